Background: an optimization exercise with open tools, aiming at small area and a short achievable clock period. Do not read the settings as production practice. Where RTL was checked, it was by simulation tests only, not by an equivalence proof against the original. The runs stand in the order in which they began. Some may have run side by side, so a run need not build on the results above it, and the first need not be the original design. The series may have gaps, and a smaller design here may also do less where the tests do not look. For runs 2 to 4, 6, 8, 11, 13, 14, 19, 20 and 22, only the layout was checked, not whether the RTL still works.

==> design/flow/design.v <==
package rbdeq_pkg;
  localparam int unsigned DEPTH = 16;
  localparam int unsigned CNT_W = $clog2(DEPTH + 1);
  localparam int unsigned WORD_W = 32;
  localparam int unsigned RING = DEPTH - 2;
  typedef enum logic [2:0] {
    FUNC_PUSH_FRONT = 3'd0,
    FUNC_PUSH_BACK  = 3'd1,
    FUNC_POP_FRONT  = 3'd2,
    FUNC_POP_BACK   = 3'd3,
    FUNC_NONE       = 3'd4
  } func_e;
  typedef enum logic [1:0] {
    ST_DONE       = 2'd0,
    ST_FULL       = 2'd1,
    ST_EMPTY      = 2'd2
  } status_e;
  typedef struct packed {
    logic [2:0]               func;
    logic signed [WORD_W-1:0] push_value;
  } cmd_t;
  typedef struct packed {
    logic signed [WORD_W-1:0] popped_value;
    logic [1:0]               status;
    logic [4:0]               count_after;
    logic signed [WORD_W-1:0] first_value;
    logic signed [WORD_W-1:0] last_value;
  } res_t;
endpackage
module rbdeq_cell (
  input  logic                                clk_i,
  input  logic                                we_i,
  input  logic signed [rbdeq_pkg::WORD_W-1:0] wdata_i,
  output logic signed [rbdeq_pkg::WORD_W-1:0] data_o
);
  always_ff @(posedge clk_i) begin
    if (we_i) data_o <= wdata_i;
  end
endmodule
module ring_buffer_double_ended_queue (
  input  logic         clk_i,
  input  logic         rst_ni,
  input  logic         start_i,
  input  logic [34:0]  cmd_i_flat,
  output logic         busy_o,
  output logic         done_o,
  output logic [102:0] result_o_flat
);
  localparam int unsigned RING = rbdeq_pkg::RING;
  localparam int unsigned W    = rbdeq_pkg::WORD_W;
  rbdeq_pkg::cmd_t cmd_i;
  rbdeq_pkg::res_t result_o;
  assign cmd_i         = rbdeq_pkg::cmd_t'(cmd_i_flat);
  assign result_o_flat = result_o;
  logic [rbdeq_pkg::CNT_W-1:0] count_q, count_d;
  logic [RING-1:0]             head_q, head_d, tail_q, tail_d;
  logic [RING-1:0]             head_prev, head_next, tail_prev, tail_next;
  logic signed [W-1:0]         front_q, front_d, back_q, back_d;
  logic signed [W-1:0]         popped_q, popped_d;
  logic [1:0]                  status_q, status_d;
  logic                        done_q;
  logic signed [W-1:0]         ring_data [RING];
  logic signed [W-1:0]         ring_front, ring_back, ring_wdata;
  logic [RING-1:0]             ring_we;
  logic accept, empty, one, two, full;
  logic push_f, push_b, pop_f, pop_b;
  assign busy_o = 1'b0;
  assign accept = start_i;
  assign empty = (count_q == 5'd0);
  assign one   = (count_q == 5'd1);
  assign two   = (count_q == 5'd2);
  assign full  = count_q[4];
  assign push_f = accept && (cmd_i.func == rbdeq_pkg::FUNC_PUSH_FRONT) && !full;
  assign push_b = accept && (cmd_i.func == rbdeq_pkg::FUNC_PUSH_BACK)  && !full;
  assign pop_f  = accept && (cmd_i.func == rbdeq_pkg::FUNC_POP_FRONT)  && !empty;
  assign pop_b  = accept && (cmd_i.func == rbdeq_pkg::FUNC_POP_BACK)   && !empty;
  assign head_prev = {head_q[0], head_q[RING-1:1]};
  assign head_next = {head_q[RING-2:0], head_q[RING-1]};
  assign tail_prev = {tail_q[0], tail_q[RING-1:1]};
  assign tail_next = {tail_q[RING-2:0], tail_q[RING-1]};
  for (genvar i = 0; i < RING; i++) begin : g_ring
    rbdeq_cell u_cell (
      .clk_i  (clk_i),
      .we_i   (ring_we[i]),
      .wdata_i(ring_wdata),
      .data_o (ring_data[i])
    );
  end
  always_comb begin
    ring_front = '0;
    ring_back  = '0;
    for (int i = 0; i < RING; i++) begin
      ring_front = ring_front | (head_q[i] ? ring_data[i] : '0);
      ring_back  = ring_back  | (tail_prev[i] ? ring_data[i] : '0);
    end
  end
  assign ring_wdata = cmd_i.func[0] ? back_q : front_q;
  assign ring_we    = ({RING{push_f && !empty && !one}} & head_prev) |
                      ({RING{push_b && !empty && !one}} & tail_q);
  always_comb begin
    head_d = head_q;
    tail_d = tail_q;
    if (push_f && !empty && !one)        head_d = head_prev;
    if (pop_f && !one && !two)           head_d = head_next;
    if (push_b && !empty && !one)        tail_d = tail_next;
    if (pop_b && !one && !two)           tail_d = tail_prev;
  end
  always_comb begin
    front_d = empty ? '0 : front_q;
    if (push_f || (push_b && empty)) front_d = cmd_i.push_value;
    if (pop_f) front_d = one ? '0 : two ? back_q : ring_front;
    if (pop_b && one) front_d = '0;
  end
  always_comb begin
    back_d = empty ? '0 : back_q;
    if (push_b || (push_f && empty)) back_d = cmd_i.push_value;
    if (pop_b) back_d = one ? '0 : two ? front_q : ring_back;
    if (pop_f && one) back_d = '0;
  end
  always_comb begin
    count_d  = count_q;
    status_d = rbdeq_pkg::ST_DONE;
    popped_d = '0;
    if (push_f || push_b) count_d = count_q + 1'b1;
    if (pop_f || pop_b)   count_d = count_q - 1'b1;
    if (pop_f) popped_d = front_q;
    if (pop_b) popped_d = back_q;
    if (accept && full && cmd_i.func[2:1] == 2'b00)   status_d = rbdeq_pkg::ST_FULL;
    if (accept && empty && cmd_i.func[2:1] == 2'b01)  status_d = rbdeq_pkg::ST_EMPTY;
  end
  always_ff @(posedge clk_i or negedge rst_ni) begin
    if (!rst_ni) begin
      count_q <= '0;
      done_q  <= 1'b0;
      head_q  <= RING'(1);
      tail_q  <= RING'(1);
    end else begin
      count_q <= count_d;
      done_q  <= accept;
      head_q  <= head_d;
      tail_q  <= tail_d;
    end
  end
  always_ff @(posedge clk_i) begin
    front_q  <= front_d;
    back_q   <= back_d;
    popped_q <= popped_d;
    status_q <= status_d;
  end
  assign done_o                = done_q;
  assign result_o.popped_value = popped_q;
  assign result_o.status       = status_q;
  assign result_o.count_after  = 5'(count_q);
  assign result_o.first_value  = front_q;
  assign result_o.last_value   = back_q;
endmodule
==> design/flow/run.sh <==
#!/bin/bash
# synth_recipe.tcl (not shown) runs the flow's synth.tcl, then flattens the netlist and writes it again
# the make line also repeats each setting of config.mk as NAME=value (left out here)
make -C /OpenROAD-flow-scripts/flow DESIGN_CONFIG=/design/flow/config.mk WORK_HOME=/design/flow/orfs CLKGATE_MAP_FILE= SYNTH_SCRIPT=/design/flow/synth_recipe.tcl finish
==> design/flow/config.mk <==
export PLATFORM = sky130hd
export DESIGN_NAME = ring_buffer_double_ended_queue
export DESIGN_NICKNAME = ring_buffer_double_ended_queue
export VERILOG_FILES = /design/flow/design.v
export SDC_FILE = /design/flow/constraint.sdc
export NUM_CORES = 4
export LEC_CHECK = 0
export CAP_MARGIN = 20
export CORE_MARGIN = 2
export CORE_UTILIZATION = 40
export SLEW_MARGIN = 20
==> design/flow/constraint.sdc <==
create_clock -name core_clock -period 5.0 [get_ports {clk_i}]
set_input_delay 1.0000 -clock core_clock [delete_from_list [all_inputs] [get_ports {clk_i}]]
set_output_delay 1.0000 -clock core_clock [all_outputs]
set_load 0.01 [all_outputs]
==> results of run 1 <==
[worst min-delay path: cells and delay by family (launching register included)]
| family | cells | cell delay (ns) |
|---|---|---|
| simple gates | 1 | 0.10 |
| compound gates | 1 | 0.05 |
| flops | 1 | 0.33 |
[final timing paths]
| path | from | endpoint | slack (ns) |
|---|---|---|---|
| max | count_q[0] | front_q[17] | 1.58 |
| min | back_q[24] | back_q[24] | 0.54 |
| max reg2reg | count_q[0] | front_q[17] | 1.58 |
| min reg2reg | back_q[24] | back_q[24] | 0.54 |
| max in group asynchronous | rst_ni | tail_q[13] | 3.81 |
| min in group asynchronous | rst_ni | done_q | 0.79 |
[layout make-up]
type | instances | area [um^2]
Clock buffer | 79 | 1690
Clock inverter | 37 | 304
Fill cell | 5268 | 32200
Inverter | 4 | 15.0
Multi-Input combinational cell | 1079 | 7790
Sequential cell | 580 | 16300
Tap cell | 790 | 988
Timing Repair Buffer | 213 | 2070
[registers in the layout, summed over array words and instances, names as in the netlist]
name and count:
front_q 32, back_q 32, popped_q 32, status_q 2
tail_q 14, head_q 14, done_q 1, count_q 5
g_ring.u_cell.data_o 448
[per-layer routing]
layer  up-vias  global-route usage [%]  part of all wire, %
li1       7882                       -                    -
met1      9721                    38.2                   37
met2      1727                    45.3                   45
met3       407                    6.89                   13
met4         0                    13.0                  5.3
met5         -                       0                    0
[logic make-up (layout without fill, tap and decap cells)]
group	Yosys count	in the layout	share of synthesized area, %
AND/OR/NAND/NOR	303	303	6.27
adder cells (fa/ha/maj)	4	4	0.202
flip-flops	580	580	65.8
other	1	1	0.0152
AO/OA/AOI/OAI	722	722	22.3
XOR/XNOR	3	3	0.106
buffers and inverters	194	333	3.33
multiplexers	46	46	2.02
[cells in the final DEF (no fill, tap or decap), types with 2 or more instances in the layout]
| cell | instances |
|---|---|
| ha_1 | 4 |
| dfstp_2 | 2 |
| a31oi_1 | 38 |
| a22oi_1 | 334 |
| a22o_1 | 64 |
| nor2_1 | 51 |
| o21ai_0 | 33 |
| a311oi_1 | 32 |
| o221ai_1 | 64 |
| nor2_4 | 15 |
| edfxtp_1 | 448 |
| clkbuf_1 | 11 |
| clkbuf_8 | 5 |
| clkdlybuf4s50_1 | 140 |
| buf_12 | 9 |
| clkinvlp_4 | 4 |
| a211oi_2 | 2 |
| bufinv_16 | 4 |
| mux2i_1 | 14 |
| nor2b_1 | 32 |
| buf_4 | 63 |
| inv_1 | 4 |
| xor2_1 | 2 |
| clkinv_2 | 16 |
| a21oi_1 | 47 |
| dfxtp_1 | 98 |
| inv_6 | 3 |
| mux2_2 | 32 |
| nand4_1 | 67 |
| nand2b_2 | 2 |
| clkbuf_16 | 63 |
| nand2_1 | 57 |
| clkinv_4 | 2 |
| a211oi_4 | 2 |
| a221oi_1 | 64 |
| nand3_1 | 67 |
| a21oi_2 | 3 |
| dfrtp_1 | 30 |
| o211ai_1 | 34 |
| clkinv_1 | 8 |
[through the flow]
| stage | setup WS [ns] | hold slack (ns) |
|---|---|---|
| after floorplan | 1.12 | 0.530 |
| after global placement | 1.16 | 0.520 |
| after detailed placement | 1.08 | 0.530 |
| after CTS | 1.51 | 0.538 |
| after global routing | 1.42 | 0.568 |
| final | 1.58 | 0.536 |
==> flow_summary.json, run 1 <==
{
  "cts.repair.resized": 0,
  "cp.depth": 10,
  "initial_core_util_pct": 40.3,
  "gp_congestion": 0.877,
  "stdcell_count": 2782,
  "cts.htree.levels": 2,
  "cts_made_buffers": 61,
  "path_class": "flip-flop to flip-flop",
  "tritoncts": "built",
  "final_cell_area_um2": 29100,
  "crit_top_cell": "buf_4",
  "hp-class": "flip-flop to flip-flop",
  "cts_buffer_depth": 3,
  "min_path_cells": 2,
  "final_nets": 1981,
  "layout_min_cycle_time_ns": 3.42,
  "critPathMaxStageDelay_ns": 0.53,
  "slowest_stage": "buf_4",
  "drv_slew": 0,
  "setup_tns_ns": 0,
  "vias_per_cell": 7.09,
  "grt.total_usage_pct": 28.9,
  "wl_per_cell_um": 33.8,
  "timing.critical_path.max_delay_family": "buffers and inverters",
  "cts_sinks": 580,
  "area_delta_synth_final_pct": 17.8,
  "synth_edf_count": 448,
  "status": "timing/DRC/antenna clean",
  "placementRows": 91,
  "netlist_top_cells_area": "edfxtp_1, a22oi_1, dfxtp_1",
  "die_x_um": 253,
  "ys_seq_elements": 580,
  "antenna_cells": 0,
  "finalCritPeriodShare_pct": 68.3,
  "root_buffer": "clkbuf_16",
  "crit_path_end_kind": "flip-flop",
  "postCtsHoldBufs": 0,
  "drc": 0,
  "clk_latency_ns": 0.64,
  "rsz0062_at_grt": "false",
  "hold_violations": 0,
  "yosysSeqAreaShare_pct": 65.8,
  "ys_types": 50,
  "critPathArrivalTime_ns": 3.99,
  "synth_top_cell_area_share_pct": 54.4,
  "setup_viol": 0,
  "synthArstFlopShare_pct": 5.86,
  "cp_data_required_time_ns": 5.57,
  "ant_nets": 0,
  "initialDrtViolationCount": 2859,
  "finClkSkew_ns": 0.0237,
  "postCtsSetupBuffers": 0,
  "chipHeight_um": 253,
  "syn_area_um2": 24700,
  "synth_cells": 1853,
  "drt_first_pass_iters": 7,
  "cap_violations": 0,
  "synthFlopType": "edfxtp_1",
  "grt_pass1_vias": 19300,
  "startpoint_type": "flip-flop",
  "worst_pin_slew_ns": 1.27,
  "max_slew_margin_pct": 15.2,
  "place_inst": 2665,
  "yosys.area.top_type": "edfxtp_1",
  "clkTransAtPathRegs_ns": 0.06,
  "hpwl_um": 51200,
  "fin_util_pct": 47.5,
  "critPathBufInv": 4,
  "fmax_ghz": 0.293,
  "totalWireLength_um": 94100,
  "synthMostInstantiatedCell": "edfxtp_1",
  "r2r_cells": 10,
  "portBuffers": 141,
  "grt_max_degree": 79,
  "final_layout_size_suffix_gt1_share_pct": 11.9,
  "netlist_top_cells_count": "edfxtp_1, a22oi_1, clkbuf_1",
  "path_max_fanout": 35,
  "yosysWarnings": 3,
  "vias": 19700,
  "grt_pass1_wl_um": 134000,
  "core_area_um2": 61400,
  "io_pins": 143,
  "dieArea_um2": 63800,
  "dpl_cell_area_um2": 27100,
  "avgSynthCellArea_um2": 13.3,
  "worstPathCellList": "inv_1 -> ha_1 -> nor3b_4 -> buf_4 -> nand2b_2 -> buf_4 -> a221o_1 -> buf_4 -> o21ai_0 -> a21oi_1",
  "antenna_found_initial": 0,
  "grt_overflow": 0,
  "syn-num-nets": 1895
}
Power of run 1 is not shown: the default activity estimate is doubtful for this run.
==> inputs of run 2 (changes only) <==
--- a/design/flow/design.v
+++ b/design/flow/design.v
@@ -60,7 +60,8 @@
   logic [1:0]                  status_q, status_d;
   logic                        done_q;
   logic signed [W-1:0]         ring_data [RING];
-  logic signed [W-1:0]         ring_front, ring_back, ring_wdata;
+  logic signed [W-1:0]         ring_rdata, ring_wdata;
+  logic [RING-1:0]             ring_rsel;
   logic [RING-1:0]             ring_we;
   logic accept, empty, one, two, full;
   logic push_f, push_b, pop_f, pop_b;
@@ -86,12 +87,11 @@
       .data_o (ring_data[i])
     );
   end
+  assign ring_rsel = cmd_i.func[0] ? tail_prev : head_q;
   always_comb begin
-    ring_front = '0;
-    ring_back  = '0;
+    ring_rdata = '0;
     for (int i = 0; i < RING; i++) begin
-      ring_front = ring_front | (head_q[i] ? ring_data[i] : '0);
-      ring_back  = ring_back  | (tail_prev[i] ? ring_data[i] : '0);
+      ring_rdata = ring_rdata | (ring_rsel[i] ? ring_data[i] : '0);
     end
   end
   assign ring_wdata = cmd_i.func[0] ? back_q : front_q;
@@ -108,13 +108,13 @@
   always_comb begin
     front_d = empty ? '0 : front_q;
     if (push_f || (push_b && empty)) front_d = cmd_i.push_value;
-    if (pop_f) front_d = one ? '0 : two ? back_q : ring_front;
+    if (pop_f) front_d = one ? '0 : two ? back_q : ring_rdata;
     if (pop_b && one) front_d = '0;
   end
   always_comb begin
     back_d = empty ? '0 : back_q;
     if (push_b || (push_f && empty)) back_d = cmd_i.push_value;
-    if (pop_b) back_d = one ? '0 : two ? front_q : ring_back;
+    if (pop_b) back_d = one ? '0 : two ? front_q : ring_rdata;
     if (pop_f && one) back_d = '0;
   end
   always_comb begin
--- a/design/flow/config.mk
+++ b/design/flow/config.mk
@@ -7,5 +7,5 @@
 export LEC_CHECK = 0
 export CAP_MARGIN = 20
 export CORE_MARGIN = 2
-export CORE_UTILIZATION = 40
+export CORE_UTILIZATION = 60
 export SLEW_MARGIN = 20
==> flow_summary.json, run 2 <==
{
  "status": "timing/DRC/antenna clean",
  "root_buffer": "clkbuf_16",
  "final_nets": 1639,
  "yosysWarnings": 3,
  "critPathBufInv": 3,
  "synthMostInstantiatedCell": "edfxtp_1",
  "grt_pass1_vias": 14300,
  "min_path_cells": 2,
  "ys_seq_elements": 580,
  "whs_endpoint": "head_q[0]",
  "hold_violations": 0,
  "layout_min_cycle_time_ns": 3.30,
  "cp_data_required_time_ns": 5.53,
  "largest_register": "g_ring.u_cell.data_o",
  "rsz0062_at_grt": "false",
  "grt_max_degree": 68,
  "postCtsHoldBufs": 0,
  "tritoncts": "built",
  "synth_comb_area_leader": "compound AO/OA/AOI/OAI gates",
  "critPathMaxStageDelay_ns": 0.85,
  "drt_first_pass_iters": 7,
  "synth_compound_area_share_pct": 14.5,
  "hpwl_um": 33700,
  "crit_top_cell": "buf_4",
  "synthAdderAreaFrac_pct": 0.228,
  "ant_nets": 0,
  "synth_xor_area_share_pct": 0.120,
  "final_layout_size_suffix_gt1_share_pct": 12.0,
  "max_slew_margin_pct": 24.5,
  "clkTransAtPathRegs_ns": 0.06,
  "worst_pin_slew_ns": 1.13,
  "die_x_um": 195,
  "initial_core_util_pct": 60.5,
  "finClkSkew_ns": 0.0146,
  "cts_sinks": 580,
  "clk_latency_ns": 0.61,
  "synthFlopType": "edfxtp_1",
  "avgSynthCellArea_um2": 14.9,
  "regArea_um2": 16300,
  "synth_edf_count": 448,
  "reg2reg_to": "tail_q[9]",
  "placementRows": 70,
  "fmax_ghz": 0.303,
  "grt_pass1_wl_um": 90200,
  "wl_per_cell_um": 28.8,
  "critPathArrivalTime_ns": 3.83,
  "ys_types": 49,
  "grt_overflow": 0,
  "ff2ff_setup_slack_ns": 1.71,
  "slowest_stage": "nand2_1",
  "crit_path_end_kind": "flip-flop",
  "hp-class": "flip-flop to flip-flop",
  "setup_tns_ns": 0,
  "syn_area_um2": 21900,
  "layout_common_cells": "edfxtp_1, a22oi_1, clkdlybuf4s50_1",
  "synth_top_cell_area_share_pct": 61.4,
  "r2r_cells": 6,
  "cts_made_buffers": 56,
  "n_fill_cell": 2393,
  "finalCritPeriodShare_pct": 65.9,
  "drv_slew": 0,
  "fin_util_pct": 71.3,
  "layout_commonest_cell": "edfxtp_1",
  "hold_start": "head_q[0]",
  "chipHeight_um": 195,
  "synth_mux_area_share_pct": 3.37,
  "yosysSeqAreaShare_pct": 74.2,
  "syn-num-nets": 1509,
  "multiInputGateArea_um2": 5380,
  "yosys.area.top_type": "edfxtp_1",
  "gp_congestion": 0.809,
  "synth_cells": 1467,
  "cts.htree.levels": 2,
  "worstPathCellList": "buf_4 -> inv_1 -> nand2_1 -> buf_4 -> a32oi_1 -> o21ai_0",
  "timing.critical_path.max_delay_family": "buffers and inverters",
  "portBuffers": 141,
  "grt.total_usage_pct": 32.1,
  "largest_reg_flops": 448,
  "path_class": "input port to flip-flop",
  "synthArstFlopShare_pct": 5.86,
  "cts.repair.resized": 0,
  "cap_violations": 0,
  "startpoint_type": "input port",
  "drc": 0,
  "vias": 14500,
  "cp.depth": 6,
  "synth-simple-area-share_pct": 5.58,
  "dieArea_um2": 38100,
  "totalWireLength_um": 60700,
  "area_delta_synth_final_pct": 18.0,
  "cts_buffer_depth": 3,
  "path_max_fanout": 66,
  "antenna_cells": 0,
  "initialDrtViolationCount": 1806,
  "rr_startpoint": "count_q[2]",
  "core_area_um2": 36300,
  "netlist_top_cells_area": "edfxtp_1, dfxtp_1, a22oi_1",
  "io_pins": 143,
  "antenna_found_initial": 1,
  "postCtsSetupBuffers": 0,
  "netlist_top_cells_count": "edfxtp_1, a22oi_1, nand2_1",
  "setup_viol": 0,
  "vias_per_cell": 6.86
}
-- run 2: per-layer routing --
layer	vias up	share of wire, %	wire length [um]	GRT usage, %
met5	-	0	0	0
met4	0	3.2	1960	12.5
met3	122	10	6190	6.17
met2	814	46	28100	49.6
met1	7353	40	24500	45.9
li1	6191	-	-	-
-- run 2: worst max path at each step --
stage                    from                           to  slack (ns)
2_1_floorplan  cmd_i_flat[32]  g_ring[10].u_cell.data_o[0]        1.15
3_3_place_gp   cmd_i_flat[33]  g_ring[1].u_cell.data_o[11]        1.16
3_5_place_dp   cmd_i_flat[33]   g_ring[1].u_cell.data_o[5]        1.17
4_1_cts            count_q[2]                    tail_q[9]        1.76
5_1_grt            count_q[2]                    tail_q[9]        1.58
6_report       cmd_i_flat[32]                   back_q[18]        1.70
-- run 2: cell type report --
class | count | area share, %
Clock buffer | 71 | 5.91
Sequential cell | 580 | 62.9
Inverter | 3 | 0.0435
Timing Repair Buffer | 175 | 6.63
Multi-Input combinational cell | 781 | 20.8
Tap cell | 468 | 2.26
Clock inverter | 34 | 1.48
-- run 2: worst register-to-register path, stage by stage (launching register included) --
cell,delay (ns)
dfrtp_1,0.54
nor3_4,0.58
nand2_2,0.56
buf_4,0.49
nand2_1,0.68
nor2_1,0.15
a31oi_1,0.21
-- run 2: per-stage QoR --
stage	hold WS, ns	cell area [um^2]	setup slack, ns	instances
after floorplan	0.459	21900	1.15	1467
after global placement	0.500	24000	1.16	2007
after detailed placement	0.504	24000	1.17	2007
after CTS	0.521	25900	1.76	2112
after global routing	0.543	25900	1.58	2112
final	0.518	25900	1.70	2112
-- run 2: cells by family (layout without fill, tap and decap cells) --
family / Yosys count / in the layout
DFF: 580 / 580
and+or+nand+nor: 260 / 260
muxes: 68 / 68
xor gates and xnor gates: 3 / 3
buffers and inverters: 106 / 283
other: 1 / 1
adders and majority gates: 4 / 4
AOI/OAI and AO/OA: 445 / 445
Power of run 2 is not shown: the default activity estimate is doubtful for this run.
==> inputs of run 3 (changes only) <==
--- a/design/flow/config.mk
+++ b/design/flow/config.mk
@@ -8,4 +8,5 @@
 export CAP_MARGIN = 20
 export CORE_MARGIN = 2
 export CORE_UTILIZATION = 60
+export SETUP_SLACK_MARGIN = 2.6
 export SLEW_MARGIN = 20
==> flow_summary.json, run 3 <==
{
  "status": "timing/DRC/antenna clean",
  "ys_types": 49,
  "synth_top_cell_area_share_pct": 61.4,
  "avgSynthCellArea_um2": 14.9,
  "cap_violations": 0,
  "cts.htree.levels": 2,
  "timing.critical_path.max_delay_family": "compound AO/OA/AOI/OAI gates",
  "root_buffer": "clkbuf_16",
  "synth_cells": 1467,
  "grt_pass1_vias": 14600,
  "grt_overflow": 0,
  "n_fill_cell": 2365,
  "wl_per_cell_um": 29.4,
  "final_nets": 1677,
  "clk_latency_ns": 0.62,
  "finalCritPeriodShare_pct": 48.5,
  "initial_core_util_pct": 60.5,
  "totalWireLength_um": 63200,
  "grt_max_degree": 68,
  "clkTransAtPathRegs_ns": 0.06,
  "antenna_cells": 0,
  "grtUsageMet1_pct": 45.1,
  "rsz0062_at_grt": "true",
  "setup_tns_ns": 0,
  "min_path_cells": 2,
  "ant_nets": 0,
  "layout_commonest_cell": "edfxtp_1",
  "ys_seq_elements": 580,
  "cts_buffer_depth": 3,
  "largest_reg_flops": 448,
  "vias_per_cell": 6.83,
  "final_layout_size_suffix_gt1_share_pct": 16.0,
  "hp-class": "flip-flop to flip-flop",
  "placementRows": 70,
  "setup_viol": 0,
  "drc": 0,
  "critPathArrivalTime_ns": 2.91,
  "syn-num-nets": 1509,
  "hpwl_um": 33100,
  "crit_path_end_kind": "flip-flop",
  "startpoint_type": "flip-flop",
  "regArea_um2": 16300,
  "vias": 14700,
  "layout_common_cells": "edfxtp_1, a22oi_1, nand2_1",
  "path_class": "flip-flop to flip-flop",
  "cts_made_buffers": 57,
  "slowest_stage": "or3b_4",
  "gp_congestion": 0.796,
  "grt.total_usage_pct": 32.6,
  "critPathBufInv": 3,
  "cts_sinks": 580,
  "path_max_fanout": 14,
  "antenna_found_initial": 1,
  "yosys.area.top_type": "edfxtp_1",
  "initialDrtViolationCount": 1973,
  "worst_pin_slew_ns": 0.870,
  "critPathMaxStageDelay_ns": 0.45,
  "netlist_top_cells_count": "edfxtp_1, a22oi_1, nand2_1",
  "yosysWarnings": 3,
  "fmax_ghz": 0.413,
  "drt_first_pass_iters": 6,
  "chipHeight_um": 195,
  "max_slew_margin_pct": 42.0,
  "tritoncts": "built",
  "ff2ff_setup_slack_ns": 2.58,
  "largest_register": "g_ring.u_cell.data_o",
  "syn_area_um2": 21900,
  "reg2reg_to": "front_q[10]",
  "hold_start": "head_q[0]",
  "synthArstFlopShare_pct": 5.86,
  "worstPathCellList": "buf_4 -> inv_1 -> ha_4 -> or3b_4 -> o21ai_2 -> a32oi_4 -> buf_6 -> a32oi_1 -> o21ai_0",
  "dieArea_um2": 38100,
  "grt_pass1_wl_um": 91500,
  "synthMostInstantiatedCell": "edfxtp_1",
  "core_area_um2": 36300,
  "yosysSeqAreaShare_pct": 74.2,
  "finClkSkew_ns": 0.0113,
  "whs_endpoint": "head_q[0]",
  "multiInputGateArea_um2": 5790,
  "busiest_layer": "met2",
  "area_delta_synth_final_pct": 20.9,
  "grtUsageMet2_pct": 52.2,
  "synth_edf_count": 448,
  "met3_usage_pct": 5.09,
  "cp_data_required_time_ns": 5.49,
  "synthFlopType": "edfxtp_1",
  "rr_startpoint": "count_q[0]",
  "io_pins": 143,
  "hold_violations": 0,
  "die_x_um": 195,
  "drv_slew": 0,
  "layout_min_cycle_time_ns": 2.42,
  "portBuffers": 141,
  "r2r_cells": 9,
  "netlist_top_cells_area": "edfxtp_1, dfxtp_1, a22oi_1"
}
run 3: cell types whose count changed in the layout (fill, tap and decap cells not counted), sizes merged, moves of 7 or more:
cell and delta:
buf +32, dlygate4sd2 +104, clkdlybuf4s50 -107, bufinv -7, clkbuf +17
run 3: how the worst max path moves through the flow:
stage	slack [ns]	to	depth (start not counted)	from
2_1_floorplan	2.08	g_ring[10].u_cell.data_o[0]	4	cmd_i_flat[33]
5_1_grt	2.52	back_q[23]	9	count_q[0]
3_5_place_dp	1.08	back_q[23]	7	cmd_i_flat[33]
4_1_cts	2.52	front_q[26]	8	count_q[0]
3_3_place_gp	1.18	front_q[22]	7	cmd_i_flat[34]
6_report	2.58	front_q[10]	9	count_q[0]
run 3: timing repair:
action | 4_1_cts | 5_1_grt
pin swaps | 10 | 1
hold buffers | 0 | 0
setup buffers | 32 | 1
cloned | 2 | 4
resized for setup | 184 | 30
endpoints found under the setup margin | 667 | 268
run 3: cell families (layout without fill, tap and decap cells):
group / count (synthesis) / after routing / synth area share, %
other: 1 / 1 / 0.0171
adder cells (fa/ha/maj): 4 / 4 / 0.228
multiplexers: 68 / 71 / 3.37
buffers and inverters: 106 / 318 / 1.97
AO/OA/AOI/OAI: 445 / 446 / 14.5
XOR/XNOR: 3 / 3 / 0.120
AND/OR/NAND/NOR: 260 / 260 / 5.58
flip-flops: 580 / 580 / 74.2
run 3: cell type report:
class                      count  area share [%]
inverter                       3          0.0425
multi-input combinational    785            21.9
clock buffer                  85            6.16
timing repair buffer         208            7.81
sequential                   580            61.4
tap                          468            2.21
clock inverter                22           0.510
run 3: per-stage QoR:
step	std cells	hold WS, ns	setup slack, ns	util, %	cell area [um^2]
global placement	2005	0.483	1.18	66.3	24100
CTS	2146	0.499	2.52	72.5	26300
global route	2151	0.526	2.52	73.1	26500
finish	2151	0.508	2.58	73.1	26500
detailed placement	2005	0.488	1.08	66.3	24100
floorplan	1467	0.460	2.08	-	22200
run 3: worst register-to-register path, cell delays in order (launching register included):
cell,delay (ns)
dfrtp_1,0.40
buf_4,0.16
inv_1,0.15
ha_4,0.20
or3b_4,0.45
o21ai_2,0.19
a32oi_4,0.18
buf_6,0.23
a32oi_1,0.23
o21ai_0,0.12
run 3: per-layer routing:
layer	share of wire [%]	wire length (um)	vias up
met4	3.2	2030	0
met2	48	30300	900
met5	0	0	-
met3	9.5	6020	140
met1	39	24900	7399
li1	-	-	6261
Power of run 3 is not shown: the default activity estimate is doubtful for this run.
==> inputs of run 4 (changes only) <==
==> design/flow/flow/run.sh (new file) <==
#!/bin/bash
# Layout flow: the standard ORFS flow (standard.sh), unchanged except that the
# port buffers are plain sky130 buf_2 cells instead of the delay-cell buffers that
# buffer_ports picks by default.
set -euo pipefail
export BUFFER_PORTS_ARGS="-buffer_cell sky130_fd_sc_hd__buf_2"
bash standard.sh > standard_flow.log 2>&1
==> design/flow/standard.sh (new file) <==
#!/bin/bash
# synth_recipe.tcl (not shown) runs the flow's synth.tcl, then flattens the netlist and writes it again
# the make line also repeats each setting of config.mk as NAME=value (left out here)
make -C /OpenROAD-flow-scripts/flow DESIGN_CONFIG=/design/flow/config.mk WORK_HOME=/design/flow/orfs CLKGATE_MAP_FILE= SYNTH_SCRIPT=/design/flow/synth_recipe.tcl "${@:-finish}"
--- a/design/flow/config.mk
+++ b/design/flow/config.mk
@@ -8,5 +8,5 @@
 export CAP_MARGIN = 20
 export CORE_MARGIN = 2
 export CORE_UTILIZATION = 60
-export SETUP_SLACK_MARGIN = 2.6
+export SETUP_SLACK_MARGIN = 2.7
 export SLEW_MARGIN = 20
removed: design/flow/run.sh
==> flow_summary.json, run 4 <==
{
  "initialDrtViolationCount": 1833,
  "grt_pass1_vias": 14100,
  "yosysSeqAreaShare_pct": 74.2,
  "synthArstFlopShare_pct": 5.86,
  "slowest_stage": "or4b_4",
  "dieArea_um2": 38100,
  "max_slew_margin_pct": 45.8,
  "chipHeight_um": 195,
  "ys_types": 49,
  "cts_buffer_depth": 3,
  "synthFlopType": "edfxtp_1",
  "setup_viol": 0,
  "yosys.area.top_type": "edfxtp_1",
  "critPathCapture": "g_ring[13].u_cell.data_o[23]",
  "drc": 0,
  "n_fill_cell": 2352,
  "r2r_cells": 9,
  "hold_violations": 0,
  "yosysWarnings": 3,
  "worstSetupStartpoint": "cmd_i_flat[33]",
  "crit_top_cell": "buf_12",
  "reg2reg_to": "back_q[9]",
  "cts_sinks": 580,
  "crit_path_end_kind": "flip-flop",
  "wl_per_cell_um": 30.7,
  "drv_slew": 0,
  "fmax_ghz": 0.430,
  "layout_common_cells": "edfxtp_1, a22oi_1, buf_2",
  "initial_core_util_pct": 60.5,
  "totalWireLength_um": 65600,
  "ys_seq_elements": 580,
  "status": "timing/DRC/antenna clean",
  "die_x_um": 195,
  "io_pins": 143,
  "cp_data_required_time_ns": 5.29,
  "layout_min_cycle_time_ns": 2.32,
  "finClkSkew_ns": 0.0163,
  "avgSynthCellArea_um2": 14.9,
  "grt.total_usage_pct": 33.0,
  "synth_top_cell_area_share_pct": 61.4,
  "path_max_fanout": 18,
  "vias": 14800,
  "grt_overflow": 0,
  "worstPathCellList": "buf_2 -> or4b_4 -> a21o_4 -> nor2_4 -> buf_12 -> buf_12",
  "grt_pass1_wl_um": 91500,
  "largest_reg_flops": 448,
  "clkTransAtPathRegs_ns": 0.06,
  "path_class": "input port to flip-flop",
  "rr_startpoint": "count_q[0]",
  "largest_register": "g_ring.u_cell.data_o",
  "cts_made_buffers": 56,
  "antenna_found_initial": 1,
  "rsz0062_at_grt": "true",
  "ff2ff_setup_slack_ns": 2.76,
  "layout_commonest_cell": "edfxtp_1",
  "synth_edf_count": 448,
  "critPathArrivalTime_ns": 2.62,
  "drt_first_pass_iters": 6,
  "finalCritPeriodShare_pct": 46.5,
  "syn_area_um2": 21900,
  "hpwl_um": 31000,
  "vias_per_cell": 6.94,
  "worst_pin_slew_ns": 0.813,
  "startpoint_type": "input port",
  "cap_violations": 0,
  "cts.htree.levels": 2,
  "gp_congestion": 0.758,
  "root_buffer": "clkbuf_16",
  "grt_max_degree": 37,
  "critPathMaxStageDelay_ns": 0.59,
  "final_layout_size_suffix_gt1_share_pct": 24.0,
  "clk_latency_ns": 0.61,
  "core_area_um2": 36300,
  "setup_tns_ns": 0,
  "ant_nets": 0,
  "synth_cells": 1467,
  "netlist_top_cells_count": "edfxtp_1, a22oi_1, nand2_1",
  "synthMostInstantiatedCell": "edfxtp_1",
  "placementRows": 70,
  "netlist_top_cells_area": "edfxtp_1, dfxtp_1, a22oi_1",
  "syn-num-nets": 1509,
  "portBuffers": 141,
  "tritoncts": "built",
  "final_nets": 1664,
  "area_delta_synth_final_pct": 18.9,
  "hp-class": "input port to async pin"
}
## run 4: cell counts after synthesis
No cell type changed its count.
## run 4: through the flow
step / setup WS [ns] / hold WS, ns / instances / cell area, um^2 / util [%]
2_1_floorplan: 2.08 / 0.460 / 1467 / 22400 / -
3_3_place_gp: 1.25 / 0.483 / 2000 / 23400 / 64.6
3_5_place_dp: 1.19 / 0.493 / 2000 / 23400 / 64.6
4_1_cts: 2.68 / 0.486 / 2123 / 25800 / 71.1
5_1_grt: 2.64 / 0.514 / 2139 / 26100 / 71.9
6_report: 2.68 / 0.488 / 2139 / 26100 / 71.9
## run 4: worst min path at each step
stage / slack (ns) / depth (start not counted) / to
after floorplan: 0.46 / 2 / head_q[0]
after global placement: 0.48 / 2 / head_q[0]
after detailed placement: 0.49 / 2 / head_q[0]
after CTS: 0.49 / 1 / tail_q[7]
after global routing: 0.51 / 2 / head_q[0]
final: 0.49 / 1 / tail_q[6]
## run 4: cells by family after synthesis
family / after synthesis / share of synthesized area [%]
DFF: 580 / 74.2
AOI/OAI and AO/OA: 445 / 14.5
and+or+nand+nor: 260 / 5.58
buffers and inverters: 106 / 1.97
muxes: 68 / 3.37
adders and majority gates: 4 / 0.228
xor gates and xnor gates: 3 / 0.120
other: 1 / 0.0171
## run 4: what timing repair did
action	4_1_cts	5_1_grt
setup endpoints to repair	578	420
setup buffers	14	9
cloned	3	6
hold buffers	0	0
gates resized for setup	70	15
pin swaps	9	3
## run 4: routing by layer
metal  global-route usage, %  wire length, um
met1                    48.3            26600
met3                    5.04             6730
met4                    9.90             1430
met2                    51.8            30900
met5                       0                0
## run 4: layout make-up
class                      count  area (um^2)  share of cell area [%]
antenna                        1         2.50                 0.00960
timing repair buffer         194         1480                    5.68
multi-input combinational    787         5840                    22.4
sequential                   580        16300                    62.4
tap                          468          586                    2.25
clock inverter                19          251                   0.965
clock buffer                  87         1620                    6.22
inverter                       3         11.3                  0.0432
## run 4: critical path: cells and delay by family
family | cells | cell delay, ns
AO/OA/AOI/OAI | 1 | 0.30
buffers and inverters | 3 | 0.54
AND/OR/NAND/NOR | 2 | 0.75
Power of run 4 is not shown: the default activity estimate is doubtful for this run.
==> inputs of run 5 (changes only) <==
--- a/design/flow/design.v
+++ b/design/flow/design.v
@@ -53,6 +53,8 @@
   assign cmd_i         = rbdeq_pkg::cmd_t'(cmd_i_flat);
   assign result_o_flat = result_o;
   logic [rbdeq_pkg::CNT_W-1:0] count_q, count_d;
+  logic                        empty_q, one_q, two_q, full_q;
+  logic                        empty_d, one_d, two_d, full_d;
   logic [RING-1:0]             head_q, head_d, tail_q, tail_d;
   logic [RING-1:0]             head_prev, head_next, tail_prev, tail_next;
   logic signed [W-1:0]         front_q, front_d, back_q, back_d;
@@ -61,20 +63,28 @@
   logic                        done_q;
   logic signed [W-1:0]         ring_data [RING];
   logic signed [W-1:0]         ring_rdata, ring_wdata;
-  logic [RING-1:0]             ring_rsel;
-  logic [RING-1:0]             ring_we;
-  logic accept, empty, one, two, full;
-  logic push_f, push_b, pop_f, pop_b;
+  logic [RING-1:0]             ring_rsel, ring_we;
+  logic accept, three, fifteen, ge2, ge3;
+  logic req_pf, req_pb, req_qf, req_qb, req_push, req_pop;
+  logic push_f, push_b, pop_f, pop_b, push_ring_f, push_ring_b;
+  logic f_pv, f_back, f_ring, f_hold;
+  logic b_pv, b_front, b_ring, b_hold;
   assign busy_o = 1'b0;
   assign accept = start_i;
-  assign empty = (count_q == 5'd0);
-  assign one   = (count_q == 5'd1);
-  assign two   = (count_q == 5'd2);
-  assign full  = count_q[4];
-  assign push_f = accept && (cmd_i.func == rbdeq_pkg::FUNC_PUSH_FRONT) && !full;
-  assign push_b = accept && (cmd_i.func == rbdeq_pkg::FUNC_PUSH_BACK)  && !full;
-  assign pop_f  = accept && (cmd_i.func == rbdeq_pkg::FUNC_POP_FRONT)  && !empty;
-  assign pop_b  = accept && (cmd_i.func == rbdeq_pkg::FUNC_POP_BACK)   && !empty;
+  assign ge2     = !empty_q && !one_q;
+  assign ge3     = ge2 && !two_q;
+  assign three   = (count_q == 5'd3);
+  assign fifteen = (count_q == 5'd15);
+  assign req_pf   = accept && (cmd_i.func == rbdeq_pkg::FUNC_PUSH_FRONT);
+  assign req_pb   = accept && (cmd_i.func == rbdeq_pkg::FUNC_PUSH_BACK);
+  assign req_qf   = accept && (cmd_i.func == rbdeq_pkg::FUNC_POP_FRONT);
+  assign req_qb   = accept && (cmd_i.func == rbdeq_pkg::FUNC_POP_BACK);
+  assign req_push = accept && (cmd_i.func[2:1] == 2'b00);
+  assign req_pop  = accept && (cmd_i.func[2:1] == 2'b01);
+  assign push_f   = req_pf && !full_q;
+  assign push_b   = req_pb && !full_q;
+  assign pop_f    = req_qf && !empty_q;
+  assign pop_b    = req_qb && !empty_q;
   assign head_prev = {head_q[0], head_q[RING-1:1]};
   assign head_next = {head_q[RING-2:0], head_q[RING-1]};
   assign tail_prev = {tail_q[0], tail_q[RING-1:1]};
@@ -94,29 +104,30 @@
       ring_rdata = ring_rdata | (ring_rsel[i] ? ring_data[i] : '0);
     end
   end
-  assign ring_wdata = cmd_i.func[0] ? back_q : front_q;
-  assign ring_we    = ({RING{push_f && !empty && !one}} & head_prev) |
-                      ({RING{push_b && !empty && !one}} & tail_q);
+  assign push_ring_f = ge2 && !full_q && req_pf;
+  assign push_ring_b = ge2 && !full_q && req_pb;
+  assign ring_wdata  = cmd_i.func[0] ? back_q : front_q;
+  assign ring_we     = ({RING{push_ring_f}} & head_prev) | ({RING{push_ring_b}} & tail_q);
   always_comb begin
     head_d = head_q;
     tail_d = tail_q;
-    if (push_f && !empty && !one)        head_d = head_prev;
-    if (pop_f && !one && !two)           head_d = head_next;
-    if (push_b && !empty && !one)        tail_d = tail_next;
-    if (pop_b && !one && !two)           tail_d = tail_prev;
+    if (push_ring_f)         head_d = head_prev;
+    if (req_qf && ge3)       head_d = head_next;
+    if (push_ring_b)         tail_d = tail_next;
+    if (req_qb && ge3)       tail_d = tail_prev;
   end
-  always_comb begin
-    front_d = empty ? '0 : front_q;
-    if (push_f || (push_b && empty)) front_d = cmd_i.push_value;
-    if (pop_f) front_d = one ? '0 : two ? back_q : ring_rdata;
-    if (pop_b && one) front_d = '0;
-  end
-  always_comb begin
-    back_d = empty ? '0 : back_q;
-    if (push_b || (push_f && empty)) back_d = cmd_i.push_value;
-    if (pop_b) back_d = one ? '0 : two ? front_q : ring_rdata;
-    if (pop_f && one) back_d = '0;
-  end
+  assign f_pv    = push_f || (req_pb && empty_q);
+  assign f_back  = req_qf && two_q;
+  assign f_ring  = req_qf && ge3;
+  assign f_hold  = !empty_q && !push_f && !req_qf && !(req_qb && one_q);
+  assign b_pv    = push_b || (req_pf && empty_q);
+  assign b_front = req_qb && two_q;
+  assign b_ring  = req_qb && ge3;
+  assign b_hold  = !empty_q && !push_b && !req_qb && !(req_qf && one_q);
+  assign front_d = ({W{f_pv}} & cmd_i.push_value) | ({W{f_back}} & back_q) |
+                   ({W{f_ring}} & ring_rdata) | ({W{f_hold}} & front_q);
+  assign back_d  = ({W{b_pv}} & cmd_i.push_value) | ({W{b_front}} & front_q) |
+                   ({W{b_ring}} & ring_rdata) | ({W{b_hold}} & back_q);
   always_comb begin
     count_d  = count_q;
     status_d = rbdeq_pkg::ST_DONE;
@@ -125,17 +136,29 @@
     if (pop_f || pop_b)   count_d = count_q - 1'b1;
     if (pop_f) popped_d = front_q;
     if (pop_b) popped_d = back_q;
-    if (accept && full && cmd_i.func[2:1] == 2'b00)   status_d = rbdeq_pkg::ST_FULL;
-    if (accept && empty && cmd_i.func[2:1] == 2'b01)  status_d = rbdeq_pkg::ST_EMPTY;
+    if (req_push && full_q)  status_d = rbdeq_pkg::ST_FULL;
+    if (req_pop && empty_q)  status_d = rbdeq_pkg::ST_EMPTY;
   end
+  assign empty_d = (empty_q && !req_push) || (one_q && req_pop);
+  assign one_d   = (empty_q && req_push) || (one_q && !req_push && !req_pop) || (two_q && req_pop);
+  assign two_d   = (one_q && req_push) || (two_q && !req_push && !req_pop) || (three && req_pop);
+  assign full_d  = (full_q && !req_pop) || (fifteen && req_push);
   always_ff @(posedge clk_i or negedge rst_ni) begin
     if (!rst_ni) begin
       count_q <= '0;
+      empty_q <= 1'b1;
+      one_q   <= 1'b0;
+      two_q   <= 1'b0;
+      full_q  <= 1'b0;
       done_q  <= 1'b0;
       head_q  <= RING'(1);
       tail_q  <= RING'(1);
     end else begin
       count_q <= count_d;
+      empty_q <= empty_d;
+      one_q   <= one_d;
+      two_q   <= two_d;
+      full_q  <= full_d;
       done_q  <= accept;
       head_q  <= head_d;
       tail_q  <= tail_d;
==> flow_summary.json, run 5 <==
{
  "gp_congestion": 0.798,
  "grt_pass1_vias": 13800,
  "yosysSeqAreaShare_pct": 74.1,
  "largest_reg_flops": 448,
  "dieArea_um2": 38400,
  "yosysWarnings": 3,
  "synthFlopType": "edfxtp_1",
  "layout_commonest_cell": "edfxtp_1",
  "synthMostInstantiatedCell": "edfxtp_1",
  "crit_path_end_kind": "flip-flop",
  "finClkSkew_ns": 0.0159,
  "netlist_top_cells_area": "edfxtp_1, dfxtp_1, a22oi_1",
  "netlist_top_cells_count": "edfxtp_1, a22oi_1, nand2_1",
  "largest_register": "g_ring.u_cell.data_o",
  "worstPathCellList": "buf_4 -> or3b_4 -> or2_4 -> buf_4 -> nor2_4 -> buf_12",
  "fmax_ghz": 0.435,
  "avgSynthCellArea_um2": 15.7,
  "worst_pin_slew_ns": 0.887,
  "ant_nets": 0,
  "io_pins": 143,
  "wl_per_cell_um": 29.7,
  "vias": 14300,
  "grt_overflow": 0,
  "totalWireLength_um": 63100,
  "chipHeight_um": 196,
  "initialDrtViolationCount": 1688,
  "synthArstFlopShare_pct": 6.51,
  "ys_types": 47,
  "rsz0062_at_grt": "true",
  "syn_area_um2": 22100,
  "whs_ns": 0.506,
  "ys_seq_elements": 584,
  "cts.htree.levels": 2,
  "setup_tns_ns": 0,
  "crit_top_cell": "buf_4",
  "layout_common_cells": "edfxtp_1, a22oi_1, buf_2",
  "cts_made_buffers": 58,
  "status": "timing/DRC/antenna clean",
  "timing.critical_path.max_delay_family": "simple AND/OR/NAND/NOR gates",
  "drc": 0,
  "layout_min_cycle_time_ns": 2.30,
  "antenna_found_initial": 1,
  "stdcell_count": 2123,
  "clkTransAtPathRegs_ns": 0.06,
  "critPathMaxStageDelay_ns": 0.42,
  "core_area_um2": 36400,
  "path_class": "input port to flip-flop",
  "place_inst": 1959,
  "setup_ws_ns": 2.70,
  "placementRows": 70,
  "portBuffers": 141,
  "slowest_stage": "or3b_4",
  "root_buffer": "clkbuf_16",
  "grt.total_usage_pct": 33.2,
  "critPathBufInv": 3,
  "max_slew_margin_pct": 40.9,
  "setup_viol": 0,
  "final_layout_size_suffix_gt1_share_pct": 30.2,
  "grt_pass1_wl_um": 92200,
  "path_max_fanout": 16,
  "startpoint_type": "input port",
  "synth_cells": 1409,
  "finalCritPeriodShare_pct": 46.0,
  "syn-num-nets": 1451,
  "cts_sinks": 584,
  "hpwl_um": 30900,
  "postCtsHoldBufs": 0,
  "synth_edf_count": 448,
  "grt_max_degree": 39,
  "die_x_um": 196,
  "area_delta_synth_final_pct": 19.1,
  "yosys.area.top_type": "edfxtp_1",
  "critPathArrivalTime_ns": 2.60,
  "antenna_cells": 0,
  "hold_violations": 0,
  "tritoncts": "built",
  "post-place-ws_ns": 1.20,
  "synth_top_cell_area_share_pct": 60.9,
  "initial_core_util_pct": 60.6,
  "vias_per_cell": 6.71,
  "clk_latency_ns": 0.61,
  "cts_buffer_depth": 3,
  "hp-class": "input port to async pin",
  "final_nets": 1648,
  "drv_slew": 0,
  "drt_first_pass_iters": 9,
  "cp_data_required_time_ns": 5.30,
  "cap_violations": 0
}
-- run 5: metal layers --
layer | track usage (%) | up-vias | part of all wire [%]
met1 | 47.2 | 7324 | 40
li1 | - | 6072 | -
met5 | 0 | - | 0.021
met4 | 11.1 | 2 | 3.1
met2 | 53.2 | 727 | 48
met3 | 5.48 | 125 | 8.7
-- run 5: logic make-up after synthesis --
kind of cell    Yosys count  synth area share, %
compound gates          397                 13.4
xor+xnor                  4                0.159
fa+ha+maj                 4                0.260
buf+inv                  92                 2.64
flops                   584                 74.1
mux                      63                 3.24
other cells               1               0.0170
simple gates            264                 6.17
-- run 5: final timing paths --
kind | start | end | slack, ns | cells after the start
setup / recovery | cmd_i_flat[33] | g_ring[13].u_cell.data_o[14] | 2.70 | 6
hold / removal | rst_ni | count_q[2] | 0.51 | 1
setup reg to reg | full_q | g_ring[13].u_cell.data_o[14] | 2.75 | 5
hold reg to reg | head_q[0] | head_q[0] | 0.51 | 2
max in group asynchronous | rst_ni | full_q | 3.88 | 1
min in group core_clock | head_q[0] | head_q[0] | 0.51 | 2
-- run 5: through the flow --
stage	util [%]	cell area, um^2
after detailed placement	65.0	23700
after floorplan	-	22800
final	72.2	26300
after CTS	72.0	26200
after global placement	65.0	23700
after global routing	72.2	26300
-- run 5: area by class of cell --
class | instances | area [um^2]
clock buffers | 81 | 1620
clock inverters | 28 | 235
fillers | 2375 | 10100
inverters | 3 | 22.5
multi-input cells | 737 | 5860
flip-flops and latches | 584 | 16400
well taps | 468 | 586
repair buffers | 222 | 1610
-- run 5: repair_timing --
item                                    CTS  global route
resized for setup                        43            13
cloned                                    6             0
pin swaps                                15             1
setup buffers                            43             6
endpoints found under the setup margin  683           139
-- run 5: worst reg2reg max path, cell delays in order (launching register included) --
cell     delay (ns)
dfrtp_2        0.48
or3_1          0.45
or2_4          0.30
buf_4          0.19
nor2_4         0.24
buf_12         0.23
Power of run 5 is not shown: the default activity estimate is doubtful for this run.
==> inputs of run 6 (changes only) <==
--- a/design/flow/design.v
+++ b/design/flow/design.v
@@ -53,8 +53,8 @@
   assign cmd_i         = rbdeq_pkg::cmd_t'(cmd_i_flat);
   assign result_o_flat = result_o;
   logic [rbdeq_pkg::CNT_W-1:0] count_q, count_d;
-  logic                        empty_q, one_q, two_q, full_q;
-  logic                        empty_d, one_d, two_d, full_d;
+  logic                        empty_q, one_q, two_q, ge3_q, mid_q, full_q;
+  logic                        empty_d, one_d, two_d, ge3_d, mid_d, full_d;
   logic [RING-1:0]             head_q, head_d, tail_q, tail_d;
   logic [RING-1:0]             head_prev, head_next, tail_prev, tail_next;
   logic signed [W-1:0]         front_q, front_d, back_q, back_d;
@@ -64,15 +64,13 @@
   logic signed [W-1:0]         ring_data [RING];
   logic signed [W-1:0]         ring_rdata, ring_wdata;
   logic [RING-1:0]             ring_rsel, ring_we;
-  logic accept, three, fifteen, ge2, ge3;
+  logic accept, three, fifteen;
   logic req_pf, req_pb, req_qf, req_qb, req_push, req_pop;
   logic push_f, push_b, pop_f, pop_b, push_ring_f, push_ring_b;
   logic f_pv, f_back, f_ring, f_hold;
   logic b_pv, b_front, b_ring, b_hold;
   assign busy_o = 1'b0;
   assign accept = start_i;
-  assign ge2     = !empty_q && !one_q;
-  assign ge3     = ge2 && !two_q;
   assign three   = (count_q == 5'd3);
   assign fifteen = (count_q == 5'd15);
   assign req_pf   = accept && (cmd_i.func == rbdeq_pkg::FUNC_PUSH_FRONT);
@@ -104,25 +102,25 @@
       ring_rdata = ring_rdata | (ring_rsel[i] ? ring_data[i] : '0);
     end
   end
-  assign push_ring_f = ge2 && !full_q && req_pf;
-  assign push_ring_b = ge2 && !full_q && req_pb;
+  assign push_ring_f = mid_q && req_pf;
+  assign push_ring_b = mid_q && req_pb;
   assign ring_wdata  = cmd_i.func[0] ? back_q : front_q;
   assign ring_we     = ({RING{push_ring_f}} & head_prev) | ({RING{push_ring_b}} & tail_q);
   always_comb begin
     head_d = head_q;
     tail_d = tail_q;
     if (push_ring_f)         head_d = head_prev;
-    if (req_qf && ge3)       head_d = head_next;
+    if (req_qf && ge3_q)     head_d = head_next;
     if (push_ring_b)         tail_d = tail_next;
-    if (req_qb && ge3)       tail_d = tail_prev;
+    if (req_qb && ge3_q)     tail_d = tail_prev;
   end
   assign f_pv    = push_f || (req_pb && empty_q);
   assign f_back  = req_qf && two_q;
-  assign f_ring  = req_qf && ge3;
+  assign f_ring  = req_qf && ge3_q;
   assign f_hold  = !empty_q && !push_f && !req_qf && !(req_qb && one_q);
   assign b_pv    = push_b || (req_pf && empty_q);
   assign b_front = req_qb && two_q;
-  assign b_ring  = req_qb && ge3;
+  assign b_ring  = req_qb && ge3_q;
   assign b_hold  = !empty_q && !push_b && !req_qb && !(req_qf && one_q);
   assign front_d = ({W{f_pv}} & cmd_i.push_value) | ({W{f_back}} & back_q) |
                    ({W{f_ring}} & ring_rdata) | ({W{f_hold}} & front_q);
@@ -142,6 +140,9 @@
   assign empty_d = (empty_q && !req_push) || (one_q && req_pop);
   assign one_d   = (empty_q && req_push) || (one_q && !req_push && !req_pop) || (two_q && req_pop);
   assign two_d   = (one_q && req_push) || (two_q && !req_push && !req_pop) || (three && req_pop);
+  assign ge3_d   = (ge3_q && !(three && req_pop)) || (two_q && req_push);
+  assign mid_d   = (one_q && req_push) || (full_q && req_pop) ||
+                   (mid_q && !(two_q && req_pop) && !(fifteen && req_push));
   assign full_d  = (full_q && !req_pop) || (fifteen && req_push);
   always_ff @(posedge clk_i or negedge rst_ni) begin
     if (!rst_ni) begin
@@ -149,6 +150,8 @@
       empty_q <= 1'b1;
       one_q   <= 1'b0;
       two_q   <= 1'b0;
+      ge3_q   <= 1'b0;
+      mid_q   <= 1'b0;
       full_q  <= 1'b0;
       done_q  <= 1'b0;
       head_q  <= RING'(1);
@@ -158,6 +161,8 @@
       empty_q <= empty_d;
       one_q   <= one_d;
       two_q   <= two_d;
+      ge3_q   <= ge3_d;
+      mid_q   <= mid_d;
       full_q  <= full_d;
       done_q  <= accept;
       head_q  <= head_d;
--- a/design/flow/config.mk
+++ b/design/flow/config.mk
@@ -8,5 +8,8 @@
 export CAP_MARGIN = 20
 export CORE_MARGIN = 2
 export CORE_UTILIZATION = 60
-export SETUP_SLACK_MARGIN = 2.7
+export CTS_BUF_LIST = sky130_fd_sc_hd__clkbuf_16
+export CTS_CLUSTER_DIAMETER = 60
+export CTS_CLUSTER_SIZE = 25
+export SETUP_SLACK_MARGIN = 2.8
 export SLEW_MARGIN = 20
==> flow_summary.json, run 6 <==
{
  "largest_reg_flops": 448,
  "wl_per_cell_um": 36.4,
  "post-place-ws_ns": 1.34,
  "synth_xor_area_share_pct": 0.159,
  "netlist_top_cells_area": "edfxtp_1, dfxtp_1, a22oi_1",
  "chipHeight_um": 196,
  "clkTransAtPathRegs_ns": 0.08,
  "drc": 0,
  "vias_per_cell": 7.26,
  "synth_edf_count": 448,
  "worstPathCellList": "buf_8 -> and2b_4 -> nand2b_4 -> nor3b_4 -> buf_12 -> buf_8 -> buf_6 -> and2_4 -> buf_6 -> or2_4 -> buf_12",
  "synth_compound_area_share_pct": 13.9,
  "grt_pass1_wl_um": 107000,
  "final_layout_size_suffix_gt1_share_pct": 37.6,
  "cts.htree.levels": 2,
  "critPathArrivalTime_ns": 2.64,
  "vias": 15500,
  "synth_cells": 1367,
  "setup_ws_ns": 2.65,
  "avgSynthCellArea_um2": 16.1,
  "max_slew_margin_pct": 19.1,
  "die_x_um": 196,
  "yosysWarnings": 3,
  "final_nets": 1677,
  "cp_data_required_time_ns": 5.29,
  "finClkSkew_ns": 0.0334,
  "fmax_ghz": 0.426,
  "tritoncts": "built",
  "multiInputGateArea_um2": 6290,
  "yosys.area.top_type": "edfxtp_1",
  "setup_tns_ns": 0,
  "initial_core_util_pct": 60.6,
  "portBuffers": 141,
  "critPathMaxStageDelay_ns": 0.26,
  "grt_pass1_vias": 14500,
  "rsz0062_at_grt": "true",
  "whs_ns": 0.525,
  "dpl_cell_area_um2": 23600,
  "synth-simple-area-share_pct": 6.12,
  "synth_top_cell_area_share_pct": 61.0,
  "totalWireLength_um": 77800,
  "hpwl_um": 31500,
  "cap_violations": 0,
  "synthAdderAreaFrac_pct": 0.261,
  "io_pins": 143,
  "layout_commonest_cell": "edfxtp_1",
  "gp_congestion": 0.805,
  "synth_mux_area_share_pct": 2.67,
  "cts_made_buffers": 37,
  "startpoint_type": "input port",
  "hp-class": "flip-flop to flip-flop",
  "finalCritPeriodShare_pct": 47.0,
  "grt.total_usage_pct": 39.8,
  "setup_viol": 0,
  "yosysSeqAreaShare_pct": 74.4,
  "grt_overflow": 0,
  "hold_violations": 0,
  "placementRows": 70,
  "area_delta_synth_final_pct": 25.3,
  "drv_slew": 0,
  "syn-num-nets": 1409,
  "ys_seq_elements": 586,
  "path_class": "input port to flip-flop",
  "cts_sinks": 586,
  "synth_comb_area_leader": "compound AO/OA/AOI/OAI gates",
  "worst_pin_slew_ns": 1.21,
  "layout_min_cycle_time_ns": 2.35,
  "clk_latency_ns": 0.57,
  "grt_max_degree": 41,
  "initialDrtViolationCount": 2643,
  "antenna_found_initial": 3,
  "ant_nets": 0,
  "synthArstFlopShare_pct": 6.83,
  "regArea_um2": 16400,
  "path_max_fanout": 6,
  "final_cell_area_um2": 27600,
  "status": "timing/DRC/antenna clean",
  "core_area_um2": 36400,
  "synthFlopType": "edfxtp_1",
  "postCtsHoldBufs": 0,
  "slowest_stage": "and2b_4",
  "ys_types": 52,
  "dieArea_um2": 38300,
  "root_buffer": "clkbuf_16",
  "synthMostInstantiatedCell": "edfxtp_1",
  "largest_register": "g_ring.u_cell.data_o",
  "layout_common_cells": "edfxtp_1, buf_2, a22oi_1",
  "n_fill_cell": 2142,
  "drt_first_pass_iters": 7,
  "netlist_top_cells_count": "edfxtp_1, a22oi_1, dfxtp_1",
  "crit_path_end_kind": "flip-flop",
  "syn_area_um2": 22100,
  "cts_buffer_depth": 3
}
run 6: changes by cell type in the layout (fill, tap and decap cells not counted), moves of 14 or more:
cell,before,now
a221o_1,0,28
a22oi_1,182,132
a22oi_2,70,93
and2_4,0,20
buf_12,14,66
buf_6,3,21
clkbuf_1,15,0
clkbuf_16,58,43
mux2_2,23,7
mux2_4,24,40
mux2i_1,15,1
nand2_1,109,52
nor2_4,20,4
or2_4,1,29
run 6: worst max-delay path: cells and delay by family:
family / cells / cell delay [ns]
AND/OR/NAND/NOR: 5 / 0.88
buffers and inverters: 6 / 0.74
run 6: final cells by class:
cell class	count	area share (%)
diodes	2	0.0181
clock buffers	39	3.53
clock inverters	29	1.00
inverters	1	0.0317
multi-input cells	715	22.7
flip-flops and latches	586	59.4
well taps	468	2.12
repair buffers	294	11.1
run 6: metrics by stage:
| stage | instances | util (%) |
|---|---|---|
| floorplan | 1367 | - |
| global placement | 1902 | 64.9 |
| detailed placement | 1902 | 64.9 |
| CTS | 2102 | 74.6 |
| global route | 2133 | 75.9 |
| finish | 2134 | 75.9 |
run 6: timing repair:
action                                  CTS  global route
cloned                                   28             7
resized for setup                       103            36
pin swaps                                32            24
setup buffers                           104            23
endpoints found under the setup margin  775           503
run 6: metal layers:
metal / global-route usage [%] / share of wire, %
met1: 55.1 / 35
met2: 60.7 / 45
met3: 8.66 / 14
met4: 19.5 / 6.3
met5: 0 / 0.010
run 6: path summary, 6_finish.rpt:
kind | start | end | slack, ns | depth (start not counted)
worst min register to register | count_q[4] | count_q[4] | 0.53 | 1
min in group asynchronous | rst_ni | head_q[10] | 0.57 | 1
worst max register to register | empty_q | front_q[30] | 2.77 | 4
worst max-delay path | cmd_i_flat[34] | g_ring[5].u_cell.data_o[6] | 2.65 | 11
max in group asynchronous | rst_ni | count_q[2] | 3.78 | 1
worst min-delay path | count_q[4] | count_q[4] | 0.53 | 1
run 6: cell families after synthesis:
| kind of cell | count (synthesis) |
|---|---|
| simple gates | 235 |
| buf+inv | 89 |
| xor+xnor | 4 |
| flops | 586 |
| other cells | 1 |
| fa+ha+maj | 4 |
| mux | 50 |
| compound gates | 398 |
Power of run 6 is not shown: the default activity estimate is doubtful for this run.
==> inputs of run 7 (changes only) <==
==> design/flow/design.v: back to that of run 5 <==
==> flow_summary.json, run 7 <==
{
  "antenna_found_initial": 0,
  "core_area_um2": 36400,
  "dieArea_um2": 38400,
  "fmax_ghz": 0.443,
  "cap_violations": 0,
  "yosysSeqAreaShare_pct": 74.1,
  "hold_violations": 0,
  "clk_latency_ns": 0.57,
  "tritoncts": "built",
  "critPathBufInv": 4,
  "syn-num-nets": 1451,
  "drt_first_pass_iters": 10,
  "timing.critical_path.max_delay_family": "simple AND/OR/NAND/NOR gates",
  "crit_top_cell": "buf_12",
  "ys_seq_elements": 584,
  "ys_types": 47,
  "slowest_stage": "or3b_4",
  "worst_pin_slew_ns": 0.891,
  "totalWireLength_um": 65900,
  "yosys.area.top_type": "edfxtp_1",
  "syn_area_um2": 22100,
  "synthFlopType": "edfxtp_1",
  "synth_edf_count": 448,
  "wl_per_cell_um": 31.1,
  "yosysWarnings": 3,
  "cp_data_required_time_ns": 5.29,
  "path_max_fanout": 8,
  "initial_core_util_pct": 60.6,
  "critPathMaxStageDelay_ns": 0.43,
  "grt_pass1_vias": 13700,
  "critPathArrivalTime_ns": 2.54,
  "r2r_cells": 6,
  "synth_cells": 1409,
  "portBuffers": 141,
  "max_slew_margin_pct": 40.6,
  "rsz0062_at_grt": "true",
  "rr_startpoint": "full_q",
  "root_buffer": "clkbuf_16",
  "final_nets": 1666,
  "startpoint_type": "input port",
  "netlist_top_cells_area": "edfxtp_1, dfxtp_1, a22oi_1",
  "setup_tns_ns": 0,
  "setup_viol": 0,
  "synthMostInstantiatedCell": "edfxtp_1",
  "cts_made_buffers": 37,
  "worstSetupStartpoint": "cmd_i_flat[33]",
  "vias_per_cell": 6.77,
  "finalCritPeriodShare_pct": 45.2,
  "drc": 0,
  "area_delta_synth_final_pct": 20.2,
  "netlist_top_cells_count": "edfxtp_1, a22oi_1, nand2_1",
  "ant_nets": 0,
  "postCtsHoldBufs": 0,
  "largest_reg_flops": 448,
  "layout_min_cycle_time_ns": 2.26,
  "hp-class": "flip-flop to flip-flop",
  "path_class": "input port to flip-flop",
  "crit_path_end_kind": "flip-flop",
  "final_layout_size_suffix_gt1_share_pct": 32.3,
  "largest_register": "g_ring.u_cell.data_o",
  "grt_pass1_wl_um": 93500,
  "initialDrtViolationCount": 1848,
  "cp.depth": 7,
  "io_pins": 143,
  "wl_met1_um": 25900,
  "top_layer": "met4",
  "reg2reg_to": "g_ring[7].u_cell.data_o[6]",
  "synthArstFlopShare_pct": 6.51,
  "wl_met2_um": 31000,
  "grt.total_usage_pct": 34.2,
  "layout_commonest_cell": "edfxtp_1",
  "hpwl_um": 31600,
  "cts_buffer_depth": 3,
  "cts.htree.levels": 2,
  "avgSynthCellArea_um2": 15.7,
  "antenna_cells": 0,
  "layout_common_cells": "edfxtp_1, a22oi_1, buf_2",
  "grt_max_degree": 39,
  "ff2ff_setup_slack_ns": 2.80,
  "die_x_um": 196,
  "vias": 14300,
  "finClkSkew_ns": 0.0332,
  "chipHeight_um": 196,
  "status": "timing/DRC/antenna clean",
  "clkTransAtPathRegs_ns": 0.09,
  "gp_congestion": 0.771,
  "cts_sinks": 584,
  "worstPathCellList": "buf_12 -> or3b_4 -> or2_4 -> buf_6 -> nor2_4 -> buf_12 -> clkbuf_16",
  "grt_overflow": 0,
  "synth_top_cell_area_share_pct": 60.9,
  "drv_slew": 0,
  "placementRows": 70,
  "critPathCapture": "g_ring[7].u_cell.data_o[6]",
  "wl_met3_um": 6790
}
## run 7: worst min path at each step
stage               start         end  slack, ns  depth (start not counted)
5_1_grt        count_q[4]  count_q[4]       0.52                          1
6_report       count_q[4]  count_q[4]       0.48                          1
3_3_place_gp   count_q[4]  count_q[4]       0.47                          1
2_1_floorplan   head_q[0]   head_q[0]       0.46                          2
4_1_cts        count_q[4]  count_q[4]       0.48                          1
3_5_place_dp   count_q[4]  count_q[4]       0.47                          1
## run 7: area by class of cell
cell class,count,area (um^2)
clock buffer,37,926
clock inverter,28,295
fill,2347,9870
inverter,3,22.5
multi-input combinational,738,5990
sequential,584,16400
tap,468,586
timing repair buffer,260,2370
## run 7: logic make-up (layout without fill, tap and decap cells)
group                      Yosys count  after routing  synth area share (%)
AOI/OAI and AO/OA                  397            397                  13.4
xor gates and xnor gates             4              4                 0.159
adders and majority gates            4              4                 0.260
buffers and inverters               92            328                  2.64
DFF                                584            584                  74.1
muxes                               63             64                  3.24
other                                1              1                0.0170
and+or+nand+nor                    264            268                  6.17
## run 7: stage by stage
stage,util [%],cells,hold WS (ns),cell area (um^2),setup WS (ns)
finish,72.9,2118,0.478,26600,2.74
floorplan,-,1409,0.459,22900,2.12
global placement,65.3,1961,0.467,23800,1.32
CTS,72.0,2099,0.483,26200,2.73
detailed placement,65.3,1961,0.472,23800,1.29
global route,72.9,2118,0.520,26600,2.72
## run 7: what timing repair did
item,4_1_cts,5_1_grt
setup buffers,61,13
resized for setup,84,14
gates cloned,12,6
pin swaps,23,11
setup endpoints to repair,772,225
## run 7: per-layer routing
layer | track usage, % | vias up
li1 | - | 6094
met1 | 48.5 | 7319
met2 | 53.7 | 824
met3 | 5.86 | 111
met4 | 13.4 | 0
met5 | 0 | -
## run 7: worst reg2reg max path, cell delays in order, from the launching register on
cell and delay (ns):
dfrtp_2 0.49, or3_4 0.42, or2_4 0.31, buf_6 0.15
nor2_4 0.23, buf_12 0.16, clkbuf_16 0.18
Power of run 7 is not shown: the default activity estimate is doubtful for this run.
==> inputs of run 8 (changes only) <==
--- a/design/flow/design.v
+++ b/design/flow/design.v
@@ -29,12 +29,45 @@
 endpackage
 module rbdeq_cell (
   input  logic                                clk_i,
-  input  logic                                we_i,
+  input  logic                                push_f_i,
+  input  logic                                push_b_i,
+  input  logic                                sel_f_i,
+  input  logic                                sel_b_i,
   input  logic signed [rbdeq_pkg::WORD_W-1:0] wdata_i,
   output logic signed [rbdeq_pkg::WORD_W-1:0] data_o
 );
+  logic we;
+  assign we = (push_f_i && sel_f_i) || (push_b_i && sel_b_i);
   always_ff @(posedge clk_i) begin
-    if (we_i) data_o <= wdata_i;
+    if (we) data_o <= wdata_i;
+  end
+endmodule
+module rbdeq_end_next (
+  input  logic                                sel_push_i,
+  input  logic                                sel_other_i,
+  input  logic                                sel_ring_i,
+  input  logic                                sel_hold_i,
+  input  logic signed [rbdeq_pkg::WORD_W-1:0] push_i,
+  input  logic signed [rbdeq_pkg::WORD_W-1:0] other_i,
+  input  logic signed [rbdeq_pkg::WORD_W-1:0] ring_i,
+  input  logic signed [rbdeq_pkg::WORD_W-1:0] hold_i,
+  output logic signed [rbdeq_pkg::WORD_W-1:0] next_o
+);
+  assign next_o = ({rbdeq_pkg::WORD_W{sel_push_i}}  & push_i)  |
+                  ({rbdeq_pkg::WORD_W{sel_other_i}} & other_i) |
+                  ({rbdeq_pkg::WORD_W{sel_ring_i}}  & ring_i)  |
+                  ({rbdeq_pkg::WORD_W{sel_hold_i}}  & hold_i);
+endmodule
+module rbdeq_read (
+  input  logic [rbdeq_pkg::RING-1:0]          sel_i,
+  input  logic [rbdeq_pkg::RING*rbdeq_pkg::WORD_W-1:0] words_i,
+  output logic signed [rbdeq_pkg::WORD_W-1:0] data_o
+);
+  always_comb begin
+    data_o = '0;
+    for (int i = 0; i < rbdeq_pkg::RING; i++) begin
+      data_o = data_o | (sel_i[i] ? words_i[i*rbdeq_pkg::WORD_W +: rbdeq_pkg::WORD_W] : '0);
+    end
   end
 endmodule
 module ring_buffer_double_ended_queue (
@@ -53,8 +86,8 @@
   assign cmd_i         = rbdeq_pkg::cmd_t'(cmd_i_flat);
   assign result_o_flat = result_o;
   logic [rbdeq_pkg::CNT_W-1:0] count_q, count_d;
-  logic                        empty_q, one_q, two_q, full_q;
-  logic                        empty_d, one_d, two_d, full_d;
+  logic                        empty_q, one_q, two_q, ge3_q, mid_q, full_q;
+  logic                        empty_d, one_d, two_d, ge3_d, mid_d, full_d;
   logic [RING-1:0]             head_q, head_d, tail_q, tail_d;
   logic [RING-1:0]             head_prev, head_next, tail_prev, tail_next;
   logic signed [W-1:0]         front_q, front_d, back_q, back_d;
@@ -63,16 +96,15 @@
   logic                        done_q;
   logic signed [W-1:0]         ring_data [RING];
   logic signed [W-1:0]         ring_rdata, ring_wdata;
-  logic [RING-1:0]             ring_rsel, ring_we;
-  logic accept, three, fifteen, ge2, ge3;
+  logic [RING-1:0]             ring_rsel;
+  logic [RING*W-1:0]           ring_words;
+  logic accept, three, fifteen;
   logic req_pf, req_pb, req_qf, req_qb, req_push, req_pop;
   logic push_f, push_b, pop_f, pop_b, push_ring_f, push_ring_b;
   logic f_pv, f_back, f_ring, f_hold;
   logic b_pv, b_front, b_ring, b_hold;
   assign busy_o = 1'b0;
   assign accept = start_i;
-  assign ge2     = !empty_q && !one_q;
-  assign ge3     = ge2 && !two_q;
   assign three   = (count_q == 5'd3);
   assign fifteen = (count_q == 5'd15);
   assign req_pf   = accept && (cmd_i.func == rbdeq_pkg::FUNC_PUSH_FRONT);
@@ -91,43 +123,63 @@
   assign tail_next = {tail_q[RING-2:0], tail_q[RING-1]};
   for (genvar i = 0; i < RING; i++) begin : g_ring
     rbdeq_cell u_cell (
-      .clk_i  (clk_i),
-      .we_i   (ring_we[i]),
-      .wdata_i(ring_wdata),
-      .data_o (ring_data[i])
+      .clk_i   (clk_i),
+      .push_f_i(req_pf),
+      .push_b_i(req_pb),
+      .sel_f_i (mid_q && head_prev[i]),
+      .sel_b_i (mid_q && tail_q[i]),
+      .wdata_i (ring_wdata),
+      .data_o  (ring_data[i])
     );
+    assign ring_words[i*W +: W] = ring_data[i];
   end
   assign ring_rsel = cmd_i.func[0] ? tail_prev : head_q;
-  always_comb begin
-    ring_rdata = '0;
-    for (int i = 0; i < RING; i++) begin
-      ring_rdata = ring_rdata | (ring_rsel[i] ? ring_data[i] : '0);
-    end
-  end
-  assign push_ring_f = ge2 && !full_q && req_pf;
-  assign push_ring_b = ge2 && !full_q && req_pb;
+  rbdeq_read u_read (
+    .sel_i  (ring_rsel),
+    .words_i(ring_words),
+    .data_o (ring_rdata)
+  );
+  assign push_ring_f = mid_q && req_pf;
+  assign push_ring_b = mid_q && req_pb;
   assign ring_wdata  = cmd_i.func[0] ? back_q : front_q;
-  assign ring_we     = ({RING{push_ring_f}} & head_prev) | ({RING{push_ring_b}} & tail_q);
   always_comb begin
     head_d = head_q;
     tail_d = tail_q;
     if (push_ring_f)         head_d = head_prev;
-    if (req_qf && ge3)       head_d = head_next;
+    if (req_qf && ge3_q)     head_d = head_next;
     if (push_ring_b)         tail_d = tail_next;
-    if (req_qb && ge3)       tail_d = tail_prev;
+    if (req_qb && ge3_q)     tail_d = tail_prev;
   end
   assign f_pv    = push_f || (req_pb && empty_q);
   assign f_back  = req_qf && two_q;
-  assign f_ring  = req_qf && ge3;
+  assign f_ring  = req_qf && ge3_q;
   assign f_hold  = !empty_q && !push_f && !req_qf && !(req_qb && one_q);
   assign b_pv    = push_b || (req_pf && empty_q);
   assign b_front = req_qb && two_q;
-  assign b_ring  = req_qb && ge3;
+  assign b_ring  = req_qb && ge3_q;
   assign b_hold  = !empty_q && !push_b && !req_qb && !(req_qf && one_q);
-  assign front_d = ({W{f_pv}} & cmd_i.push_value) | ({W{f_back}} & back_q) |
-                   ({W{f_ring}} & ring_rdata) | ({W{f_hold}} & front_q);
-  assign back_d  = ({W{b_pv}} & cmd_i.push_value) | ({W{b_front}} & front_q) |
-                   ({W{b_ring}} & ring_rdata) | ({W{b_hold}} & back_q);
+  rbdeq_end_next u_front_next (
+    .sel_push_i (f_pv),
+    .sel_other_i(f_back),
+    .sel_ring_i (f_ring),
+    .sel_hold_i (f_hold),
+    .push_i     (cmd_i.push_value),
+    .other_i    (back_q),
+    .ring_i     (ring_rdata),
+    .hold_i     (front_q),
+    .next_o     (front_d)
+  );
+  rbdeq_end_next u_back_next (
+    .sel_push_i (b_pv),
+    .sel_other_i(b_front),
+    .sel_ring_i (b_ring),
+    .sel_hold_i (b_hold),
+    .push_i     (cmd_i.push_value),
+    .other_i    (front_q),
+    .ring_i     (ring_rdata),
+    .hold_i     (back_q),
+    .next_o     (back_d)
+  );
   always_comb begin
     count_d  = count_q;
     status_d = rbdeq_pkg::ST_DONE;
@@ -142,6 +194,9 @@
   assign empty_d = (empty_q && !req_push) || (one_q && req_pop);
   assign one_d   = (empty_q && req_push) || (one_q && !req_push && !req_pop) || (two_q && req_pop);
   assign two_d   = (one_q && req_push) || (two_q && !req_push && !req_pop) || (three && req_pop);
+  assign ge3_d   = (ge3_q && !(three && req_pop)) || (two_q && req_push);
+  assign mid_d   = (one_q && req_push) || (full_q && req_pop) ||
+                   (mid_q && !(two_q && req_pop) && !(fifteen && req_push));
   assign full_d  = (full_q && !req_pop) || (fifteen && req_push);
   always_ff @(posedge clk_i or negedge rst_ni) begin
     if (!rst_ni) begin
@@ -149,6 +204,8 @@
       empty_q <= 1'b1;
       one_q   <= 1'b0;
       two_q   <= 1'b0;
+      ge3_q   <= 1'b0;
+      mid_q   <= 1'b0;
       full_q  <= 1'b0;
       done_q  <= 1'b0;
       head_q  <= RING'(1);
@@ -158,6 +215,8 @@
       empty_q <= empty_d;
       one_q   <= one_d;
       two_q   <= two_d;
+      ge3_q   <= ge3_d;
+      mid_q   <= mid_d;
       full_q  <= full_d;
       done_q  <= accept;
       head_q  <= head_d;
--- a/design/flow/config.mk
+++ b/design/flow/config.mk
@@ -13,3 +13,4 @@
 export CTS_CLUSTER_SIZE = 25
 export SETUP_SLACK_MARGIN = 2.8
 export SLEW_MARGIN = 20
+export SYNTH_HIERARCHICAL = 1
==> flow_summary.json, run 8 <==
{
  "layout_common_cells": "edfxtp_1, a22oi_1, buf_2",
  "chipHeight_um": 198,
  "setup_tns_ns": 0,
  "grt_pass1_vias": 14500,
  "layout_commonest_cell": "edfxtp_1",
  "postCtsHoldBufs": 0,
  "synth_top_cell_area_share_pct": 59.7,
  "initialDrtViolationCount": 2829,
  "vias": 16400,
  "slowest_stage": "dfrtp_1",
  "cp_data_required_time_ns": 5.45,
  "grt.total_usage_pct": 38.9,
  "clkTransAtPathRegs_ns": 0.07,
  "grt_max_degree": 47,
  "ys_types": 45,
  "rsz0062_at_grt": "true",
  "crit_path_end_kind": "flip-flop",
  "final_layout_size_suffix_gt1_share_pct": 29.2,
  "hold_violations": 0,
  "path_class": "flip-flop to flip-flop",
  "timing.critical_path.max_delay_family": "compound AO/OA/AOI/OAI gates",
  "synth_edf_count": 448,
  "hp-class": "flip-flop to flip-flop",
  "drv_slew": 0,
  "dieArea_um2": 39100,
  "setup_viol": 0,
  "fmax_ghz": 0.443,
  "avgSynthCellArea_um2": 15.2,
  "core_area_um2": 36800,
  "tritoncts": "built",
  "cts_sinks": 586,
  "netlist_top_cells_area": "edfxtp_1, a22oi_1, dfxtp_1",
  "grt_overflow": 0,
  "ys_seq_elements": 586,
  "drt_first_pass_iters": 5,
  "syn_area_um2": 22500,
  "totalWireLength_um": 82800,
  "startpoint_type": "flip-flop",
  "vias_per_cell": 7.31,
  "syn-num-nets": 1519,
  "synthArstFlopShare_pct": 6.83,
  "wl_per_cell_um": 37.0,
  "critPathArrivalTime_ns": 2.71,
  "max_slew_margin_pct": 38.0,
  "worstPathCellList": "mux2_8 -> a22o_1 -> a221oi_2 -> nand4_1 -> a22oi_1 -> nand2_1",
  "finClkSkew_ns": 0.0262,
  "die_x_um": 198,
  "io_pins": 143,
  "netlist_top_cells_count": "edfxtp_1, a22oi_1, nand2_1",
  "synthMostInstantiatedCell": "edfxtp_1",
  "yosys.area.top_type": "edfxtp_1",
  "cts.htree.levels": 2,
  "largest_reg_flops": 448,
  "portBuffers": 141,
  "ant_nets": 0,
  "largest_register": "g_ring.u_cell.data_o",
  "n_fill_cell": 2227,
  "drc": 0,
  "synthFlopType": "edfxtp_1",
  "root_buffer": "clkbuf_16",
  "placementRows": 70,
  "cts_buffer_depth": 3,
  "layout_min_cycle_time_ns": 2.26,
  "critPathMaxStageDelay_ns": 0.60,
  "yosysWarnings": 10,
  "grt_pass1_wl_um": 105000,
  "worst_pin_slew_ns": 0.930,
  "area_delta_synth_final_pct": 23.0,
  "yosysSeqAreaShare_pct": 72.9,
  "critPathBufInv": 0,
  "cap_violations": 0,
  "gp_congestion": 0.754,
  "antenna_found_initial": 3,
  "path_max_fanout": 8,
  "status": "timing/DRC/antenna clean",
  "synth_cells": 1477,
  "final_nets": 1785,
  "clk_latency_ns": 0.59,
  "finalCritPeriodShare_pct": 45.2,
  "fin_util_pct": 75.3,
  "cts_made_buffers": 37,
  "hpwl_um": 31800,
  "initial_core_util_pct": 61.2
}
==> run 8: changes by cell type in the layout (fill, tap and decap cells not counted), sizes merged, moves of 33 or more <==
cell	change
a222oi	-62
a22o	+60
a22oi	+36
and3	+63
nand3	-33
o21ai	-48
==> run 8: layout make-up <==
type / count / area (um^2) / share of cell area [%]
flip-flops and latches: 586 / 16400 / 59.3
multi-input cells: 821 / 6560 / 23.7
repair buffers: 291 / 2920 / 10.6
clock buffers: 37 / 926 / 3.34
well taps: 468 / 586 / 2.11
clock inverters: 27 / 235 / 0.849
inverters: 6 / 36.3 / 0.131
diodes: 2 / 5.00 / 0.0181
==> run 8: what timing repair did <==
| action | CTS | global route |
|---|---|---|
| setup buffers | 28 | 90 |
| setup endpoints to repair | 770 | 398 |
| resized for setup | 58 | 41 |
| cloned | 27 | 13 |
| pin swaps | 17 | 32 |
==> run 8: final timing paths <==
check                                 from          to  slack (ns)  depth (start not counted)
worst max-delay path            tail_q[11]  back_q[31]        2.74                          6
worst min-delay path            count_q[4]  count_q[4]        0.48                          1
worst max register to register  tail_q[11]  back_q[31]        2.74                          6
worst min register to register  count_q[4]  count_q[4]        0.48                          1
max in group asynchronous           rst_ni       mid_q        3.79                          1
min in group asynchronous           rst_ni      done_q        0.57                          1
==> run 8: metrics by stage <==
stage          std cells  cell area (um^2)  hold slack, ns  setup WS [ns]
6_report            2238             27700           0.482           2.74
5_1_grt             2236             27700           0.510           2.68
4_1_cts             2133             26000           0.491           2.72
3_5_place_dp        2014             23800           0.481          0.942
3_3_place_gp        2012             23700           0.480           1.00
2_1_floorplan       1477             22800           0.489           2.28
==> run 8: logic make-up after synthesis <==
family	Yosys count	share of synthesized area, %
adder cells (fa/ha/maj)	4	0.256
AO/OA/AOI/OAI	431	15.0
buffers and inverters	103	2.51
flip-flops	586	72.9
other	1	0.0167
multiplexers	51	2.52
XOR/XNOR	4	0.156
AND/OR/NAND/NOR	297	6.56
==> run 8: per-module statistics from Yosys, one instance, submodules excluded <==
module                          flip-flops and latches  area [um^2]
rbdeq_end_next                                       0          679
ring_buffer_double_ended_queue                     138         5020
rbdeq_read                                           0         2560
rbdeq_cell                                          32          970
==> run 8: routing by layer <==
| layer | vias to the layer above | wire length, um | GRT usage (%) |
|---|---|---|---|
| li1 | 6511 | - | - |
| met1 | 8130 | 27900 | 51.3 |
| met2 | 1409 | 36800 | 58.8 |
| met3 | 308 | 12000 | 10.7 |
| met4 | 2 | 6120 | 22.1 |
| met5 | - | 13 | 0 |
Power of run 8 is not shown: the default activity estimate is doubtful for this run.
==> inputs of run 9 (changes only) <==
==> design/flow/design.v: back to that of run 5 <==
--- a/design/flow/config.mk
+++ b/design/flow/config.mk
@@ -11,6 +11,6 @@
 export CTS_BUF_LIST = sky130_fd_sc_hd__clkbuf_16
 export CTS_CLUSTER_DIAMETER = 60
 export CTS_CLUSTER_SIZE = 25
+export PLACE_DENSITY = 0.75
 export SETUP_SLACK_MARGIN = 2.8
 export SLEW_MARGIN = 20
-export SYNTH_HIERARCHICAL = 1
==> flow_summary.json, run 9 <==
{
  "status": "timing/DRC/antenna clean",
  "netlist_top_cells_area": "edfxtp_1, dfxtp_1, a22oi_1",
  "critPathCapture": "g_ring[3].u_cell.data_o[17]",
  "finClkSkew_ns": 0.0190,
  "core_area_um2": 36400,
  "clkTransAtPathRegs_ns": 0.09,
  "cp_data_required_time_ns": 5.28,
  "vias_per_cell": 6.96,
  "rsz0062_at_grt": "true",
  "ys_types": 47,
  "setup_viol": 0,
  "io_pins": 143,
  "grt.total_usage_pct": 33.6,
  "yosysWarnings": 3,
  "totalWireLength_um": 65500,
  "n_fill_cell": 2147,
  "grt_pass1_vias": 14100,
  "die_x_um": 196,
  "layout_min_cycle_time_ns": 2.27,
  "gp_congestion": 0.807,
  "yosysSeqAreaShare_pct": 74.1,
  "synth_edf_count": 448,
  "final_nets": 1678,
  "path_class": "input port to flip-flop",
  "hp-class": "flip-flop to flip-flop",
  "layout_commonest_cell": "edfxtp_1",
  "syn-num-nets": 1451,
  "max_slew_margin_pct": 38.8,
  "synth_top_cell_area_share_pct": 60.9,
  "synthArstFlopShare_pct": 6.51,
  "startpoint_type": "input port",
  "layout_common_cells": "edfxtp_1, a22oi_1, buf_2",
  "yosys.area.top_type": "edfxtp_1",
  "busiest_layer": "met2",
  "worst_pin_slew_ns": 0.918,
  "largest_reg_flops": 448,
  "grt_pass1_wl_um": 92900,
  "clk_latency_ns": 0.56,
  "cts_sinks": 584,
  "met3_usage_pct": 7.55,
  "cap_violations": 0,
  "critPathArrivalTime_ns": 2.55,
  "grt_overflow": 0,
  "grtUsageMet1_pct": 44.7,
  "postCtsHoldBufs": 0,
  "hold_violations": 0,
  "fmax_ghz": 0.440,
  "drt_first_pass_iters": 8,
  "ant_nets": 0,
  "tritoncts": "built",
  "setup_tns_ns": 0,
  "initialDrtViolationCount": 2329,
  "placementRows": 70,
  "final_layout_size_suffix_gt1_share_pct": 32.7,
  "area_delta_synth_final_pct": 21.1,
  "path_max_fanout": 7,
  "initial_core_util_pct": 60.6,
  "cts_buffer_depth": 3,
  "cts_made_buffers": 35,
  "hpwl_um": 29400,
  "dieArea_um2": 38400,
  "grtUsageMet2_pct": 53.8,
  "finalCritPeriodShare_pct": 45.4,
  "chipHeight_um": 196,
  "r2r_cells": 8,
  "rr_startpoint": "full_q",
  "syn_area_um2": 22100,
  "reg2reg_to": "g_ring[3].u_cell.data_o[17]",
  "synthFlopType": "edfxtp_1",
  "wl_per_cell_um": 30.8,
  "synth_cells": 1409,
  "worstSetupStartpoint": "cmd_i_flat[33]",
  "drc": 0,
  "drv_slew": 0,
  "cts.htree.levels": 2,
  "avgSynthCellArea_um2": 15.7,
  "largest_register": "g_ring.u_cell.data_o",
  "ff2ff_setup_slack_ns": 2.77,
  "grt_max_degree": 39,
  "ys_seq_elements": 584,
  "root_buffer": "clkbuf_16",
  "vias": 14800,
  "netlist_top_cells_count": "edfxtp_1, a22oi_1, nand2_1",
  "synthMostInstantiatedCell": "edfxtp_1",
  "portBuffers": 141,
  "crit_path_end_kind": "flip-flop",
  "antenna_found_initial": 2
}
-- run 9: cell types whose count changed after synthesis, moves of 22 or more --
cell,change
nand3_1,+33
o21ai_0,+43
and2_1,-30
buf_2,-25
a22o_1,-46
a22oi_1,-36
a221oi_2,-28
a222oi_1,+62
nor2b_1,+31
and3_1,-63
nand4_1,-22
-- run 9: cell families after synthesis --
family | count (synthesis) | synth area share, %
multiplexers | 63 | 3.24
XOR/XNOR | 4 | 0.159
flip-flops | 584 | 74.1
AND/OR/NAND/NOR | 264 | 6.17
adder cells (fa/ha/maj) | 4 | 0.260
other | 1 | 0.0170
AO/OA/AOI/OAI | 397 | 13.4
buffers and inverters | 92 | 2.64
-- run 9: final cells by class --
type / count / area, um^2 / share of cell area, %
multi-input cells: 741 / 6050 / 22.6
inverters: 3 / 22.5 / 0.0842
diodes: 1 / 2.50 / 0.00935
flip-flops and latches: 584 / 16400 / 61.2
repair buffers: 271 / 2540 / 9.49
clock inverters: 25 / 256 / 0.959
well taps: 468 / 586 / 2.19
clock buffers: 37 / 926 / 3.46
-- run 9: worst min-delay path by stage --
stage / startpoint / end / cells after the start
6_report: head_q[0] / head_q[0] / 2
5_1_grt: head_q[0] / head_q[0] / 2
4_1_cts: head_q[0] / head_q[0] / 2
3_5_place_dp: head_q[0] / head_q[0] / 2
3_3_place_gp: head_q[0] / head_q[0] / 2
2_1_floorplan: head_q[0] / head_q[0] / 2
-- run 9: per-stage QoR --
| step | utilization [%] | hold slack, ns | cells | instance area, um^2 | setup WS (ns) |
|---|---|---|---|---|---|
| final | 73.4 | 0.507 | 2130 | 26800 | 2.73 |
| after global placement | 65.1 | 0.476 | 1953 | 23700 | 1.26 |
| after CTS | 72.2 | 0.509 | 2095 | 26300 | 2.68 |
| after global routing | 73.4 | 0.529 | 2129 | 26800 | 2.72 |
| after floorplan | - | 0.459 | 1409 | 22900 | 2.12 |
| after detailed placement | 65.1 | 0.496 | 1953 | 23700 | 1.19 |
-- run 9: what timing repair did --
action	in CTS	in global routing
pin swaps	19	16
gates resized for setup	105	20
setup endpoints to repair	787	300
setup buffers	60	30
gates cloned	20	4
-- run 9: layer usage --
metal / up-vias / share of wire (%) / wire length, um
li1: 6127 / - / -
met1: 7441 / 36 / 23600
met2: 1076 / 47 / 31100
met3: 172 / 13 / 8490
met4: 2 / 3.6 / 2390
met5: - / 0.020 / 13
-- run 9: critical path, cell delays in order --
cell	delay (ns)
buf_12	0.10
or3b_4	0.41
or2_4	0.28
buf_8	0.15
buf_6	0.12
nor2_4	0.09
buf_12	0.16
buf_12	0.11
buf_16	0.11
Power of run 9 is not shown: the default activity estimate is doubtful for this run.
==> inputs of run 10 (changes only) <==
==> design/flow/config.mk (replaced) <==
export PLATFORM = sky130hd
export DESIGN_NAME = ring_buffer_double_ended_queue
export DESIGN_NICKNAME = ring_buffer_double_ended_queue
export VERILOG_FILES = /design/flow/design.v
export SDC_FILE = /design/flow/constraint.sdc
export NUM_CORES = 4
export LEC_CHECK = 0
export CAP_MARGIN = 0
export CORE_MARGIN = 2
export CORE_UTILIZATION = 60
export CTS_BUF_LIST = sky130_fd_sc_hd__clkbuf_16
export CTS_CLUSTER_DIAMETER = 60
export CTS_CLUSTER_SIZE = 25
export SETUP_SLACK_MARGIN = 2.9
export SLEW_MARGIN = 0
==> flow_summary.json, run 10 <==
{
  "status": "timing/DRC/antenna clean",
  "tritoncts": "built",
  "clkTransAtPathRegs_ns": 0.08,
  "initialDrtViolationCount": 2784,
  "synth_top_cell_area_share_pct": 60.9,
  "yosysSeqAreaShare_pct": 74.1,
  "vias_per_cell": 7.20,
  "chipHeight_um": 196,
  "max_slew_margin_pct": 38.6,
  "core_area_um2": 36400,
  "synth_comb_area_leader": "compound AO/OA/AOI/OAI gates",
  "largest_register": "g_ring.u_cell.data_o",
  "fmax_ghz": 0.434,
  "hold_violations": 0,
  "syn-num-nets": 1451,
  "portBuffers": 141,
  "rsz0062_at_grt": "true",
  "layout_min_cycle_time_ns": 2.31,
  "whs_endpoint": "back_q[21]",
  "ff2ff_setup_slack_ns": 2.85,
  "clk_latency_ns": 0.58,
  "cts_made_buffers": 37,
  "final_layout_size_suffix_gt1_share_pct": 39.1,
  "path_class": "input port to flip-flop",
  "synth_xor_area_share_pct": 0.159,
  "timing.critical_path.max_delay_family": "simple AND/OR/NAND/NOR gates",
  "totalWireLength_um": 78700,
  "io_pins": 143,
  "startpoint_type": "input port",
  "crit_path_end_kind": "flip-flop",
  "postCtsHoldBufs": 0,
  "synth_compound_area_share_pct": 13.4,
  "finClkSkew_ns": 0.0235,
  "setup_tns_ns": 0,
  "synth-simple-area-share_pct": 6.17,
  "grt_max_degree": 39,
  "rr_startpoint": "full_q",
  "worstPathCellList": "buf_8 -> nand2b_4 -> or3_4 -> inv_8 -> ha_4 -> a21o_1 -> a21oi_2 -> mux2i_1 -> nor2_1 -> xor2_1",
  "cts_sinks": 584,
  "synthArstFlopShare_pct": 6.51,
  "reg2reg_to": "g_ring[3].u_cell.data_o[17]",
  "ant_nets": 0,
  "vias": 15700,
  "avgSynthCellArea_um2": 15.7,
  "drt_first_pass_iters": 9,
  "grt_pass1_vias": 14100,
  "min_path_cells": 2,
  "cts_buffer_depth": 3,
  "root_buffer": "clkbuf_16",
  "cap_violations": 0,
  "drv_slew": 0,
  "final_nets": 1728,
  "layout_commonest_cell": "edfxtp_1",
  "placementRows": 70,
  "synth_edf_count": 448,
  "hold_start": "front_q[21]",
  "synthFlopType": "edfxtp_1",
  "wl_per_cell_um": 36.1,
  "critPathArrivalTime_ns": 2.76,
  "hp-class": "flip-flop to flip-flop",
  "ys_types": 47,
  "critPathBufInv": 2,
  "synthAdderAreaFrac_pct": 0.260,
  "grt.total_usage_pct": 36.9,
  "grt_pass1_wl_um": 99900,
  "die_x_um": 196,
  "antenna_found_initial": 2,
  "synthMostInstantiatedCell": "edfxtp_1",
  "gp_congestion": 0.778,
  "ys_seq_elements": 584,
  "slowest_stage": "or3_4",
  "drc": 0,
  "synth_mux_area_share_pct": 3.24,
  "hpwl_um": 32500,
  "netlist_top_cells_area": "edfxtp_1, dfxtp_1, a22oi_1",
  "setup_viol": 0,
  "area_delta_synth_final_pct": 27.8,
  "largest_reg_flops": 448,
  "synth_cells": 1409,
  "syn_area_um2": 22100,
  "critPathMaxStageDelay_ns": 0.42,
  "worst_pin_slew_ns": 0.921,
  "finalCritPeriodShare_pct": 46.1,
  "n_fill_cell": 2015,
  "yosys.area.top_type": "edfxtp_1",
  "initial_core_util_pct": 60.6,
  "antenna_cells": 0,
  "path_max_fanout": 4,
  "netlist_top_cells_count": "edfxtp_1, a22oi_1, nand2_1",
  "cp_data_required_time_ns": 5.45,
  "yosysWarnings": 3,
  "cts.htree.levels": 2,
  "dieArea_um2": 38400,
  "grt_overflow": 0,
  "r2r_cells": 7,
  "layout_common_cells": "edfxtp_1, a22oi_1, buf_2"
}
[run 10: cell counts after synthesis]
No cell type changed its count.
[run 10: worst reg2reg max path: stages (launching register included)]
cell and delay, ns:
dfrtp_2 0.44, or3_4 0.42, or2_4 0.28, buf_12 0.16, nor2_4 0.13, buf_12 0.14, buf_12 0.12, buf_12 0.15
[run 10: per-stage QoR]
step / std cells / setup slack (ns) / instance area [um^2] / hold WS (ns) / util (%)
floorplan: 1409 / 2.12 / 23000 / 0.459 / -
global placement: 1963 / 1.18 / 23800 / 0.471 / 65.4
global route: 2180 / 2.67 / 28200 / 0.544 / 77.5
CTS: 2124 / 2.73 / 26800 / 0.521 / 73.6
finish: 2180 / 2.69 / 28200 / 0.513 / 77.5
detailed placement: 1963 / 1.10 / 23800 / 0.480 / 65.4
[run 10: worst max path at each step]
stage	startpoint	endpoint	slack, ns	depth (start not counted)
2_1_floorplan	cmd_i_flat[32]	g_ring[12].u_cell.data_o[0]	2.12	8
3_3_place_gp	cmd_i_flat[32]	back_q[5]	1.18	7
3_5_place_dp	cmd_i_flat[32]	back_q[11]	1.10	7
4_1_cts	cmd_i_flat[34]	count_q[4]	2.73	10
5_1_grt	cmd_i_flat[34]	count_q[4]	2.67	10
6_report	cmd_i_flat[34]	count_q[4]	2.69	10
[run 10: cells by family (layout without fill, tap and decap cells)]
| logic type | Yosys count | in the layout |
|---|---|---|
| other | 1 | 1 |
| xor gates and xnor gates | 4 | 4 |
| muxes | 63 | 69 |
| and+or+nand+nor | 264 | 268 |
| DFF | 584 | 584 |
| AOI/OAI and AO/OA | 397 | 397 |
| buffers and inverters | 92 | 385 |
| adders and majority gates | 4 | 4 |
[run 10: final cells by class]
class	instances	area, um^2	share of cell area (%)
sequential	584	16500	58.3
multi-input combinational	743	6330	22.4
timing repair buffer	317	3650	12.9
clock buffer	37	926	3.28
tap	468	586	2.07
clock inverter	28	274	0.970
inverter	3	22.5	0.0797
[run 10: timing repair]
action,4_1_cts,5_1_grt
gates resized for setup,168,102
pin swaps,22,45
cloned,21,35
endpoints found under the setup margin,842,557
setup buffers,75,21
[run 10: layer usage]
layer | track usage, % | vias to the layer above | wire, um
met4 | 14.3 | 0 | 4610
met2 | 58.7 | 1320 | 36100
li1 | - | 6226 | -
met1 | 52.2 | 7858 | 27400
met5 | 0 | - | 0
met3 | 5.54 | 289 | 10500
Power of run 10 is not shown: the default activity estimate is doubtful for this run.
==> inputs of run 11 (changes only) <==
==> design/flow/design.v: back to that of run 2 <==
--- a/design/flow/config.mk
+++ b/design/flow/config.mk
@@ -11,5 +11,5 @@
 export CTS_BUF_LIST = sky130_fd_sc_hd__clkbuf_16
 export CTS_CLUSTER_DIAMETER = 60
 export CTS_CLUSTER_SIZE = 25
-export SETUP_SLACK_MARGIN = 2.9
+export SETUP_SLACK_MARGIN = 2.8
 export SLEW_MARGIN = 0
==> flow_summary.json, run 11 <==
{
  "clk_latency_ns": 0.58,
  "drc": 0,
  "totalWireLength_um": 72200,
  "whs_ns": 0.522,
  "placementRows": 70,
  "cap_violations": 0,
  "grt_pass1_vias": 14400,
  "gp_congestion": 0.781,
  "final_layout_size_suffix_gt1_share_pct": 29.7,
  "netlist_top_cells_area": "edfxtp_1, dfxtp_1, a22oi_1",
  "rsz0062_at_grt": "true",
  "root_buffer": "clkbuf_16",
  "cp_data_required_time_ns": 5.27,
  "ys_seq_elements": 580,
  "avgSynthCellArea_um2": 14.9,
  "grt_pass1_wl_um": 96200,
  "layout_commonest_cell": "edfxtp_1",
  "portBuffers": 141,
  "drt_first_pass_iters": 6,
  "ys_types": 49,
  "clkTransAtPathRegs_ns": 0.08,
  "cts_made_buffers": 37,
  "fmax_ghz": 0.430,
  "core_area_um2": 36300,
  "setup_viol": 0,
  "layout_common_cells": "edfxtp_1, a22oi_1, buf_2",
  "hold_violations": 0,
  "antenna_found_initial": 0,
  "ant_nets": 0,
  "yosysSeqAreaShare_pct": 74.2,
  "syn-num-nets": 1509,
  "startpoint_type": "input port",
  "dieArea_um2": 38100,
  "tritoncts": "built",
  "synth_mux_area_share_pct": 3.37,
  "path_max_fanout": 16,
  "finClkSkew_ns": 0.0205,
  "cts_sinks": 580,
  "initial_core_util_pct": 60.5,
  "drv_slew": 0,
  "status": "timing/DRC/antenna clean",
  "io_pins": 143,
  "path_class": "input port to flip-flop",
  "hp-class": "flip-flop to flip-flop",
  "vias": 15600,
  "cts.htree.levels": 2,
  "max_slew_margin_pct": 26.4,
  "wl_per_cell_um": 32.8,
  "synthMostInstantiatedCell": "edfxtp_1",
  "synth_compound_area_share_pct": 14.5,
  "regArea_um2": 16300,
  "synth-simple-area-share_pct": 5.58,
  "layout_min_cycle_time_ns": 2.33,
  "finalCritPeriodShare_pct": 46.5,
  "initialDrtViolationCount": 2220,
  "synth_comb_area_leader": "compound AO/OA/AOI/OAI gates",
  "setup_tns_ns": 0,
  "n_fill_cell": 2201,
  "synth_xor_area_share_pct": 0.120,
  "fin_util_pct": 75.3,
  "crit_path_end_kind": "flip-flop",
  "synthAdderAreaFrac_pct": 0.228,
  "grt.total_usage_pct": 34.8,
  "largest_reg_flops": 448,
  "worst_pin_slew_ns": 1.07,
  "area_delta_synth_final_pct": 24.5,
  "yosys.area.top_type": "edfxtp_1",
  "synthArstFlopShare_pct": 5.86,
  "synth_cells": 1467,
  "largest_register": "g_ring.u_cell.data_o",
  "synth_top_cell_area_share_pct": 61.4,
  "yosysWarnings": 3,
  "die_x_um": 195,
  "synth_edf_count": 448,
  "multiInputGateArea_um2": 6180,
  "hpwl_um": 32700,
  "vias_per_cell": 7.07,
  "final_nets": 1749,
  "synthFlopType": "edfxtp_1",
  "antenna_cells": 0,
  "grt_max_degree": 68,
  "chipHeight_um": 195,
  "netlist_top_cells_count": "edfxtp_1, a22oi_1, nand2_1",
  "critPathArrivalTime_ns": 2.59,
  "cts_buffer_depth": 3,
  "syn_area_um2": 21900,
  "grt_overflow": 0
}
-- run 11: kinds of logic after synthesis --
logic type	Yosys count
DFF	580
and+or+nand+nor	260
adders and majority gates	4
xor gates and xnor gates	3
muxes	68
AOI/OAI and AO/OA	445
other	1
buffers and inverters	106
-- run 11: area by class of cell --
cell class | count | share of cell area [%]
Sequential cell | 580 | 59.6
Multi-Input combinational cell | 797 | 22.6
Tap cell | 468 | 2.15
Inverter | 3 | 0.0504
Clock inverter | 27 | 1.07
Timing Repair Buffer | 288 | 11.1
Clock buffer | 37 | 3.39
-- run 11: path summary, 6_finish.rpt --
check | start | endpoint | slack (ns) | cells after the start
worst max register to register | count_q[0] | back_q[4] | 2.74 | 9
min in group asynchronous | rst_ni | done_q | 0.53 | 1
worst max-delay path | cmd_i_flat[33] | g_ring[10].u_cell.data_o[5] | 2.67 | 7
max in group asynchronous | rst_ni | count_q[2] | 3.92 | 1
worst min register to register | back_q[16] | back_q[16] | 0.52 | 2
worst min-delay path | back_q[16] | back_q[16] | 0.52 | 2
-- run 11: critical path: stages --
cell    delay (ns)
buf_12        0.11
or4b_4        0.58
a21o_4        0.26
buf_4         0.17
nor2_4        0.11
buf_12        0.15
buf_12        0.18
-- run 11: through the flow --
step           instance area [um^2]  setup WS (ns)  cells
4_1_cts                       26100           2.69   2153
5_1_grt                       27300           2.66   2200
3_3_place_gp                  23400           1.53   2000
3_5_place_dp                  23400           1.49   2000
6_report                      27300           2.67   2200
2_1_floorplan                 22500           2.08   1467
-- run 11: metal layers --
layer / up-vias / part of all wire [%] / track usage (%)
met5: - / 0 / 0
met4: 0 / 4.4 / 12.1
met3: 195 / 12 / 5.60
met2: 1094 / 47 / 55.7
met1: 7860 / 38 / 49.3
li1: 6411 / - / -
-- run 11: timing repair --
| action | CTS | global route |
|---|---|---|
| gates cloned | 23 | 21 |
| setup buffers | 66 | 26 |
| gates resized for setup | 107 | 84 |
| pin swaps | 22 | 35 |
| hold buffers | 0 | 0 |
| endpoints found under the hold margin | 0 | 0 |
| endpoints found under the setup margin | 860 | 361 |
Power of run 11 is not shown: the default activity estimate is doubtful for this run.
==> inputs of run 12 (changes only) <==
==> design/flow/design.v: back to that of run 5 <==
==> flow_summary.json, run 12 <==
{
  "vias_per_cell": 6.77,
  "cp_data_required_time_ns": 5.44,
  "die_x_um": 196,
  "synth_edf_count": 448,
  "layout_min_cycle_time_ns": 2.23,
  "syn_area_um2": 22100,
  "path_class": "input port to flip-flop",
  "cts.htree.levels": 2,
  "cts_buffer_depth": 3,
  "grt_max_degree": 39,
  "place_inst": 1961,
  "status": "timing/DRC/antenna clean",
  "critPathArrivalTime_ns": 2.67,
  "dpl_cell_area_um2": 23800,
  "whs_ns": 0.484,
  "cts_made_buffers": 37,
  "gp_congestion": 0.771,
  "synth_cells": 1409,
  "largest_register": "g_ring.u_cell.data_o",
  "dieArea_um2": 38400,
  "final_layout_size_suffix_gt1_share_pct": 31.7,
  "setup_tns_ns": 0,
  "area_delta_synth_final_pct": 19.2,
  "grt_pass1_vias": 13400,
  "fmax_ghz": 0.449,
  "max_slew_margin_pct": 41.5,
  "grt_pass1_wl_um": 92200,
  "crit_path_end_kind": "flip-flop",
  "drv_slew": 0,
  "final_cell_area_um2": 26300,
  "initial_core_util_pct": 60.6,
  "synthArstFlopShare_pct": 6.51,
  "finClkSkew_ns": 0.0242,
  "portBuffers": 141,
  "n_fill_cell": 2371,
  "chipHeight_um": 196,
  "avgSynthCellArea_um2": 15.7,
  "synth_top_cell_area_share_pct": 60.9,
  "netlist_top_cells_count": "edfxtp_1, a22oi_1, nand2_1",
  "layout_common_cells": "edfxtp_1, a22oi_1, buf_2",
  "slowest_stage": "or3_4",
  "hold_violations": 0,
  "totalWireLength_um": 64700,
  "ys_seq_elements": 584,
  "root_buffer": "clkbuf_16",
  "io_pins": 143,
  "cap_violations": 0,
  "cts_sinks": 584,
  "worstPathCellList": "buf_6 -> nand2b_4 -> or3_4 -> inv_8 -> ha_4 -> a21o_1 -> a21oi_2 -> mux2i_1 -> nor2_1 -> xor2_1",
  "netlist_top_cells_area": "edfxtp_1, dfxtp_1, a22oi_1",
  "core_area_um2": 36400,
  "syn-num-nets": 1451,
  "setup_viol": 0,
  "antenna_cells": 0,
  "drc": 0,
  "startpoint_type": "input port",
  "wl_per_cell_um": 30.7,
  "hpwl_um": 31700,
  "ant_nets": 0,
  "grt_overflow": 0,
  "final_nets": 1656,
  "critPathMaxStageDelay_ns": 0.38,
  "yosysWarnings": 3,
  "rsz0062_at_grt": "true",
  "vias": 14300,
  "yosysSeqAreaShare_pct": 74.1,
  "drt_first_pass_iters": 7,
  "clkTransAtPathRegs_ns": 0.07,
  "ys_types": 47,
  "placementRows": 70,
  "layout_commonest_cell": "edfxtp_1",
  "postCtsHoldBufs": 0,
  "stdcell_count": 2108,
  "hp-class": "flip-flop to flip-flop",
  "path_max_fanout": 4,
  "finalCritPeriodShare_pct": 44.5,
  "tritoncts": "built",
  "grt.total_usage_pct": 33.9,
  "synthMostInstantiatedCell": "edfxtp_1",
  "initialDrtViolationCount": 1994,
  "yosys.area.top_type": "edfxtp_1",
  "worst_pin_slew_ns": 0.878,
  "antenna_found_initial": 0,
  "clk_latency_ns": 0.57,
  "largest_reg_flops": 448,
  "synthFlopType": "edfxtp_1"
}
==> run 12: cell count changes after synthesis, sizes merged, moves of 18 or more <==
cell / change
o21ai: -38
a22oi: +82
nor2b: +33
and3: -30
a222oi: +30
o221ai: -18
clkbuf: -58
a21oi: -28
buf: +44
a32oi: -66
==> run 12: path summary, 6_finish.rpt <==
| check | startpoint | end | slack, ns | cells past startpoint |
|---|---|---|---|---|
| hold reg to reg | count_q[4] | count_q[4] | 0.48 | 1 |
| min in group asynchronous | rst_ni | tail_q[13] | 0.56 | 1 |
| setup / recovery | cmd_i_flat[34] | count_q[4] | 2.77 | 10 |
| setup reg to reg | full_q | g_ring[6].u_cell.data_o[3] | 2.82 | 6 |
| max in group asynchronous | rst_ni | full_q | 3.84 | 1 |
| hold / removal | count_q[4] | count_q[4] | 0.48 | 1 |
==> run 12: what timing repair did <==
action / 4_1_cts / 5_1_grt
pin swaps: 23 / 6
endpoints found under the setup margin: 772 / 297
gates resized for setup: 73 / 11
endpoints found under the hold margin: 0 / 0
setup buffers: 59 / 13
gates cloned: 9 / 1
==> run 12: cell families after synthesis <==
logic type      synth area share (%)
flops                           74.1
compound gates                  13.4
simple gates                    6.17
buf+inv                         2.64
mux                             3.24
fa+ha+maj                      0.260
xor+xnor                       0.159
other cells                   0.0170
==> run 12: cell type report <==
| cell class | count | area, um^2 | area share, % |
|---|---|---|---|
| timing repair buffer | 250 | 2070 | 7.88 |
| inverter | 3 | 22.5 | 0.0855 |
| sequential | 584 | 16400 | 62.2 |
| multi-input combinational | 738 | 6030 | 22.9 |
| tap | 468 | 586 | 2.22 |
| clock buffer | 37 | 926 | 3.52 |
| clock inverter | 28 | 323 | 1.23 |
==> run 12: worst max-delay path: cells and delay by family <==
family	cells	cell delay (ns)
AO/OA/AOI/OAI	2	0.33
AND/OR/NAND/NOR	3	0.60
multiplexers	1	0.19
adder cells (fa/ha/maj)	1	0.20
buffers and inverters	2	0.19
XOR/XNOR	1	0.13
==> run 12: per-stage QoR <==
step / utilization (%) / setup WS [ns]
floorplan: - / 2.12
global placement: 65.3 / 1.32
detailed placement: 65.3 / 1.29
CTS: 71.7 / 2.76
global route: 72.3 / 2.71
finish: 72.3 / 2.77
==> run 12: layer usage <==
layer	routed length (um)	share of wire, %	up-vias	global-route usage (%)
met3	6830	11	125	5.74
li1	-	-	6066	-
met1	25300	39	7255	48.2
met2	29900	46	817	52.9
met5	0	0	-	0
met4	2600	4.0	0	13.6
Power of run 12 is not shown: the default activity estimate is doubtful for this run.
==> inputs of run 13 (changes only) <==
--- a/design/flow/design.v
+++ b/design/flow/design.v
@@ -134,8 +134,7 @@
     popped_d = '0;
     if (push_f || push_b) count_d = count_q + 1'b1;
     if (pop_f || pop_b)   count_d = count_q - 1'b1;
-    if (pop_f) popped_d = front_q;
-    if (pop_b) popped_d = back_q;
+    if (pop_f || pop_b) popped_d = ring_wdata;
     if (req_push && full_q)  status_d = rbdeq_pkg::ST_FULL;
     if (req_pop && empty_q)  status_d = rbdeq_pkg::ST_EMPTY;
   end
==> flow_summary.json, run 13 <==
{
  "status": "timing/DRC/antenna clean",
  "yosys.area.top_type": "edfxtp_1",
  "setup_viol": 0,
  "drt_first_pass_iters": 7,
  "setup_tns_ns": 0,
  "root_buffer": "clkbuf_16",
  "layout_common_cells": "edfxtp_1, buf_2, a22oi_1",
  "fmax_ghz": 0.427,
  "finClkSkew_ns": 0.0319,
  "gp_congestion": 0.776,
  "vias_per_cell": 7.10,
  "netlist_top_cells_area": "edfxtp_1, dfxtp_1, a22oi_1",
  "wl_per_cell_um": 34.9,
  "die_x_um": 196,
  "critPathArrivalTime_ns": 2.60,
  "clkTransAtPathRegs_ns": 0.08,
  "final_layout_size_suffix_gt1_share_pct": 36.0,
  "ant_nets": 0,
  "synth_top_cell_area_share_pct": 61.0,
  "hp-class": "flip-flop to flip-flop",
  "syn_area_um2": 22000,
  "largest_reg_flops": 448,
  "drv_slew": 0,
  "grt_pass1_vias": 14300,
  "layout_commonest_cell": "edfxtp_1",
  "regArea_um2": 16400,
  "synth_xor_area_share_pct": 0.159,
  "layout_min_cycle_time_ns": 2.34,
  "syn-num-nets": 1442,
  "tritoncts": "built",
  "synth_compound_area_share_pct": 13.4,
  "yosysWarnings": 3,
  "synth_cells": 1400,
  "synth_edf_count": 448,
  "drc": 0,
  "ys_seq_elements": 584,
  "finalCritPeriodShare_pct": 46.9,
  "cp_data_required_time_ns": 5.26,
  "totalWireLength_um": 75000,
  "clk_latency_ns": 0.56,
  "core_area_um2": 36400,
  "vias": 15200,
  "cts_buffer_depth": 3,
  "cap_violations": 0,
  "dieArea_um2": 38300,
  "grt_overflow": 0,
  "hpwl_um": 32800,
  "ys_types": 46,
  "postCtsHoldBufs": 0,
  "grt.total_usage_pct": 37.6,
  "largest_register": "g_ring.u_cell.data_o",
  "rsz0062_at_grt": "true",
  "synthAdderAreaFrac_pct": 0.261,
  "avgSynthCellArea_um2": 15.7,
  "yosysSeqAreaShare_pct": 74.3,
  "netlist_top_cells_count": "edfxtp_1, a22oi_1, dfxtp_1, nand2_1, a222oi_1",
  "grt_pass1_wl_um": 102000,
  "cts_made_buffers": 37,
  "multiInputGateArea_um2": 6420,
  "cts_sinks": 584,
  "synthArstFlopShare_pct": 6.51,
  "grt_max_degree": 39,
  "max_slew_margin_pct": 39.7,
  "synth-simple-area-share_pct": 5.95,
  "portBuffers": 141,
  "worst_pin_slew_ns": 0.902,
  "startpoint_type": "input port",
  "placementRows": 70,
  "synth_mux_area_share_pct": 3.31,
  "synthFlopType": "edfxtp_1",
  "path_max_fanout": 6,
  "final_nets": 1690,
  "area_delta_synth_final_pct": 25.7,
  "hold_violations": 0,
  "io_pins": 143,
  "n_fill_cell": 2098,
  "chipHeight_um": 196,
  "synthMostInstantiatedCell": "edfxtp_1",
  "initial_core_util_pct": 60.5,
  "initialDrtViolationCount": 2772,
  "antenna_found_initial": 1,
  "crit_path_end_kind": "flip-flop",
  "synth_comb_area_leader": "compound AO/OA/AOI/OAI gates",
  "path_class": "input port to flip-flop",
  "cts.htree.levels": 2
}
run 13: layer usage:
metal / track usage, % / wire, um / up-vias
li1: - / - / 6160
met1: 54.0 / 27100 / 7638
met2: 57.4 / 33800 / 1219
met3: 7.05 / 10400 / 215
met4: 15.7 / 3570 / 2
met5: 0 / 12 / -
run 13: final timing paths:
path / from / end / slack, ns / depth (start not counted)
hold reg to reg: count_q[4] / count_q[4] / 0.50 / 1
setup reg to reg: full_q / g_ring[4].u_cell.data_o[0] / 2.68 / 7
setup / recovery: cmd_i_flat[33] / g_ring[4].u_cell.data_o[0] / 2.66 / 8
min in group asynchronous: rst_ni / head_q[3] / 0.58 / 1
hold / removal: count_q[4] / count_q[4] / 0.50 / 1
max in group asynchronous: rst_ni / count_q[2] / 3.80 / 1
run 13: logic make-up after synthesis:
family,after synthesis
fa+ha+maj,4
flops,584
xor+xnor,4
buf+inv,92
simple gates,255
compound gates,397
mux,63
other cells,1
run 13: cell type report:
cell class / count / area share (%)
repair buffers: 285 / 11.0
inverters: 3 / 0.113
clock inverters: 28 / 1.11
well taps: 468 / 2.11
flip-flops and latches: 584 / 59.1
clock buffers: 37 / 3.34
diodes: 3 / 0.0271
multi-input cells: 737 / 23.2
run 13: repair_timing:
action                     in CTS  in global routing
setup endpoints to repair     862                445
resized for setup             109                 37
cloned                         27                 17
setup buffers                  73                 16
pin swaps                      27                 20
run 13: worst max-delay path: stages:
cell	delay, ns
buf_12	0.11
or3b_4	0.42
or2_4	0.29
buf_8	0.16
nor2_4	0.17
buf_6	0.19
buf_12	0.11
buf_12	0.14
run 13: per-stage QoR:
| step | std cells | util [%] | cell area [um^2] | setup WS [ns] | hold WS [ns] |
|---|---|---|---|---|---|
| 5_1_grt | 2142 | 76.0 | 27700 | 2.67 | 0.544 |
| 6_report | 2145 | 76.1 | 27700 | 2.66 | 0.501 |
| 3_5_place_dp | 1944 | 65.7 | 23900 | 1.17 | 0.483 |
| 3_3_place_gp | 1944 | 65.7 | 23900 | 1.19 | 0.476 |
| 2_1_floorplan | 1400 | - | 23100 | 2.12 | 0.459 |
| 4_1_cts | 2109 | 74.1 | 27000 | 2.67 | 0.495 |
Power of run 13 is not shown: the default activity estimate is doubtful for this run.
==> inputs of run 14 (changes only) <==
--- a/design/flow/design.v
+++ b/design/flow/design.v
@@ -52,7 +52,7 @@
   rbdeq_pkg::res_t result_o;
   assign cmd_i         = rbdeq_pkg::cmd_t'(cmd_i_flat);
   assign result_o_flat = result_o;
-  logic [rbdeq_pkg::CNT_W-1:0] count_q, count_d;
+  logic [rbdeq_pkg::CNT_W-1:0] count_q, count_d, count_up, count_down;
   logic                        empty_q, one_q, two_q, full_q;
   logic                        empty_d, one_d, two_d, full_d;
   logic [RING-1:0]             head_q, head_d, tail_q, tail_d;
@@ -128,12 +128,21 @@
                    ({W{f_ring}} & ring_rdata) | ({W{f_hold}} & front_q);
   assign back_d  = ({W{b_pv}} & cmd_i.push_value) | ({W{b_front}} & front_q) |
                    ({W{b_ring}} & ring_rdata) | ({W{b_hold}} & back_q);
+  for (genvar i = 0; i < rbdeq_pkg::CNT_W; i++) begin : g_step
+    if (i == 0) begin : g_lsb
+      assign count_up[i]   = !count_q[0];
+      assign count_down[i] = !count_q[0];
+    end else begin : g_bit
+      assign count_up[i]   = count_q[i] ^ (&count_q[i-1:0]);
+      assign count_down[i] = count_q[i] ^ !(|count_q[i-1:0]);
+    end
+  end
   always_comb begin
     count_d  = count_q;
     status_d = rbdeq_pkg::ST_DONE;
     popped_d = '0;
-    if (push_f || push_b) count_d = count_q + 1'b1;
-    if (pop_f || pop_b)   count_d = count_q - 1'b1;
+    if (push_f || push_b) count_d = count_up;
+    if (pop_f || pop_b)   count_d = count_down;
     if (pop_f || pop_b) popped_d = ring_wdata;
     if (req_push && full_q)  status_d = rbdeq_pkg::ST_FULL;
     if (req_pop && empty_q)  status_d = rbdeq_pkg::ST_EMPTY;
==> flow_summary.json, run 14 <==
{
  "cp_data_required_time_ns": 5.29,
  "yosysWarnings": 3,
  "max_slew_margin_pct": 41.6,
  "syn-num-nets": 1432,
  "area_delta_synth_final_pct": 19.7,
  "finClkSkew_ns": 0.0262,
  "avgSynthCellArea_um2": 15.8,
  "grt_pass1_vias": 13300,
  "path_max_fanout": 7,
  "antenna_cells": 0,
  "path_class": "input port to flip-flop",
  "synth_top_cell_area_share_pct": 61.0,
  "finalCritPeriodShare_pct": 45.0,
  "yosys.area.top_type": "edfxtp_1",
  "cts.htree.levels": 2,
  "crit_top_cell": "buf_12",
  "drv_slew": 0,
  "slowest_stage": "nor4b_4",
  "grt.total_usage_pct": 33.2,
  "crit_path_end_kind": "flip-flop",
  "layout_min_cycle_time_ns": 2.25,
  "ys_seq_elements": 584,
  "antenna_found_initial": 0,
  "grt_pass1_wl_um": 91300,
  "placementRows": 70,
  "gp_congestion": 0.770,
  "netlist_top_cells_area": "edfxtp_1, dfxtp_1, a22oi_1",
  "synth_cells": 1394,
  "final_layout_size_suffix_gt1_share_pct": 29.8,
  "ant_nets": 0,
  "drt_first_pass_iters": 8,
  "postCtsHoldBufs": 0,
  "drc": 0,
  "vias_per_cell": 6.89,
  "final_nets": 1634,
  "clkTransAtPathRegs_ns": 0.09,
  "cts_made_buffers": 37,
  "die_x_um": 196,
  "layout_commonest_cell": "edfxtp_1",
  "clk_latency_ns": 0.59,
  "hold_violations": 0,
  "io_pins": 143,
  "core_area_um2": 36400,
  "status": "timing/DRC/antenna clean",
  "syn_area_um2": 22100,
  "synthArstFlopShare_pct": 6.51,
  "startpoint_type": "input port",
  "largest_reg_flops": 448,
  "totalWireLength_um": 65900,
  "ys_types": 48,
  "critPathMaxStageDelay_ns": 0.26,
  "hp-class": "flip-flop to flip-flop",
  "rsz0062_at_grt": "true",
  "tritoncts": "built",
  "cap_violations": 0,
  "fmax_ghz": 0.444,
  "dieArea_um2": 38300,
  "synth_edf_count": 448,
  "initialDrtViolationCount": 2006,
  "largest_register": "g_ring.u_cell.data_o",
  "grt_max_degree": 39,
  "netlist_top_cells_count": "edfxtp_1, a22oi_1, nand2_1",
  "setup_viol": 0,
  "grt_overflow": 0,
  "vias": 14400,
  "cts_buffer_depth": 3,
  "critPathArrivalTime_ns": 2.54,
  "cts_sinks": 584,
  "hpwl_um": 30300,
  "initial_core_util_pct": 60.6,
  "worstPathCellList": "buf_12 -> nor4b_4 -> buf_4 -> buf_12 -> buf_6 -> and3_4 -> buf_12 -> a22o_4 -> buf_12",
  "synthFlopType": "edfxtp_1",
  "root_buffer": "clkbuf_16",
  "yosysSeqAreaShare_pct": 74.2,
  "layout_common_cells": "edfxtp_1, a22oi_1, buf_2",
  "portBuffers": 141,
  "synthMostInstantiatedCell": "edfxtp_1",
  "setup_tns_ns": 0,
  "wl_per_cell_um": 31.5,
  "worst_pin_slew_ns": 0.875,
  "chipHeight_um": 196
}
run 14: cell types whose count changed after synthesis, moves of 10 or more:
cell,previous run,this run
a22o_1,0,14
buf_2,36,17
buf_6,16,26
clkbuf_1,23,43
mux2i_1,16,2
nand2_1,98,124
nand4_1,15,1
nor2_1,38,8
nor3_2,18,31
o21ai_0,61,23
o21ai_1,7,43
run 14: path summary, 6_finish.rpt:
kind,start,end,slack (ns),cells past startpoint
worst max-delay path,cmd_i_flat[33],g_ring[3].u_cell.data_o[8],2.75,9
worst min-delay path,count_q[3],count_q[3],0.51,1
worst max register to register,full_q,g_ring[3].u_cell.data_o[8],2.87,8
worst min register to register,count_q[3],count_q[3],0.51,1
max in group asynchronous,rst_ni,count_q[0],3.86,1
min in group asynchronous,rst_ni,one_q,0.55,1
run 14: final cells by class:
class	count	area, um^2
multi-input cells	735	5950
inverters	2	7.51
clock inverters	28	283
well taps	468	586
flip-flops and latches	584	16400
repair buffers	236	2290
clock buffers	37	926
fillers	2322	10000
run 14: kinds of logic after synthesis:
kind of cell / share of synthesized area [%]
mux: 2.57
compound gates: 14.0
flops: 74.2
buf+inv: 2.68
simple gates: 6.36
xor+xnor: 0.198
other cells: 0.0170
run 14: worst max-delay path, delay by kind of cell:
kind | cells | cell delay (ns)
compound gates | 1 | 0.23
simple gates | 2 | 0.49
buf+inv | 6 | 0.78
run 14: layer usage:
metal,up-vias,wire [um],share of wire [%],global-route usage (%)
met5,-,0,0,0
met4,0,2330,3.5,11.8
met3,133,6620,10,5.38
met2,848,31600,48,53.7
met1,7344,25300,38,46.6
li1,6079,-,-,-
run 14: metrics by stage:
stage                     worst slack [ns]  hold slack, ns  util [%]  std cells  area [um^2]
after floorplan                       2.22           0.467         -       1394        22500
after global placement                1.34           0.489      63.9       1924        23300
after detailed placement              1.33           0.496      63.9       1924        23300
after CTS                             2.71           0.519      70.1       2046        25600
after global routing                  2.72           0.557      72.5       2090        26400
final                                 2.75           0.513      72.5       2090        26400
run 14: what timing repair did:
item	in CTS	in global routing
hold endpoints to repair	0	0
setup buffers	38	39
pin swaps	18	10
cloned	19	5
endpoints found under the setup margin	565	490
gates resized for setup	52	22
Power of run 14 is not shown: the default activity estimate is doubtful for this run.
==> inputs of run 15 (changes only) <==
--- a/design/flow/design.v
+++ b/design/flow/design.v
@@ -52,7 +52,7 @@
   rbdeq_pkg::res_t result_o;
   assign cmd_i         = rbdeq_pkg::cmd_t'(cmd_i_flat);
   assign result_o_flat = result_o;
-  logic [rbdeq_pkg::CNT_W-1:0] count_q, count_d, count_up, count_down;
+  logic [rbdeq_pkg::CNT_W-1:0] count_q, count_d;
   logic                        empty_q, one_q, two_q, full_q;
   logic                        empty_d, one_d, two_d, full_d;
   logic [RING-1:0]             head_q, head_d, tail_q, tail_d;
@@ -128,22 +128,14 @@
                    ({W{f_ring}} & ring_rdata) | ({W{f_hold}} & front_q);
   assign back_d  = ({W{b_pv}} & cmd_i.push_value) | ({W{b_front}} & front_q) |
                    ({W{b_ring}} & ring_rdata) | ({W{b_hold}} & back_q);
-  for (genvar i = 0; i < rbdeq_pkg::CNT_W; i++) begin : g_step
-    if (i == 0) begin : g_lsb
-      assign count_up[i]   = !count_q[0];
-      assign count_down[i] = !count_q[0];
-    end else begin : g_bit
-      assign count_up[i]   = count_q[i] ^ (&count_q[i-1:0]);
-      assign count_down[i] = count_q[i] ^ !(|count_q[i-1:0]);
-    end
-  end
   always_comb begin
     count_d  = count_q;
     status_d = rbdeq_pkg::ST_DONE;
     popped_d = '0;
-    if (push_f || push_b) count_d = count_up;
-    if (pop_f || pop_b)   count_d = count_down;
-    if (pop_f || pop_b) popped_d = ring_wdata;
+    if (push_f || push_b) count_d = count_q + 1'b1;
+    if (pop_f || pop_b)   count_d = count_q - 1'b1;
+    if (pop_f) popped_d = front_q;
+    if (pop_b) popped_d = back_q;
     if (req_push && full_q)  status_d = rbdeq_pkg::ST_FULL;
     if (req_pop && empty_q)  status_d = rbdeq_pkg::ST_EMPTY;
   end
--- a/design/flow/config.mk
+++ b/design/flow/config.mk
@@ -8,8 +8,8 @@
 export CAP_MARGIN = 0
 export CORE_MARGIN = 2
 export CORE_UTILIZATION = 60
-export CTS_BUF_LIST = sky130_fd_sc_hd__clkbuf_16
-export CTS_CLUSTER_DIAMETER = 60
-export CTS_CLUSTER_SIZE = 25
+export CTS_BUF_LIST = sky130_fd_sc_hd__clkbuf_8
+export CTS_CLUSTER_DIAMETER = 50
+export CTS_CLUSTER_SIZE = 14
 export SETUP_SLACK_MARGIN = 2.8
 export SLEW_MARGIN = 0
==> flow_summary.json, run 15 <==
{
  "grt.total_usage_pct": 33.7,
  "largest_register": "g_ring.u_cell.data_o",
  "grtUsageMet1_pct": 49.1,
  "busiest_layer": "met2",
  "syn_area_um2": 22100,
  "drc": 0,
  "tritoncts": "built",
  "drv_slew": 0,
  "layout_common_cells": "edfxtp_1, a22oi_1, buf_2",
  "area_delta_synth_final_pct": 18.4,
  "synth_cells": 1409,
  "grtUsageMet2_pct": 53.3,
  "yosysWarnings": 3,
  "hold_violations": 0,
  "netlist_top_cells_area": "edfxtp_1, dfxtp_1, a22oi_1",
  "clkTransAtPathRegs_ns": 0.10,
  "final_layout_size_suffix_gt1_share_pct": 35.8,
  "grt_max_degree": 39,
  "r2r_cells": 6,
  "cp.depth": 6,
  "drt_first_pass_iters": 10,
  "avgSynthCellArea_um2": 15.7,
  "path_max_fanout": 29,
  "reg2reg_to": "g_ring[12].u_cell.data_o[16]",
  "placementRows": 70,
  "cts_sinks": 584,
  "worst_pin_slew_ns": 0.987,
  "synth_edf_count": 448,
  "setup_viol": 0,
  "synthFlopType": "edfxtp_1",
  "hpwl_um": 31700,
  "critPathMaxStageDelay_ns": 0.65,
  "final_cell_area_um2": 26200,
  "synth_top_cell_area_share_pct": 60.9,
  "ys_seq_elements": 584,
  "cts_made_buffers": 52,
  "met3_usage_pct": 4.68,
  "timing.critical_path.max_delay_family": "compound AO/OA/AOI/OAI gates",
  "ant_nets": 0,
  "rsz0062_at_grt": "true",
  "initialDrtViolationCount": 1946,
  "core_area_um2": 36400,
  "rr_startpoint": "full_q",
  "synthArstFlopShare_pct": 6.51,
  "slowest_stage": "a21oi_1",
  "startpoint_type": "input port",
  "ys_types": 47,
  "dpl_cell_area_um2": 23800,
  "totalWireLength_um": 64800,
  "critPathCapture": "front_q[30]",
  "layout_commonest_cell": "edfxtp_1",
  "grt_pass1_wl_um": 92500,
  "wl_per_cell_um": 30.2,
  "crit_path_end_kind": "flip-flop",
  "vias": 14400,
  "cp_data_required_time_ns": 5.54,
  "cts_buffer_depth": 3,
  "final_nets": 1676,
  "yosys.area.top_type": "edfxtp_1",
  "postCtsHoldBufs": 0,
  "status": "timing/DRC/antenna clean",
  "portBuffers": 141,
  "antenna_found_initial": 1,
  "grt_pass1_vias": 13700,
  "path_class": "input port to flip-flop",
  "yosysSeqAreaShare_pct": 74.1,
  "dieArea_um2": 38400,
  "stdcell_count": 2146,
  "finClkSkew_ns": 0.0229,
  "layout_min_cycle_time_ns": 2.26,
  "initial_core_util_pct": 60.6,
  "clk_latency_ns": 0.67,
  "worstSetupStartpoint": "cmd_i_flat[32]",
  "place_inst": 1961,
  "cts.htree.levels": 2,
  "hp-class": "input port to async pin",
  "setup_tns_ns": 0,
  "antenna_cells": 0,
  "critPathBufInv": 1,
  "chipHeight_um": 196,
  "worstPathCellList": "buf_16 -> nor2_1 -> a21oi_1 -> nor2_4 -> a222oi_1 -> o21ai_0",
  "ff2ff_setup_slack_ns": 2.82,
  "vias_per_cell": 6.71,
  "synthMostInstantiatedCell": "edfxtp_1",
  "die_x_um": 196,
  "io_pins": 143,
  "syn-num-nets": 1451,
  "netlist_top_cells_count": "edfxtp_1, a22oi_1, nand2_1",
  "grt_overflow": 0,
  "root_buffer": "clkbuf_8",
  "max_slew_margin_pct": 34.1,
  "finalCritPeriodShare_pct": 45.3,
  "largest_reg_flops": 448,
  "gp_congestion": 0.771,
  "critPathArrivalTime_ns": 2.80,
  "fmax_ghz": 0.442,
  "cap_violations": 0
}
==> run 15: worst reg2reg max path: stages (launching register included) <==
cell,delay (ns)
dfrtp_2,0.44
or3_4,0.41
or2_4,0.30
buf_12,0.16
nor2_4,0.13
buf_12,0.15
bufbuf_16,0.31
==> run 15: final cells by class <==
class                           count  area, um^2
Tap cell                          468         586
Sequential cell                   584       16500
Fill cell                        2415       10300
Timing Repair Buffer              256        2090
Inverter                            3        22.5
Clock buffer                       56         771
Multi-Input combinational cell    737        5970
Clock inverter                     42         258
==> run 15: cell families (layout without fill, tap and decap cells) <==
logic type	count (synthesis)	count (layout)	share of synthesized area, %
other	1	1	0.0170
adder cells (fa/ha/maj)	4	4	0.260
buffers and inverters	92	357	2.64
AO/OA/AOI/OAI	397	397	13.4
XOR/XNOR	4	4	0.159
AND/OR/NAND/NOR	264	268	6.17
flip-flops	584	584	74.1
multiplexers	63	63	3.24
==> run 15: worst min-delay path by stage <==
stage	endpoint	slack [ns]	depth (start not counted)
after global placement	count_q[4]	0.47	1
final	two_q	0.46	1
after global routing	done_q	0.50	1
after floorplan	head_q[0]	0.46	2
after CTS	one_q	0.45	1
after detailed placement	count_q[4]	0.48	1
==> run 15: repair_timing <==
action | in CTS | in global routing
endpoints found under the setup margin | 718 | 184
setup buffers | 58 | 19
cloned | 9 | 1
pin swaps | 17 | 4
gates resized for setup | 127 | 14
==> run 15: routing by layer <==
layer  vias up  routed length, um
li1       6120                  -
met3       128               6550
met1      7295              26000
met5         -                  0
met4         0               2060
met2       862              30200
==> run 15: stage by stage <==
stage / setup WS, ns / hold WS (ns) / utilization (%)
floorplan: 2.12 / 0.459 / -
finish: 2.74 / 0.458 / 71.8
global route: 2.75 / 0.499 / 71.8
detailed placement: 1.29 / 0.475 / 65.3
CTS: 2.76 / 0.451 / 71.2
global placement: 1.32 / 0.467 / 65.3
Power of run 15 is not shown: the default activity estimate is doubtful for this run.
==> inputs of run 16 (changes only) <==
--- a/design/flow/config.mk
+++ b/design/flow/config.mk
@@ -8,8 +8,8 @@
 export CAP_MARGIN = 0
 export CORE_MARGIN = 2
 export CORE_UTILIZATION = 60
-export CTS_BUF_LIST = sky130_fd_sc_hd__clkbuf_8
-export CTS_CLUSTER_DIAMETER = 50
-export CTS_CLUSTER_SIZE = 14
-export SETUP_SLACK_MARGIN = 2.8
+export CTS_BUF_LIST = sky130_fd_sc_hd__clkbuf_16
+export CTS_CLUSTER_DIAMETER = 60
+export CTS_CLUSTER_SIZE = 25
+export SETUP_SLACK_MARGIN = 2.75
 export SLEW_MARGIN = 0
==> flow_summary.json, run 16 <==
{
  "reg2reg_to": "back_q[19]",
  "clk_latency_ns": 0.56,
  "cts_sinks": 584,
  "grt_pass1_vias": 13500,
  "yosysWarnings": 3,
  "synth_compound_area_share_pct": 13.4,
  "hold_violations": 0,
  "startpoint_type": "input port",
  "synthAdderAreaFrac_pct": 0.260,
  "critPathArrivalTime_ns": 2.70,
  "synthFlopType": "edfxtp_1",
  "totalWireLength_um": 65200,
  "dieArea_um2": 38400,
  "antenna_found_initial": 0,
  "cts_buffer_depth": 3,
  "path_class": "input port to flip-flop",
  "clkTransAtPathRegs_ns": 0.07,
  "largest_reg_flops": 448,
  "finClkSkew_ns": 0.0171,
  "ff2ff_setup_slack_ns": 2.81,
  "yosys.area.top_type": "edfxtp_1",
  "grt_overflow": 0,
  "drt_first_pass_iters": 6,
  "gp_congestion": 0.760,
  "rr_startpoint": "empty_q",
  "tritoncts": "built",
  "setup_viol": 0,
  "initialDrtViolationCount": 1931,
  "syn_area_um2": 22100,
  "synth_edf_count": 448,
  "vias": 14300,
  "synth_xor_area_share_pct": 0.159,
  "placementRows": 70,
  "grt.total_usage_pct": 33.6,
  "status": "timing/DRC/antenna clean",
  "netlist_top_cells_area": "edfxtp_1, dfxtp_1, a22oi_1",
  "root_buffer": "clkbuf_16",
  "final_nets": 1636,
  "vias_per_cell": 6.83,
  "synthArstFlopShare_pct": 6.51,
  "layout_common_cells": "edfxtp_1, a22oi_1, buf_2",
  "grt_pass1_wl_um": 92600,
  "cts.htree.levels": 2,
  "n_fill_cell": 2398,
  "synth_comb_area_leader": "compound AO/OA/AOI/OAI gates",
  "path_max_fanout": 4,
  "finalCritPeriodShare_pct": 45.4,
  "rsz0062_at_grt": "true",
  "worst_pin_slew_ns": 0.889,
  "r2r_cells": 6,
  "cp_data_required_time_ns": 5.43,
  "ys_seq_elements": 584,
  "synth_cells": 1409,
  "netlist_top_cells_count": "edfxtp_1, a22oi_1, nand2_1",
  "critPathCapture": "count_q[4]",
  "layout_commonest_cell": "edfxtp_1",
  "cts_made_buffers": 37,
  "drv_slew": 0,
  "grt_max_degree": 39,
  "final_layout_size_suffix_gt1_share_pct": 31.2,
  "core_area_um2": 36400,
  "ant_nets": 0,
  "die_x_um": 196,
  "max_slew_margin_pct": 40.8,
  "io_pins": 143,
  "yosysSeqAreaShare_pct": 74.1,
  "syn-num-nets": 1451,
  "area_delta_synth_final_pct": 17.9,
  "largest_register": "g_ring.u_cell.data_o",
  "ys_types": 47,
  "chipHeight_um": 196,
  "crit_path_end_kind": "flip-flop",
  "synth_mux_area_share_pct": 3.24,
  "avgSynthCellArea_um2": 15.7,
  "worstSetupStartpoint": "cmd_i_flat[34]",
  "drc": 0,
  "synthMostInstantiatedCell": "edfxtp_1",
  "wl_per_cell_um": 31.2,
  "hp-class": "flip-flop to flip-flop",
  "synth-simple-area-share_pct": 6.17,
  "portBuffers": 141,
  "initial_core_util_pct": 60.6,
  "setup_tns_ns": 0,
  "fmax_ghz": 0.441,
  "postCtsHoldBufs": 0,
  "layout_min_cycle_time_ns": 2.27,
  "hpwl_um": 30200,
  "cap_violations": 0,
  "synth_top_cell_area_share_pct": 60.9
}
==> run 16: cell counts after synthesis <==
No cell type changed its count.
==> run 16: routing by layer <==
layer	up-vias	GRT usage [%]	part of all wire, %
li1	6028	-	-
met4	0	9.54	3.0
met2	833	53.4	47
met5	-	0	0
met1	7271	48.1	40
met3	131	6.52	10
==> run 16: worst max-delay path, cell delays in order <==
cell and delay, ns:
buf_8 0.10, nand2b_4 0.15, or3_4 0.43, inv_8 0.08, ha_4 0.20, a21o_1 0.18, a21oi_2 0.14, mux2i_1 0.19
nor2_1 0.07, xor2_1 0.16
==> run 16: final cells by class <==
type / count / area (um^2) / share of cell area [%]
clock inverters: 28 / 235 / 0.903
inverters: 3 / 22.5 / 0.0864
clock buffers: 37 / 926 / 3.55
repair buffers: 228 / 1820 / 7.00
flip-flops and latches: 584 / 16400 / 62.8
diodes: 1 / 2.50 / 0.00960
well taps: 468 / 586 / 2.25
multi-input cells: 740 / 6090 / 23.4
==> run 16: timing repair <==
item / in CTS / in global routing
cloned: 9 / 2
gates resized for setup: 60 / 27
hold endpoints to repair: 0 / 0
pin swaps: 15 / 12
setup buffers: 36 / 18
setup endpoints to repair: 770 / 323
==> run 16: worst min-delay path by stage <==
stage	startpoint	end	slack (ns)	depth (start not counted)
6_report	count_q[4]	count_q[4]	0.49	1
5_1_grt	count_q[4]	count_q[4]	0.54	1
4_1_cts	count_q[4]	count_q[4]	0.49	1
3_5_place_dp	count_q[4]	count_q[4]	0.48	1
3_3_place_gp	head_q[0]	head_q[0]	0.47	2
2_1_floorplan	head_q[0]	head_q[0]	0.46	2
==> run 16: through the flow <==
| stage | utilization, % | area, um^2 | setup WS (ns) | hold WS, ns | std cells |
|---|---|---|---|---|---|
| global placement | 65.2 | 23800 | 1.29 | 0.473 | 1958 |
| floorplan | - | 22900 | 2.12 | 0.459 | 1409 |
| CTS | 70.6 | 25700 | 2.65 | 0.491 | 2068 |
| detailed placement | 65.2 | 23800 | 1.24 | 0.477 | 1958 |
| finish | 71.5 | 26100 | 2.73 | 0.495 | 2089 |
| global route | 71.5 | 26100 | 2.67 | 0.542 | 2088 |
==> run 16: cells by family (layout without fill, tap and decap cells) <==
logic type / Yosys count / count (layout)
buf+inv: 92 / 296
mux: 63 / 65
xor+xnor: 4 / 4
fa+ha+maj: 4 / 4
compound gates: 397 / 397
simple gates: 264 / 269
other cells: 1 / 2
flops: 584 / 584
Power of run 16 is not shown: the default activity estimate is doubtful for this run.
==> inputs of run 17 (changes only) <==
--- a/design/flow/config.mk
+++ b/design/flow/config.mk
@@ -7,9 +7,9 @@
 export LEC_CHECK = 0
 export CAP_MARGIN = 0
 export CORE_MARGIN = 2
-export CORE_UTILIZATION = 60
+export CORE_UTILIZATION = 50
 export CTS_BUF_LIST = sky130_fd_sc_hd__clkbuf_16
 export CTS_CLUSTER_DIAMETER = 60
 export CTS_CLUSTER_SIZE = 25
-export SETUP_SLACK_MARGIN = 2.75
+export SETUP_SLACK_MARGIN = 2.8
 export SLEW_MARGIN = 0
==> flow_summary.json, run 17 <==
{
  "status": "timing/DRC/antenna clean",
  "yosysWarnings": 3,
  "ys_seq_elements": 584,
  "netlist_top_cells_count": "edfxtp_1, a22oi_1, nand2_1",
  "dpl_cell_area_um2": 24000,
  "grtUsageMet2_pct": 45.6,
  "setup_ws_ns": 2.78,
  "worst_pin_slew_ns": 0.884,
  "core_area_um2": 43900,
  "root_buffer": "clkbuf_16",
  "initial_core_util_pct": 50.3,
  "cts_sinks": 584,
  "tritoncts": "built",
  "clkTransAtPathRegs_ns": 0.08,
  "synth_top_cell_area_share_pct": 60.9,
  "grtUsageMet1_pct": 39.8,
  "ant_nets": 0,
  "startpoint_type": "input port",
  "setup_tns_ns": 0,
  "gp_congestion": 0.768,
  "finClkSkew_ns": 0.0207,
  "grt_max_degree": 39,
  "grt_overflow": 0,
  "hpwl_um": 32500,
  "synthArstFlopShare_pct": 6.51,
  "fmax_ghz": 0.451,
  "vias_per_cell": 6.50,
  "layout_common_cells": "edfxtp_1, a22oi_1, buf_2",
  "cts.htree.levels": 2,
  "layout_commonest_cell": "edfxtp_1",
  "finalCritPeriodShare_pct": 44.4,
  "area_delta_synth_final_pct": 21.9,
  "hold_violations": 0,
  "dieArea_um2": 45900,
  "cap_violations": 0,
  "synthMostInstantiatedCell": "edfxtp_1",
  "synthFlopType": "edfxtp_1",
  "rsz0062_at_grt": "true",
  "critPathArrivalTime_ns": 2.53,
  "cts_buffer_depth": 3,
  "max_slew_margin_pct": 41.1,
  "ys_types": 47,
  "final_nets": 1668,
  "ff2ff_setup_slack_ns": 2.80,
  "largest_register": "g_ring.u_cell.data_o",
  "grt_pass1_vias": 13600,
  "antenna_found_initial": 0,
  "fin_util_pct": 61.3,
  "antenna_cells": 0,
  "n_fill_cell": 3343,
  "grt.total_usage_pct": 28.7,
  "post-place-ws_ns": 1.28,
  "drv_slew": 0,
  "die_x_um": 214,
  "vias": 14600,
  "drt_first_pass_iters": 9,
  "final_cell_area_um2": 26900,
  "placementRows": 77,
  "hp-class": "flip-flop to flip-flop",
  "largest_reg_flops": 448,
  "layout_min_cycle_time_ns": 2.22,
  "yosysSeqAreaShare_pct": 74.1,
  "clk_latency_ns": 0.60,
  "busiest_layer": "met2",
  "crit_path_end_kind": "flip-flop",
  "grt_pass1_wl_um": 95200,
  "drc": 0,
  "synth_cells": 1409,
  "initialDrtViolationCount": 2319,
  "cp_data_required_time_ns": 5.31,
  "portBuffers": 141,
  "netlist_top_cells_area": "edfxtp_1, dfxtp_1, a22oi_1",
  "wl_per_cell_um": 31.5,
  "met3_usage_pct": 5.29,
  "avgSynthCellArea_um2": 15.7,
  "synth_edf_count": 448,
  "setup_viol": 0,
  "final_layout_size_suffix_gt1_share_pct": 33.0,
  "yosys.area.top_type": "edfxtp_1",
  "path_max_fanout": 10,
  "chipHeight_um": 214,
  "io_pins": 143,
  "path_class": "input port to flip-flop",
  "cts_made_buffers": 39,
  "syn_area_um2": 22100,
  "totalWireLength_um": 70800,
  "syn-num-nets": 1451
}
## run 17: cell count changes in the layout (fill, tap and decap cells not counted), moves of 4 or more
cell,change
clkbuf_16,+8
buf_12,+5
buf_4,+14
clkbuf_8,-4
buf_6,+4
mux2_8,+5
clkinv_4,+4
clkinvlp_4,-4
## run 17: per-layer routing
| layer | part of all wire (%) | vias to the layer above | wire length (um) |
|---|---|---|---|
| li1 | - | 6101 | - |
| met1 | 39 | 7492 | 27700 |
| met2 | 46 | 895 | 32900 |
| met3 | 11 | 124 | 7760 |
| met4 | 3.5 | 0 | 2450 |
| met5 | 0 | - | 0 |
## run 17: cell type report
cell class / instances / area, um^2 / share of cell area (%)
Tap cell: 592 / 741 / 2.75
Clock buffer: 41 / 1030 / 3.81
Multi-Input combinational cell: 745 / 6220 / 23.1
Sequential cell: 584 / 16400 / 60.8
Inverter: 3 / 22.5 / 0.0836
Clock inverter: 30 / 329 / 1.22
Timing Repair Buffer: 253 / 2210 / 8.20
## run 17: critical path: stages
cell,delay (ns)
buf_8,0.10
or3b_4,0.41
or2_4,0.28
buf_12,0.15
nor2_4,0.22
bufbuf_16,0.35
## run 17: final timing paths
| check | startpoint | depth (start not counted) | to |
|---|---|---|---|
| setup / recovery | cmd_i_flat[34] | 6 | g_ring[10].u_cell.data_o[7] |
| hold / removal | count_q[4] | 1 | count_q[4] |
| setup reg to reg | full_q | 5 | g_ring[10].u_cell.data_o[7] |
| hold reg to reg | count_q[4] | 1 | count_q[4] |
| max in group asynchronous | rst_ni | 1 | count_q[2] |
| min in group asynchronous | rst_ni | 1 | tail_q[5] |
## run 17: kinds of logic (layout without fill, tap and decap cells)
| group | after synthesis | in the layout | share of synthesized area [%] |
|---|---|---|---|
| AO/OA/AOI/OAI | 397 | 397 | 13.4 |
| XOR/XNOR | 4 | 4 | 0.159 |
| adder cells (fa/ha/maj) | 4 | 4 | 0.260 |
| buffers and inverters | 92 | 327 | 2.64 |
| flip-flops | 584 | 584 | 74.1 |
| multiplexers | 63 | 72 | 3.24 |
| other | 1 | 1 | 0.0170 |
| AND/OR/NAND/NOR | 264 | 267 | 6.17 |
## run 17: what timing repair did
action,CTS,global route
endpoints found under the setup margin,820,269
pin swaps,18,7
setup buffers,46,24
resized for setup,77,27
hold buffers,0,0
gates cloned,10,12
## run 17: through the flow
| stage | hold slack, ns | std cells |
|---|---|---|
| 6_report | 0.493 | 2248 |
| 5_1_grt | 0.516 | 2248 |
| 4_1_cts | 0.499 | 2212 |
| 3_5_place_dp | 0.483 | 2085 |
| 3_3_place_gp | 0.471 | 2085 |
| 2_1_floorplan | 0.459 | 1409 |
Power of run 17 is not shown: the default activity estimate is doubtful for this run.
==> inputs of run 18 (changes only) <==
--- a/design/flow/config.mk
+++ b/design/flow/config.mk
@@ -7,9 +7,9 @@
 export LEC_CHECK = 0
 export CAP_MARGIN = 0
 export CORE_MARGIN = 2
-export CORE_UTILIZATION = 50
+export CORE_UTILIZATION = 60
 export CTS_BUF_LIST = sky130_fd_sc_hd__clkbuf_16
 export CTS_CLUSTER_DIAMETER = 60
 export CTS_CLUSTER_SIZE = 25
-export SETUP_SLACK_MARGIN = 2.8
+export SETUP_SLACK_MARGIN = 2.85
 export SLEW_MARGIN = 0
==> flow_summary.json, run 18 <==
{
  "synth_comb_area_leader": "compound AO/OA/AOI/OAI gates",
  "final_nets": 1693,
  "rsz0062_at_grt": "true",
  "grt_max_degree": 39,
  "largest_register": "g_ring.u_cell.data_o",
  "cts_sinks": 584,
  "antenna_cells": 0,
  "finClkSkew_ns": 0.0215,
  "finalCritPeriodShare_pct": 45.9,
  "io_pins": 143,
  "portBuffers": 141,
  "stdcell_count": 2145,
  "place_inst": 1961,
  "initialDrtViolationCount": 2116,
  "antenna_found_initial": 0,
  "yosysWarnings": 3,
  "cts_made_buffers": 37,
  "largest_reg_flops": 448,
  "critPathArrivalTime_ns": 2.58,
  "n_fill_cell": 2257,
  "synth_compound_area_share_pct": 13.4,
  "layout_commonest_cell": "edfxtp_1",
  "synth_top_cell_area_share_pct": 60.9,
  "ant_nets": 0,
  "drt_first_pass_iters": 6,
  "grt_pass1_wl_um": 95700,
  "wl_met1_um": 26600,
  "startpoint_type": "input port",
  "drc": 0,
  "clkTransAtPathRegs_ns": 0.08,
  "hpwl_um": 31600,
  "synthArstFlopShare_pct": 6.51,
  "setup_ws_ns": 2.71,
  "placementRows": 70,
  "crit_path_end_kind": "flip-flop",
  "path_class": "input port to flip-flop",
  "grt.total_usage_pct": 35.1,
  "postCtsHoldBufs": 0,
  "syn-num-nets": 1451,
  "initial_core_util_pct": 60.6,
  "fmax_ghz": 0.436,
  "ys_types": 47,
  "area_delta_synth_final_pct": 22.2,
  "synthMostInstantiatedCell": "edfxtp_1",
  "setup_tns_ns": 0,
  "vias": 14900,
  "max_slew_margin_pct": 40.9,
  "cap_violations": 0,
  "wl_met2_um": 32300,
  "hold_violations": 0,
  "top_layer": "met4",
  "vias_per_cell": 6.93,
  "ys_seq_elements": 584,
  "chipHeight_um": 196,
  "cts_buffer_depth": 3,
  "syn_area_um2": 22100,
  "grt_overflow": 0,
  "synth_mux_area_share_pct": 3.24,
  "netlist_top_cells_area": "edfxtp_1, dfxtp_1, a22oi_1",
  "layout_min_cycle_time_ns": 2.29,
  "avgSynthCellArea_um2": 15.7,
  "layout_common_cells": "edfxtp_1, a22oi_1, buf_2",
  "yosys.area.top_type": "edfxtp_1",
  "clk_latency_ns": 0.57,
  "root_buffer": "clkbuf_16",
  "cp_data_required_time_ns": 5.28,
  "synthAdderAreaFrac_pct": 0.260,
  "cts.htree.levels": 2,
  "worst_pin_slew_ns": 0.887,
  "dieArea_um2": 38400,
  "wl_met3_um": 7950,
  "setup_viol": 0,
  "synthFlopType": "edfxtp_1",
  "totalWireLength_um": 69600,
  "grt_pass1_vias": 14000,
  "tritoncts": "built",
  "status": "timing/DRC/antenna clean",
  "path_max_fanout": 8,
  "drv_slew": 0,
  "yosysSeqAreaShare_pct": 74.1,
  "synth-simple-area-share_pct": 6.17,
  "post-place-ws_ns": 1.12,
  "synth_xor_area_share_pct": 0.159,
  "synth_edf_count": 448,
  "netlist_top_cells_count": "edfxtp_1, a22oi_1, nand2_1",
  "die_x_um": 196,
  "core_area_um2": 36400,
  "gp_congestion": 0.784,
  "wl_per_cell_um": 32.5,
  "hp-class": "flip-flop to flip-flop",
  "synth_cells": 1409,
  "final_layout_size_suffix_gt1_share_pct": 34.5
}
==> run 18: cell counts after synthesis <==
Identical to the previous run, type by type.
==> run 18: per-stage QoR <==
step	instance area, um^2	hold slack, ns	util, %
after floorplan	22900	0.459	-
after global placement	23800	0.483	65.2
after detailed placement	23800	0.482	65.2
after CTS	26400	0.490	72.4
after global routing	27000	0.522	74.1
final	27000	0.500	74.1
==> run 18: cell type report <==
class | count | area (um^2) | area share, %
multi-input cells | 740 | 6070 | 22.5
well taps | 468 | 586 | 2.17
inverters | 3 | 22.5 | 0.0834
clock inverters | 28 | 322 | 1.19
flip-flops and latches | 584 | 16400 | 60.7
clock buffers | 37 | 926 | 3.43
repair buffers | 285 | 2690 | 9.97
==> run 18: repair_timing <==
action / in CTS / in global routing
cloned: 13 / 13
setup buffers: 77 / 16
gates resized for setup: 95 / 39
pin swaps: 21 / 25
setup endpoints to repair: 792 / 305
==> run 18: cell families after synthesis <==
| group | after synthesis |
|---|---|
| AO/OA/AOI/OAI | 397 |
| XOR/XNOR | 4 |
| adder cells (fa/ha/maj) | 4 |
| buffers and inverters | 92 |
| flip-flops | 584 |
| multiplexers | 63 |
| other | 1 |
| AND/OR/NAND/NOR | 264 |
==> run 18: critical path, stage by stage <==
cell	delay, ns
buf_8	0.10
or3b_4	0.42
or2_4	0.29
buf_8	0.15
buf_12	0.13
nor2_4	0.12
buf_12	0.16
clkbuf_16	0.19
==> run 18: final timing paths <==
check / start / to / slack [ns] / cells after the start
max: cmd_i_flat[34] / g_ring[7].u_cell.data_o[8] / 2.71 / 8
min: head_q[0] / head_q[0] / 0.50 / 2
max reg2reg: full_q / g_ring[7].u_cell.data_o[8] / 2.77 / 7
min reg2reg: head_q[0] / head_q[0] / 0.50 / 2
max in group asynchronous: rst_ni / count_q[1] / 3.84 / 1
min in group asynchronous: rst_ni / tail_q[13] / 0.56 / 1
==> run 18: routing by layer <==
layer,global-route usage (%),vias up
met4,13.4,0
met5,0,-
li1,-,6166
met2,55.1,990
met3,7.36,165
met1,48.9,7552
Power of run 18 is not shown: the default activity estimate is doubtful for this run.
==> inputs of run 19 (changes only) <==
--- a/design/flow/design.v
+++ b/design/flow/design.v
@@ -52,7 +52,7 @@
   rbdeq_pkg::res_t result_o;
   assign cmd_i         = rbdeq_pkg::cmd_t'(cmd_i_flat);
   assign result_o_flat = result_o;
-  logic [rbdeq_pkg::CNT_W-1:0] count_q, count_d;
+  logic [rbdeq_pkg::CNT_W-1:0] count_q, count_d, count_up, count_down;
   logic                        empty_q, one_q, two_q, full_q;
   logic                        empty_d, one_d, two_d, full_d;
   logic [RING-1:0]             head_q, head_d, tail_q, tail_d;
@@ -63,7 +63,7 @@
   logic                        done_q;
   logic signed [W-1:0]         ring_data [RING];
   logic signed [W-1:0]         ring_rdata, ring_wdata;
-  logic [RING-1:0]             ring_rsel, ring_we;
+  logic [RING-1:0]             ring_rsel, ring_we, wsel_f, wsel_b;
   logic accept, three, fifteen, ge2, ge3;
   logic req_pf, req_pb, req_qf, req_qb, req_push, req_pop;
   logic push_f, push_b, pop_f, pop_b, push_ring_f, push_ring_b;
@@ -107,7 +107,9 @@
   assign push_ring_f = ge2 && !full_q && req_pf;
   assign push_ring_b = ge2 && !full_q && req_pb;
   assign ring_wdata  = cmd_i.func[0] ? back_q : front_q;
-  assign ring_we     = ({RING{push_ring_f}} & head_prev) | ({RING{push_ring_b}} & tail_q);
+  assign wsel_f      = full_q ? '0 : head_prev;
+  assign wsel_b      = full_q ? '0 : tail_q;
+  assign ring_we     = ({RING{req_pf}} & wsel_f) | ({RING{req_pb}} & wsel_b);
   always_comb begin
     head_d = head_q;
     tail_d = tail_q;
@@ -128,14 +130,22 @@
                    ({W{f_ring}} & ring_rdata) | ({W{f_hold}} & front_q);
   assign back_d  = ({W{b_pv}} & cmd_i.push_value) | ({W{b_front}} & front_q) |
                    ({W{b_ring}} & ring_rdata) | ({W{b_hold}} & back_q);
+  for (genvar i = 0; i < rbdeq_pkg::CNT_W; i++) begin : g_step
+    if (i == 0) begin : g_lsb
+      assign count_up[i]   = !count_q[0];
+      assign count_down[i] = !count_q[0];
+    end else begin : g_bit
+      assign count_up[i]   = count_q[i] ^ (&count_q[i-1:0]);
+      assign count_down[i] = count_q[i] ^ !(|count_q[i-1:0]);
+    end
+  end
   always_comb begin
     count_d  = count_q;
     status_d = rbdeq_pkg::ST_DONE;
     popped_d = '0;
-    if (push_f || push_b) count_d = count_q + 1'b1;
-    if (pop_f || pop_b)   count_d = count_q - 1'b1;
-    if (pop_f) popped_d = front_q;
-    if (pop_b) popped_d = back_q;
+    if (push_f || push_b) count_d = count_up;
+    if (pop_f || pop_b)   count_d = count_down;
+    if (pop_f || pop_b) popped_d = ring_wdata;
     if (req_push && full_q)  status_d = rbdeq_pkg::ST_FULL;
     if (req_pop && empty_q)  status_d = rbdeq_pkg::ST_EMPTY;
   end
--- a/design/flow/config.mk
+++ b/design/flow/config.mk
@@ -11,5 +11,5 @@
 export CTS_BUF_LIST = sky130_fd_sc_hd__clkbuf_16
 export CTS_CLUSTER_DIAMETER = 60
 export CTS_CLUSTER_SIZE = 25
-export SETUP_SLACK_MARGIN = 2.85
+export SETUP_SLACK_MARGIN = 2.8
 export SLEW_MARGIN = 0
==> flow_summary.json, run 19 <==
{
  "ant_nets": 0,
  "ys_types": 44,
  "initial_core_util_pct": 61.3,
  "critPathArrivalTime_ns": 2.47,
  "chipHeight_um": 195,
  "largest_register": "g_ring.u_cell.data_o",
  "ff2ff_setup_slack_ns": 2.79,
  "yosysWarnings": 3,
  "gp_congestion": 0.783,
  "tritoncts": "built",
  "placementRows": 69,
  "cap_violations": 0,
  "dpl_cell_area_um2": 23700,
  "totalWireLength_um": 65500,
  "wl_per_cell_um": 31.8,
  "netlist_top_cells_area": "edfxtp_1, dfxtp_1, a22oi_1",
  "post-place-ws_ns": 1.40,
  "syn_area_um2": 21900,
  "setup_tns_ns": 0,
  "dieArea_um2": 38000,
  "n_fill_cell": 2168,
  "io_pins": 143,
  "portBuffers": 141,
  "cp_data_required_time_ns": 5.22,
  "finalCritPeriodShare_pct": 45.0,
  "worstSetupStartpoint": "cmd_i_flat[33]",
  "grt.total_usage_pct": 34.0,
  "grt_pass1_wl_um": 92800,
  "reg2reg_to": "head_q[13]",
  "hp-class": "flip-flop to flip-flop",
  "layout_min_cycle_time_ns": 2.25,
  "min_path_cells": 1,
  "vias_per_cell": 6.92,
  "startpoint_type": "input port",
  "ys_seq_elements": 584,
  "cts_sinks": 584,
  "grt_max_degree": 39,
  "yosys.area.top_type": "edfxtp_1",
  "final_layout_size_suffix_gt1_share_pct": 31.6,
  "crit_top_cell": "buf_8",
  "cp.depth": 6,
  "drt_first_pass_iters": 9,
  "final_cell_area_um2": 26400,
  "slowest_stage": "or3b_4",
  "rsz0062_at_grt": "true",
  "synth_cells": 1387,
  "hold_violations": 0,
  "clkTransAtPathRegs_ns": 0.09,
  "cts_made_buffers": 37,
  "synth_top_cell_area_share_pct": 61.4,
  "initialDrtViolationCount": 2132,
  "yosysSeqAreaShare_pct": 74.7,
  "worst_pin_slew_ns": 0.913,
  "setup_viol": 0,
  "rr_startpoint": "empty_q",
  "synth_edf_count": 448,
  "grt_overflow": 0,
  "vias": 14200,
  "antenna_found_initial": 0,
  "timing.critical_path.max_delay_family": "simple AND/OR/NAND/NOR gates",
  "critPathCapture": "g_ring[12].u_cell.data_o[18]",
  "synthMostInstantiatedCell": "edfxtp_1",
  "area_delta_synth_final_pct": 20.5,
  "hpwl_um": 30300,
  "drc": 0,
  "max_slew_margin_pct": 39.1,
  "critPathMaxStageDelay_ns": 0.42,
  "clk_latency_ns": 0.56,
  "status": "timing/DRC/antenna clean",
  "root_buffer": "clkbuf_16",
  "layout_common_cells": "edfxtp_1, a22oi_1, buf_2",
  "largest_reg_flops": 448,
  "cts_buffer_depth": 3,
  "die_x_um": 195,
  "avgSynthCellArea_um2": 15.8,
  "synthFlopType": "edfxtp_1",
  "synthArstFlopShare_pct": 6.51,
  "fmax_ghz": 0.445,
  "cts.htree.levels": 2,
  "path_max_fanout": 32,
  "drv_slew": 0,
  "layout_commonest_cell": "edfxtp_1",
  "antenna_cells": 0,
  "path_class": "input port to flip-flop",
  "crit_path_end_kind": "flip-flop",
  "core_area_um2": 35700,
  "r2r_cells": 6,
  "finClkSkew_ns": 0.0235,
  "grt_pass1_vias": 13400,
  "setup_ws_ns": 2.75,
  "final_nets": 1610,
  "whs_ns": 0.521,
  "netlist_top_cells_count": "edfxtp_1, a22oi_1, dfxtp_1",
  "critPathBufInv": 3,
  "syn-num-nets": 1425,
  "postCtsHoldBufs": 0,
  "worstPathCellList": "buf_8 -> or3b_4 -> or2_4 -> buf_4 -> nor2_4 -> buf_8"
}
## run 19: cell types whose count changed after synthesis, sizes merged, moves of 3 or more
| cell | previous run | this run |
|---|---|---|
| nor2 | 36 | 32 |
| buf | 60 | 19 |
| ha | 3 | 0 |
| a31oi | 1 | 15 |
| nand4 | 10 | 6 |
| a22oi | 252 | 224 |
| mux2i | 16 | 31 |
| mux2 | 47 | 74 |
| clkbuf | 29 | 74 |
| nand2 | 111 | 59 |
| nor3 | 26 | 29 |
| a21oi | 6 | 18 |
## run 19: final cells by class
class / instances / area, um^2 / share of cell area, %
multi-input cells: 719 / 6160 / 23.3
clock inverters: 26 / 274 / 1.04
flip-flops and latches: 584 / 16400 / 62.1
inverters: 2 / 7.51 / 0.0284
repair buffers: 228 / 2070 / 7.84
clock buffers: 37 / 926 / 3.51
well taps: 461 / 577 / 2.19
## run 19: kinds of logic after synthesis
group	share of synthesized area (%)
AOI/OAI and AO/OA	13.1
xor gates and xnor gates	0.200
buffers and inverters	1.91
DFF	74.7
muxes	5.39
other	0.0171
and+or+nand+nor	4.63
## run 19: layer usage
layer	wire length [um]	global-route usage, %
met1	25500	49.8
met2	30300	53.3
met3	7700	5.37
met4	1930	9.92
met5	109	0
## run 19: how the worst min path moves through the flow
stage	from	end	slack [ns]
after floorplan	tail_q[0]	tail_q[0]	0.52
after global placement	back_q[8]	back_q[8]	0.51
after detailed placement	count_q[4]	count_q[4]	0.52
after CTS	count_q[4]	count_q[4]	0.53
after global routing	count_q[0]	count_q[0]	0.56
final	count_q[4]	count_q[4]	0.52
## run 19: what timing repair did
item | 4_1_cts | 5_1_grt
pin swaps | 14 | 10
setup endpoints to repair | 651 | 387
cloned | 21 | 4
resized for setup | 85 | 23
setup buffers | 34 | 11
## run 19: worst reg2reg max path: stages, from the launching register on
cell	delay, ns
dfstp_4	0.76
or2_4	0.23
nor3_4	0.07
buf_4	0.16
nand2_8	0.23
mux2_2	0.40
mux2_4	0.25
## run 19: per-stage QoR
stage / cells / utilization (%)
floorplan: 1387 / -
global placement: 1924 / 66.3
detailed placement: 1924 / 66.3
CTS: 2042 / 73.0
global route: 2057 / 73.8
finish: 2057 / 73.8
Power of run 19 is not shown: the default activity estimate is doubtful for this run.
==> inputs of run 20 (changes only) <==
--- a/design/flow/config.mk
+++ b/design/flow/config.mk
@@ -11,5 +11,5 @@
 export CTS_BUF_LIST = sky130_fd_sc_hd__clkbuf_16
 export CTS_CLUSTER_DIAMETER = 60
 export CTS_CLUSTER_SIZE = 25
-export SETUP_SLACK_MARGIN = 2.8
+export SETUP_SLACK_MARGIN = 2.75
 export SLEW_MARGIN = 0
==> flow_summary.json, run 20 <==
{
  "final_nets": 1609,
  "cap_violations": 0,
  "cp_data_required_time_ns": 5.29,
  "worstSetupStartpoint": "cmd_i_flat[33]",
  "grt_overflow": 0,
  "drv_slew": 0,
  "startpoint_type": "input port",
  "final_layout_size_suffix_gt1_share_pct": 27.6,
  "crit_path_end_kind": "flip-flop",
  "layout_common_cells": "edfxtp_1, a22oi_1, buf_2",
  "area_delta_synth_final_pct": 18.6,
  "dieArea_um2": 38000,
  "setup_tns_ns": 0,
  "antenna_found_initial": 0,
  "synthArstFlopShare_pct": 6.51,
  "gp_congestion": 0.777,
  "critPathBufInv": 6,
  "totalWireLength_um": 66500,
  "finClkSkew_ns": 0.0282,
  "finalCritPeriodShare_pct": 46.3,
  "antenna_cells": 0,
  "io_pins": 143,
  "max_slew_margin_pct": 34.9,
  "syn-num-nets": 1425,
  "synth_top_cell_area_share_pct": 61.4,
  "grt_pass1_wl_um": 90200,
  "synth_cells": 1387,
  "layout_commonest_cell": "edfxtp_1",
  "core_area_um2": 35700,
  "post-place-ws_ns": 1.31,
  "placementRows": 69,
  "netlist_top_cells_area": "edfxtp_1, dfxtp_1, a22oi_1",
  "initial_core_util_pct": 61.3,
  "timing.critical_path.max_delay_family": "simple AND/OR/NAND/NOR gates",
  "yosys.area.top_type": "edfxtp_1",
  "cts_buffer_depth": 3,
  "root_buffer": "clkbuf_16",
  "clk_latency_ns": 0.58,
  "ys_seq_elements": 584,
  "largest_reg_flops": 448,
  "rr_startpoint": "empty_q",
  "vias": 14400,
  "rsz0062_at_grt": "true",
  "grt_max_degree": 46,
  "path_max_fanout": 8,
  "slowest_stage": "or3b_4",
  "fin_util_pct": 72.7,
  "layout_min_cycle_time_ns": 2.31,
  "grt_pass1_vias": 13400,
  "setup_ws_ns": 2.69,
  "worst_pin_slew_ns": 0.949,
  "worstPathCellList": "buf_12 -> or3b_4 -> or2_4 -> buf_12 -> buf_12 -> nor2_4 -> buf_8 -> buf_12 -> buf_16",
  "ant_nets": 0,
  "critPathMaxStageDelay_ns": 0.42,
  "yosysWarnings": 3,
  "chipHeight_um": 195,
  "hp-class": "flip-flop to flip-flop",
  "crit_top_cell": "buf_12",
  "largest_register": "g_ring.u_cell.data_o",
  "vias_per_cell": 6.98,
  "avgSynthCellArea_um2": 15.8,
  "cts_made_buffers": 37,
  "fmax_ghz": 0.432,
  "cts_sinks": 584,
  "wl_per_cell_um": 32.4,
  "initialDrtViolationCount": 2161,
  "postCtsHoldBufs": 0,
  "synthMostInstantiatedCell": "edfxtp_1",
  "netlist_top_cells_count": "edfxtp_1, a22oi_1, dfxtp_1",
  "tritoncts": "built",
  "die_x_um": 195,
  "hold_start": "count_q[4]",
  "hpwl_um": 29600,
  "drc": 0,
  "status": "timing/DRC/antenna clean",
  "grt.total_usage_pct": 32.8,
  "syn_area_um2": 21900,
  "whs_ns": 0.531,
  "critPathArrivalTime_ns": 2.60,
  "synthFlopType": "edfxtp_1",
  "cts.htree.levels": 2,
  "path_class": "input port to flip-flop",
  "setup_viol": 0,
  "clkTransAtPathRegs_ns": 0.09,
  "hold_violations": 0,
  "portBuffers": 141,
  "yosysSeqAreaShare_pct": 74.7,
  "drt_first_pass_iters": 9,
  "ys_types": 44,
  "synth_edf_count": 448
}
-- run 20: changes by cell type in the layout (fill, tap and decap cells not counted), sizes merged, moves of 2 or more --
cell | before | now
buf | 223 | 217
clkbuf | 40 | 50
mux2 | 81 | 78
clkinv | 7 | 9
inv | 16 | 14
-- run 20: final cells by class --
class,instances,area [um^2]
flip-flops and latches,584,16400
fillers,2258,9760
multi-input cells,717,5720
repair buffers,229,2090
clock buffers,39,976
well taps,461,577
clock inverters,25,240
inverters,2,7.51
-- run 20: logic make-up (layout without fill, tap and decap cells) --
| family | count (synthesis) | after routing | share of synthesized area (%) |
|---|---|---|---|
| other | 1 | 1 | 0.0171 |
| AOI/OAI and AO/OA | 390 | 391 | 13.1 |
| DFF | 584 | 584 | 74.7 |
| buffers and inverters | 95 | 295 | 1.91 |
| and+or+nand+nor | 207 | 211 | 4.63 |
| muxes | 105 | 109 | 5.39 |
| xor gates and xnor gates | 5 | 5 | 0.200 |
-- run 20: what timing repair did --
item	CTS	global route
gates cloned	12	17
setup buffers	23	18
gates resized for setup	67	29
hold endpoints to repair	0	0
endpoints found under the setup margin	688	340
pin swaps	9	4
-- run 20: worst paths after layout --
check                                               to  slack (ns)  cells past startpoint
setup reg to reg                             back_q[0]        2.80                      6
max in group asynchronous                    head_q[4]        3.88                      1
setup / recovery           g_ring[8].u_cell.data_o[11]        2.69                      9
min in group asynchronous                   count_q[1]        0.57                      1
hold reg to reg                             count_q[4]        0.53                      1
hold / removal                              count_q[4]        0.53                      1
-- run 20: through the flow --
| step | cells | area, um^2 |
|---|---|---|
| final | 2057 | 26000 |
| after detailed placement | 1923 | 23400 |
| after floorplan | 1387 | 22400 |
| after global placement | 1923 | 23400 |
| after CTS | 2022 | 25300 |
| after global routing | 2057 | 26000 |
-- run 20: routing by layer --
metal	global-route usage (%)	up-vias	part of all wire [%]	wire [um]
met1	47.2	7279	39	26000
met3	6.94	123	12	7710
met5	0	-	0	0
met4	8.82	0	3.1	2080
li1	-	5987	-	-
met2	51.7	964	46	30700
Power of run 20 is not shown: the default activity estimate is doubtful for this run.
==> inputs of run 21 (changes only) <==
--- a/design/flow/design.v
+++ b/design/flow/design.v
@@ -29,12 +29,17 @@
 endpackage
 module rbdeq_cell (
   input  logic                                clk_i,
-  input  logic                                we_i,
+  input  logic                                push_f_i,
+  input  logic                                push_b_i,
+  input  logic                                sel_f_i,
+  input  logic                                sel_b_i,
   input  logic signed [rbdeq_pkg::WORD_W-1:0] wdata_i,
   output logic signed [rbdeq_pkg::WORD_W-1:0] data_o
 );
+  logic we;
+  assign we = (push_f_i && sel_f_i) || (push_b_i && sel_b_i);
   always_ff @(posedge clk_i) begin
-    if (we_i) data_o <= wdata_i;
+    if (we) data_o <= wdata_i;
   end
 endmodule
 module ring_buffer_double_ended_queue (
@@ -63,7 +68,7 @@
   logic                        done_q;
   logic signed [W-1:0]         ring_data [RING];
   logic signed [W-1:0]         ring_rdata, ring_wdata;
-  logic [RING-1:0]             ring_rsel, ring_we, wsel_f, wsel_b;
+  logic [RING-1:0]             ring_rsel, wsel_f, wsel_b;
   logic accept, three, fifteen, ge2, ge3;
   logic req_pf, req_pb, req_qf, req_qb, req_push, req_pop;
   logic push_f, push_b, pop_f, pop_b, push_ring_f, push_ring_b;
@@ -91,10 +96,13 @@
   assign tail_next = {tail_q[RING-2:0], tail_q[RING-1]};
   for (genvar i = 0; i < RING; i++) begin : g_ring
     rbdeq_cell u_cell (
-      .clk_i  (clk_i),
-      .we_i   (ring_we[i]),
-      .wdata_i(ring_wdata),
-      .data_o (ring_data[i])
+      .clk_i   (clk_i),
+      .push_f_i(req_pf),
+      .push_b_i(req_pb),
+      .sel_f_i (wsel_f[i]),
+      .sel_b_i (wsel_b[i]),
+      .wdata_i (ring_wdata),
+      .data_o  (ring_data[i])
     );
   end
   assign ring_rsel = cmd_i.func[0] ? tail_prev : head_q;
@@ -109,7 +117,6 @@
   assign ring_wdata  = cmd_i.func[0] ? back_q : front_q;
   assign wsel_f      = full_q ? '0 : head_prev;
   assign wsel_b      = full_q ? '0 : tail_q;
-  assign ring_we     = ({RING{req_pf}} & wsel_f) | ({RING{req_pb}} & wsel_b);
   always_comb begin
     head_d = head_q;
     tail_d = tail_q;
--- a/design/flow/config.mk
+++ b/design/flow/config.mk
@@ -11,5 +11,6 @@
 export CTS_BUF_LIST = sky130_fd_sc_hd__clkbuf_16
 export CTS_CLUSTER_DIAMETER = 60
 export CTS_CLUSTER_SIZE = 25
-export SETUP_SLACK_MARGIN = 2.75
+export SETUP_SLACK_MARGIN = 2.8
 export SLEW_MARGIN = 0
+export SYNTH_HIERARCHICAL = 1
==> flow_summary.json, run 21 <==
{
  "status": "timing/DRC/antenna clean",
  "grt_pass1_wl_um": 93400,
  "vias_per_cell": 7.09,
  "min_path_cells": 1,
  "die_x_um": 196,
  "slowest_stage": "nor2_4",
  "hold_violations": 0,
  "final_nets": 1675,
  "worstPathCellList": "buf_4 -> nand3b_1 -> buf_4 -> nor2_4 -> and2_1",
  "vias": 15100,
  "synth_edf_count": 448,
  "grt.total_usage_pct": 33.9,
  "critPathBufInv": 2,
  "synthMostInstantiatedCell": "edfxtp_1",
  "rr_startpoint": "head_q[7]",
  "rsz0062_at_grt": "true",
  "cp_data_required_time_ns": 5.49,
  "area_delta_synth_final_pct": 19.6,
  "drc": 0,
  "fmax_ghz": 0.456,
  "hp-class": "flip-flop to flip-flop",
  "chipHeight_um": 196,
  "layout_common_cells": "edfxtp_1, a22oi_1, buf_2",
  "synth_top_cell_area_share_pct": 60.5,
  "totalWireLength_um": 73400,
  "cts_sinks": 584,
  "core_area_um2": 36500,
  "whs_ns": 0.542,
  "syn-num-nets": 1462,
  "yosysWarnings": 9,
  "critPathMaxStageDelay_ns": 0.74,
  "clkTransAtPathRegs_ns": 0.09,
  "ant_nets": 0,
  "ys_types": 45,
  "cts.htree.levels": 2,
  "path_max_fanout": 17,
  "largest_reg_flops": 448,
  "final_layout_size_suffix_gt1_share_pct": 26.6,
  "grtUsageMet1_pct": 47.6,
  "setup_viol": 0,
  "cap_violations": 0,
  "grt_pass1_vias": 13600,
  "grt_max_degree": 39,
  "drt_first_pass_iters": 9,
  "timing.critical_path.max_delay_family": "simple AND/OR/NAND/NOR gates",
  "busiest_layer": "met2",
  "met3_usage_pct": 7.70,
  "netlist_top_cells_area": "edfxtp_1, dfxtp_1, a22oi_1",
  "max_slew_margin_pct": 36.7,
  "clk_latency_ns": 0.57,
  "hpwl_um": 28800,
  "yosysSeqAreaShare_pct": 73.6,
  "cts_made_buffers": 36,
  "netlist_top_cells_count": "edfxtp_1, a22oi_1, dfxtp_1",
  "root_buffer": "clkbuf_16",
  "reg2reg_to": "g_ring[6].u_cell.data_o[9]",
  "crit_path_end_kind": "flip-flop",
  "setup_tns_ns": 0,
  "avgSynthCellArea_um2": 15.6,
  "largest_register": "g_ring.u_cell.data_o",
  "ys_seq_elements": 584,
  "synthFlopType": "edfxtp_1",
  "yosys.area.top_type": "edfxtp_1",
  "dieArea_um2": 38600,
  "r2r_cells": 3,
  "antenna_found_initial": 1,
  "initialDrtViolationCount": 2961,
  "ff2ff_setup_slack_ns": 2.85,
  "portBuffers": 141,
  "tritoncts": "built",
  "placementRows": 70,
  "gp_congestion": 0.732,
  "crit_top_cell": "buf_4",
  "layout_commonest_cell": "edfxtp_1",
  "wl_per_cell_um": 34.4,
  "syn_area_um2": 22200,
  "finalCritPeriodShare_pct": 43.9,
  "layout_min_cycle_time_ns": 2.19,
  "hold_start": "count_q[4]",
  "io_pins": 143,
  "initial_core_util_pct": 60.9,
  "critPathArrivalTime_ns": 2.69,
  "finClkSkew_ns": 0.0394,
  "path_class": "input port to flip-flop",
  "synthArstFlopShare_pct": 6.51,
  "whs_endpoint": "count_q[4]",
  "grtUsageMet2_pct": 52.6,
  "n_fill_cell": 2285,
  "cts_buffer_depth": 3,
  "drv_slew": 0,
  "grt_overflow": 0,
  "synth_cells": 1424,
  "worst_pin_slew_ns": 0.947,
  "startpoint_type": "input port",
  "postCtsHoldBufs": 0
}
-- run 21: cell type report --
type	count	area, um^2	area share, %
diodes	3	7.51	0.0282
clock buffers	37	926	3.48
clock inverters	27	263	0.988
inverters	1	3.75	0.0141
multi-input cells	773	6200	23.3
flip-flops and latches	584	16400	61.6
well taps	468	586	2.20
repair buffers	241	2230	8.40
-- run 21: kinds of logic after synthesis --
kind of cell | after synthesis | share of synthesized area [%]
buffers and inverters | 95 | 2.32
muxes | 76 | 3.83
other | 1 | 0.0169
and+or+nand+nor | 255 | 6.39
AOI/OAI and AO/OA | 408 | 13.6
DFF | 584 | 73.6
xor gates and xnor gates | 5 | 0.197
-- run 21: per-stage QoR --
| stage | std cells | setup slack, ns | instance area (um^2) | utilization [%] |
|---|---|---|---|---|
| floorplan | 1424 | 2.21 | 22400 | - |
| global placement | 1949 | 1.48 | 23300 | 63.8 |
| detailed placement | 1949 | 1.45 | 23300 | 63.8 |
| CTS | 2080 | 2.79 | 25700 | 70.3 |
| global route | 2131 | 2.75 | 26600 | 72.8 |
| finish | 2134 | 2.81 | 26600 | 72.8 |
-- run 21: modules after synthesis (local to each module, per instance) --
module | times used | flops+latches
rbdeq_cell | 14 | 32
ring_buffer_double_ended_queue | 1 | 136
-- run 21: layer usage --
layer  vias to the layer above  wire, um
li1                       6203         -
met4                         0      3480
met1                      7560     26700
met2                      1156     33200
met5                         -         0
met3                       214     10000
-- run 21: timing repair --
action	in CTS	in global routing
setup buffers	50	38
pin swaps	20	6
resized for setup	49	14
endpoints found under the setup margin	544	300
cloned	17	13
endpoints found under the hold margin	0	0
-- run 21: how the worst max path moves through the flow --
| stage | from | end | slack, ns | cells past startpoint |
|---|---|---|---|---|
| finish | cmd_i_flat[33] | popped_q[16] | 2.81 | 5 |
| global route | cmd_i_flat[33] | tail_q[11] | 2.75 | 7 |
| CTS | cmd_i_flat[32] | front_q[0] | 2.79 | 6 |
| detailed placement | cmd_i_flat[32] | front_q[0] | 1.45 | 6 |
| global placement | cmd_i_flat[32] | front_q[0] | 1.48 | 6 |
| floorplan | cmd_i_flat[32] | g_ring[0].u_cell.data_o[0] | 2.21 | 6 |
Power of run 21 is not shown: the default activity estimate is doubtful for this run.
==> inputs of run 22 (changes only) <==
--- a/design/flow/design.v
+++ b/design/flow/design.v
@@ -29,17 +29,12 @@
 endpackage
 module rbdeq_cell (
   input  logic                                clk_i,
-  input  logic                                push_f_i,
-  input  logic                                push_b_i,
-  input  logic                                sel_f_i,
-  input  logic                                sel_b_i,
+  input  logic                                we_i,
   input  logic signed [rbdeq_pkg::WORD_W-1:0] wdata_i,
   output logic signed [rbdeq_pkg::WORD_W-1:0] data_o
 );
-  logic we;
-  assign we = (push_f_i && sel_f_i) || (push_b_i && sel_b_i);
   always_ff @(posedge clk_i) begin
-    if (we) data_o <= wdata_i;
+    if (we_i) data_o <= wdata_i;
   end
 endmodule
 module ring_buffer_double_ended_queue (
@@ -68,7 +63,7 @@
   logic                        done_q;
   logic signed [W-1:0]         ring_data [RING];
   logic signed [W-1:0]         ring_rdata, ring_wdata;
-  logic [RING-1:0]             ring_rsel, wsel_f, wsel_b;
+  logic [RING-1:0]             ring_rsel, ring_we, wsel_f, wsel_b;
   logic accept, three, fifteen, ge2, ge3;
   logic req_pf, req_pb, req_qf, req_qb, req_push, req_pop;
   logic push_f, push_b, pop_f, pop_b, push_ring_f, push_ring_b;
@@ -96,13 +91,10 @@
   assign tail_next = {tail_q[RING-2:0], tail_q[RING-1]};
   for (genvar i = 0; i < RING; i++) begin : g_ring
     rbdeq_cell u_cell (
-      .clk_i   (clk_i),
-      .push_f_i(req_pf),
-      .push_b_i(req_pb),
-      .sel_f_i (wsel_f[i]),
-      .sel_b_i (wsel_b[i]),
-      .wdata_i (ring_wdata),
-      .data_o  (ring_data[i])
+      .clk_i  (clk_i),
+      .we_i   (ring_we[i]),
+      .wdata_i(ring_wdata),
+      .data_o (ring_data[i])
     );
   end
   assign ring_rsel = cmd_i.func[0] ? tail_prev : head_q;
@@ -117,6 +109,7 @@
   assign ring_wdata  = cmd_i.func[0] ? back_q : front_q;
   assign wsel_f      = full_q ? '0 : head_prev;
   assign wsel_b      = full_q ? '0 : tail_q;
+  assign ring_we     = ({RING{req_pf}} & wsel_f) | ({RING{req_pb}} & wsel_b);
   always_comb begin
     head_d = head_q;
     tail_d = tail_q;
--- a/design/flow/config.mk
+++ b/design/flow/config.mk
@@ -7,10 +7,9 @@
 export LEC_CHECK = 0
 export CAP_MARGIN = 0
 export CORE_MARGIN = 2
-export CORE_UTILIZATION = 60
+export CORE_UTILIZATION = 50
 export CTS_BUF_LIST = sky130_fd_sc_hd__clkbuf_16
 export CTS_CLUSTER_DIAMETER = 60
 export CTS_CLUSTER_SIZE = 25
 export SETUP_SLACK_MARGIN = 2.8
 export SLEW_MARGIN = 0
-export SYNTH_HIERARCHICAL = 1
==> flow_summary.json, run 22 <==
{
  "layout_min_cycle_time_ns": 2.28,
  "cp_data_required_time_ns": 5.47,
  "drt_first_pass_iters": 6,
  "rsz0062_at_grt": "true",
  "fmax_ghz": 0.439,
  "post-place-ws_ns": 1.07,
  "netlist_top_cells_count": "edfxtp_1, a22oi_1, dfxtp_1",
  "placementRows": 76,
  "startpoint_type": "input port",
  "finClkSkew_ns": 0.0168,
  "cap_violations": 0,
  "critPathArrivalTime_ns": 2.75,
  "largest_register": "g_ring.u_cell.data_o",
  "place_inst": 2049,
  "drc": 0,
  "totalWireLength_um": 66600,
  "ys_seq_elements": 584,
  "area_delta_synth_final_pct": 20.4,
  "finalCritPeriodShare_pct": 45.6,
  "gp_congestion": 0.760,
  "hold_start": "start_i",
  "antenna_found_initial": 0,
  "reg2reg_to": "head_q[10]",
  "largest_reg_flops": 448,
  "status": "timing/DRC/antenna clean",
  "max_slew_margin_pct": 37.7,
  "synthMostInstantiatedCell": "edfxtp_1",
  "grt_pass1_wl_um": 93000,
  "critPathMaxStageDelay_ns": 0.44,
  "initial_core_util_pct": 50.7,
  "synthFlopType": "edfxtp_1",
  "synth_cells": 1387,
  "synthArstFlopShare_pct": 6.51,
  "hpwl_um": 32100,
  "syn_area_um2": 21900,
  "grt_max_degree": 39,
  "postCtsHoldBufs": 0,
  "root_buffer": "clkbuf_16",
  "dieArea_um2": 45500,
  "yosys.area.top_type": "edfxtp_1",
  "layout_common_cells": "edfxtp_1, a22oi_1, buf_2",
  "cts_made_buffers": 37,
  "hold_violations": 0,
  "cts.htree.levels": 2,
  "path_class": "input port to flip-flop",
  "vias_per_cell": 6.45,
  "clkTransAtPathRegs_ns": 0.08,
  "yosysSeqAreaShare_pct": 74.7,
  "whs_endpoint": "done_q",
  "slowest_stage": "or3b_4",
  "chipHeight_um": 213,
  "fin_util_pct": 61.1,
  "grt_overflow": 0,
  "r2r_cells": 6,
  "core_area_um2": 43200,
  "worstPathCellList": "buf_6 -> or3b_4 -> or2_4 -> o21bai_4 -> buf_12 -> and2_4 -> mux2_4",
  "tritoncts": "built",
  "grt.total_usage_pct": 29.1,
  "avgSynthCellArea_um2": 15.8,
  "grt_pass1_vias": 13200,
  "crit_path_end_kind": "flip-flop",
  "final_nets": 1606,
  "wl_per_cell_um": 30.5,
  "initialDrtViolationCount": 2084,
  "worst_pin_slew_ns": 0.934,
  "rr_startpoint": "empty_q",
  "vias": 14100,
  "yosysWarnings": 3,
  "portBuffers": 141,
  "antenna_cells": 0,
  "netlist_top_cells_area": "edfxtp_1, dfxtp_1, a22oi_1",
  "setup_ws_ns": 2.72,
  "path_max_fanout": 7,
  "cts_buffer_depth": 3,
  "ant_nets": 0,
  "hp-class": "input port to flip-flop",
  "syn-num-nets": 1425,
  "cts_sinks": 584,
  "setup_tns_ns": 0,
  "ff2ff_setup_slack_ns": 2.80,
  "final_layout_size_suffix_gt1_share_pct": 31.8,
  "layout_commonest_cell": "edfxtp_1",
  "io_pins": 143,
  "synth_top_cell_area_share_pct": 61.4,
  "min_path_cells": 1,
  "clk_latency_ns": 0.59,
  "drv_slew": 0,
  "die_x_um": 213,
  "setup_viol": 0,
  "stdcell_count": 2182,
  "synth_edf_count": 448,
  "ys_types": 44
}
==> run 22: changes by cell type in the layout (fill, tap and decap cells not counted), sizes merged, moves of 4 or more <==
cell | before | now
mux2 | 56 | 79
nor3 | 38 | 29
clkbuf | 38 | 43
a31oi | 2 | 15
or2 | 1 | 5
nand2 | 82 | 59
o21ai | 81 | 66
a22o | 29 | 0
and2 | 34 | 3
nor2 | 24 | 37
buf | 239 | 216
==> run 22: area by class of cell <==
type | instances | area (um^2)
Sequential cell | 584 | 16400
Fill cell | 3305 | 16800
Timing Repair Buffer | 222 | 1770
Clock inverter | 28 | 325
Clock buffer | 40 | 1000
Multi-Input combinational cell | 721 | 6150
Tap cell | 585 | 732
Inverter | 2 | 7.51
==> run 22: metrics by stage <==
stage / area, um^2 / hold WS [ns]
floorplan: 22900 / 0.516
global placement: 23900 / 0.508
detailed placement: 23900 / 0.524
CTS: 26100 / 0.517
global route: 26400 / 0.534
finish: 26400 / 0.535
==> run 22: worst max-delay path by stage <==
stage,startpoint,endpoint,depth (start not counted)
global route,cmd_i_flat[34],head_q[9],7
finish,cmd_i_flat[34],head_q[10],7
floorplan,cmd_i_flat[33],g_ring[10].u_cell.data_o[0],6
detailed placement,cmd_i_flat[32],front_q[31],6
global placement,cmd_i_flat[32],front_q[31],6
CTS,cmd_i_flat[33],g_ring[0].u_cell.data_o[6],4
==> run 22: cell families (layout without fill, tap and decap cells) <==
family,after synthesis,count (layout),share of synthesized area [%]
compound gates,390,390,13.1
buf+inv,95,292,1.91
xor+xnor,5,5,0.200
flops,584,584,74.7
simple gates,207,215,4.63
mux,105,110,5.39
other cells,1,1,0.0171
==> run 22: metal layers <==
metal	vias up	global-route usage, %	share of wire, %
met5	-	0	0
met4	0	9.48	2.8
met3	105	5.96	9.8
met2	778	45.0	46
met1	7228	41.6	42
li1	5973	-	-
==> run 22: repair_timing <==
action,4_1_cts,5_1_grt
pin swaps,18,14
setup buffers,39,8
setup endpoints to repair,833,132
gates cloned,15,3
gates resized for setup,51,16
==> run 22: critical path: cells and delay by family <==
| kind | cells | cell delay [ns] |
|---|---|---|
| AND/OR/NAND/NOR | 3 | 1.04 |
| multiplexers | 1 | 0.31 |
| AO/OA/AOI/OAI | 1 | 0.17 |
| buffers and inverters | 2 | 0.23 |
Power of run 22 is not shown: the default activity estimate is doubtful for this run.
==> inputs of run 23 (changes only) <==
--- a/design/flow/design.v
+++ b/design/flow/design.v
@@ -29,12 +29,17 @@
 endpackage
 module rbdeq_cell (
   input  logic                                clk_i,
-  input  logic                                we_i,
+  input  logic                                push_f_i,
+  input  logic                                push_b_i,
+  input  logic                                sel_f_i,
+  input  logic                                sel_b_i,
   input  logic signed [rbdeq_pkg::WORD_W-1:0] wdata_i,
   output logic signed [rbdeq_pkg::WORD_W-1:0] data_o
 );
+  logic we;
+  assign we = (push_f_i && sel_f_i) || (push_b_i && sel_b_i);
   always_ff @(posedge clk_i) begin
-    if (we_i) data_o <= wdata_i;
+    if (we) data_o <= wdata_i;
   end
 endmodule
 module ring_buffer_double_ended_queue (
@@ -63,7 +68,7 @@
   logic                        done_q;
   logic signed [W-1:0]         ring_data [RING];
   logic signed [W-1:0]         ring_rdata, ring_wdata;
-  logic [RING-1:0]             ring_rsel, ring_we, wsel_f, wsel_b;
+  logic [RING-1:0]             ring_rsel, wsel_f, wsel_b;
   logic accept, three, fifteen, ge2, ge3;
   logic req_pf, req_pb, req_qf, req_qb, req_push, req_pop;
   logic push_f, push_b, pop_f, pop_b, push_ring_f, push_ring_b;
@@ -91,10 +96,13 @@
   assign tail_next = {tail_q[RING-2:0], tail_q[RING-1]};
   for (genvar i = 0; i < RING; i++) begin : g_ring
     rbdeq_cell u_cell (
-      .clk_i  (clk_i),
-      .we_i   (ring_we[i]),
-      .wdata_i(ring_wdata),
-      .data_o (ring_data[i])
+      .clk_i   (clk_i),
+      .push_f_i(req_pf),
+      .push_b_i(req_pb),
+      .sel_f_i (wsel_f[i]),
+      .sel_b_i (wsel_b[i]),
+      .wdata_i (ring_wdata),
+      .data_o  (ring_data[i])
     );
   end
   assign ring_rsel = cmd_i.func[0] ? tail_prev : head_q;
@@ -109,7 +117,6 @@
   assign ring_wdata  = cmd_i.func[0] ? back_q : front_q;
   assign wsel_f      = full_q ? '0 : head_prev;
   assign wsel_b      = full_q ? '0 : tail_q;
-  assign ring_we     = ({RING{req_pf}} & wsel_f) | ({RING{req_pb}} & wsel_b);
   always_comb begin
     head_d = head_q;
     tail_d = tail_q;
--- a/design/flow/config.mk
+++ b/design/flow/config.mk
@@ -7,9 +7,10 @@
 export LEC_CHECK = 0
 export CAP_MARGIN = 0
 export CORE_MARGIN = 2
-export CORE_UTILIZATION = 50
+export CORE_UTILIZATION = 60
 export CTS_BUF_LIST = sky130_fd_sc_hd__clkbuf_16
 export CTS_CLUSTER_DIAMETER = 60
 export CTS_CLUSTER_SIZE = 25
-export SETUP_SLACK_MARGIN = 2.8
+export SETUP_SLACK_MARGIN = 2.75
 export SLEW_MARGIN = 0
+export SYNTH_HIERARCHICAL = 1
==> flow_summary.json, run 23 <==
{
  "status": "timing/DRC/antenna clean",
  "grt.total_usage_pct": 34.6,
  "drt_first_pass_iters": 7,
  "whs_ns": 0.520,
  "avgSynthCellArea_um2": 15.6,
  "hpwl_um": 28800,
  "final_nets": 1665,
  "crit_path_end_kind": "flip-flop",
  "synth_top_cell_area_share_pct": 60.5,
  "synthMostInstantiatedCell": "edfxtp_1",
  "largest_reg_flops": 448,
  "dieArea_um2": 38600,
  "cap_violations": 0,
  "cts_sinks": 584,
  "initialDrtViolationCount": 2298,
  "grt_pass1_vias": 13900,
  "setup_viol": 0,
  "grt_overflow": 0,
  "core_area_um2": 36500,
  "netlist_top_cells_count": "edfxtp_1, a22oi_1, dfxtp_1",
  "cts_made_buffers": 36,
  "syn_area_um2": 22200,
  "netlist_top_cells_area": "edfxtp_1, dfxtp_1, a22oi_1",
  "area_delta_synth_final_pct": 18.6,
  "synthFlopType": "edfxtp_1",
  "totalWireLength_um": 66400,
  "postCtsHoldBufs": 0,
  "rsz0062_at_grt": "true",
  "reg2reg_to": "g_ring[1].u_cell.data_o[28]",
  "vias_per_cell": 6.93,
  "path_class": "input port to flip-flop",
  "tritoncts": "built",
  "root_buffer": "clkbuf_16",
  "worst_pin_slew_ns": 1.01,
  "finClkSkew_ns": 0.0335,
  "synth_edf_count": 448,
  "die_x_um": 196,
  "placementRows": 70,
  "portBuffers": 141,
  "cts_buffer_depth": 3,
  "whs_endpoint": "tail_q[0]",
  "setup_tns_ns": 0,
  "gp_congestion": 0.732,
  "layout_commonest_cell": "edfxtp_1",
  "hold_violations": 0,
  "stdcell_count": 2122,
  "rr_startpoint": "full_q",
  "ant_nets": 0,
  "worstSetupStartpoint": "cmd_i_flat[32]",
  "grt_pass1_wl_um": 95300,
  "vias": 14700,
  "clkTransAtPathRegs_ns": 0.10,
  "ff2ff_setup_slack_ns": 2.91,
  "r2r_cells": 4,
  "drc": 0,
  "ys_types": 45,
  "layout_common_cells": "edfxtp_1, a22oi_1, buf_2",
  "yosysSeqAreaShare_pct": 73.6,
  "path_max_fanout": 32,
  "fmax_ghz": 0.453,
  "final_layout_size_suffix_gt1_share_pct": 26.0,
  "min_path_cells": 2,
  "place_inst": 1949,
  "chipHeight_um": 196,
  "antenna_found_initial": 0,
  "hp-class": "flip-flop to flip-flop",
  "cts.htree.levels": 2,
  "critPathArrivalTime_ns": 2.63,
  "synthArstFlopShare_pct": 6.51,
  "max_slew_margin_pct": 32.2,
  "clk_latency_ns": 0.57,
  "wl_per_cell_um": 31.3,
  "yosysWarnings": 9,
  "initial_core_util_pct": 60.9,
  "cp_data_required_time_ns": 5.43,
  "drv_slew": 0,
  "grt_max_degree": 39,
  "layout_min_cycle_time_ns": 2.21,
  "startpoint_type": "input port",
  "finalCritPeriodShare_pct": 44.1,
  "io_pins": 143,
  "ys_seq_elements": 584,
  "largest_register": "g_ring.u_cell.data_o",
  "synth_cells": 1424,
  "syn-num-nets": 1462,
  "yosys.area.top_type": "edfxtp_1",
  "hold_start": "tail_q[0]"
}
run 23: modules after synthesis (local to each module, per instance):
| module | copies in the design | cell area [um^2] | cells inside | flip-flops and latches |
|---|---|---|---|---|
| ring_buffer_double_ended_queue | 1 | 8660 | 962 | 136 |
| rbdeq_cell | 14 | 970 | 33 | 32 |
run 23: cell type report:
class                           instances  area (um^2)
Antenna cell                            1         2.50
Clock buffer                           37          926
Clock inverter                         27          263
Fill cell                            2320        10200
Inverter                                1         3.75
Multi-Input combinational cell        762         5940
Sequential cell                       584        16400
Tap cell                              468          586
Timing Repair Buffer                  242         2270
run 23: worst max-delay path by stage:
stage	slack [ns]	to
3_3_place_gp	1.48	front_q[0]
4_1_cts	2.73	tail_q[8]
2_1_floorplan	2.21	g_ring[0].u_cell.data_o[0]
6_report	2.79	front_q[30]
3_5_place_dp	1.45	front_q[0]
5_1_grt	2.74	front_q[1]
run 23: layer usage:
metal | global-route usage (%) | vias to the layer above | part of all wire (%) | wire, um
li1 | - | 6166 | - | -
met1 | 48.0 | 7420 | 38 | 25300
met2 | 53.6 | 973 | 47 | 30900
met3 | 8.54 | 151 | 12 | 7920
met4 | 12.6 | 0 | 3.4 | 2270
met5 | 0 | - | 0 | 0
run 23: kinds of logic after synthesis:
logic type,after synthesis,share of synthesized area [%]
AO/OA/AOI/OAI,408,13.6
XOR/XNOR,5,0.197
buffers and inverters,95,2.32
flip-flops,584,73.6
multiplexers,76,3.83
other,1,0.0169
AND/OR/NAND/NOR,255,6.39
run 23: what timing repair did:
action | 4_1_cts | 5_1_grt
resized for setup | 47 | 7
cloned | 18 | 0
setup buffers | 79 | 11
pin swaps | 18 | 3
endpoints found under the setup margin | 542 | 504
run 23: stage by stage:
stage / worst slack [ns] / instance area [um^2] / util [%]
6_report: 2.79 / 26400 / 72.2
5_1_grt: 2.74 / 26400 / 72.2
4_1_cts: 2.73 / 26200 / 71.8
3_5_place_dp: 1.45 / 23300 / 63.8
3_3_place_gp: 1.48 / 23300 / 63.8
2_1_floorplan: 2.21 / 22400 / -
run 23: critical path: stages:
cell and delay [ns]:
buf_16 0.22, mux2_4 0.56, a22oi_1 0.31, nand3_1 0.12
nor3_2 0.20, o21ai_1 0.18
Power of run 23 is not shown: the default activity estimate is doubtful for this run.
==> inputs of run 24 (changes only) <==
--- a/design/flow/config.mk
+++ b/design/flow/config.mk
@@ -11,6 +11,6 @@
 export CTS_BUF_LIST = sky130_fd_sc_hd__clkbuf_16
 export CTS_CLUSTER_DIAMETER = 60
 export CTS_CLUSTER_SIZE = 25
-export SETUP_SLACK_MARGIN = 2.75
+export SETUP_SLACK_MARGIN = 2.85
 export SLEW_MARGIN = 0
 export SYNTH_HIERARCHICAL = 1
==> flow_summary.json, run 24 <==
{
  "syn_area_um2": 22200,
  "stdcell_count": 2120,
  "status": "timing/DRC/antenna clean",
  "drv_slew": 0,
  "finalCritPeriodShare_pct": 42.9,
  "area_delta_synth_final_pct": 19.5,
  "vias": 15000,
  "grt_overflow": 0,
  "synth-simple-area-share_pct": 6.39,
  "whs_ns": 0.549,
  "synth_cells": 1424,
  "grt_max_degree": 39,
  "fmax_ghz": 0.466,
  "syn-num-nets": 1462,
  "reg2reg_to": "g_ring[3].u_cell.data_o[7]",
  "layout_min_cycle_time_ns": 2.15,
  "startpoint_type": "input port",
  "hp-class": "flip-flop to flip-flop",
  "crit_path_end_kind": "flip-flop",
  "drt_first_pass_iters": 6,
  "grt_pass1_vias": 13800,
  "wl_per_cell_um": 34.1,
  "cp_data_required_time_ns": 5.27,
  "largest_reg_flops": 448,
  "setup_tns_ns": 0,
  "synth_mux_area_share_pct": 3.83,
  "r2r_cells": 3,
  "clkTransAtPathRegs_ns": 0.09,
  "critPathArrivalTime_ns": 2.42,
  "initial_core_util_pct": 60.9,
  "final_layout_size_suffix_gt1_share_pct": 27.2,
  "path_class": "input port to flip-flop",
  "final_nets": 1664,
  "placementRows": 70,
  "path_max_fanout": 13,
  "antenna_cells": 0,
  "grt.total_usage_pct": 35.0,
  "yosys.area.top_type": "edfxtp_1",
  "vias_per_cell": 7.07,
  "critPathMaxStageDelay_ns": 0.25,
  "n_fill_cell": 2334,
  "cp.depth": 7,
  "cap_violations": 0,
  "layout_common_cells": "edfxtp_1, a22oi_1, buf_2",
  "ff2ff_setup_slack_ns": 2.92,
  "tritoncts": "built",
  "core_area_um2": 36500,
  "rr_startpoint": "tail_q[3]",
  "root_buffer": "clkbuf_16",
  "cts_buffer_depth": 3,
  "netlist_top_cells_count": "edfxtp_1, a22oi_1, dfxtp_1",
  "hold_violations": 0,
  "rsz0062_at_grt": "true",
  "multiInputGateArea_um2": 6200,
  "finClkSkew_ns": 0.0197,
  "synth_top_cell_area_share_pct": 60.5,
  "synthFlopType": "edfxtp_1",
  "yosysWarnings": 9,
  "timing.critical_path.max_delay_family": "simple AND/OR/NAND/NOR gates",
  "synthAdderAreaFrac_pct": 0,
  "hpwl_um": 28900,
  "portBuffers": 141,
  "gp_congestion": 0.725,
  "yosysSeqAreaShare_pct": 73.6,
  "max_slew_margin_pct": 40.1,
  "regArea_um2": 16400,
  "critPathBufInv": 3,
  "clk_latency_ns": 0.56,
  "place_inst": 1951,
  "synth_xor_area_share_pct": 0.197,
  "io_pins": 143,
  "antenna_found_initial": 0,
  "critPathCapture": "g_ring[3].u_cell.data_o[7]",
  "setup_viol": 0,
  "netlist_top_cells_area": "edfxtp_1, dfxtp_1, a22oi_1",
  "die_x_um": 196,
  "avgSynthCellArea_um2": 15.6,
  "chipHeight_um": 196,
  "ys_types": 45,
  "slowest_stage": "nor2_4",
  "synthMostInstantiatedCell": "edfxtp_1",
  "largest_register": "g_ring.u_cell.data_o",
  "totalWireLength_um": 72300,
  "drc": 0,
  "postCtsHoldBufs": 0,
  "layout_commonest_cell": "edfxtp_1",
  "synth_comb_area_leader": "compound AO/OA/AOI/OAI gates",
  "initialDrtViolationCount": 2278,
  "grt_pass1_wl_um": 96000,
  "synth_edf_count": 448,
  "worstPathCellList": "buf_2 -> nand2b_4 -> nor2_4 -> and2_4 -> buf_12 -> a22o_4 -> buf_4",
  "worst_pin_slew_ns": 0.898,
  "ant_nets": 0,
  "cts_made_buffers": 36,
  "synthArstFlopShare_pct": 6.51,
  "dieArea_um2": 38600,
  "worstSetupStartpoint": "cmd_i_flat[34]",
  "synth_compound_area_share_pct": 13.6,
  "ys_seq_elements": 584,
  "cts_sinks": 584,
  "cts.htree.levels": 2
}
[run 24: cell counts after synthesis]
Identical to the previous run, type by type.
[run 24: repair_timing]
item                                    CTS  global route
endpoints found under the setup margin  581            69
resized for setup                        52            25
cloned                                   20            10
endpoints found under the hold margin     0             0
setup buffers                            71             4
pin swaps                                18             4
[run 24: per-stage QoR]
stage / cell area [um^2] / setup WS, ns / util, %
final: 26600 / 2.85 / 72.7
after global routing: 26600 / 2.81 / 72.7
after CTS: 26200 / 2.85 / 71.8
after detailed placement: 23300 / 1.45 / 63.8
after global placement: 23300 / 1.48 / 63.8
after floorplan: 22400 / 2.21 / -
[run 24: worst min-delay path by stage]
stage | startpoint | endpoint | cells past startpoint
3_5_place_dp | head_q[0] | head_q[0] | 2
5_1_grt | back_q[28] | front_q[28] | 2
3_3_place_gp | tail_q[0] | tail_q[0] | 2
6_report | head_q[0] | head_q[0] | 2
4_1_cts | head_q[0] | head_q[0] | 2
2_1_floorplan | tail_q[0] | tail_q[0] | 2
[run 24: area by class of cell]
class	count	area share, %
clock buffers	37	3.49
clock inverters	27	1.25
inverters	1	0.0141
multi-input cells	773	23.3
flip-flops and latches	584	61.7
well taps	468	2.20
repair buffers	230	8.01
[run 24: cells by family after synthesis]
| logic type | count (synthesis) |
|---|---|
| XOR/XNOR | 5 |
| flip-flops | 584 |
| AND/OR/NAND/NOR | 255 |
| other | 1 |
| buffers and inverters | 95 |
| AO/OA/AOI/OAI | 408 |
| multiplexers | 76 |
[run 24: worst reg2reg max path: cells and delay by family (launching register included)]
family          cells  cell delay (ns)
compound gates      1             0.28
simple gates        1             0.71
flops               1             0.61
buf+inv             1             0.19
[run 24: layer usage]
metal	global-route usage, %	up-vias	share of wire [%]
li1	-	6184	-
met1	47.7	7473	36
met2	54.9	1103	46
met3	6.49	220	12
met4	17.6	0	6.0
met5	0	-	0
[run 24: modules after synthesis (local to each module, per instance)]
module | cells inside | copies in the design
rbdeq_cell | 33 | 14
ring_buffer_double_ended_queue | 962 | 1
Power of run 24 is not shown: the default activity estimate is doubtful for this run.
==> inputs of run 25 (changes only) <==
--- a/design/flow/config.mk
+++ b/design/flow/config.mk
@@ -11,6 +11,6 @@
 export CTS_BUF_LIST = sky130_fd_sc_hd__clkbuf_16
 export CTS_CLUSTER_DIAMETER = 60
 export CTS_CLUSTER_SIZE = 25
-export SETUP_SLACK_MARGIN = 2.85
+export SETUP_SLACK_MARGIN = 2.9
 export SLEW_MARGIN = 0
 export SYNTH_HIERARCHICAL = 1
==> flow_summary.json, run 25 <==
{
  "path_class": "input port to flip-flop",
  "netlist_top_cells_count": "edfxtp_1, a22oi_1, dfxtp_1",
  "portBuffers": 141,
  "status": "timing/DRC/antenna clean",
  "wl_per_cell_um": 35.6,
  "cts.htree.levels": 2,
  "vias": 15500,
  "yosys.area.top_type": "edfxtp_1",
  "initialDrtViolationCount": 2545,
  "rsz0062_at_grt": "true",
  "io_pins": 143,
  "cts_made_buffers": 37,
  "largest_reg_flops": 448,
  "dieArea_um2": 38600,
  "clkTransAtPathRegs_ns": 0.10,
  "grt.total_usage_pct": 36.4,
  "final_layout_size_suffix_gt1_share_pct": 31.0,
  "synth_cells": 1424,
  "grt_overflow": 0,
  "cap_violations": 0,
  "critPathCapture": "front_q[30]",
  "syn_area_um2": 22200,
  "n_fill_cell": 2280,
  "chipHeight_um": 196,
  "synthArstFlopShare_pct": 6.51,
  "reg2reg_to": "g_ring[6].u_cell.data_o[21]",
  "synthMostInstantiatedCell": "edfxtp_1",
  "cts_buffer_depth": 3,
  "drc": 0,
  "rr_startpoint": "full_q",
  "root_buffer": "clkbuf_16",
  "hp-class": "flip-flop to flip-flop",
  "antenna_found_initial": 0,
  "synthFlopType": "edfxtp_1",
  "finClkSkew_ns": 0.0167,
  "antenna_cells": 0,
  "core_area_um2": 36500,
  "layout_common_cells": "edfxtp_1, a22oi_1, buf_2",
  "path_max_fanout": 16,
  "area_delta_synth_final_pct": 21.0,
  "max_slew_margin_pct": 37.5,
  "r2r_cells": 4,
  "critPathArrivalTime_ns": 2.57,
  "fmax_ghz": 0.473,
  "largest_register": "g_ring.u_cell.data_o",
  "gp_congestion": 0.726,
  "final_nets": 1690,
  "startpoint_type": "input port",
  "cp_data_required_time_ns": 5.46,
  "totalWireLength_um": 76400,
  "netlist_top_cells_area": "edfxtp_1, dfxtp_1, a22oi_1",
  "avgSynthCellArea_um2": 15.6,
  "initial_core_util_pct": 60.9,
  "ant_nets": 0,
  "grt_max_degree": 39,
  "ff2ff_setup_slack_ns": 2.90,
  "yosysWarnings": 9,
  "layout_commonest_cell": "edfxtp_1",
  "tritoncts": "built",
  "drt_first_pass_iters": 8,
  "drv_slew": 0,
  "die_x_um": 196,
  "yosysSeqAreaShare_pct": 73.6,
  "hold_violations": 0,
  "setup_viol": 0,
  "clk_latency_ns": 0.57,
  "cts_sinks": 584,
  "postCtsHoldBufs": 0,
  "grt_pass1_vias": 14200,
  "ys_types": 45,
  "placementRows": 70,
  "layout_min_cycle_time_ns": 2.11,
  "ys_seq_elements": 584,
  "grt_pass1_wl_um": 99000,
  "worst_pin_slew_ns": 0.938,
  "synth_edf_count": 448,
  "syn-num-nets": 1462,
  "setup_tns_ns": 0,
  "crit_path_end_kind": "flip-flop",
  "vias_per_cell": 7.24,
  "worstSetupStartpoint": "cmd_i_flat[32]",
  "synth_top_cell_area_share_pct": 60.5,
  "finalCritPeriodShare_pct": 42.3,
  "hpwl_um": 29500
}
-- run 25: cell counts after synthesis --
No cell type changed its count.
-- run 25: worst min path at each step --
stage                from     endpoint  slack (ns)  depth (start not counted)
2_1_floorplan   tail_q[0]    tail_q[0]        0.48                          2
3_3_place_gp    tail_q[0]    tail_q[0]        0.50                          2
3_5_place_dp    tail_q[0]    tail_q[0]        0.51                          2
4_1_cts         tail_q[0]    tail_q[0]        0.53                          2
5_1_grt        front_q[6]    back_q[6]        0.55                          2
6_report       back_q[20]  front_q[20]        0.53                          2
-- run 25: cell type report --
type,count,area (um^2),share of cell area [%]
well taps,468,586,2.18
clock inverters,28,235,0.874
multi-input cells,779,6320,23.5
inverters,1,3.75,0.0140
repair buffers,249,2360,8.77
flip-flops and latches,584,16500,61.2
clock buffers,37,926,3.44
-- run 25: Yosys stat by module, one instance, submodules excluded --
module	copies in the design	cell area [um^2]
ring_buffer_double_ended_queue	1	8660
rbdeq_cell	14	970
-- run 25: critical path, stage by stage --
cell and delay [ns]:
buf_16 0.17, mux2_8 0.48, a22oi_1 0.28, nand2_1 0.19, nor3_4 0.31, o21ai_1 0.10
-- run 25: kinds of logic (layout without fill, tap and decap cells) --
| kind of cell | count (synthesis) | count (layout) | synth area share [%] |
|---|---|---|---|
| muxes | 76 | 91 | 3.83 |
| DFF | 584 | 584 | 73.6 |
| xor gates and xnor gates | 5 | 5 | 0.197 |
| AOI/OAI and AO/OA | 408 | 422 | 13.6 |
| and+or+nand+nor | 255 | 260 | 6.39 |
| other | 1 | 1 | 0.0169 |
| buffers and inverters | 95 | 315 | 2.32 |
-- run 25: what timing repair did --
action,in CTS,in global routing
setup buffers,83,9
gates resized for setup,115,37
gates cloned,23,14
pin swaps,20,2
endpoints found under the setup margin,636,132
-- run 25: metrics by stage --
stage | std cells | hold slack [ns] | setup slack, ns | utilization (%) | instance area (um^2)
2_1_floorplan | 1424 | 0.477 | 2.21 | - | 22400
3_3_place_gp | 1952 | 0.503 | 1.49 | 63.8 | 23300
3_5_place_dp | 1952 | 0.508 | 1.45 | 63.8 | 23300
4_1_cts | 2123 | 0.525 | 2.86 | 72.4 | 26400
5_1_grt | 2146 | 0.549 | 2.86 | 73.7 | 26900
6_report | 2146 | 0.525 | 2.89 | 73.7 | 26900
-- run 25: routing by layer --
| metal | wire length, um | vias to the layer above | global-route usage, % | share of wire, % |
|---|---|---|---|---|
| met5 | 0 | - | 0 | 0 |
| met4 | 5230 | 0 | 20.4 | 6.8 |
| met3 | 10100 | 270 | 8.25 | 13 |
| met2 | 34100 | 1292 | 56.3 | 45 |
| met1 | 27000 | 7722 | 48.2 | 35 |
| li1 | - | 6247 | - | - |
Power of run 25 is not shown: the default activity estimate is doubtful for this run.
==> inputs of run 26 (changes only) <==
--- a/design/flow/config.mk
+++ b/design/flow/config.mk
@@ -7,10 +7,10 @@
 export LEC_CHECK = 0
 export CAP_MARGIN = 0
 export CORE_MARGIN = 2
-export CORE_UTILIZATION = 60
+export CORE_UTILIZATION = 50
 export CTS_BUF_LIST = sky130_fd_sc_hd__clkbuf_16
 export CTS_CLUSTER_DIAMETER = 60
 export CTS_CLUSTER_SIZE = 25
-export SETUP_SLACK_MARGIN = 2.9
+export SETUP_SLACK_MARGIN = 2.85
 export SLEW_MARGIN = 0
 export SYNTH_HIERARCHICAL = 1
==> flow_summary.json, run 26 <==
{
  "path_class": "flip-flop to primary output",
  "hold_violations": 0,
  "netlist_top_cells_count": "edfxtp_1, a22oi_1, dfxtp_1",
  "clk_latency_ns": 0.59,
  "critPathMaxStageDelay_ns": 0.43,
  "synth_mux_area_share_pct": 3.83,
  "cp_data_required_time_ns": 4.00,
  "wl_per_cell_um": 32.5,
  "max_slew_margin_pct": 38.1,
  "finalCritPeriodShare_pct": 42.7,
  "chipHeight_um": 215,
  "r2r_cells": 3,
  "synth_cells": 1424,
  "hp-class": "flip-flop to flip-flop",
  "slowest_stage": "dfrtp_2",
  "final_layout_size_suffix_gt1_share_pct": 29.1,
  "reg2reg_to": "g_ring[5].u_cell.data_o[9]",
  "final_nets": 1671,
  "grt_pass1_wl_um": 97900,
  "largest_reg_flops": 448,
  "avgSynthCellArea_um2": 15.6,
  "setup_viol": 0,
  "fmax_ghz": 0.468,
  "gp_congestion": 0.741,
  "timing.critical_path.max_delay_family": "flip-flops",
  "core_area_um2": 44000,
  "synthArstFlopShare_pct": 6.51,
  "synth_xor_area_share_pct": 0.197,
  "synthFlopType": "edfxtp_1",
  "antenna_found_initial": 2,
  "path_max_fanout": 2,
  "cts.htree.levels": 2,
  "worst_pin_slew_ns": 0.928,
  "yosys.area.top_type": "edfxtp_1",
  "whs_endpoint": "back_q[25]",
  "synth_comb_area_leader": "compound AO/OA/AOI/OAI gates",
  "hpwl_um": 29300,
  "largest_register": "g_ring.u_cell.data_o",
  "setup_tns_ns": 0,
  "synthAdderAreaFrac_pct": 0,
  "syn_area_um2": 22200,
  "drv_slew": 0,
  "rsz0062_at_grt": "true",
  "cts_made_buffers": 39,
  "ant_nets": 0,
  "placementRows": 77,
  "rr_startpoint": "head_q[6]",
  "grt_max_degree": 39,
  "grt_pass1_vias": 13900,
  "ys_types": 45,
  "initial_core_util_pct": 50.5,
  "yosysSeqAreaShare_pct": 73.6,
  "tritoncts": "built",
  "layout_commonest_cell": "edfxtp_1",
  "root_buffer": "clkbuf_16",
  "dieArea_um2": 46200,
  "critPathBufInv": 1,
  "ff2ff_setup_slack_ns": 3.00,
  "worstPathCellList": "buf_6",
  "hold_start": "front_q[25]",
  "cts_sinks": 584,
  "clkTransAtPathRegs_ns": 0.09,
  "grt.total_usage_pct": 29.3,
  "io_pins": 143,
  "synth-simple-area-share_pct": 6.39,
  "syn-num-nets": 1462,
  "netlist_top_cells_area": "edfxtp_1, dfxtp_1, a22oi_1",
  "drc": 0,
  "cap_violations": 0,
  "ys_seq_elements": 584,
  "layout_common_cells": "edfxtp_1, a22oi_1, buf_2",
  "min_path_cells": 2,
  "drt_first_pass_iters": 7,
  "vias_per_cell": 6.61,
  "status": "timing/DRC/antenna clean",
  "yosysWarnings": 9,
  "synth_top_cell_area_share_pct": 60.5,
  "crit_path_end_kind": "primary output",
  "startpoint_type": "flip-flop",
  "synth_compound_area_share_pct": 13.6,
  "synthMostInstantiatedCell": "edfxtp_1",
  "finClkSkew_ns": 0.0193,
  "initialDrtViolationCount": 2438,
  "cts_buffer_depth": 3,
  "portBuffers": 141,
  "area_delta_synth_final_pct": 21.0,
  "vias": 14900,
  "die_x_um": 215,
  "synth_edf_count": 448,
  "grt_overflow": 0,
  "n_fill_cell": 3264,
  "layout_min_cycle_time_ns": 2.14,
  "critPathArrivalTime_ns": 1.14,
  "totalWireLength_um": 73300
}
[run 26: changes by cell type in the layout (fill, tap and decap cells not counted), moves of 3 or more]
cell	before	now
dfxtp_2	56	39
dfxtp_4	8	0
clkbuf_16	39	42
buf_4	46	39
clkinv_8	1	5
o21ai_0	13	20
buf_6	15	7
o21ai_1	68	61
mux2_4	17	12
buf_12	54	49
dfxtp_1	34	59
buf_2	129	135
[run 26: modules after synthesis, one instance, submodules excluded]
module	flops+latches	times used
rbdeq_cell	32	14
ring_buffer_double_ended_queue	136	1
[run 26: layout make-up]
class	count	area [um^2]	share of cell area, %
inverter	1	3.75	0.0140
multi-input combinational	774	6250	23.3
clock buffer	41	1030	3.81
tap	592	741	2.75
sequential	584	16400	61.1
antenna	1	2.50	0.00930
clock inverter	30	333	1.24
timing repair buffer	233	2110	7.86
[run 26: worst max-delay path by stage]
stage	startpoint	slack (ns)	to	depth (start not counted)
6_report	count_q[0]	2.86	result_o_flat[64]	1
5_1_grt	count_q[0]	2.84	result_o_flat[64]	1
4_1_cts	cmd_i_flat[32]	2.83	front_q[3]	6
3_5_place_dp	cmd_i_flat[32]	1.30	front_q[3]	6
3_3_place_gp	cmd_i_flat[32]	1.34	front_q[3]	6
2_1_floorplan	cmd_i_flat[32]	2.21	g_ring[0].u_cell.data_o[0]	6
[run 26: per-stage QoR]
step / instances / util (%) / setup slack [ns] / hold WS [ns] / instance area (um^2)
after floorplan: 1424 / - / 2.21 / 0.477 / 22400
after global placement: 2073 / 53.3 / 1.34 / 0.507 / 23400
after detailed placement: 2073 / 53.3 / 1.30 / 0.521 / 23400
after CTS: 2242 / 60.3 / 2.83 / 0.533 / 26500
after global routing: 2255 / 61.1 / 2.84 / 0.559 / 26900
final: 2256 / 61.1 / 2.86 / 0.527 / 26900
[run 26: repair_timing]
| action | CTS | global route |
|---|---|---|
| endpoints found under the setup margin | 556 | 107 |
| gates cloned | 20 | 11 |
| hold buffers | 0 | 0 |
| gates resized for setup | 66 | 46 |
| setup buffers | 78 | 2 |
| pin swaps | 22 | 5 |
[run 26: per-layer routing]
| metal | share of wire, % | GRT usage (%) |
|---|---|---|
| met5 | 0 | 0 |
| met4 | 5.0 | 12.3 |
| met3 | 12 | 5.44 |
| met2 | 45 | 45.4 |
| met1 | 39 | 41.0 |
[run 26: worst register-to-register path, stage by stage, from the launching register on]
cell	delay [ns]
dfrtp_1	0.61
nor2b_1	0.60
a22o_4	0.30
buf_4	0.20
[run 26: cell families (layout without fill, tap and decap cells)]
| logic type | count (synthesis) | count (layout) |
|---|---|---|
| other cells | 1 | 2 |
| xor+xnor | 5 | 5 |
| simple gates | 255 | 259 |
| flops | 584 | 584 |
| mux | 76 | 86 |
| compound gates | 408 | 423 |
| buf+inv | 95 | 305 |
Power of run 26 is not shown: the default activity estimate is doubtful for this run.
==> inputs of run 27 (changes only) <==
--- a/design/flow/config.mk
+++ b/design/flow/config.mk
@@ -7,7 +7,7 @@
 export LEC_CHECK = 0
 export CAP_MARGIN = 0
 export CORE_MARGIN = 2
-export CORE_UTILIZATION = 50
+export CORE_UTILIZATION = 70
 export CTS_BUF_LIST = sky130_fd_sc_hd__clkbuf_16
 export CTS_CLUSTER_DIAMETER = 60
 export CTS_CLUSTER_SIZE = 25
==> flow_summary.json, run 27 <==
{
  "synthArstFlopShare_pct": 6.51,
  "synthFlopType": "edfxtp_1",
  "grt_overflow": 0,
  "layout_common_cells": "edfxtp_1, a22oi_1, buf_2",
  "fin_util_pct": 83.4,
  "cts_buffer_depth": 3,
  "multiInputGateArea_um2": 6160,
  "vias": 15300,
  "finClkSkew_ns": 0.0355,
  "wl_met1_um": 23300,
  "die_x_um": 182,
  "crit_path_end_kind": "primary output",
  "slowest_stage": "dfxtp_1",
  "r2r_cells": 2,
  "path_max_fanout": 4,
  "synthMostInstantiatedCell": "edfxtp_1",
  "synth_cells": 1424,
  "ys_types": 45,
  "layout_min_cycle_time_ns": 2.14,
  "hp-class": "flip-flop to flip-flop",
  "drt_first_pass_iters": 12,
  "largest_reg_flops": 448,
  "core_area_um2": 31400,
  "worstPathCellList": "buf_2",
  "synth_edf_count": 448,
  "syn_area_um2": 22200,
  "top_layer": "met5",
  "tritoncts": "built",
  "initial_core_util_pct": 70.8,
  "cp_data_required_time_ns": 4.00,
  "drc": 0,
  "worst_pin_slew_ns": 0.909,
  "max_slew_margin_pct": 39.4,
  "cap_violations": 0,
  "min_path_cells": 2,
  "largest_register": "g_ring.u_cell.data_o",
  "ff2ff_setup_slack_ns": 2.91,
  "layout_commonest_cell": "edfxtp_1",
  "setup_tns_ns": 0,
  "totalWireLength_um": 69100,
  "postCtsHoldBufs": 0,
  "yosysSeqAreaShare_pct": 73.6,
  "regArea_um2": 16400,
  "cts_made_buffers": 37,
  "syn-num-nets": 1462,
  "timing.critical_path.max_delay_family": "flip-flops",
  "yosysWarnings": 9,
  "chipHeight_um": 182,
  "vias_per_cell": 7.47,
  "ys_seq_elements": 584,
  "antenna_found_initial": 2,
  "hold_violations": 0,
  "critPathArrivalTime_ns": 1.14,
  "setup_ws_ns": 2.86,
  "clkTransAtPathRegs_ns": 0.08,
  "grt_max_degree": 39,
  "grt_pass1_vias": 13800,
  "cts_sinks": 584,
  "grt_pass1_wl_um": 90200,
  "area_delta_synth_final_pct": 17.8,
  "initialDrtViolationCount": 3130,
  "gp_congestion": 0.766,
  "finalCritPeriodShare_pct": 42.9,
  "fmax_ghz": 0.467,
  "final_cell_area_um2": 26200,
  "ant_nets": 0,
  "status": "timing/DRC/antenna clean",
  "avgSynthCellArea_um2": 15.6,
  "portBuffers": 141,
  "wl_per_cell_um": 33.7,
  "hpwl_um": 28500,
  "rsz0062_at_grt": "false",
  "cp.depth": 1,
  "post-place-ws_ns": 1.51,
  "wl_met3_um": 10700,
  "n_fill_cell": 1539,
  "wl_met2_um": 31200,
  "critPathBufInv": 1,
  "grt.total_usage_pct": 37.8,
  "path_class": "flip-flop to primary output",
  "cts.htree.levels": 2,
  "netlist_top_cells_count": "edfxtp_1, a22oi_1, dfxtp_1",
  "io_pins": 143,
  "yosys.area.top_type": "edfxtp_1",
  "drv_slew": 0,
  "startpoint_type": "flip-flop",
  "dpl_cell_area_um2": 23200,
  "final_layout_size_suffix_gt1_share_pct": 26.8,
  "critPathMaxStageDelay_ns": 0.42,
  "setup_viol": 0,
  "root_buffer": "clkbuf_16",
  "dieArea_um2": 33200,
  "synth_top_cell_area_share_pct": 60.5,
  "netlist_top_cells_area": "edfxtp_1, dfxtp_1, a22oi_1",
  "clk_latency_ns": 0.57,
  "final_nets": 1658,
  "placementRows": 65
}
[run 27: cell count changes in the layout (fill, tap and decap cells not counted), sizes merged]
cell	change
a31oi	-1
buf	-11
clkbuf	-3
clkinv	-5
inv	+3
mux2	-1
nand2	+1
nand2b	+1
nor2	-1
[run 27: final cells by class]
cell class	instances	share of cell area, %
tap	402	1.92
sequential	584	62.6
multi-input combinational	773	23.5
clock inverter	28	1.02
inverter	1	0.0143
antenna	1	0.00956
clock buffer	37	3.54
timing repair buffer	223	7.34
[run 27: per-stage QoR]
| step | instances | hold slack (ns) |
|---|---|---|
| final | 2049 | 0.531 |
| after global routing | 2048 | 0.560 |
| after CTS | 2009 | 0.523 |
| after detailed placement | 1884 | 0.507 |
| after global placement | 1884 | 0.502 |
| after floorplan | 1424 | 0.477 |
[run 27: worst paths after layout]
check,start,to
worst max register to register,tail_q[2],g_ring[2].u_cell.data_o[20]
worst min-delay path,tail_q[0],tail_q[0]
worst max-delay path,back_q[3],result_o_flat[3]
max in group asynchronous,rst_ni,count_q[2]
worst min register to register,tail_q[0],tail_q[0]
min in group asynchronous,rst_ni,tail_q[12]
[run 27: per-layer routing]
layer / global-route usage [%] / vias to the layer above
li1: - / 6176
met1: 51.1 / 7364
met2: 58.9 / 1423
met3: 10.4 / 334
met4: 16.0 / 4
met5: 0 / -
[run 27: logic make-up after synthesis]
logic type,count (synthesis),share of synthesized area (%)
compound gates,408,13.6
xor+xnor,5,0.197
buf+inv,95,2.32
flops,584,73.6
mux,76,3.83
other cells,1,0.0169
simple gates,255,6.39
[run 27: repair_timing]
action	4_1_cts	5_1_grt
resized for setup	46	35
gates cloned	19	11
setup buffers	41	28
setup endpoints to repair	576	330
pin swaps	20	2
[run 27: Yosys stat by module (local to each module, per instance)]
| module | cells inside | flip-flops and latches | times used |
|---|---|---|---|
| rbdeq_cell | 33 | 32 | 14 |
| ring_buffer_double_ended_queue | 962 | 136 | 1 |
Power of run 27 is not shown: the default activity estimate is doubtful for this run.

re-timing with driven ports:
No port has a modelled driver above. Below, the same layouts with a new extraction and two added sets of constraints. Step 1 assumes that a clkbuf_16 drives the clock port and a buf_2 every other input. Step 2, shift: input delay + t, output delay - t, t = (earliest + latest rising clock arrival at the registers) / 2. This alone moves slack from input paths to output paths. Three values: ideal ports, drivers, drivers and shift; two values: the first two.
run	t (ns)	setup WS [ns]	worst register clock-pin slew, ns
run 1	0.688	1.583 / 1.583 / 1.010	0.07 / 0.07
run 2	0.657	1.703 / 1.706 / 1.070	0.06 / 0.06
run 3	0.663	2.577 / 2.567 / 1.904	0.07 / 0.07
run 4	0.658	2.676 / 2.568 / 1.910	0.06 / 0.06
run 5	0.663	2.701 / 2.664 / 2.002	0.06 / 0.06
run 6	0.619	2.652 / 2.607 / 1.988	0.10 / 0.10
run 7	0.619	2.742 / 2.675 / 2.056	0.10 / 0.10
run 8	0.639	2.740 / 2.431 / 1.792	0.10 / 0.10
run 9	0.616	2.728 / 2.663 / 2.047	0.10 / 0.10
run 10	0.618	2.694 / 2.708 / 2.090	0.10 / 0.10
run 11	0.623	2.675 / 2.600 / 1.977	0.10 / 0.10
run 12	0.617	2.773 / 2.720 / 2.102	0.10 / 0.10
run 13	0.601	2.656 / 2.577 / 1.976	0.10 / 0.10
run 14	0.631	2.749 / 2.756 / 2.126	0.10 / 0.10
run 15	0.708	2.736 / 2.611 / 1.903	0.10 / 0.10
run 16	0.603	2.732 / 2.674 / 2.071	0.10 / 0.10
run 17	0.647	2.782 / 2.673 / 2.027	0.10 / 0.10
run 18	0.619	2.706 / 2.700 / 2.080	0.09 / 0.09
run 19	0.605	2.751 / 2.747 / 2.142	0.10 / 0.10
run 20	0.613	2.687 / 2.685 / 2.072	0.09 / 0.09
run 21	0.612	2.807 / 2.655 / 2.043	0.10 / 0.10
run 22	0.641	2.722 / 2.668 / 2.027	0.09 / 0.09
run 23	0.607	2.794 / 2.637 / 2.031	0.10 / 0.10
run 24	0.605	2.854 / 2.682 / 2.078	0.09 / 0.09
run 25	0.621	2.885 / 2.659 / 2.038	0.10 / 0.10
run 26	0.639	2.865 / 2.701 / 2.062	0.10 / 0.10
run 27	0.606	2.857 / 2.682 / 2.076	0.10 / 0.10
After both steps every run listed still meets setup and hold. For run 8, which loses most, drivers alone change the setup slack by -0.309 ns; drivers and shift together by -0.948 ns.
